Context: an optimization exercise on an open-source flow, tuned for small area, a short achievable clock period and few clock cycles per item. The choices shown serve that exercise and are no tape-out recipe. At most, simulation tests tie the RTL to the original design; equivalence was not proved. Order is by start time. A run may have started before the one above it ended, and the first run may already hold edits. Some runs may be left out. An edit can pass the tests and still lose a function that they never use. For runs 5, 6, 8 to 11 and 13 to 15, only the layout was checked, not whether the RTL still works.

===== flow/design.v =====
`timescale 1ns/1ps
package idct_pkg;
	localparam int BLOCK_DIM = 8;
	localparam int BLOCK_SIZE = 64;
	localparam int ADDR_WIDTH = 6;
	localparam int COEF_WIDTH = 16;
	localparam int T_WIDTH = 24;
	localparam int ACC_WIDTH = 32;
	localparam int ROW_SHIFT = 8;
	localparam int COL_SHIFT = 16;
	localparam logic [7:0] PIXEL_MAX = 8'd255;
	function automatic logic signed [COEF_WIDTH-1:0] dct_matrix(input logic [2:0] k, input logic [2:0] n);
		case ({k, n})
			6'd0: dct_matrix = 16'sd1448;
			6'd1: dct_matrix = 16'sd1448;
			6'd2: dct_matrix = 16'sd1448;
			6'd3: dct_matrix = 16'sd1448;
			6'd4: dct_matrix = 16'sd1448;
			6'd5: dct_matrix = 16'sd1448;
			6'd6: dct_matrix = 16'sd1448;
			6'd7: dct_matrix = 16'sd1448;
			6'd8: dct_matrix = 16'sd2009;
			6'd9: dct_matrix = 16'sd1703;
			6'd10: dct_matrix = 16'sd1138;
			6'd11: dct_matrix = 16'sd400;
			6'd12: dct_matrix = -16'sd400;
			6'd13: dct_matrix = -16'sd1138;
			6'd14: dct_matrix = -16'sd1703;
			6'd15: dct_matrix = -16'sd2009;
			6'd16: dct_matrix = 16'sd1892;
			6'd17: dct_matrix = 16'sd784;
			6'd18: dct_matrix = -16'sd784;
			6'd19: dct_matrix = -16'sd1892;
			6'd20: dct_matrix = -16'sd1892;
			6'd21: dct_matrix = -16'sd784;
			6'd22: dct_matrix = 16'sd784;
			6'd23: dct_matrix = 16'sd1892;
			6'd24: dct_matrix = 16'sd1703;
			6'd25: dct_matrix = -16'sd400;
			6'd26: dct_matrix = -16'sd2009;
			6'd27: dct_matrix = -16'sd1138;
			6'd28: dct_matrix = 16'sd1138;
			6'd29: dct_matrix = 16'sd2009;
			6'd30: dct_matrix = 16'sd400;
			6'd31: dct_matrix = -16'sd1703;
			6'd32: dct_matrix = 16'sd1448;
			6'd33: dct_matrix = -16'sd1448;
			6'd34: dct_matrix = -16'sd1448;
			6'd35: dct_matrix = 16'sd1448;
			6'd36: dct_matrix = 16'sd1448;
			6'd37: dct_matrix = -16'sd1448;
			6'd38: dct_matrix = -16'sd1448;
			6'd39: dct_matrix = 16'sd1448;
			6'd40: dct_matrix = 16'sd1138;
			6'd41: dct_matrix = -16'sd2009;
			6'd42: dct_matrix = 16'sd400;
			6'd43: dct_matrix = 16'sd1703;
			6'd44: dct_matrix = -16'sd1703;
			6'd45: dct_matrix = -16'sd400;
			6'd46: dct_matrix = 16'sd2009;
			6'd47: dct_matrix = -16'sd1138;
			6'd48: dct_matrix = 16'sd784;
			6'd49: dct_matrix = -16'sd1892;
			6'd50: dct_matrix = 16'sd1892;
			6'd51: dct_matrix = -16'sd784;
			6'd52: dct_matrix = -16'sd784;
			6'd53: dct_matrix = 16'sd1892;
			6'd54: dct_matrix = -16'sd1892;
			6'd55: dct_matrix = 16'sd784;
			6'd56: dct_matrix = 16'sd400;
			6'd57: dct_matrix = -16'sd1138;
			6'd58: dct_matrix = 16'sd1703;
			6'd59: dct_matrix = -16'sd2009;
			6'd60: dct_matrix = 16'sd2009;
			6'd61: dct_matrix = -16'sd1703;
			6'd62: dct_matrix = 16'sd1138;
			6'd63: dct_matrix = -16'sd400;
			default: dct_matrix = '0;
		endcase
	endfunction
	typedef enum logic [1:0] {
		PASS_IDLE,
		PASS_ROW,
		PASS_DRAIN,
		PASS_COL
	} pass_e;
	typedef struct packed {
		logic we;
		logic [ADDR_WIDTH-1:0] addr;
		logic signed [COEF_WIDTH-1:0] data;
	} coef_wr_t;
	typedef struct packed {
		logic [ADDR_WIDTH-1:0] addr;
	} ram_rd_t;
	typedef struct packed {
		logic valid;
		pass_e pass;
		logic first;
		logic last;
		logic [2:0] k;
		logic [ADDR_WIDTH-1:0] out_index;
	} mac_ctl_t;
	typedef struct packed {
		logic valid;
		logic [ADDR_WIDTH-1:0] index;
		logic [7:0] value;
	} pixel_t;
endpackage
`timescale 1ns/1ps
module idct_dual_port_ram #(
	parameter int WIDTH = 16
) (
	input logic Clock,
	input logic wr_en,
	input logic [idct_pkg::ADDR_WIDTH-1:0] wr_addr,
	input logic [WIDTH-1:0] wr_data,
	input idct_pkg::ram_rd_t rd,
	output logic [WIDTH-1:0] rd_data
);
	logic [WIDTH-1:0] mem [idct_pkg::BLOCK_SIZE];
	always_ff @(posedge Clock) begin
		if (wr_en) begin
			mem[wr_addr] <= wr_data;
		end
	end
	always_ff @(posedge Clock) begin
		rd_data <= mem[rd.addr];
	end
endmodule
`timescale 1ns/1ps
module idct_sequencer (
	input logic Clock,
	input logic Resetn,
	input logic start,
	input idct_pkg::coef_wr_t coef_wr,
	output logic coef_wr_en,
	output logic [idct_pkg::ADDR_WIDTH-1:0] coef_wr_addr,
	output idct_pkg::ram_rd_t coef_rd,
	output idct_pkg::ram_rd_t t_rd,
	output idct_pkg::mac_ctl_t mac_ctl,
	output logic busy,
	output logic done
);
	idct_pkg::pass_e state;
	logic [idct_pkg::ADDR_WIDTH-1:0] out_idx;
	logic [2:0] k;
	logic [1:0] drain_cnt;
	logic issue;
	logic step_end;
	logic block_end;
	idct_pkg::mac_ctl_t mac_ctl_d;
	assign issue = (state == idct_pkg::PASS_ROW) ||
		((state == idct_pkg::PASS_COL) && (drain_cnt == 2'd0));
	assign step_end = &k;
	assign block_end = step_end && (&out_idx);
	assign busy = (state != idct_pkg::PASS_IDLE);
	assign coef_wr_en = coef_wr.we && (state == idct_pkg::PASS_IDLE);
	assign coef_wr_addr = coef_wr.addr;
	assign coef_rd.addr = (state == idct_pkg::PASS_IDLE) ? ~coef_wr.addr : {out_idx[5:3], k};
	assign t_rd.addr = (state == idct_pkg::PASS_ROW) ? out_idx : {k, out_idx[2:0]};
	always_comb begin
		mac_ctl_d.valid = issue;
		mac_ctl_d.pass = state;
		mac_ctl_d.first = (k == 3'd0);
		mac_ctl_d.last = step_end;
		mac_ctl_d.k = k;
		mac_ctl_d.out_index = out_idx;
	end
	always_ff @(posedge Clock or negedge Resetn) begin
		if (!Resetn) begin
			state <= idct_pkg::PASS_IDLE;
			out_idx <= '0;
			k <= 3'd0;
			drain_cnt <= 2'd0;
			done <= 1'b0;
			mac_ctl <= '0;
		end else begin
			mac_ctl <= mac_ctl_d;  
			done <= 1'b0;
			if (issue) begin
				k <= k + 3'd1;
				if (step_end) begin
					out_idx <= out_idx + 1'b1;
				end
			end
			case (state)
				idct_pkg::PASS_IDLE: begin
					if (start) begin
						state <= idct_pkg::PASS_ROW;
					end
				end
				idct_pkg::PASS_ROW: begin
					if (block_end) begin
						state <= idct_pkg::PASS_DRAIN;
					end
				end
				idct_pkg::PASS_DRAIN: begin
					drain_cnt <= drain_cnt + 2'd1;
					if (drain_cnt == 2'd1) begin
						drain_cnt <= 2'd0;
						state <= idct_pkg::PASS_COL;
					end
				end
				idct_pkg::PASS_COL: begin
					if ((drain_cnt != 2'd0) || block_end) begin
						drain_cnt <= drain_cnt + 2'd1;
					end
					if (drain_cnt == 2'd2) begin  
						drain_cnt <= 2'd0;
						state <= idct_pkg::PASS_IDLE;
						done <= 1'b1;
					end
				end
				default: state <= idct_pkg::PASS_IDLE;
			endcase
		end
	end
endmodule
`timescale 1ns/1ps
module idct_mac (
	input logic Clock,
	input logic Resetn,
	input idct_pkg::mac_ctl_t mac_ctl,
	input logic signed [idct_pkg::COEF_WIDTH-1:0] coef_data,
	input logic signed [idct_pkg::T_WIDTH-1:0] t_data,
	output logic t_wr_en,
	output logic [idct_pkg::ADDR_WIDTH-1:0] t_wr_addr,
	output logic signed [idct_pkg::T_WIDTH-1:0] t_wr_data,
	output idct_pkg::pixel_t pixel
);
	logic row_pass;
	logic [2:0] cos_col;
	logic signed [idct_pkg::COEF_WIDTH-1:0] cos_val;
	logic signed [idct_pkg::ACC_WIDTH-1:0] operand;
	logic signed [idct_pkg::ACC_WIDTH-1:0] product;
	logic signed [idct_pkg::ACC_WIDTH-1:0] acc;
	logic signed [idct_pkg::ACC_WIDTH-1:0] acc_sum;
	logic signed [idct_pkg::ACC_WIDTH-1:0] row_scaled;
	logic signed [idct_pkg::ACC_WIDTH-1:0] col_scaled;
	logic [7:0] pixel_clip;
	logic pix_valid;
	logic [idct_pkg::ADDR_WIDTH-1:0] pix_index;
	logic [7:0] pix_value;
	assign row_pass = (mac_ctl.pass == idct_pkg::PASS_ROW);
	assign cos_col = row_pass ? mac_ctl.out_index[2:0] : mac_ctl.out_index[5:3];
	assign cos_val = idct_pkg::dct_matrix(mac_ctl.k, cos_col);
	assign operand = row_pass ?
		{{(idct_pkg::ACC_WIDTH-idct_pkg::COEF_WIDTH){coef_data[idct_pkg::COEF_WIDTH-1]}},
			coef_data} :
		{{(idct_pkg::ACC_WIDTH-idct_pkg::T_WIDTH){t_data[idct_pkg::T_WIDTH-1]}}, t_data};
	assign product = operand * cos_val;
	assign acc_sum = (mac_ctl.first ? '0 : acc) + product;  
	assign row_scaled = acc_sum >>> idct_pkg::ROW_SHIFT;
	assign col_scaled = acc_sum >>> idct_pkg::COL_SHIFT;
	always_comb begin
		if (acc_sum[idct_pkg::ACC_WIDTH-1]) begin
			pixel_clip = 8'd0;
		end else if (|acc_sum[idct_pkg::ACC_WIDTH-2:idct_pkg::T_WIDTH]) begin
			pixel_clip = idct_pkg::PIXEL_MAX;  
		end else begin
			pixel_clip = col_scaled[7:0];
		end
	end
	always_ff @(posedge Clock or negedge Resetn) begin
		if (!Resetn) begin
			t_wr_en <= 1'b0;
			pix_valid <= 1'b0;
		end else begin
			t_wr_en <= mac_ctl.valid && mac_ctl.last && row_pass;
			pix_valid <= mac_ctl.valid && mac_ctl.last && !row_pass;
		end
	end
	always_ff @(posedge Clock) begin
		if (mac_ctl.valid) begin
			acc <= acc_sum;
		end
		if (mac_ctl.valid && mac_ctl.last) begin
			t_wr_addr <= mac_ctl.out_index;
			t_wr_data <= row_scaled[idct_pkg::T_WIDTH-1:0];
			pix_index <= mac_ctl.out_index;
			pix_value <= pixel_clip;
		end
	end
	assign pixel = {pix_valid, pix_index, pix_value};
endmodule
`timescale 1ns/1ps
module idct_top (
	input logic Clock,
	input logic Resetn,
	input logic start,
	input logic coef_we,
	input logic [5:0] coef_addr,
	input logic [15:0] coef_data_in,
	output logic pixel_valid,
	output logic [5:0] pixel_index,
	output logic [7:0] pixel_value,
	output logic busy,
	output logic done
);
	idct_pkg::coef_wr_t coef_wr;
	idct_pkg::pixel_t pixel;
	logic coef_wr_en;
	logic [idct_pkg::ADDR_WIDTH-1:0] coef_wr_addr;
	idct_pkg::ram_rd_t coef_rd;
	idct_pkg::ram_rd_t t_rd;
	idct_pkg::mac_ctl_t mac_ctl;
	logic signed [idct_pkg::COEF_WIDTH-1:0] coef_data;
	logic signed [idct_pkg::T_WIDTH-1:0] t_data;
	logic t_wr_en;
	logic [idct_pkg::ADDR_WIDTH-1:0] t_wr_addr;
	logic signed [idct_pkg::T_WIDTH-1:0] t_wr_data;
	assign coef_wr = {coef_we, coef_addr, coef_data_in};
	assign pixel_valid = pixel.valid;
	assign pixel_index = pixel.index;
	assign pixel_value = pixel.value;
	idct_sequencer i_sequencer (
		.Clock(Clock),
		.Resetn(Resetn),
		.start(start),
		.coef_wr(coef_wr),
		.coef_wr_en(coef_wr_en),
		.coef_wr_addr(coef_wr_addr),
		.coef_rd(coef_rd),
		.t_rd(t_rd),
		.mac_ctl(mac_ctl),
		.busy(busy),
		.done(done)
	);
	idct_dual_port_ram #(.WIDTH(idct_pkg::COEF_WIDTH)) i_coef_ram (
		.Clock(Clock),
		.wr_en(coef_wr_en),
		.wr_addr(coef_wr_addr),
		.wr_data(coef_wr.data),
		.rd(coef_rd),
		.rd_data(coef_data)
	);
	idct_dual_port_ram #(.WIDTH(idct_pkg::T_WIDTH)) i_t_ram (
		.Clock(Clock),
		.wr_en(t_wr_en),
		.wr_addr(t_wr_addr),
		.wr_data(t_wr_data),
		.rd(t_rd),
		.rd_data(t_data)
	);
	idct_mac i_mac (
		.Clock(Clock),
		.Resetn(Resetn),
		.mac_ctl(mac_ctl),
		.coef_data(coef_data),
		.t_data(t_data),
		.t_wr_en(t_wr_en),
		.t_wr_addr(t_wr_addr),
		.t_wr_data(t_wr_data),
		.pixel(pixel)
	);
endmodule

===== flow/run.sh =====
#!/bin/bash
# synth_recipe.tcl (not shown) runs the flow's synth.tcl, then flattens the netlist and writes it again
# the make line also repeats each setting of config.mk as NAME=value (left out here)
make -C /OpenROAD-flow-scripts/flow DESIGN_CONFIG=/design/flow/config.mk WORK_HOME=/design/flow/orfs CLKGATE_MAP_FILE= SYNTH_SCRIPT=/design/flow/synth_recipe.tcl finish

===== flow/config.mk =====
export PLATFORM = sky130hd
export DESIGN_NAME = idct_top
export DESIGN_NICKNAME = idct_top
export VERILOG_FILES = /design/flow/design.v
export SDC_FILE = /design/flow/constraint.sdc
export NUM_CORES = 4
export LEC_CHECK = 0
export CAP_MARGIN = 20
export CORE_MARGIN = 2
export CORE_UTILIZATION = 40
export SLEW_MARGIN = 20

===== flow/constraint.sdc =====
create_clock -name core_clock -period 11.0 [get_ports {Clock}]
set_input_delay 2.2000 -clock core_clock [delete_from_list [all_inputs] [get_ports {Clock}]]
set_output_delay 2.2000 -clock core_clock [all_outputs]
set_load 0.01 [all_outputs]

==> flow_summary_export.csv, run 1 <==
group,metric,value,unit
sta,final_max_slew_viol_count,0,
logic_synthesis,synthArstFlopShare,0.0111,
critical_path,slowest_stage,"and2b_4",
clock_network,cts_max_level,5,
die,die_h,543,um
finish,finalNonFillerCells,10300,
logic_synthesis,synth_comb_area_leader,"multiplexers",
logic_synthesis,netlist_area,116000,um2
route,routedWlPerCell,27.8,um
placed_design,place_hpwl,167000,um
sta,fin_worst_skew,91.3,ps
placed_design,dpl.cell_count,9748,
route,drc,0,
outcome,status,"finished clean",
placed_design,gp_congestion,0.858,
sta,max-slew-margin-rel,0.133,
logic_synthesis,synth_simple_gate_area_share,0.0336,
logic_synthesis,synthCells,6034,
sta,max_freq,97.3,MHz
clock_network,post-cts-setup-buffers,0,
route,dr.pass1.iters,5,
global_routing,globalRoute.totalOverflow,0,
die,start_util,0.402,
clock_network,cts_tree,"done",
logic_synthesis,yosys_register_bits,2700,
finish,drive_gt1_frac,0.227,
critical_path,worstReg2RegEnd,"i_mac.pix_value[1]",
die,die-area,294000,um2
critical_path,start_kind,"flip-flop",
logic_synthesis,yosys_warnings,4,
logic_synthesis,syn-num-nets,6502,
die,core_area,288000,um2
clock_network,cts_buffers,288,
worst_hold_path,hp-start,"i_sequencer.state[0]",
critical_path,critPathKind,"reg2reg",
critical_path,crit_path_end_kind,"flip-flop",
die,io_pins,43,
die,num_rows,197,
clock_network,clk_latency,910,ps
critical_path,r2r-start,"i_sequencer.mac_ctl[12]",
route,wl,286000,um
global_routing,grt_pass1_vias,59400,
sta,rsz0062_at_grt,"no",
sta,tns,0,ps
worst_hold_path,hold_depth,0,
global_routing,grt_pass1_wl,415000,um
logic_synthesis,synth.distinct_cells,75,
finish,syn2layout_area_growth,13.6,%
global_routing,antenna_found_initial,5,
logic_synthesis,synthFlopType,"edfxtp_1",
logic_synthesis,synth-edff-count,2630,
critical_path,required,11590,ps
critical_path,worst-path-max-fanout,30,
route,ant_nets,0,
clock_network,holdBufCountCts,0,
logic_synthesis,synth_mux_area_frac,0.152,
logic_synthesis,synth_fa_ha_area_frac,0.0687,
finish,nets,6743,
route,drt_iter0_drc,5963,
sta,fin_crit_sh,0.934,
route,vias,57600,
die,fp.dieW,543,um
clock_network,cts_root_buf,"clkbuf_16",
worst_hold_path,hold_class,"reg2reg",
critical_path,cp_common_cell,"fa_1",
clock_network,cts-resized-gates,0,
logic_synthesis,synth.avg_cell_area,19.2,um2
global_routing,grt_use_total,0.194,
sta,tightest_slew,1290,ps
critical_path,timing.critical_path.slowest_cell_delay,560,ps
logic_synthesis,synth-xor-area-share,0.00442,
global_routing,grt_max_degree,133,
placed_design,port_buffers,42,
worst_hold_path,worstHoldEndpoint,"i_sequencer.mac_ctl[11]",
critical_path,r2r_setup_slack,720,ps
sta,setup_violations,0,
clock_network,clk_pin_slew,60,ps
clock_network,clk_path_buf_depth,4,
logic_synthesis,yosysSeqAreaShare,0.694,
route,viasPerCell,5.60,
logic_synthesis,synth_compound_gate_area_share,0.0240,
clock_network,cts.sinks,2700,
run,cap_violations,0,
sta,min_period,10280,ps
critical_path,worst_ep_arrival_time,10870,ps
critical_path,rr_worst_depth,32,
sta,hold_viol_final,0,
-- worst max-delay path by stage --
stage                                       start            endpoint  slack (ps)
after floorplan           i_sequencer.mac_ctl[12]  i_mac.pix_value[0]        2160
after global placement    i_sequencer.mac_ctl[12]  i_mac.pix_value[6]         990
after detailed placement  i_sequencer.mac_ctl[12]  i_mac.pix_value[6]         720
after CTS                 i_sequencer.mac_ctl[12]  i_mac.pix_value[2]         720
after global routing      i_sequencer.mac_ctl[12]  i_mac.pix_value[6]          20
final                     i_sequencer.mac_ctl[12]  i_mac.pix_value[1]         720
-- layout by cell type (no fill, tap or decap), types with 27 or more instances in the layout --
master	n
edfxtp_1	2630
mux4_2	737
inv_1	421
fa_1	326
clkbuf_16	292
nand2_1	289
nor2_1	260
buf_4	164
a211oi_1	135
ha_1	116
a21oi_1	109
nor2b_1	109
mux2i_1	86
clkbuf_1	62
nor2_4	61
clkinv_1	59
clkinv_2	47
xnor2_1	46
dfxtp_1	40
a31oi_1	32
o21ai_0	28
dfrtp_1	27
-- flip-flops by register name (all words and copies together) (netlist names) --
register and count:
i_coef_ram.mem 1024, i_sequencer.out_idx 6, i_t_ram.rd_data 24, i_mac.pix_valid 1, i_sequencer.state 2, i_sequencer.k 3, i_mac.pix_index 6, i_mac.pix_value 8
i_t_ram.mem 1536, i_mac.t_wr_en 1, i_mac.t_wr_data 24, i_sequencer.mac_ctl 14, i_sequencer.done 1, i_mac.acc 32, i_sequencer.drain_cnt 2, i_coef_ram.rd_data 16
-- synth_stat cells, types with 6 or more instances --
| library cell | number | share of area |
|---|---|---|
| buf_2 | 28 | 0.0012 |
| nor3_1 | 14 | 0.00060 |
| clkbuf_1 | 211 | 0.0068 |
| xor2_1 | 10 | 0.00075 |
| o211ai_1 | 21 | 0.0014 |
| nand2_1 | 289 | 0.0093 |
| mux4_2 | 737 | 0.14 |
| nand3_1 | 26 | 0.0011 |
| nor2_1 | 321 | 0.010 |
| nand3b_1 | 11 | 0.00071 |
| and3_1 | 6 | 0.00032 |
| buf_1 | 53 | 0.0017 |
| mux2i_1 | 93 | 0.0080 |
| a21oi_1 | 111 | 0.0048 |
| a31oi_1 | 32 | 0.0017 |
| o21a_1 | 6 | 0.00039 |
| a2bb2oi_1 | 8 | 0.00060 |
| and2_1 | 26 | 0.0014 |
| mux2_2 | 7 | 0.00068 |
| o21ai_0 | 31 | 0.0013 |
| fa_1 | 326 | 0.056 |
| dfxtp_1 | 40 | 0.0069 |
| a211oi_1 | 141 | 0.0091 |
| a21o_1 | 19 | 0.0012 |
| edfxtp_1 | 2630 | 0.68 |
| nor2b_1 | 109 | 0.0059 |
| dfrtp_1 | 30 | 0.0065 |
| or2_2 | 9 | 0.00049 |
| ha_1 | 116 | 0.013 |
| nand2b_1 | 23 | 0.0012 |
| xnor2_1 | 46 | 0.0035 |
| inv_1 | 422 | 0.014 |
-- per-layer routing --
| metal | vias to the layer above | global-route usage | wire [um] |
|---|---|---|---|
| met5 | - | 0 | 0 |
| li1 | 24100 | - | - |
| met1 | 31200 | 0.263 | 116000 |
| met4 | 0 | 0.0548 | 7800 |
| met3 | 368 | 0.0356 | 19800 |
| met2 | 1879 | 0.321 | 142000 |
-- critical path, delay by kind of cell (launching register included) --
family                     cells  cell delay (ps)
adders and majority gates      8             3710
AOI/OAI and AO/OA             10             2590
and+or+nand+nor                7             1890
buffers and inverters          6             1020
muxes                          1              450
DFF                            1              390
-- final cells by class --
class,instances,area [um2]
Fill cell,24300,157000
Sequential cell,2700,80500
Multi-Input combinational cell,2617,33500
Clock buffer,355,7550
Tap cell,3781,4730
Timing Repair Buffer,244,2460
Inverter,424,1600
Clock inverter,157,1460
Antenna cell,5,12.5
-- kinds of logic (layout without fill, tap and decap cells) --
family	Yosys count	in the layout
muxes	838	838
and+or+nand+nor	865	865
AOI/OAI and AO/OA	415	415
xor gates and xnor gates	57	57
buffers and inverters	717	1180
DFF	2700	2700
other	0	5
adders and majority gates	442	442
-- metrics by stage --
stage / worst slack (ps) / utilization / hold slack (ps) / instance area, um2
finish: 724 / 0.457 / 467 / 132000
detailed placement: 722 / 0.424 / 455 / 122000
global route: 22.0 / 0.457 / 475 / 132000
global placement: 992 / 0.423 / 447 / 122000
CTS: 723 / 0.455 / 464 / 131000
floorplan: 2160 / - / 352 / 116000
Testbench counts, summed over its fixed seeds: cycles 104,936, blocks 96.
Power of run 1 is not shown: the default activity estimate is doubtful for this run.
==> run 2: too many edits to list; what changed since run 1 <==
flow/design.v: 356 -> 3817 lines; modules unchanged: 0
  idct_coef_ring: new, 33 lines
  idct_sequencer: edited, 88 -> 100 lines
  idct_rowdot: new, 1620 lines, not shown
  idct_coldot: new, 1873 lines, shown in part
  idct_top: edited, 70 -> 100 lines
  removed: idct_dual_port_ram, idct_mac
  code outside the modules changed too, not shown
==> module idct_coef_ring as of run 2 <==
module idct_coef_ring (
	input logic Clock,
	input logic wr_en,
	input logic [2:0] wr_pos,
	input logic [2:0] wr_slot,
	input logic [15:0] wr_data,
	output logic [127:0] head
);
	logic [1023:0] ring;
	logic [1023:0] shifted;
	logic [127:0] wrapped;
	assign head = ring[127:0];
	assign wrapped[0*16 +: 16] = ring[0*16 +: 16];
	assign wrapped[3*16 +: 16] = ring[1*16 +: 16];
	assign wrapped[6*16 +: 16] = ring[2*16 +: 16];
	assign wrapped[7*16 +: 16] = ~ring[3*16 +: 16];
	assign wrapped[4*16 +: 16] = ~ring[4*16 +: 16];
	assign wrapped[1*16 +: 16] = ~ring[5*16 +: 16];
	assign wrapped[2*16 +: 16] = ~ring[6*16 +: 16];
	assign wrapped[5*16 +: 16] = ~ring[7*16 +: 16];
	assign shifted = {wrapped, ring[1023:128]};
	always_ff @(posedge Clock) begin
		for (int p = 0; p < 8; p++) begin
			for (int s = 0; s < 8; s++) begin
				if (wr_en && (wr_pos == 3'(p)) && (wr_slot == 3'(s))) begin
					ring[p*128 + s*16 +: 16] <= wr_data;
				end else begin
					ring[p*128 + s*16 +: 16] <= shifted[p*128 + s*16 +: 16];
				end
			end
		end
	end
endmodule
==> module idct_sequencer as of run 2 <==
module idct_sequencer #(
	parameter int ROW_LAT = 2,
	parameter int COL_LAT = 2
) (
	input logic Clock,
	input logic Resetn,
	input logic start,
	input logic coef_we,
	input logic [5:0] coef_addr,
	input logic [15:0] coef_data_in,
	output logic ring_we,
	output logic [2:0] ring_pos,
	output logic [2:0] ring_slot,
	output logic [15:0] ring_data,
	output logic [5:0] tau,
	output logic hold_load,
	output logic [2:0] col_step,
	output logic pixel_valid,
	output logic [5:0] pixel_index,
	output logic busy,
	output logic done
);
	localparam int DLY = 8 + ROW_LAT + COL_LAT;
	logic we_r;
	logic [5:0] addr_r;
	logic [15:0] data_r;
	logic [5:0] tau2;
	logic armed;
	logic run;
	logic [6:0] cnt;
	logic [5:0] tau1;
	logic [5:0] tau_pix;
	logic [2:0] q1;
	logic [2:0] wu;
	logic [2:0] wn;
	logic [3:0] wmap;
	always_ff @(posedge Clock or negedge Resetn) begin
		if (!Resetn) begin
			we_r <= 1'b0;
			ring_we <= 1'b0;
		end else begin
			we_r <= coef_we && !busy;
			ring_we <= we_r;
		end
	end
	assign q1 = tau2[2:0];
	assign wu = addr_r[5:3];
	assign wn = tau2[5:3] + {2'b00, (wu < q1)};
	assign wmap = idct_pkg::wr_map(wn, addr_r[2:0]);
	always_ff @(posedge Clock) begin
		addr_r <= coef_addr;
		data_r <= coef_data_in;
		ring_pos <= wu - q1;
		ring_slot <= wmap[2:0];
		ring_data <= data_r ^ {16{wmap[3]}};
	end
	assign tau1 = tau + 6'd1;
	assign hold_load = (tau[2:0] == 3'(7 + ROW_LAT));
	assign col_step = tau[2:0] - 3'(ROW_LAT);
	assign tau_pix = tau1 - 6'(DLY);
	always_ff @(posedge Clock or negedge Resetn) begin
		if (!Resetn) begin
			tau <= '0;
			tau2 <= 6'd2;
			armed <= 1'b0;
			busy <= 1'b0;
			run <= 1'b0;
			cnt <= '0;
			done <= 1'b0;
			pixel_valid <= 1'b0;
		end else begin
			tau <= tau1;
			tau2 <= tau2 + 6'd1;
			armed <= busy;
			done <= 1'b0;
			pixel_valid <= 1'b0;
			if (!busy) begin
				if (start) begin
					busy <= 1'b1;
				end
			end else if (!run) begin
				if (armed && (tau[2:0] == 3'd0)) begin
					run <= 1'b1;
					cnt <= 7'd1;
				end
			end else begin
				cnt <= cnt + 7'd1;
				pixel_valid <= (cnt >= 7'(DLY - 1));
				if (cnt == 7'(DLY + 62)) begin
					busy <= 1'b0;
					run <= 1'b0;
					done <= 1'b1;
				end
			end
		end
	end
	always_ff @(posedge Clock) begin
		pixel_index <= {idct_pkg::jseq(tau_pix[2:0]), idct_pkg::jseq(tau_pix[5:3])};
	end
endmodule
==> module idct_coldot as of run 2, first 79 of 1873 lines <==
module idct_coldot (
	input logic Clock,
	input logic [2:0] n,
	input logic [22:0] ya,
	input logic [21:0] y1,
	input logic [21:0] y2,
	input logic [21:0] y3,
	input logic [21:0] y5,
	input logic [21:0] y6,
	input logic [21:0] y7,
	output logic [7:0] pix
);
	logic [31:0] ct_k;
	logic ct_s1, ct_c1;
	logic ct_s2, ct_c2;
	logic ct_s3, ct_c3;
	logic ct_s4, ct_c4;
	logic ct_s5, ct_c5;
	logic ct_s6, ct_c6;
	logic ct_s7, ct_c7;
	logic ct_s8, ct_c8;
	logic ct_s9, ct_c9;
	logic ct_s10, ct_c10;
	logic ct_s11, ct_c11;
	logic ct_s12, ct_c12;
	logic ct_s13, ct_c13;
	logic ct_s14, ct_c14;
	logic ct_s15, ct_c15;
	logic ct_s16, ct_c16;
	logic ct_s17, ct_c17;
	logic ct_s18, ct_c18;
	logic ct_s19, ct_c19;
	logic ct_s20, ct_c20;
	logic ct_s21, ct_c21;
	logic ct_s22, ct_c22;
	logic ct_s23, ct_c23;
	logic ct_s24, ct_c24;
	logic ct_s25, ct_c25;
	logic ct_s26, ct_c26;
	logic ct_s27, ct_c27;
	logic ct_s28, ct_c28;
	logic ct_s29, ct_c29;
	logic ct_s30, ct_c30;
	logic ct_s31, ct_c31;
	logic ct_s32, ct_c32;
	logic ct_s33, ct_c33;
	logic ct_s34, ct_c34;
	logic ct_s35, ct_c35;
	logic ct_s36, ct_c36;
	logic ct_s37, ct_c37;
	logic ct_s38, ct_c38;
	logic ct_s39, ct_c39;
	logic ct_s40, ct_c40;
	logic ct_s41, ct_c41;
	logic ct_s42, ct_c42;
	logic ct_s43, ct_c43;
	logic ct_s44, ct_c44;
	logic ct_s45, ct_c45;
	logic ct_s46, ct_c46;
	logic ct_s47, ct_c47;
	logic ct_s48, ct_c48;
	logic ct_s49, ct_c49;
	logic ct_s50, ct_c50;
	logic ct_s51, ct_c51;
	logic ct_s52, ct_c52;
	logic ct_s53, ct_c53;
	logic ct_s54, ct_c54;
	logic ct_s55, ct_c55;
	logic ct_s56, ct_c56;
	logic ct_s57, ct_c57;
	logic ct_s58, ct_c58;
	logic ct_s59, ct_c59;
	logic ct_s60, ct_c60;
	logic ct_s61, ct_c61;
	logic ct_s62, ct_c62;
	logic ct_s63, ct_c63;
	logic ct_s64, ct_c64;
	logic ct_s65, ct_c65;
	logic ct_s66, ct_c66;
==> module idct_top as of run 2 <==
module idct_top (
	input logic Clock,
	input logic Resetn,
	input logic start,
	input logic coef_we,
	input logic [5:0] coef_addr,
	input logic [15:0] coef_data_in,
	output logic pixel_valid,
	output logic [5:0] pixel_index,
	output logic [7:0] pixel_value,
	output logic busy,
	output logic done
);
	localparam int ROW_LAT = idct_pkg::ROW_LAT;
	localparam int COL_LAT = idct_pkg::COL_LAT;
	logic ring_we;
	logic [2:0] ring_pos;
	logic [2:0] ring_slot;
	logic [15:0] ring_data;
	logic [5:0] tau;
	logic hold_load;
	logic [2:0] col_step;
	logic [127:0] head;
	logic signed [21:0] t;
	logic signed [21:0] sr [7];
	logic [22:0] ha, hb;
	logic [21:0] h1, h2, h3, h5, h6, h7;
	idct_sequencer #(.ROW_LAT(ROW_LAT), .COL_LAT(COL_LAT)) i_sequencer (
		.Clock(Clock),
		.Resetn(Resetn),
		.start(start),
		.coef_we(coef_we),
		.coef_addr(coef_addr),
		.coef_data_in(coef_data_in),
		.ring_we(ring_we),
		.ring_pos(ring_pos),
		.ring_slot(ring_slot),
		.ring_data(ring_data),
		.tau(tau),
		.hold_load(hold_load),
		.col_step(col_step),
		.pixel_valid(pixel_valid),
		.pixel_index(pixel_index),
		.busy(busy),
		.done(done)
	);
	idct_coef_ring i_ring (
		.Clock(Clock),
		.wr_en(ring_we),
		.wr_pos(ring_pos),
		.wr_slot(ring_slot),
		.wr_data(ring_data),
		.head(head)
	);
	idct_rowdot i_row (
		.Clock(Clock),
		.m(tau[5:3]),
		.row(head),
		.t(t)
	);
	always_ff @(posedge Clock) begin
		for (int k = 0; k < 6; k++) begin
			sr[k] <= sr[k + 1];
		end
		sr[6] <= t;
	end
	always_ff @(posedge Clock) begin
		if (hold_load) begin
			ha <= 23'(sr[0]) + 23'(sr[4]);
			hb <= 23'(sr[0]) - 23'(sr[4]);
			h1 <= sr[1];
			h2 <= sr[2];
			h3 <= sr[3];
			h5 <= sr[5];
			h6 <= sr[6];
			h7 <= t;
		end else begin
			ha <= hb;
			hb <= ha;
			h3 <= h1;
			h6 <= h2;
			h7 <= ~h3;
			h1 <= ~h5;
			h2 <= ~h6;
			h5 <= ~h7;
		end
	end
	idct_coldot i_col (
		.Clock(Clock),
		.n(col_step),
		.ya(ha),
		.y1(h1),
		.y2(h2),
		.y3(h3),
		.y5(h5),
		.y6(h6),
		.y7(h7),
		.pix(pixel_value)
	);
endmodule
--- a/flow/config.mk
+++ b/flow/config.mk
@@ -5,6 +5,7 @@
 export SDC_FILE = /design/flow/constraint.sdc
 export NUM_CORES = 4
 export LEC_CHECK = 0
+export ABC_CLOCK_PERIOD_IN_PS = 4000
 export CAP_MARGIN = 20
 export CORE_MARGIN = 2
 export CORE_UTILIZATION = 40
==> flow_summary_export.csv, run 2 <==
group,metric,value,unit
finish,layout_common_cells,"dfxtp_1 (1658), inv_1 (1547), fa_1 (1075)",
finish,syn2layout_area_growth,11.7,%
sta,max_freq,227,MHz
placed_design,gp_congestion,0.971,
global_routing,grt_pass1_vias,49300,
global_routing,globalRoute.totalOverflow,0,
finish,largest_reg_flops,1024,
run,cap_violations,0,
sta,max-slew-margin-rel,0.292,
placed_design,port_buffers,42,
die,core_area,204000,um2
route,ant_nets,0,
sta,rsz0062_at_grt,"no",
outcome,status,"finished clean",
critical_path,worst_ep_arrival_time,5080,ps
finish,top_regs,"i_ring.ring x1024, sr x154, i_col.ct_r6 x127",
sta,tns,0,ps
logic_synthesis,synth-edff-count,0,
finish,largest-register,"i_ring.ring",
route,vias,45900,
critical_path,crit_buf_inv,2,
sta,tightest_slew,1060,ps
finish,design_area,91400,um2
die,fp.dieW,456,um
clock_network,clk_pin_slew,60,ps
critical_path,worst-path-max-fanout,8,
global_routing,antenna_found_initial,5,
logic_synthesis,yosysMostFrequentCell,"dfxtp_1",
logic_synthesis,synth.avg_cell_area,11.9,um2
global_routing,grt_max_degree,225,
global_routing,grt_pass1_wl,326000,um
finish,drive_gt1_frac,0.192,
critical_path,start_kind,"flip-flop",
clock_network,cts_buffers,174,
route,wl,219000,um
clock_network,clk_path_buf_depth,3,
logic_synthesis,syn-num-nets,8172,
sta,setup_violations,0,
placed_design,placed_cell_area,85200,um2
sta,min_period,4410,ps
clock_network,cts-resized-gates,0,
clock_network,clk_latency,880,ps
logic_synthesis,synthCells,6888,
critical_path,required,11670,ps
worst_hold_path,hold_class,"reg2reg",
logic_synthesis,netlist_area,81800,um2
route,viasPerCell,4.71,
logic_synthesis,post-synth-top-area-cell,"dfxtp_1",
logic_synthesis,synth_commonest_cells,"dfxtp_1 (1674), inv_1 (1547), fa_1 (1075)",
critical_path,crit_path_end_kind,"flip-flop",
global_routing,grt_use_total,0.213,
die,start_util,0.401,
clock_network,cts_tree,"done",
critical_path,cp_cell_sequence,"inv_1, fa_1, fa_1, inv_1, ha_1, and3_1, o21ai_0, a41o_1, o31ai_2, a41oi_2, o21ai_0, o311a_1, o211ai_1, nor3_4, a21oi_1",
placed_design,place_hpwl,166000,um
logic_synthesis,yosys_warnings,6,
logic_synthesis,yosys_register_bits,1700,
critical_path,critPathKind,"reg2reg",
die,io_pins,43,
logic_synthesis,synthFlopType,"dfxtp_1",
sta,fin_worst_skew,89.6,ps
route,dr.pass1.iters,6,
finish,seqCellArea,34200,um2
die,num_rows,166,
sta,final_max_slew_viol_count,0,
critical_path,path_delay_family,"compound AO/OA/AOI/OAI gates",
route,drt_iter0_drc,2774,
clock_network,holdBufCountCts,0,
clock_network,post-cts-setup-buffers,0,
die,die_h,456,um
clock_network,cts.sinks,1700,
finish,fill_cells,18800,
finish,nets,8196,
finish,multi_input_area,40900,um2
logic_synthesis,synth_top_area_share,0.410,
die,die-area,208000,um2
critical_path,timing.critical_path.slowest_cell_delay,590,ps
route,routedWlPerCell,22.4,um
logic_synthesis,yosysSeqAreaShare,0.418,
sta,hold_viol_final,0,
critical_path,slowest_stage,"o31ai_2",
clock_network,cts_max_level,4,
logic_synthesis,synthArstFlopShare,0.0153,
logic_synthesis,synth.distinct_cells,75,
sta,fin_crit_sh,0.401,
finish,final_common_cell,"dfxtp_1",
route,drc,0,
clock_network,cts_root_buf,"clkbuf_16",
logic_synthesis,synth.area.top_cells,"dfxtp_1 (41%), fa_1 (26%), mux2_2 (13%)",
[run 2: cell count changes after synthesis, moves of 67 or more]
cell      delta
ha_1        +67
mux2_2     +949
mux4_2     -736
nand2_1    -113
a21oi_1    +123
dfxtp_1   +1634
inv_1     +1125
nor2b_1     -94
fa_1       +749
o21ai_0     +74
a211oi_1   -139
edfxtp_1  -2630
mux2i_1     -85
[run 2: cells by family after synthesis]
group,Yosys count,synth area share
adders and majority gates,1258,0.291
and+or+nand+nor,577,0.0303
muxes,965,0.133
xor gates and xnor gates,114,0.0123
buffers and inverters,1806,0.0829
DFF,1700,0.418
AOI/OAI and AO/OA,468,0.0331
[run 2: layout make-up]
type                            count  area share
Multi-Input combinational cell   3382       0.448
Antenna cell                        4    0.000110
Inverter                         1547      0.0636
Clock buffer                      241      0.0548
Clock inverter                     75      0.0124
Timing Repair Buffer              107      0.0102
Sequential cell                  1700       0.374
Tap cell                         2688      0.0368
[run 2: per-stage QoR]
step	setup slack [ps]	util	hold slack, ps	instances
after floorplan	7140	-	327	6888
after global placement	6480	0.418	328	9423
after detailed placement	6430	0.418	334	9424
after CTS	6380	0.448	330	9740
after global routing	6390	0.448	334	9743
final	6590	0.448	328	9744
[run 2: per-layer routing]
metal,routed length (um),track usage
met5,10,0
met4,6840,0.0669
met3,8480,0.0311
met2,104000,0.355
met1,99000,0.285
[run 2: worst paths after layout]
kind                                 start  cells past startpoint                   to  slack, ps
min                               sr[5][1]                      0             sr[4][1]        330
min reg2reg                       sr[5][1]                      0             sr[4][1]        330
min in group asynchronous           Resetn                      1  i_sequencer.tau2[4]       1410
max                        i_col.ct_r6[19]                     15         i_col.pix[0]       6590
max in group asynchronous           Resetn                      1   i_sequencer.tau[0]       9040
max reg2reg                i_col.ct_r6[19]                     15         i_col.pix[0]       6590
[run 2: worst reg2reg max path: cells and delay by family, from the launching register on]
family          cells  cell delay (ps)
compound gates      8             2020
fa+ha+maj           3             1320
simple gates        2              530
flops               1              310
buf+inv             2               90
Testbench counts for the RTL of run 2, summed over its fixed seeds: cycles 13,848, blocks 96.
Power of run 2 is not shown: default switching activity piles up to over one toggle a cycle in this logic, so the estimate is an artifact.
==> run 3, diff against run 2 <==
--- a/flow/design.v
+++ b/flow/design.v
@@ -97,23 +97,31 @@
 	logic [1023:0] ring;
 	logic [1023:0] shifted;
 	logic [127:0] wrapped;
+	logic [1023:0] pol;
+	logic [1023:0] ring_true;
+	always_comb begin
+		for (int p = 0; p < 8; p++) begin
+			pol[p*128 +: 128] = {128{p[0]}};
+		end
+	end
+	assign ring_true = ring ^ pol;
 	assign head = ring[127:0];
-	assign wrapped[0*16 +: 16] = ring[0*16 +: 16];
-	assign wrapped[3*16 +: 16] = ring[1*16 +: 16];
-	assign wrapped[6*16 +: 16] = ring[2*16 +: 16];
-	assign wrapped[7*16 +: 16] = ~ring[3*16 +: 16];
-	assign wrapped[4*16 +: 16] = ~ring[4*16 +: 16];
-	assign wrapped[1*16 +: 16] = ~ring[5*16 +: 16];
-	assign wrapped[2*16 +: 16] = ~ring[6*16 +: 16];
-	assign wrapped[5*16 +: 16] = ~ring[7*16 +: 16];
-	assign shifted = {wrapped, ring[1023:128]};
+	assign wrapped[0*16 +: 16] = ring_true[0*16 +: 16];
+	assign wrapped[3*16 +: 16] = ring_true[1*16 +: 16];
+	assign wrapped[6*16 +: 16] = ring_true[2*16 +: 16];
+	assign wrapped[7*16 +: 16] = ~ring_true[3*16 +: 16];
+	assign wrapped[4*16 +: 16] = ~ring_true[4*16 +: 16];
+	assign wrapped[1*16 +: 16] = ~ring_true[5*16 +: 16];
+	assign wrapped[2*16 +: 16] = ~ring_true[6*16 +: 16];
+	assign wrapped[5*16 +: 16] = ~ring_true[7*16 +: 16];
+	assign shifted = {wrapped, ring_true[1023:128]};
 	always_ff @(posedge Clock) begin
 		for (int p = 0; p < 8; p++) begin
 			for (int s = 0; s < 8; s++) begin
 				if (wr_en && (wr_pos == 3'(p)) && (wr_slot == 3'(s))) begin
-					ring[p*128 + s*16 +: 16] <= wr_data;
+					ring[p*128 + s*16 +: 16] <= wr_data ^ {16{p[0]}};
 				end else begin
-					ring[p*128 + s*16 +: 16] <= shifted[p*128 + s*16 +: 16];
+					ring[p*128 + s*16 +: 16] <= shifted[p*128 + s*16 +: 16] ^ {16{p[0]}};
 				end
 			end
 		end
--- a/flow/config.mk
+++ b/flow/config.mk
@@ -5,8 +5,9 @@
 export SDC_FILE = /design/flow/constraint.sdc
 export NUM_CORES = 4
 export LEC_CHECK = 0
-export ABC_CLOCK_PERIOD_IN_PS = 4000
 export CAP_MARGIN = 20
 export CORE_MARGIN = 2
 export CORE_UTILIZATION = 40
+export CTS_CLUSTER_DIAMETER = 150
+export CTS_CLUSTER_SIZE = 30
 export SLEW_MARGIN = 20
==> flow_summary_export.csv, run 3 <==
group,metric,value,unit
outcome,status,"finished clean",
logic_synthesis,netlist_area,80300,um2
logic_synthesis,synth.area.top_cells,"dfxtp_1 (42%), fa_1 (27%), inv_1 (7.3%)",
finish,top_regs,"i_ring.ring x1024, sr x154, i_col.ct_r6 x127",
worst_hold_path,hp-start,"sr[5][10]",
global_routing,grt_use_total,0.220,
route,vias,47800,
global_routing,globalRoute.totalOverflow,0,
logic_synthesis,synth.avg_cell_area,10.7,um2
placed_design,dpl.cell_count,9952,
route,viasPerCell,4.76,
clock_network,cts_tree,"done",
sta,rsz0062_at_grt,"no",
logic_synthesis,synth.distinct_cells,65,
sta,final_max_slew_viol_count,0,
logic_synthesis,synth_top_area_share,0.417,
critical_path,r2r_setup_slack,6440,ps
finish,layout_common_cells,"dfxtp_1 (1658), inv_1 (1553), fa_1 (1075)",
finish,largest-register,"i_ring.ring",
sta,max_freq,219,MHz
sta,max-slew-margin-rel,0.270,
route,wl,222000,um
run,cap_violations,0,
critical_path,cp-startpoint,"i_col.ct_r6[15]",
sta,hold_viol_final,0,
logic_synthesis,yosys_register_bits,1700,
clock_network,holdBufCountCts,0,
finish,largest_reg_flops,1024,
sta,fin_worst_skew,45.3,ps
logic_synthesis,synth_commonest_cells,"dfxtp_1 (1674), inv_1 (1553), fa_1 (1075)",
critical_path,r2r-start,"i_col.ct_r6[15]",
critical_path,critPathKind,"reg2reg",
critical_path,crit_path_end_kind,"flip-flop",
finish,fill_cells,19000,
global_routing,grt_pass1_vias,49300,
route,routedWlPerCell,22.1,um
sta,tns,0,ps
clock_network,cts.sinks,1700,
clock_network,cts_max_level,3,
logic_synthesis,yosysMostFrequentCell,"dfxtp_1",
clock_network,cts_root_buf,"clkbuf_16",
die,start_util,0.402,
die,die-area,204000,um2
logic_synthesis,yosysSeqAreaShare,0.425,
placed_design,port_buffers,42,
finish,nets,8651,
die,io_pins,43,
worst_hold_path,hold_class,"reg2reg",
sta,tightest_slew,1090,ps
route,dr.pass1.iters,8,
logic_synthesis,synthCells,7501,
finish,final_common_cell,"dfxtp_1",
logic_synthesis,yosys_warnings,6,
clock_network,cts_buffers,68,
clock_network,clk_path_buf_depth,3,
logic_synthesis,post-synth-top-area-cell,"dfxtp_1",
route,drt_iter0_drc,3439,
logic_synthesis,synthFlopType,"dfxtp_1",
clock_network,clk_latency,750,ps
finish,drive_gt1_frac,0.0310,
placed_design,place_hpwl,172000,um
clock_network,post-cts-setup-buffers,0,
global_routing,grt_pass1_wl,332000,um
sta,fin_hold_ws,344,ps
logic_synthesis,syn-num-nets,8785,
clock_network,cts-resized-gates,0,
sta,min_period,4560,ps
critical_path,worst_ep_arrival_time,5190,ps
logic_synthesis,synth-edff-count,0,
placed_design,gp_congestion,0.959,
sta,fin_crit_sh,0.414,
route,drc,0,
die,num_rows,164,
critical_path,start_kind,"flip-flop",
die,core_area,200000,um2
finish,syn2layout_area_growth,6.59,%
logic_synthesis,synthArstFlopShare,0.0153,
route,ant_nets,0,
global_routing,grt_max_degree,220,
finish,finalNonFillerCells,10000,
global_routing,antenna_found_initial,2,
clock_network,clk_pin_slew,120,ps
sta,setup_violations,0,
critical_path,required,11630,ps
die,fp.dieW,452,um
die,die_h,452,um
critical_path,worst-path-max-fanout,8,
run 3: cell count changes after synthesis, moves of 17 or more:
cell      change
clkbuf_1     +35
o21ai_0      +94
mux2i_1     +432
mux2_2      -953
nor2_1      +416
nand2_1     +129
buf_1        +17
a21oi_1     +439
run 3: per-stage QoR:
stage                      util  instance area, um2  worst slack, ps
after global routing      0.429               85600             6200
final                     0.429               85600             6440
after CTS                 0.428               85500             6420
after floorplan               -               80300             7220
after global placement    0.418               83400             6490
after detailed placement  0.418               83600             6440
run 3: kinds of logic (layout without fill, tap and decap cells):
family	after synthesis	after routing	synth area share
muxes	443	443	0.0553
adders and majority gates	1258	1258	0.296
xor gates and xnor gates	116	116	0.0127
AOI/OAI and AO/OA	984	984	0.0658
DFF	1700	1700	0.425
and+or+nand+nor	1124	1124	0.0566
buffers and inverters	1876	1764	0.0879
other	0	1	0
run 3: layout make-up:
type | count | area [um2] | area share
diodes | 1 | 2.50 | 0.0000292
clock buffers | 82 | 1850 | 0.0216
clock inverters | 10 | 125 | 0.00146
inverters | 1554 | 5830 | 0.0681
multi-input cells | 3925 | 39200 | 0.458
flip-flops and latches | 1700 | 34200 | 0.399
well taps | 2656 | 3320 | 0.0388
repair buffers | 118 | 1080 | 0.0126
run 3: worst max-delay path: stages, from the launching register on:
cell      delay, ps
dfxtp_1         340
fa_1            530
inv_1            50
fa_1            490
inv_1            40
ha_1            280
a21oi_1         150
o21ai_0         140
o21ai_0         750
a31oi_1         230
o211ai_1        460
a31oi_1         190
xnor2_1         190
nand4_1         320
o21a_1          290
run 3: final timing paths:
| path | endpoint | cells past startpoint |
|---|---|---|
| min reg2reg | sr[4][10] | 0 |
| max reg2reg | i_col.pix[4] | 14 |
| max | i_col.pix[4] | 14 |
| max in group asynchronous | i_sequencer.tau2[1] | 2 |
| min | sr[4][10] | 0 |
| min in group asynchronous | i_sequencer.we_r | 2 |
run 3: layer usage:
metal | wire, um | up-vias | track usage
met5 | 0 | - | 0
met4 | 6530 | 0 | 0.0604
met3 | 8750 | 234 | 0.0243
met2 | 104000 | 951 | 0.361
met1 | 102000 | 24300 | 0.308
li1 | - | 22300 | -
Testbench counts for the RTL of run 3, summed over its fixed seeds: cycles 13,848, blocks 96.
Power of run 3 is left out for the same reason.
==> run 4, diff against run 3 <==
==> flow/flow/run.sh (new file) <==
#!/bin/bash
# Standard synthesis; then the inverters that synthesis leaves between full
# adders are removed (flow/fixinv.py flips adders, a full adder being
# self-dual); then the standard layout, with timing repair aimed at
# flow/margin.txt ns of setup slack.
set -euo pipefail
MARGIN=$(cat flow/margin.txt)
R=orfs/results/${FLOW_PLATFORM}/idct_top/base
bash standard.sh synth > synth.log 2>&1
python3 flow/fixinv.py $R/1_2_yosys.v $R/1_2_yosys_fixinv.v > fixinv.log 2>&1
cp $R/1_2_yosys.v $R/1_2_yosys_orig.v
cp $R/1_2_yosys_fixinv.v $R/1_2_yosys.v
rm -f $R/1_synth.odb $R/1_synth.sdc
bash standard.sh SETUP_SLACK_MARGIN=$MARGIN finish > layout.log 2>&1
==> flow/flow/fixinv.py (new file) <==
#!/usr/bin/env python3
"""Remove inverters around full adders in a flat Yosys netlist.

A full adder is self-dual: FA(~a, ~b, ~c) = (~sum, ~cout). Each fa cell may
therefore be "flipped" (fed the complements of its inputs, producing the
complements of its outputs) without changing the circuit's function. This
chooses flips that minimise the number of inverters needed, then rewires the
netlist: every signal keeps its driver, loads that need its complement share
one inverter. Usage: fixinv.py IN.v OUT.v
"""
import re
import sys
from collections import defaultdict

INV = re.compile(r"sky130_fd_sc_hd__(inv|clkinv)_\d+$")
FA = re.compile(r"sky130_fd_sc_hd__fa_\d+$")
OUTPINS = {"X", "Y", "Q", "Q_N", "SUM", "COUT", "HI", "LO"}

src = open(sys.argv[1]).read()
m = re.search(r"\bmodule\s+(\w+)\s*\((.*?)\);(.*)\bendmodule", src, re.S)
head_name, port_list, body = m.group(1), m.group(2), m.group(3)

# split body into statements
stmts = [s.strip() for s in body.split(";")]
decls = []
insts = []  # (type, name, {pin: net})
assigns = []
inst_re = re.compile(r"^(\S+)\s+(\S+)\s*\((.*)\)$", re.S)
pin_re = re.compile(r"\.(\w+)\s*\(\s*([^()]*?)\s*\)")
for s in stmts:
    if not s:
        continue
    if re.match(r"^(input|output|inout|wire|reg)\b", s):
        decls.append(s)
    elif s.startswith("assign"):
        assigns.append(s)
    else:
        mm = inst_re.match(s)
        if not mm:
            raise SystemExit(f"cannot parse: {s[:200]}")
        pins = dict(pin_re.findall(mm.group(3)))
        insts.append([mm.group(1), mm.group(2), pins])

ports = set()
for d in decls:
    if re.match(r"^(input|output|inout)\b", d):
        for n in re.findall(r"([A-Za-z_\\][\w$\\.\[\]]*)\s*$", d):
            ports.add(n)
        # vectors: port name is the last token
port_names = set()
for d in decls:
    mm = re.match(r"^(input|output|inout)\s+(\[[^\]]*\]\s*)?(\S+)$", d)
    if mm:
        port_names.add(mm.group(3))


def is_port_net(n):
    base = re.sub(r"\s*\[\d+\]$", "", n)
    return base in port_names


# nets named in assigns are treated as fixed (not rewired)
assign_nets = set()
for a in assigns:
    for n in re.findall(r"([A-Za-z_\\][\w$\\.]*(?:\s*\[\d+\])?)", a[6:]):
        assign_nets.add(n.strip())

driver = {}
loads = defaultdict(list)  # net -> [(inst index, pin)]
for i, (t, name, pins) in enumerate(insts):
    for p, n in pins.items():
        if not n:
            continue
        if p in OUTPINS:
            driver[n] = (i, p)
        else:
            loads[n].append((i, p))

is_inv = [bool(INV.match(t)) for t, _, _ in insts]
is_fa = [bool(FA.match(t)) for t, _, _ in insts]

# canonical root and polarity of each net
root = {}


def find(n):
    if n in root:
        return root[n]
    d = driver.get(n)
    if d is not None and is_inv[d[0]]:
        a = insts[d[0]][2]["A"]
        r, pol = find(a)
        root[n] = (r, pol ^ 1)
    else:
        root[n] = (n, 0)
    return root[n]


allnets = set(driver) | set(loads)
for n in allnets:
    find(n)

classes = defaultdict(list)  # root -> nets
for n, (r, pol) in root.items():
    classes[r].append(n)

# a class is fixed if any of its nets is a port, in an assign, or a constant
fixed_class = set()
for r, nets in classes.items():
    for n in nets:
        if is_port_net(n) or n in assign_nets or n.startswith("1'b") or "'" in n:
            fixed_class.add(r)
            break
    if r not in driver:
        fixed_class.add(r)

# flippable FAs: all pins on non-fixed classes
flippable = []
for i in range(len(insts)):
    if not is_fa[i]:
        continue
    pins = insts[i][2]
    ok = all(p in pins and pins[p] and root[pins[p]][0] not in fixed_class
             for p in ("A", "B", "CIN", "SUM", "COUT"))
    if ok:
        flippable.append(i)
flip = defaultdict(int)
fl_set = set(flippable)

# demands per class: list of (inst, pin, polarity wrt root value)
demands = defaultdict(list)
for n, ls in loads.items():
    r, pol = root[n]
    for (i, p) in ls:
        if is_inv[i]:
            continue
        demands[r].append((i, p, pol))
src_fa = {}
for r in classes:
    d = driver.get(r)
    if d is not None and is_fa[d[0]]:
        src_fa[r] = d[0]


def cost(r):
    if r in fixed_class:
        return 0
    s = flip[src_fa[r]] if r in src_fa else 0
    for (i, p, pol) in demands[r]:
        q = pol ^ (flip[i] if (is_fa[i] and i in fl_set) else 0)
        if q ^ s:
            return 1
    return 0


touch = defaultdict(set)  # FA -> classes affected
for i in flippable:
    for p in ("A", "B", "CIN", "SUM", "COUT"):
        touch[i].add(root[insts[i][2][p]][0])

before = sum(cost(r) for r in classes)
improved = True
passes = 0
while improved and passes < 50:
    improved = False
    passes += 1
    for i in flippable:
        cs = touch[i]
        c0 = sum(cost(r) for r in cs)
        flip[i] ^= 1
        c1 = sum(cost(r) for r in cs)
        if c1 < c0:
            improved = True
        else:
            flip[i] ^= 1
after = sum(cost(r) for r in classes)
sys.stderr.write(f"fixinv: {len(flippable)} flippable adders, inverters {before} -> {after} "
                 f"({sum(is_inv)} inverter cells before), {passes} passes\n")

# rebuild: drop inverters of non-fixed classes, rewire loads
keep = [True] * len(insts)
new_insts = []
for r, nets in classes.items():
    if r in fixed_class:
        continue
    for n in nets:
        d = driver.get(n)
        if d is not None and is_inv[d[0]]:
            keep[d[0]] = False
    s = flip[src_fa[r]] if r in src_fa else 0
    need_inv = False
    inv_net = None
    for (i, p, pol) in demands[r]:
        q = pol ^ (flip[i] if (is_fa[i] and i in fl_set) else 0)
        if q ^ s:
            need_inv = True
    if need_inv:
        # reuse a net name that was an inverted copy, else make one
        cands = [n for n in nets if root[n][1] == 1]
        inv_net = cands[0] if cands else None
        if inv_net is None:
            inv_net = f"_fixinv_{len(new_insts)}_"
            decls.append(f"wire {inv_net}")
        new_insts.append(["sky130_fd_sc_hd__inv_1", f"_fixinv_i{len(new_insts)}_",
                          {"A": r, "Y": inv_net}])
    for (i, p, pol) in demands[r]:
        q = pol ^ (flip[i] if (is_fa[i] and i in fl_set) else 0)
        insts[i][2][p] = inv_net if (q ^ s) else r

def fmt(n):
    return n + " " if n.startswith("\\") else n


out = [f"module {head_name}({port_list});"]
for d in decls:
    out.append(f"  {d} ;")
for a in assigns:
    out.append(f"  {a} ;")
for k, (t, name, pins) in enumerate(insts):
    if not keep[k]:
        continue
    ps = ", ".join(f".{p}({fmt(n)})" for p, n in pins.items())
    out.append(f"  {t} {name} ({ps});")
for t, name, pins in new_insts:
    ps = ", ".join(f".{p}({fmt(n)})" for p, n in pins.items())
    out.append(f"  {t} {name} ({ps});")
out.append("endmodule")
open(sys.argv[2], "w").write("\n".join(out) + "\n")
==> flow/flow/margin.txt (new file) <==
0
==> flow/standard.sh (new file) <==
#!/bin/bash
# synth_recipe.tcl (not shown) runs the flow's synth.tcl, then flattens the netlist and writes it again
# the make line also repeats each setting of config.mk as NAME=value (left out here)
make -C /OpenROAD-flow-scripts/flow DESIGN_CONFIG=/design/flow/config.mk WORK_HOME=/design/flow/orfs CLKGATE_MAP_FILE= SYNTH_SCRIPT=/design/flow/synth_recipe.tcl "${@:-finish}"
--- a/flow/config.mk
+++ b/flow/config.mk
@@ -9,5 +9,5 @@
 export CORE_MARGIN = 2
 export CORE_UTILIZATION = 40
 export CTS_CLUSTER_DIAMETER = 150
-export CTS_CLUSTER_SIZE = 30
+export CTS_CLUSTER_SIZE = 24
 export SLEW_MARGIN = 20
removed: flow/run.sh
==> flow_summary_export.csv, run 4 <==
group,metric,value,unit
sta,fin_crit_sh,0.382,
sta,final_max_slew_viol_count,0,
finish,top_regs,"i_ring.ring x1024, sr x154, i_col.ct_r6 x127",
critical_path,cp_common_cell,"fa_1",
placed_design,gp_congestion,0.993,
outcome,status,"finished clean",
die,io_pins,43,
critical_path,r2r-start,"i_ring.ring[52]",
die,die_h,442,um
route,wl,213000,um
finish,finalNonFillerCells,8954,
critical_path,cp_cell_sequence,"inv_1, fa_1, fa_1, inv_1, fa_1, fa_1, fa_1, inv_1, fa_1",
logic_synthesis,synthCells,6542,
run,cap_violations,0,
global_routing,grt_max_degree,221,
global_routing,grt_pass1_vias,46300,
worst_hold_path,hold_depth,0,
global_routing,grt_pass1_wl,315000,um
critical_path,critPathKind,"reg2reg",
route,drc,0,
clock_network,cts.sinks,1700,
route,vias,44700,
finish,largest-register,"i_ring.ring",
sta,hold_viol_final,0,
global_routing,antenna_found_initial,7,
critical_path,start_kind,"flip-flop",
die,start_util,0.403,
sta,tightest_slew,1110,ps
critical_path,crit_path_end_kind,"flip-flop",
critical_path,worst_ep_arrival_time,4810,ps
finish,multi_input_area,39200,um2
placed_design,port_buffers,42,
placed_design,place_hpwl,162000,um
die,fp.dieW,442,um
logic_synthesis,synth.avg_cell_area,11.7,um2
sta,max-slew-margin-rel,0.259,
critical_path,path_delay_family,"adder cells",
finish,largest_reg_flops,1024,
finish,fill_cells,17600,
worst_hold_path,worstHoldEndpoint,"sr[5][4]",
critical_path,worstReg2RegEnd,"i_row.rt_r6[70]",
sta,min_period,4210,ps
clock_network,post-cts-setup-buffers,0,
clock_network,cts_tree,"done",
die,core_area,190000,um2
clock_network,clk_latency,750,ps
route,routedWlPerCell,23.8,um
critical_path,worst-path-max-fanout,6,
worst_hold_path,hold_class,"reg2reg",
finish,nets,7708,
sta,fin_worst_skew,34.6,ps
route,dr.pass1.iters,5,
sta,rsz0062_at_grt,"no",
global_routing,grt_use_total,0.218,
clock_network,cts_root_buf,"clkbuf_16",
route,drt_iter0_drc,3413,
clock_network,cts-resized-gates,0,
die,num_rows,160,
finish,final_common_cell,"dfxtp_1",
finish,seqCellArea,34200,um2
clock_network,holdBufCountCts,0,
route,ant_nets,0,
clock_network,cts_buffers,82,
die,die-area,195000,um2
sta,max_freq,238,MHz
logic_synthesis,syn-num-nets,7826,
finish,design_area,82100,um2
global_routing,globalRoute.totalOverflow,0,
sta,setup_violations,0,
placed_design,placed_cell_area,79700,um2
critical_path,slowest_stage,"dfxtp_1",
route,viasPerCell,4.99,
critical_path,rr_worst_depth,9,
finish,syn2layout_area_growth,7.08,%
clock_network,clk_pin_slew,110,ps
critical_path,crit_buf_inv,3,
critical_path,r2r_setup_slack,6790,ps
worst_hold_path,hp-start,"sr[6][4]",
finish,drive_gt1_frac,0.0365,
sta,tns,0,ps
clock_network,clk_path_buf_depth,3,
clock_network,cts_max_level,3,
placed_design,dpl.cell_count,8845,
critical_path,required,11610,ps
logic_synthesis,yosys_warnings,6,
logic_synthesis,netlist_area,76700,um2
finish,layout_common_cells,"dfxtp_1 (1658), fa_1 (1075), nor2_1 (677)",
critical_path,timing.critical_path.slowest_cell_delay,710,ps
[run 4: through the flow]
stage	hold WS, ps	utilization	setup slack [ps]
after CTS	348	0.431	6800
final	346	0.431	6790
after floorplan	331	-	7170
after global placement	333	0.418	6830
after detailed placement	336	0.419	6800
after global routing	357	0.431	6640
[run 4: cell type report]
cell class	instances	area share
multi-input cells	3925	0.477
flip-flops and latches	1700	0.416
well taps	2511	0.0382
inverters	595	0.0272
clock buffers	90	0.0253
repair buffers	120	0.0136
clock inverters	10	0.00216
diodes	3	0.0000914
[run 4: how the worst max path moves through the flow]
stage / start / to / cells past startpoint
after floorplan: i_sequencer.tau[1] / i_col.ct_r6[46] / 11
after global placement: i_sequencer.tau[4] / i_row.rt_r6[46] / 10
after detailed placement: i_col.ct_r6[32] / i_col.pix[6] / 13
after CTS: i_col.ct_r6[32] / i_col.pix[6] / 13
after global routing: i_col.ct_r6[32] / i_col.pix[2] / 13
final: i_ring.ring[52] / i_row.rt_r6[70] / 9
[run 4: metal layers]
metal  vias up  routed length, um  part of all wire  GRT usage
met4         6               7490             0.035     0.0677
met2      1171              99300              0.47      0.355
li1      20400                  -                 -          -
met1     22800              95100              0.45      0.298
met3       312              11000             0.051     0.0374
met5         -                 40           0.00019          0
Power of run 4 is left out for the same reason.
==> run 5, diff against run 4 <==
--- a/flow/design.v
+++ b/flow/design.v
@@ -157,6 +157,10 @@
 	logic [5:0] tau2;
 	logic armed;
 	logic run;
+	logic waiting;
+	logic busy_i;
+	logic waiting_n;
+	logic run_n;
 	logic [6:0] cnt;
 	logic [5:0] tau1;
 	logic [5:0] tau_pix;
@@ -169,7 +173,7 @@
 			we_r <= 1'b0;
 			ring_we <= 1'b0;
 		end else begin
-			we_r <= coef_we && !busy;
+			we_r <= coef_we && !busy_i;
 			ring_we <= we_r;
 		end
 	end
@@ -185,42 +189,48 @@
 		ring_data <= data_r ^ {16{wmap[3]}};
 	end
 	assign tau1 = tau + 6'd1;
+	assign busy_i = waiting || run;
 	assign hold_load = (tau[2:0] == 3'(7 + ROW_LAT));
 	assign col_step = tau[2:0] - 3'(ROW_LAT);
 	assign tau_pix = tau1 - 6'(DLY);
+	always_comb begin
+		waiting_n = waiting;
+		run_n = run;
+		if (!busy_i) begin
+			waiting_n = start;
+		end else if (waiting) begin
+			if (armed && (tau[2:0] == 3'd0)) begin
+				waiting_n = 1'b0;
+				run_n = 1'b1;
+			end
+		end else if (cnt == 7'(DLY + 62)) begin
+			run_n = 1'b0;
+		end
+	end
 	always_ff @(posedge Clock or negedge Resetn) begin
 		if (!Resetn) begin
 			tau <= '0;
 			tau2 <= 6'd2;
 			armed <= 1'b0;
-			busy <= 1'b0;
+			waiting <= 1'b0;
 			run <= 1'b0;
+			busy <= 1'b0;
 			cnt <= '0;
 			done <= 1'b0;
 			pixel_valid <= 1'b0;
 		end else begin
 			tau <= tau1;
 			tau2 <= tau2 + 6'd1;
-			armed <= busy;
-			done <= 1'b0;
-			pixel_valid <= 1'b0;
-			if (!busy) begin
-				if (start) begin
-					busy <= 1'b1;
-				end
-			end else if (!run) begin
-				if (armed && (tau[2:0] == 3'd0)) begin
-					run <= 1'b1;
-					cnt <= 7'd1;
-				end
-			end else begin
+			armed <= busy_i;
+			waiting <= waiting_n;
+			run <= run_n;
+			busy <= waiting_n || run_n;
+			done <= run && (cnt == 7'(DLY + 62));
+			pixel_valid <= run && (cnt >= 7'(DLY - 1));
+			if (run) begin
 				cnt <= cnt + 7'd1;
-				pixel_valid <= (cnt >= 7'(DLY - 1));
-				if (cnt == 7'(DLY + 62)) begin
-					busy <= 1'b0;
-					run <= 1'b0;
-					done <= 1'b1;
-				end
+			end else begin
+				cnt <= 7'd1;
 			end
 		end
 	end
--- a/flow/flow/run.sh
+++ b/flow/flow/run.sh
@@ -11,4 +11,4 @@
 cp $R/1_2_yosys.v $R/1_2_yosys_orig.v
 cp $R/1_2_yosys_fixinv.v $R/1_2_yosys.v
 rm -f $R/1_synth.odb $R/1_synth.sdc
-bash standard.sh SETUP_SLACK_MARGIN=$MARGIN finish > layout.log 2>&1
+bash standard.sh SETUP_SLACK_MARGIN=$MARGIN MATCH_CELL_FOOTPRINT=0 finish > layout.log 2>&1
==> flow/flow/margin.txt (replaced) <==
7.2
==> flow_summary_export.csv, run 5 <==
group,metric,value,unit
clock_network,cts_buffers,82,
sta,fin_worst_skew,51.8,ps
placed_design,port_buffers,42,
route,ant_nets,0,
finish,final_common_cell,"dfxtp_1",
route,routedWlPerCell,23.2,um
finish,diodes,0,
route,drt_iter0_drc,3595,
worst_hold_path,hold_class,"reg2reg",
logic_synthesis,yosys_warnings,6,
die,die-area,195000,um2
global_routing,grt_pass1_vias,46100,
sta,setup_slack,7010,ps
sta,min_period,3990,ps
clock_network,clk_pin_slew,100,ps
clock_network,clk_path_buf_depth,3,
logic_synthesis,synthCells,6529,
die,fp.dieW,442,um
critical_path,critPathKind,"reg2reg",
sta,tightest_slew,1090,ps
sta,hold_viol_final,0,
global_routing,antenna_found_initial,2,
die,num_rows,160,
route,viasPerCell,4.99,
global_routing,globalRoute.totalOverflow,0,
die,start_util,0.403,
critical_path,worst-path-max-fanout,8,
placed_design,gp_congestion,0.995,
clock_network,cts_root_buf,"clkbuf_16",
route,wl,209000,um
critical_path,slowest_stage,"or4_4",
global_routing,grt_use_total,0.213,
die,io_pins,43,
finish,layout_common_cells,"dfxtp_1 (1555), fa_1 (1060), nor2_1 (664)",
clock_network,cts_tree,"done",
critical_path,start_kind,"flip-flop",
clock_network,cts.sinks,1701,
sta,rsz0062_at_grt,"yes",
finish,syn2layout_area_growth,8.68,%
clock_network,cts_max_level,3,
sta,tns,0,ps
logic_synthesis,netlist_area,76700,um2
sta,max_freq,251,MHz
critical_path,cp_common_cell,"fa_1",
run,cap_violations,0,
finish,top_regs,"i_ring.ring x1024, sr x154, i_col.ct_r6 x127",
route,dr.pass1.iters,5,
finish,final_util,0.438,
sta,setup_violations,0,
critical_path,timing.critical_path.slowest_cell_delay,580,ps
placed_design,place_hpwl,158000,um
finish,nets,7751,
logic_synthesis,synth.avg_cell_area,11.7,um2
global_routing,grt_max_degree,210,
global_routing,grt_pass1_wl,311000,um
finish,fill_cells,17600,
die,die_h,442,um
route,drc,0,
sta,fin_hold_ws,333,ps
critical_path,r2r_setup_slack,7010,ps
finish,largest-register,"i_ring.ring",
finish,largest_reg_flops,1024,
die,core_area,190000,um2
critical_path,required,11630,ps
clock_network,clk_latency,770,ps
sta,fin_crit_sh,0.362,
sta,max-slew-margin-rel,0.272,
sta,final_max_slew_viol_count,0,
route,vias,44800,
logic_synthesis,syn-num-nets,7813,
finish,drive_gt1_frac,0.0754,
critical_path,worst_ep_arrival_time,4610,ps
critical_path,cp_cell_sequence,"inv_1, fa_1, fa_1, ha_1, a21oi_2, nor2b_1, o41ai_4, a311oi_2, o31ai_2, o21ai_1, xor2_1, or4_4, o21a_1",
outcome,status,"finished clean",
placed_design,preCtsSetupSlack,6700,ps
critical_path,crit_path_end_kind,"flip-flop",
[run 5: cell type report]
| type | instances | area, um2 | area share |
|---|---|---|---|
| inverter | 583 | 2220 | 0.0266 |
| sequential | 1701 | 34500 | 0.413 |
| clock buffer | 90 | 2100 | 0.0252 |
| timing repair buffer | 174 | 1600 | 0.0192 |
| tap | 2511 | 3140 | 0.0377 |
| multi-input combinational | 3925 | 39600 | 0.475 |
| clock inverter | 11 | 219 | 0.00263 |
[run 5: final timing paths]
check,start,end,depth (start not counted)
setup / recovery,i_col.ct_r6[44],i_col.pix[0],13
hold / removal,sr[5][19],sr[4][19],0
setup reg to reg,i_col.ct_r6[44],i_col.pix[0],13
hold reg to reg,sr[5][19],sr[4][19],0
max in group asynchronous,Resetn,i_sequencer.tau[3],1
min in group asynchronous,Resetn,i_sequencer.tau2[5],1
[run 5: layer usage]
layer | global-route usage | up-vias | wire length, um
li1 | - | 20500 | -
met2 | 0.344 | 1196 | 96300
met5 | 0 | - | 13
met4 | 0.0643 | 2 | 7180
met1 | 0.300 | 22800 | 95100
met3 | 0.0291 | 315 | 10100
[run 5: what timing repair did]
action	in CTS	in global routing
setup buffers	21	43
pin swaps	19	50
gates resized for setup	182	99
hold buffers	0	0
cloned	0	0
setup endpoints to repair	121	55
[run 5: worst max-delay path, delay by kind of cell (launching register included)]
| family | cells | cell delay [ps] |
|---|---|---|
| flip-flops | 1 | 320 |
| AND/OR/NAND/NOR | 2 | 690 |
| buffers and inverters | 1 | 50 |
| adder cells (fa/ha/maj) | 3 | 1270 |
| XOR/XNOR | 1 | 170 |
| AO/OA/AOI/OAI | 6 | 1380 |
[run 5: stage by stage]
stage	cell area [um2]	std cells
after floorplan	76700	6529
after global placement	79600	8824
after detailed placement	79600	8826
after CTS	82500	8948
after global routing	83300	8995
final	83300	8995
Power of run 5 is left out for the same reason.
==> run 6, diff against run 5 <==
==> flow/flow/margin.txt (replaced) <==
7.5
==> flow_summary_export.csv, run 6 <==
group,metric,value,unit
outcome,status,"finished clean",
global_routing,antenna_found_initial,7,
finish,final_util,0.446,
global_routing,use_met3,0.0330,
clock_network,cts.sinks,1701,
finish,largest-register,"i_ring.ring",
sta,rsz0062_at_grt,"yes",
finish,final_common_cell,"dfxtp_1",
logic_synthesis,synthCells,6529,
finish,finalNonFillerCells,9082,
die,fp.dieW,442,um
global_routing,grt_pass1_wl,320000,um
sta,tns,0,ps
critical_path,worst_ep_arrival_time,4600,ps
clock_network,clk_latency,750,ps
logic_synthesis,netlist_area,76700,um2
critical_path,crit_path_end_kind,"flip-flop",
worst_hold_path,hold_class,"reg2reg",
critical_path,start_kind,"flip-flop",
global_routing,grt_use_total,0.220,
global_routing,grt_pass1_vias,47300,
critical_path,worst-path-max-fanout,8,
critical_path,critPathKind,"reg2reg",
die,io_pins,43,
sta,fin_worst_skew,47.9,ps
critical_path,required,11600,ps
route,drc,0,
logic_synthesis,synth.avg_cell_area,11.7,um2
die,die_h,442,um
global_routing,globalRoute.totalOverflow,0,
logic_synthesis,yosys_warnings,6,
critical_path,cp_common_cell,"buf_4",
finish,layout_common_cells,"dfxtp_1 (1494), fa_1 (908), nor2_1 (663)",
finish,syn2layout_area_growth,10.7,%
critical_path,timing.critical_path.slowest_cell_delay,600,ps
sta,max-slew-margin-rel,0.252,
placed_design,port_buffers,42,
placed_design,gp_congestion,0.983,
clock_network,clk_pin_slew,110,ps
sta,tightest_slew,1120,ps
die,start_util,0.403,
sta,final_max_slew_viol_count,0,
critical_path,rr_worst_depth,15,
run,cap_violations,0,
global_routing,grt-busiest-layer,"met2",
finish,nets,7831,
clock_network,cts_tree,"done",
route,viasPerCell,5.01,
worst_hold_path,hold_depth,0,
finish,largest_reg_flops,1024,
clock_network,cts_max_level,3,
route,wl,215000,um
die,die-area,195000,um2
critical_path,slowest_stage,"or4_4",
route,drt_iter0_drc,3572,
logic_synthesis,syn-num-nets,7813,
route,ant_nets,0,
placed_design,dpl.cell_count,8817,
clock_network,holdBufCountCts,0,
global_routing,grt_max_degree,213,
die,core_area,190000,um2
finish,drive_gt1_frac,0.134,
critical_path,cp_cell_sequence,"inv_2, fa_2, fa_1, ha_4, a21oi_4, buf_4, a21oi_2, o41ai_2, buf_4, a311oi_4, o31a_1, o211ai_2, mux2i_1, or4_4, o21a_1",
sta,fin_crit_sh,0.363,
finish,top_regs,"i_ring.ring x1024, sr x154, i_col.ct_r6 x127",
sta,setup_violations,0,
global_routing,use_met2,0.358,
clock_network,cts_root_buf,"clkbuf_16",
placed_design,place_hpwl,158000,um
sta,min_period,3990,ps
clock_network,cts_buffers,82,
global_routing,use_met1,0.300,
clock_network,clk_path_buf_depth,3,
sta,hold_viol_final,0,
route,vias,45500,
route,routedWlPerCell,23.7,um
sta,max_freq,250,MHz
route,dr.pass1.iters,6,
die,num_rows,160,
run 6: layout make-up:
type	instances	area (um2)
antenna	1	2.50
clock buffer	97	2130
clock inverter	10	166
fill	17500	105000
inverter	583	2260
multi-input combinational	3925	40300
sequential	1701	34600
tap	2511	3140
timing repair buffer	254	2260
run 6: worst paths after layout:
path / start / end / slack [ps]
worst max-delay path: i_col.ct_r6[56] / i_col.pix[3] / 7010
worst min-delay path: sr[5][8] / sr[4][8] / 350
worst max register to register: i_col.ct_r6[56] / i_col.pix[3] / 7010
worst min register to register: sr[5][8] / sr[4][8] / 350
max in group asynchronous: Resetn / i_sequencer.tau[5] / 8950
min in group asynchronous: Resetn / i_sequencer.tau2[2] / 1500
run 6: layer usage:
layer | share of wire | vias to the layer above
met4 | 0.041 | 8
li1 | - | 20700
met5 | 0.00029 | -
met3 | 0.051 | 355
met2 | 0.46 | 1221
met1 | 0.44 | 23300
run 6: repair_timing:
item | 4_1_cts | 5_1_grt
endpoints found under the setup margin | 169 | 126
setup buffers | 114 | 39
pin swaps | 184 | 137
resized for setup | 472 | 139
cloned | 0 | 0
run 6: worst max-delay path, delay by kind of cell, from the launching register on:
family          cells  cell delay, ps
fa+ha+maj           3            1290
compound gates      7            1160
simple gates        1             600
buf+inv             3             350
flops               1             330
mux                 1             130
run 6: through the flow:
stage / hold WS (ps) / worst slack, ps / area, um2
6_report: 348 / 7010 / 84900
5_1_grt: 339 / 6890 / 84900
4_1_cts: 339 / 7100 / 84100
3_5_place_dp: 335 / 6710 / 79700
3_3_place_gp: 332 / 6760 / 79700
2_1_floorplan: 331 / 7270 / 76800
Power of run 6 is left out for the same reason.
==> run 7, diff against run 6 <==
--- a/flow/design.v
+++ b/flow/design.v
@@ -157,10 +157,6 @@
 	logic [5:0] tau2;
 	logic armed;
 	logic run;
-	logic waiting;
-	logic busy_i;
-	logic waiting_n;
-	logic run_n;
 	logic [6:0] cnt;
 	logic [5:0] tau1;
 	logic [5:0] tau_pix;
@@ -173,7 +169,7 @@
 			we_r <= 1'b0;
 			ring_we <= 1'b0;
 		end else begin
-			we_r <= coef_we && !busy_i;
+			we_r <= coef_we && !busy;
 			ring_we <= we_r;
 		end
 	end
@@ -189,48 +185,42 @@
 		ring_data <= data_r ^ {16{wmap[3]}};
 	end
 	assign tau1 = tau + 6'd1;
-	assign busy_i = waiting || run;
 	assign hold_load = (tau[2:0] == 3'(7 + ROW_LAT));
 	assign col_step = tau[2:0] - 3'(ROW_LAT);
 	assign tau_pix = tau1 - 6'(DLY);
-	always_comb begin
-		waiting_n = waiting;
-		run_n = run;
-		if (!busy_i) begin
-			waiting_n = start;
-		end else if (waiting) begin
-			if (armed && (tau[2:0] == 3'd0)) begin
-				waiting_n = 1'b0;
-				run_n = 1'b1;
-			end
-		end else if (cnt == 7'(DLY + 62)) begin
-			run_n = 1'b0;
-		end
-	end
 	always_ff @(posedge Clock or negedge Resetn) begin
 		if (!Resetn) begin
 			tau <= '0;
 			tau2 <= 6'd2;
 			armed <= 1'b0;
-			waiting <= 1'b0;
-			run <= 1'b0;
 			busy <= 1'b0;
+			run <= 1'b0;
 			cnt <= '0;
 			done <= 1'b0;
 			pixel_valid <= 1'b0;
 		end else begin
 			tau <= tau1;
 			tau2 <= tau2 + 6'd1;
-			armed <= busy_i;
-			waiting <= waiting_n;
-			run <= run_n;
-			busy <= waiting_n || run_n;
-			done <= run && (cnt == 7'(DLY + 62));
-			pixel_valid <= run && (cnt >= 7'(DLY - 1));
-			if (run) begin
-				cnt <= cnt + 7'd1;
+			armed <= busy;
+			done <= 1'b0;
+			pixel_valid <= 1'b0;
+			if (!busy) begin
+				if (start) begin
+					busy <= 1'b1;
+				end
+			end else if (!run) begin
+				if (armed && (tau[2:0] == 3'd0)) begin
+					run <= 1'b1;
+					cnt <= 7'd1;
+				end
 			end else begin
-				cnt <= 7'd1;
+				cnt <= cnt + 7'd1;
+				pixel_valid <= (cnt >= 7'(DLY - 1));
+				if (cnt == 7'(DLY + 62)) begin
+					busy <= 1'b0;
+					run <= 1'b0;
+					done <= 1'b1;
+				end
 			end
 		end
 	end
--- a/flow/flow/run.sh
+++ b/flow/flow/run.sh
@@ -11,4 +11,4 @@
 cp $R/1_2_yosys.v $R/1_2_yosys_orig.v
 cp $R/1_2_yosys_fixinv.v $R/1_2_yosys.v
 rm -f $R/1_synth.odb $R/1_synth.sdc
-bash standard.sh SETUP_SLACK_MARGIN=$MARGIN MATCH_CELL_FOOTPRINT=0 finish > layout.log 2>&1
+bash standard.sh SETUP_SLACK_MARGIN=$MARGIN finish > layout.log 2>&1
==> flow/flow/margin.txt (replaced) <==
6.8
==> flow_summary_export.csv, run 7 <==
group,metric,value,unit
finish,final_util,0.432,
finish,multi_input_area,39200,um2
route,dr.pass1.iters,5,
die,num_rows,160,
logic_synthesis,netlist_area,76700,um2
sta,tightest_slew,1100,ps
finish,largest_reg_flops,1024,
finish,fill_cells,17700,
logic_synthesis,synthCells,6542,
critical_path,cp_cell_sequence,"inv_1, fa_1, fa_1, inv_1, fa_1, fa_1, fa_1, inv_1, fa_1",
global_routing,antenna_found_initial,4,
finish,syn2layout_area_growth,7.24,%
route,wl,214000,um
sta,fin_worst_skew,48.6,ps
sta,max-slew-margin-rel,0.268,
critical_path,worst_ep_arrival_time,4810,ps
die,die_h,442,um
placed_design,gp_congestion,0.981,
clock_network,holdBufCountCts,0,
finish,nets,7715,
die,die-area,195000,um2
finish,finalNonFillerCells,8957,
critical_path,required,11710,ps
route,ant_nets,0,
clock_network,cts_tree,"done",
critical_path,timing.critical_path.slowest_cell_delay,640,ps
critical_path,worst-path-max-fanout,6,
route,drc,0,
die,fp.dieW,442,um
clock_network,cts.sinks,1700,
critical_path,cp_common_cell,"fa_1",
clock_network,clk_path_buf_depth,3,
finish,design_area,82300,um2
route,vias,44700,
placed_design,dpl.cell_count,8852,
outcome,status,"finished clean",
die,core_area,190000,um2
die,start_util,0.403,
finish,layout_common_cells,"dfxtp_1 (1651), fa_1 (1075), nor2_1 (677)",
sta,setup_violations,0,
global_routing,globalRoute.totalOverflow,0,
logic_synthesis,synth.avg_cell_area,11.7,um2
logic_synthesis,yosys_warnings,6,
finish,drive_gt1_frac,0.0399,
route,routedWlPerCell,23.9,um
clock_network,cts_max_level,3,
critical_path,critPathKind,"reg2reg",
critical_path,crit_path_end_kind,"flip-flop",
placed_design,port_buffers,42,
sta,hold_viol_final,0,
global_routing,grt_pass1_vias,46600,
sta,rsz0062_at_grt,"yes",
clock_network,clk_latency,780,ps
die,io_pins,43,
critical_path,slowest_stage,"dfxtp_1",
sta,tns,0,ps
placed_design,place_hpwl,163000,um
run,cap_violations,0,
critical_path,start_kind,"flip-flop",
finish,top_regs,"i_ring.ring x1024, sr x154, i_col.ct_r6 x127",
global_routing,grt_pass1_wl,317000,um
clock_network,cts_buffers,82,
sta,max_freq,244,MHz
finish,largest-register,"i_ring.ring",
sta,fin_crit_sh,0.372,
global_routing,grt_use_total,0.220,
logic_synthesis,syn-num-nets,7826,
finish,seqCellArea,34200,um2
sta,min_period,4090,ps
global_routing,grt_max_degree,224,
worst_hold_path,hold_class,"reg2reg",
placed_design,placed_cell_area,79800,um2
sta,final_max_slew_viol_count,0,
clock_network,clk_pin_slew,110,ps
finish,final_common_cell,"dfxtp_1",
clock_network,cts_root_buf,"clkbuf_16",
route,drt_iter0_drc,3316,
route,viasPerCell,4.99,
[run 7: metal layers]
metal	vias to the layer above	wire (um)	global-route usage
met1	22900	96400	0.300
met2	1068	101000	0.365
li1	20400	-	-
met4	2	6510	0.0616
met5	-	13	0
met3	333	9670	0.0304
[run 7: repair_timing]
item / in CTS / in global routing
setup buffers: 0 / 1
resized for setup: 0 / 15
endpoints found under the setup margin: 0 / 22
[run 7: worst paths after layout]
path | cells after the start | end | from | slack, ps
worst max-delay path | 9 | i_row.rt_r6[70] | i_ring.ring[52] | 6910
max in group asynchronous | 1 | i_sequencer.tau[0] | Resetn | 8980
min in group asynchronous | 1 | i_sequencer.tau2[2] | Resetn | 1510
worst min-delay path | 0 | sr[2][21] | sr[3][21] | 340
worst max register to register | 9 | i_row.rt_r6[70] | i_ring.ring[52] | 6910
worst min register to register | 0 | sr[2][21] | sr[3][21] | 340
[run 7: final cells by class]
class,instances,share of cell area
Antenna cell,1,0.0000304
Clock buffer,87,0.0252
Clock inverter,11,0.00262
Inverter,595,0.0271
Multi-Input combinational cell,3925,0.477
Sequential cell,1700,0.416
Tap cell,2511,0.0382
Timing Repair Buffer,127,0.0144
[run 7: through the flow]
stage,hold slack (ps),setup WS [ps]
floorplan,331,7170
global placement,333,6850
detailed placement,336,6820
CTS,333,6810
global route,350,6750
finish,338,6910
[run 7: worst max-delay path: cells and delay by family, from the launching register on]
family	cells	cell delay (ps)
buffers and inverters	3	360
adders and majority gates	6	3040
DFF	1	640
Testbench counts for the RTL of run 7, summed over its fixed seeds: cycles 13,848, blocks 96.
Power of run 7 is left out for the same reason.
--- run 8: outline of the changes from run 7 ---
flow/design.v: 3825 -> 3829 lines; modules unchanged: 2
  idct_sequencer: edited, 100 -> 100 lines
  idct_rowdot: edited, 1620 -> 1620 lines, not shown
  idct_coldot: edited, 1873 -> 1877 lines, shown in part
  code outside the modules changed too, not shown
==> module idct_sequencer as of run 8 <==
module idct_sequencer #(
	parameter int ROW_LAT = 2,
	parameter int COL_LAT = 2
) (
	input logic Clock,
	input logic Resetn,
	input logic start,
	input logic coef_we,
	input logic [5:0] coef_addr,
	input logic [15:0] coef_data_in,
	output logic ring_we,
	output logic [2:0] ring_pos,
	output logic [2:0] ring_slot,
	output logic [15:0] ring_data,
	output logic [5:0] tau,
	output logic hold_load,
	output logic [2:0] col_step,
	output logic pixel_valid,
	output logic [5:0] pixel_index,
	output logic busy,
	output logic done
);
	localparam int DLY = 8 + ROW_LAT + COL_LAT;
	logic [5:0] tau2;
	logic run;
	logic waiting;
	logic busy_i;
	logic waiting_n;
	logic run_n;
	logic [6:0] cnt;
	logic [5:0] tau1;
	logic [5:0] tau_pix;
	logic [2:0] q1;
	logic [2:0] wu;
	logic [2:0] wn;
	logic [3:0] wmap;
	always_ff @(posedge Clock or negedge Resetn) begin
		if (!Resetn) begin
			ring_we <= 1'b0;
		end else begin
			ring_we <= coef_we && !busy_i;
		end
	end
	assign q1 = tau2[2:0];
	assign wu = coef_addr[5:3];
	assign wn = tau2[5:3] + {2'b00, (wu < q1)};
	assign wmap = idct_pkg::wr_map(wn, coef_addr[2:0]);
	always_ff @(posedge Clock) begin
		ring_pos <= wu - q1;
		ring_slot <= wmap[2:0];
		ring_data <= coef_data_in ^ {16{wmap[3]}};
	end
	assign tau1 = tau + 6'd1;
	assign busy_i = waiting || run;
	assign hold_load = (tau[2:0] == 3'(7 + ROW_LAT));
	assign col_step = tau[2:0] - 3'(ROW_LAT);
	assign tau_pix = tau1 - 6'(DLY);
	always_comb begin
		waiting_n = waiting;
		run_n = run;
		if (!busy_i) begin
			waiting_n = start;
		end else if (waiting) begin
			if (tau[2:0] == 3'd0) begin
				waiting_n = 1'b0;
				run_n = 1'b1;
			end
		end else if (cnt == 7'(DLY + 62)) begin
			run_n = 1'b0;
		end
	end
	always_ff @(posedge Clock or negedge Resetn) begin
		if (!Resetn) begin
			tau <= '0;
			tau2 <= 6'd2;
			waiting <= 1'b0;
			run <= 1'b0;
			busy <= 1'b0;
			cnt <= '0;
			done <= 1'b0;
			pixel_valid <= 1'b0;
		end else begin
			tau <= tau1;
			tau2 <= tau2 + 6'd1;
			waiting <= waiting_n;
			run <= run_n;
			busy <= waiting_n || run_n;
			done <= run && (cnt == 7'(DLY + 62));
			pixel_valid <= run && (cnt >= 7'(DLY - 1));
			if (run) begin
				cnt <= cnt + 7'd1;
			end else begin
				cnt <= 7'd1;
			end
		end
	end
	always_ff @(posedge Clock) begin
		pixel_index <= {idct_pkg::jseq(tau_pix[2:0]), idct_pkg::jseq(tau_pix[5:3])};
	end
endmodule
==> module idct_coldot, changes in run 8, first 39 of 530 lines <==
@@ -500,6 +500,7 @@
 	logic ct_s487, ct_c487;
 	logic ct_s488, ct_c488;
 	logic ct_s489, ct_c489;
+	logic [185:0] ct_r5;
 	logic ct_s490, ct_c490;
 	logic ct_s491, ct_c491;
 	logic ct_s492, ct_c492;
@@ -559,7 +560,6 @@
 	logic ct_s546, ct_c546;
 	logic ct_s547, ct_c547;
 	logic ct_s548, ct_c548;
-	logic [126:0] ct_r6;
 	logic ct_s549, ct_c549;
 	logic ct_s550, ct_c550;
 	logic ct_s551, ct_c551;
@@ -1614,260 +1614,264 @@
 	assign ct_c488 = (ct_c402 & ct_c403) | (ct_c402 & ct_c404) | (ct_c403 & ct_c404);
 	assign ct_s489 = ~ct_s405 ^ y5[21] ^ y6[21];
 	assign ct_c489 = (~ct_s405 & y5[21]) | (~ct_s405 & y6[21]) | (y5[21] & y6[21]);
-	assign ct_s490 = y1[2] ^ y2[0];
-	assign ct_c490 = y1[2] & y2[0];
-	assign ct_s491 = y3[0] ^ y5[2] ^ ct_k[3];
-	assign ct_c491 = (y3[0] & y5[2]) | (y3[0] & ct_k[3]) | (y5[2] & ct_k[3]);
-	assign ct_s492 = ct_s406 ^ ~y1[0];
-	assign ct_c492 = ct_s406 & ~y1[0];
-	assign ct_s493 = ct_c406 ^ ct_s407 ^ ct_s408;
-	assign ct_c493 = (ct_c406 & ct_s407) | (ct_c406 & ct_s408) | (ct_s407 & ct_s408);
-	assign ct_s494 = y1[1] ^ y3[4] ^ y5[0];
-	assign ct_c494 = (y1[1] & y3[4]) | (y1[1] & y5[0]) | (y3[4] & y5[0]);
-	assign ct_s495 = ct_c407 ^ ct_c408 ^ ct_s409;
-	assign ct_c495 = (ct_c407 & ct_c408) | (ct_c407 & ct_s409) | (ct_c408 & ct_s409);
-	assign ct_s496 = ~ct_s411 ^ y5[1] ^ ct_s410;
-	assign ct_c496 = (~ct_s411 & y5[1]) | (~ct_s411 & ct_s410) | (y5[1] & ct_s410);
-	assign ct_s497 = ct_c409 ^ ct_c411 ^ ct_s412;
-	assign ct_c497 = (ct_c409 & ct_c411) | (ct_c409 & ct_s412) | (ct_c411 & ct_s412);
-	assign ct_s498 = ~ct_s413 ^ ct_c410 ^ ct_s414;
-	assign ct_c498 = (~ct_s413 & ct_c410) | (~ct_s413 & ct_s414) | (ct_c410 & ct_s414);
-	assign ct_s499 = ct_c412 ^ ct_c413 ^ ct_s415;
--- a/flow/flow/run.sh
+++ b/flow/flow/run.sh
@@ -11,4 +11,4 @@
 cp $R/1_2_yosys.v $R/1_2_yosys_orig.v
 cp $R/1_2_yosys_fixinv.v $R/1_2_yosys.v
 rm -f $R/1_synth.odb $R/1_synth.sdc
-bash standard.sh SETUP_SLACK_MARGIN=$MARGIN finish > layout.log 2>&1
+bash standard.sh SETUP_SLACK_MARGIN=$MARGIN MATCH_CELL_FOOTPRINT=0 finish > layout.log 2>&1
==> flow/flow/margin.txt (replaced) <==
7.5
--- a/flow/config.mk
+++ b/flow/config.mk
@@ -9,5 +9,5 @@
 export CORE_MARGIN = 2
 export CORE_UTILIZATION = 40
 export CTS_CLUSTER_DIAMETER = 150
-export CTS_CLUSTER_SIZE = 24
+export CTS_CLUSTER_SIZE = 20
 export SLEW_MARGIN = 20
==> flow_summary_export.csv, run 8 <==
group,metric,value,unit
sta,rsz0062_at_grt,"yes",
finish,largest_reg_flops,1024,
finish,design_area,84400,um2
global_routing,grt_pass1_vias,46100,
critical_path,cp_cell_sequence,"fa_2, fa_1, fa_1, ha_1, o21ai_2, a221oi_4, a211oi_4, or4_4, a31o_4, a21oi_4, o21a_1, nor2_1, xnor2_1",
sta,min_period,3970,ps
clock_network,clk_path_buf_depth,3,
critical_path,path_delay_family,"adder cells",
sta,max_freq,252,MHz
logic_synthesis,yosys_warnings,6,
run,cap_violations,0,
finish,finalNonFillerCells,8845,
sta,max-slew-margin-rel,0.222,
die,start_util,0.403,
sta,setup_violations,0,
clock_network,clk_pin_slew,90,ps
sta,fin_crit_sh,0.361,
clock_network,clk_latency,800,ps
critical_path,worst-path-max-fanout,4,
placed_design,port_buffers,42,
die,num_rows,161,
clock_network,cts_max_level,3,
route,wl,201000,um
finish,fill_cells,17600,
critical_path,timing.critical_path.slowest_cell_delay,570,ps
sta,tns,0,ps
route,vias,44400,
sta,fin_worst_skew,48.1,ps
sta,final_max_slew_viol_count,0,
global_routing,grt_pass1_wl,301000,um
finish,drive_gt1_frac,0.0717,
clock_network,cts_tree,"done",
logic_synthesis,syn-num-nets,7671,
global_routing,grt_max_degree,87,
route,drc,0,
critical_path,required,11650,ps
route,dr.pass1.iters,5,
finish,syn2layout_area_growth,8.61,%
outcome,status,"finished clean",
route,routedWlPerCell,22.7,um
clock_network,cts.sinks,1792,
sta,tightest_slew,1160,ps
die,die-area,198000,um2
die,core_area,193000,um2
die,io_pins,43,
finish,final_common_cell,"dfxtp_1",
finish,layout_common_cells,"dfxtp_1 (1699), fa_1 (1067), a21oi_1 (647)",
critical_path,worst_ep_arrival_time,4620,ps
placed_design,place_hpwl,147000,um
sta,fin_hold_ws,331,ps
die,die_h,445,um
route,drt_iter0_drc,3242,
logic_synthesis,synthCells,6389,
critical_path,start_kind,"flip-flop",
finish,nets,7588,
clock_network,holdBufCountCts,0,
die,fp.dieW,445,um
clock_network,cts_buffers,99,
critical_path,cp_common_cell,"fa_1",
worst_hold_path,hold_class,"reg2reg",
placed_design,gp_congestion,0.921,
global_routing,antenna_found_initial,2,
clock_network,cts_root_buf,"clkbuf_16",
global_routing,globalRoute.totalOverflow,0,
logic_synthesis,synth.avg_cell_area,12.2,um2
placed_design,dpl.cell_count,8700,
route,viasPerCell,5.02,
critical_path,critPathKind,"reg2reg",
logic_synthesis,netlist_area,77700,um2
sta,hold_viol_final,0,
placed_design,placed_cell_area,80900,um2
global_routing,grt_use_total,0.205,
critical_path,crit_buf_inv,0,
finish,top_regs,"i_ring.ring x1024, i_col.ct_r5 x181, i_row.rt_r5 x156",
route,ant_nets,0,
finish,largest-register,"i_ring.ring",
critical_path,crit_path_end_kind,"flip-flop",
critical_path,slowest_stage,"fa_2",
==> run 8: final cells by class <==
cell class                      count  area, um2  area share
Multi-Input combinational cell   3935      40000       0.473
Sequential cell                  1792      36100       0.428
Tap cell                         2526       3160      0.0374
Clock buffer                      105       2500      0.0296
Timing Repair Buffer              143       1270      0.0151
Inverter                          335       1260      0.0149
Clock inverter                      8        156     0.00185
Antenna cell                        1       2.50   0.0000296
==> run 8: worst register-to-register path, delay by kind of cell, from the launching register on <==
| kind | cells | cell delay [ps] |
|---|---|---|
| compound gates | 6 | 1120 |
| flops | 1 | 330 |
| xor+xnor | 1 | 110 |
| fa+ha+maj | 4 | 1750 |
| simple gates | 2 | 530 |
==> run 8: layer usage <==
layer  GRT usage  routed length [um]
met1       0.277               88700
met2       0.336               93800
met3      0.0342               11000
met4      0.0700                7620
met5           0                   0
==> run 8: repair_timing <==
item	CTS	global route
setup buffers	15	8
gates cloned	1	0
setup endpoints to repair	101	82
resized for setup	147	60
pin swaps	34	18
==> run 8: path summary, 6_finish.rpt <==
kind | cells after the start | slack [ps] | from | to
setup / recovery | 13 | 7030 | i_col.ct_r5[14] | i_col.phi[8]
hold / removal | 0 | 330 | sr[2][10] | sr[1][10]
max in group asynchronous | 1 | 9020 | Resetn | i_sequencer.tau[4]
hold reg to reg | 0 | 330 | sr[2][10] | sr[1][10]
setup reg to reg | 13 | 7030 | i_col.ct_r5[14] | i_col.phi[8]
min in group asynchronous | 1 | 1460 | Resetn | i_sequencer.tau2[4]
==> run 8: stage by stage <==
| step | setup WS, ps | util |
|---|---|---|
| floorplan | 6680 | - |
| global placement | 5840 | 0.419 |
| detailed placement | 5810 | 0.420 |
| CTS | 6990 | 0.435 |
| global route | 6880 | 0.438 |
| finish | 7030 | 0.438 |
Power of run 8 is left out for the same reason.
==> run 9, diff against run 8 <==
==> flow/flow/margin.txt (replaced) <==
7.2
==> flow_summary_export.csv, run 9 <==
group,metric,value,unit
worst_hold_path,hold_class,"reg2reg",
finish,design_area,84300,um2
finish,final_common_cell,"dfxtp_1",
sta,max_freq,247,MHz
placed_design,port_buffers,42,
finish,final_util,0.437,
route,drt_iter0_drc,3623,
clock_network,cts_root_buf,"clkbuf_16",
clock_network,cts.sinks,1792,
die,core_area,193000,um2
die,fp.dieW,445,um
placed_design,gp_congestion,0.931,
global_routing,grt_use_total,0.211,
clock_network,clk_latency,790,ps
sta,hold_viol_final,0,
die,die_h,445,um
sta,fin_crit_sh,0.368,
global_routing,grt_pass1_wl,308000,um
critical_path,worst_ep_arrival_time,4680,ps
finish,drive_gt1_frac,0.0594,
route,routedWlPerCell,23.2,um
logic_synthesis,syn-num-nets,7671,
critical_path,r2r-start,"i_col.ct_r5[12]",
finish,syn2layout_area_growth,8.49,%
finish,top_regs,"i_ring.ring x1024, i_col.ct_r5 x181, i_row.rt_r5 x156",
sta,rsz0062_at_grt,"yes",
critical_path,worstReg2RegEnd,"i_col.phi[8]",
run,cap_violations,0,
sta,max-slew-margin-rel,0.265,
clock_network,cts_buffers,99,
clock_network,clk_path_buf_depth,3,
worst_hold_path,worstHoldEndpoint,"sr[2][2]",
global_routing,antenna_found_initial,6,
sta,final_max_slew_viol_count,0,
route,wl,206000,um
clock_network,holdBufCountCts,0,
logic_synthesis,synth.avg_cell_area,12.2,um2
die,io_pins,43,
global_routing,globalRoute.totalOverflow,0,
critical_path,critPathKind,"reg2reg",
global_routing,grt_pass1_vias,46300,
critical_path,rr_worst_depth,14,
die,die-area,198000,um2
sta,min_period,4050,ps
sta,tightest_slew,1100,ps
placed_design,placed_cell_area,80900,um2
finish,layout_common_cells,"dfxtp_1 (1746), fa_1 (1069), a21oi_1 (654)",
finish,fill_cells,17600,
logic_synthesis,yosys_warnings,6,
route,dr.pass1.iters,7,
finish,largest-register,"i_ring.ring",
outcome,status,"finished clean",
route,ant_nets,0,
logic_synthesis,synthCells,6389,
worst_hold_path,hold_depth,0,
critical_path,crit_path_end_kind,"flip-flop",
logic_synthesis,netlist_area,77700,um2
die,num_rows,161,
sta,tns,0,ps
sta,fin_worst_skew,44.6,ps
critical_path,worst-path-max-fanout,4,
route,drc,0,
route,viasPerCell,5.05,
global_routing,grt_max_degree,90,
worst_hold_path,hp-start,"sr[3][2]",
critical_path,start_kind,"flip-flop",
clock_network,clk_pin_slew,90,ps
clock_network,cts_max_level,3,
finish,largest_reg_flops,1024,
critical_path,r2r_setup_slack,6950,ps
placed_design,place_hpwl,149000,um
route,vias,44800,
finish,nets,7602,
clock_network,cts_tree,"done",
critical_path,required,11630,ps
sta,setup_violations,0,
die,start_util,0.403,
[run 9: changes by cell type in the layout (fill, tap and decap cells not counted), sizes merged]
cell	change
inv	-2
dlymetal6s2s	+14
clkbuf	-2
diode	+1
clkinv	+1
buf	+4
[run 9: worst max-delay path by stage]
| stage | startpoint | to | slack [ps] |
|---|---|---|---|
| detailed placement | coef_addr[4] | i_sequencer.ring_data[10] | 5810 |
| global placement | coef_addr[3] | i_sequencer.ring_data[10] | 5780 |
| global route | i_col.ct_r5[12] | i_col.phi[10] | 6810 |
| floorplan | coef_addr[4] | i_sequencer.ring_data[10] | 6660 |
| CTS | i_col.ct_r5[12] | i_col.phi[10] | 7010 |
| finish | i_col.ct_r5[12] | i_col.phi[8] | 6950 |
[run 9: metal layers]
layer  routed length (um)  global-route usage  vias to the layer above
met5                    0                   0                        -
met4                 6540              0.0614                        0
met3                11700              0.0349                      329
met2                94400               0.337                     1210
met1                93300               0.294                    22900
li1                     -                   -                    20300
[run 9: metrics by stage]
step | setup slack [ps] | instances | hold WS, ps
5_1_grt | 6810 | 8860 | 350
4_1_cts | 7010 | 8849 | 340
3_3_place_gp | 5780 | 8711 | 334
3_5_place_dp | 5810 | 8714 | 336
6_report | 6950 | 8861 | 345
2_1_floorplan | 6660 | 6389 | 331
[run 9: what timing repair did]
item / 4_1_cts / 5_1_grt
setup buffers: 20 / 6
gates resized for setup: 81 / 31
pin swaps: 38 / 25
cloned: 1 / 0
endpoints found under the setup margin: 61 / 30
[run 9: final cells by class]
type | instances | area, um2 | share of cell area
Multi-Input combinational cell | 3935 | 39800 | 0.472
Sequential cell | 1792 | 36000 | 0.427
Tap cell | 2526 | 3160 | 0.0375
Clock buffer | 107 | 2530 | 0.0300
Timing Repair Buffer | 157 | 1420 | 0.0168
Inverter | 335 | 1260 | 0.0149
Clock inverter | 7 | 119 | 0.00141
Antenna cell | 2 | 5.00 | 0.0000594
[run 9: worst max-delay path: stages (launching register included)]
cell and delay (ps):
dfxtp_2 330, fa_1 560, fa_1 440, fa_1 490, ha_4 290, o21ai_2 60, a221oi_2 260, buf_4 180
a211oi_4 90, or4_4 460, a31o_4 260, a21oi_4 210, o21a_1 130, nor2_1 40, xnor2_1 130
Power of run 9 is left out for the same reason.
## Run 10: large edit since run 9, in outline
flow/design.v: 3829 -> 3616 lines; modules unchanged: 0
  idct_coef_ring: edited, 41 -> 43 lines
  idct_sequencer: edited, 100 -> 103 lines
  idct_rowdot: edited, 1620 -> 1395 lines, shown in part
  idct_coldot: edited, 1877 -> 1877 lines, not shown
  idct_top: edited, 100 -> 107 lines
==> module idct_coef_ring, changes in run 10 <==
@@ -4,7 +4,8 @@
 	input logic [2:0] wr_pos,
 	input logic [2:0] wr_slot,
 	input logic [15:0] wr_data,
-	output logic [127:0] head
+	output logic [127:0] head,
+	output logic [127:0] next_head
 );
 	logic [1023:0] ring;
 	logic [1023:0] shifted;
@@ -18,6 +19,7 @@
 	end
 	assign ring_true = ring ^ pol;
 	assign head = ring[127:0];
+	assign next_head = ring_true[255:128];
 	assign wrapped[0*16 +: 16] = ring_true[0*16 +: 16];
 	assign wrapped[3*16 +: 16] = ring_true[1*16 +: 16];
 	assign wrapped[6*16 +: 16] = ring_true[2*16 +: 16];
==> module idct_sequencer, changes in run 10 <==
@@ -24,6 +24,7 @@
 	logic [5:0] tau2;
 	logic run;
 	logic waiting;
+	logic armed;
 	logic busy_i;
 	logic waiting_n;
 	logic run_n;
@@ -61,7 +62,7 @@
 		if (!busy_i) begin
 			waiting_n = start;
 		end else if (waiting) begin
-			if (tau[2:0] == 3'd0) begin
+			if (armed && (tau[2:0] == 3'd0)) begin
 				waiting_n = 1'b0;
 				run_n = 1'b1;
 			end
@@ -73,6 +74,7 @@
 		if (!Resetn) begin
 			tau <= '0;
 			tau2 <= 6'd2;
+			armed <= 1'b0;
 			waiting <= 1'b0;
 			run <= 1'b0;
 			busy <= 1'b0;
@@ -82,6 +84,7 @@
 		end else begin
 			tau <= tau1;
 			tau2 <= tau2 + 6'd1;
+			armed <= busy_i;
 			waiting <= waiting_n;
 			run <= run_n;
 			busy <= waiting_n || run_n;
==> module idct_rowdot as of run 10, first 80 of 1395 lines <==
module idct_rowdot (
	input logic Clock,
	input logic [2:0] m,
	input logic [127:0] row,
	input logic [16:0] y04,
	output logic signed [21:0] t
);
	logic [15:0] y1;
	assign y1 = row[31:16];
	logic [15:0] y2;
	assign y2 = row[47:32];
	logic [15:0] y3;
	assign y3 = row[63:48];
	logic [15:0] y5;
	assign y5 = row[95:80];
	logic [15:0] y6;
	assign y6 = row[111:96];
	logic [15:0] y7;
	assign y7 = row[127:112];
	logic [29:0] rt_k;
	logic rt_s1, rt_c1;
	logic rt_s2, rt_c2;
	logic rt_s3, rt_c3;
	logic rt_s4, rt_c4;
	logic rt_s5, rt_c5;
	logic rt_s6, rt_c6;
	logic rt_s7, rt_c7;
	logic rt_s8, rt_c8;
	logic rt_s9, rt_c9;
	logic rt_s10, rt_c10;
	logic rt_s11, rt_c11;
	logic rt_s12, rt_c12;
	logic rt_s13, rt_c13;
	logic rt_s14, rt_c14;
	logic rt_s15, rt_c15;
	logic rt_s16, rt_c16;
	logic rt_s17, rt_c17;
	logic rt_s18, rt_c18;
	logic rt_s19, rt_c19;
	logic rt_s20, rt_c20;
	logic rt_s21, rt_c21;
	logic rt_s22, rt_c22;
	logic rt_s23, rt_c23;
	logic rt_s24, rt_c24;
	logic rt_s25, rt_c25;
	logic rt_s26, rt_c26;
	logic rt_s27, rt_c27;
	logic rt_s28, rt_c28;
	logic rt_s29, rt_c29;
	logic rt_s30, rt_c30;
	logic rt_s31, rt_c31;
	logic rt_s32, rt_c32;
	logic rt_s33, rt_c33;
	logic rt_s34, rt_c34;
	logic rt_s35, rt_c35;
	logic rt_s36, rt_c36;
	logic rt_s37, rt_c37;
	logic rt_s38, rt_c38;
	logic rt_s39, rt_c39;
	logic rt_s40, rt_c40;
	logic rt_s41, rt_c41;
	logic rt_s42, rt_c42;
	logic rt_s43, rt_c43;
	logic rt_s44, rt_c44;
	logic rt_s45, rt_c45;
	logic rt_s46, rt_c46;
	logic rt_s47, rt_c47;
	logic rt_s48, rt_c48;
	logic rt_s49, rt_c49;
	logic rt_s50, rt_c50;
	logic rt_s51, rt_c51;
	logic rt_s52, rt_c52;
	logic rt_s53, rt_c53;
	logic rt_s54, rt_c54;
	logic rt_s55, rt_c55;
	logic rt_s56, rt_c56;
	logic rt_s57, rt_c57;
	logic rt_s58, rt_c58;
	logic rt_s59, rt_c59;
	logic rt_s60, rt_c60;
==> module idct_top, changes in run 10 <==
@@ -21,6 +21,8 @@
 	logic hold_load;
 	logic [2:0] col_step;
 	logic [127:0] head;
+	logic [127:0] next_head;
+	logic [16:0] y04;
 	logic signed [21:0] t;
 	logic signed [21:0] sr [7];
 	logic [22:0] ha, hb;
@@ -50,12 +52,17 @@
 		.wr_pos(ring_pos),
 		.wr_slot(ring_slot),
 		.wr_data(ring_data),
-		.head(head)
+		.head(head),
+		.next_head(next_head)
 	);
+	always_ff @(posedge Clock) begin
+		y04 <= 17'($signed(next_head[15:0])) + 17'($signed(next_head[79:64]));
+	end
 	idct_rowdot i_row (
 		.Clock(Clock),
 		.m(tau[5:3]),
 		.row(head),
+		.y04(y04),
 		.t(t)
 	);
 	always_ff @(posedge Clock) begin
==> flow/flow/margin.txt (replaced) <==
7.5
==> flow_summary_export.csv, run 10 <==
group,metric,value,unit
sta,min_period,3630,ps
die,io_pins,43,
sta,hold_viol_final,0,
global_routing,grt_pass1_vias,45400,
route,wl,193000,um
global_routing,grt_pass1_wl,291000,um
die,fp.dieW,438,um
sta,tightest_slew,1190,ps
sta,max_freq,275,MHz
critical_path,required,11690,ps
clock_network,cts_root_buf,"clkbuf_16",
clock_network,clk_path_buf_depth,3,
finish,largest_reg_flops,1024,
global_routing,globalRoute.totalOverflow,0,
critical_path,critPathKind,"reg2reg",
route,vias,44200,
logic_synthesis,synthCells,6397,
die,num_rows,159,
route,dr.pass1.iters,5,
sta,rsz0062_at_grt,"yes",
sta,tns,0,ps
finish,top_regs,"i_ring.ring x1024, sr x154, i_col.ct_r6 x127",
sta,final_max_slew_viol_count,0,
logic_synthesis,netlist_area,75500,um2
logic_synthesis,syn-num-nets,7623,
run,cap_violations,0,
finish,multi_input_area,39100,um2
logic_synthesis,synth.avg_cell_area,11.8,um2
clock_network,cts_tree,"done",
route,ant_nets,0,
finish,drive_gt1_frac,0.0948,
finish,largest-register,"i_ring.ring",
logic_synthesis,yosys_warnings,6,
global_routing,grt_use_total,0.202,
worst_hold_path,hold_class,"reg2reg",
die,start_util,0.402,
sta,max-slew-margin-rel,0.206,
critical_path,start_kind,"flip-flop",
global_routing,antenna_found_initial,9,
die,die-area,192000,um2
outcome,status,"finished clean",
finish,layout_common_cells,"dfxtp_1 (1543), fa_1 (944), a21oi_1 (674)",
placed_design,port_buffers,42,
route,drt_iter0_drc,3430,
clock_network,clk_latency,780,ps
route,routedWlPerCell,21.8,um
finish,nets,7575,
critical_path,crit_path_end_kind,"flip-flop",
route,drc,0,
sta,fin_worst_skew,30.5,ps
clock_network,cts_buffers,95,
finish,final_util,0.440,
die,core_area,188000,um2
clock_network,cts_max_level,3,
finish,syn2layout_area_growth,9.43,%
placed_design,gp_congestion,0.954,
finish,seqCellArea,34700,um2
sta,fin_crit_sh,0.330,
sta,setup_violations,0,
die,die_h,438,um
finish,fill_cells,17300,
clock_network,cts.sinks,1711,
critical_path,worst_ep_arrival_time,4320,ps
clock_network,holdBufCountCts,0,
placed_design,place_hpwl,138000,um
clock_network,clk_pin_slew,90,ps
finish,final_common_cell,"dfxtp_1",
route,viasPerCell,4.99,
sta,fin_hold_ws,343,ps
critical_path,worst-path-max-fanout,5,
global_routing,grt_max_degree,98,
[run 10: path summary, 6_finish.rpt]
| check | from | end | slack, ps | depth (start not counted) |
|---|---|---|---|---|
| worst max-delay path | ha[8] | i_col.ct_r6[50] | 7370 | 8 |
| min in group asynchronous | Resetn | i_sequencer.tau2[4] | 1470 | 1 |
| max in group asynchronous | Resetn | i_sequencer.tau[3] | 8980 | 1 |
| worst max register to register | ha[8] | i_col.ct_r6[50] | 7370 | 8 |
| worst min-delay path | sr[5][6] | sr[4][6] | 340 | 0 |
| worst min register to register | sr[5][6] | sr[4][6] | 340 | 0 |
[run 10: through the flow]
| stage | instances | instance area, um2 | worst slack (ps) |
|---|---|---|---|
| 5_1_grt | 8859 | 82600 | 7310 |
| 2_1_floorplan | 6397 | 75600 | 6680 |
| 3_3_place_gp | 8661 | 78300 | 5770 |
| 4_1_cts | 8834 | 81900 | 7320 |
| 3_5_place_dp | 8666 | 78400 | 5730 |
| 6_report | 8859 | 82600 | 7370 |
[run 10: layout make-up]
type | count | share of cell area
timing repair buffer | 178 | 0.0189
tap | 2495 | 0.0378
clock buffer | 103 | 0.0294
antenna | 2 | 0.0000606
inverter | 407 | 0.0186
clock inverter | 7 | 0.00164
multi-input combinational | 3956 | 0.474
sequential | 1711 | 0.420
[run 10: routing by layer]
layer	vias up	track usage	routed length, um
met2	1190	0.326	89100
met4	2	0.0637	6650
met3	326	0.0304	10200
met5	-	0	13
li1	20400	-	-
met1	22300	0.280	87000
[run 10: critical path, stage by stage (launching register included)]
cell     delay, ps
dfxtp_4        400
buf_4          150
fa_1           430
fa_2           470
fa_2           550
fa_2           440
fa_2           540
inv_2           40
fa_2           540
[run 10: repair_timing]
item / in CTS / in global routing
cloned: 1 / 0
setup buffers: 57 / 18
gates resized for setup: 233 / 124
pin swaps: 107 / 107
setup endpoints to repair: 162 / 141
Power of run 10 is left out for the same reason.
==> run 11, diff against run 10 <==
==> flow/flow/margin.txt (replaced) <==
7.3
==> flow_summary_export.csv, run 11 <==
group,metric,value,unit
route,wl,192000,um
critical_path,critPathKind,"in2reg",
global_routing,globalRoute.totalOverflow,0,
sta,rsz0062_at_grt,"yes",
critical_path,worst-path-max-fanout,8,
logic_synthesis,synth.avg_cell_area,11.8,um2
sta,final_max_slew_viol_count,0,
sta,min_period,3720,ps
critical_path,crit_buf_inv,1,
clock_network,clk_latency,780,ps
logic_synthesis,netlist_area,75500,um2
sta,tightest_slew,1130,ps
worst_hold_path,hold_class,"reg2reg",
sta,fin_crit_sh,0.338,
global_routing,grt_pass1_wl,291000,um
critical_path,start_kind,"input port",
global_routing,grt_max_degree,213,
route,drt_iter0_drc,3352,
die,die_h,438,um
sta,max_freq,269,MHz
die,start_util,0.402,
finish,nets,7550,
finish,syn2layout_area_growth,8.59,%
route,drc,0,
finish,largest-register,"i_ring.ring",
critical_path,crit_path_end_kind,"flip-flop",
sta,max-slew-margin-rel,0.248,
logic_synthesis,yosys_warnings,6,
outcome,status,"finished clean",
route,routedWlPerCell,21.7,um
critical_path,path_delay_family,"adder cells",
placed_design,gp_congestion,0.929,
die,num_rows,159,
logic_synthesis,syn-num-nets,7623,
global_routing,grt_pass1_vias,45300,
critical_path,required,11610,ps
finish,drive_gt1_frac,0.0655,
critical_path,slowest_stage,"mux4_2",
route,ant_nets,0,
die,core_area,188000,um2
finish,design_area,82000,um2
finish,final_common_cell,"dfxtp_1",
clock_network,cts_buffers,95,
finish,layout_common_cells,"dfxtp_1 (1602), fa_1 (995), a21oi_1 (678)",
die,fp.dieW,438,um
finish,largest_reg_flops,1024,
die,io_pins,43,
clock_network,cts_root_buf,"clkbuf_16",
critical_path,timing.critical_path.slowest_cell_delay,620,ps
clock_network,cts_tree,"done",
placed_design,placed_cell_area,78400,um2
critical_path,worst_ep_arrival_time,4330,ps
global_routing,antenna_found_initial,7,
logic_synthesis,synthCells,6397,
sta,setup_violations,0,
sta,tns,0,ps
critical_path,cp_cell_sequence,"buf_8, ha_4, a21o_1, a21oi_2, ha_2, ha_4, mux4_2, o21a_4, xor2_1",
sta,hold_viol_final,0,
route,viasPerCell,4.97,
route,dr.pass1.iters,5,
sta,fin_worst_skew,63.4,ps
clock_network,cts_max_level,3,
route,vias,43900,
finish,finalNonFillerCells,8832,
global_routing,grt_use_total,0.202,
run,cap_violations,0,
critical_path,cp_common_cell,"ha_4",
placed_design,dpl.cell_count,8673,
sta,fin_hold_ws,345,ps
placed_design,place_hpwl,138000,um
clock_network,clk_path_buf_depth,3,
clock_network,clk_pin_slew,80,ps
placed_design,port_buffers,42,
finish,top_regs,"i_ring.ring x1024, sr x154, i_col.ct_r6 x127",
clock_network,cts.sinks,1711,
die,die-area,192000,um2
[run 11: path summary, 6_finish.rpt]
kind                               from                  endpoint  slack [ps]  depth (start not counted)
hold reg to reg               sr[2][10]                 sr[1][10]         340                          0
setup / recovery           coef_addr[4]  i_sequencer.ring_data[0]        7280                          9
hold / removal                sr[2][10]                 sr[1][10]         340                          0
min in group asynchronous        Resetn       i_sequencer.tau2[0]        1460                          1
max in group asynchronous        Resetn        i_sequencer.tau[2]        8970                          1
setup reg to reg                  h3[7]           i_col.ct_r6[50]        7330                          6
[run 11: routing by layer]
layer  vias up  track usage  wire [um]
met5         -            0         16
met4         2       0.0626       6640
met3       331       0.0328       9950
met2      1116        0.328      88700
met1     22200        0.278      86600
li1      20300            -          -
[run 11: cell type report]
class / count / area, um2
clock buffers: 103 / 2450
well taps: 2495 / 3120
clock inverters: 6 / 126
inverters: 407 / 1540
repair buffers: 153 / 1400
diodes: 1 / 2.50
flip-flops and latches: 1711 / 34600
fillers: 17300 / 106000
multi-input cells: 3956 / 38800
[run 11: what timing repair did]
item,4_1_cts,5_1_grt
cloned,1,0
resized for setup,113,80
setup endpoints to repair,129,62
pin swaps,14,47
setup buffers,15,31
hold buffers,0,0
[run 11: worst reg2reg max path, cell delays in order (launching register included)]
cell and delay, ps:
dfxtp_1 930, fa_1 580, fa_1 510, fa_1 510, fa_1 490, inv_1 50, fa_1 460
[run 11: through the flow]
| stage | setup slack [ps] | utilization |
|---|---|---|
| after floorplan | 6660 | - |
| after global placement | 5700 | 0.418 |
| after detailed placement | 5710 | 0.418 |
| after CTS | 7290 | 0.434 |
| after global routing | 7260 | 0.437 |
| final | 7280 | 0.437 |
Power of run 11 is left out for the same reason.
==> run 12, diff against run 11 <==
--- a/flow/design.v
+++ b/flow/design.v
@@ -3565,7 +3565,7 @@
 		.next_head(next_head)
 	);
 	always_ff @(posedge Clock) begin
-		y04 <= 17'($signed(next_head[15:0])) + 17'($signed(next_head[79:64]));
+		y04 <= {next_head[15], next_head[15:0]} + {next_head[79], next_head[79:64]};
 	end
 	idct_rowdot i_row (
 		.Clock(Clock),
==> flow/flow/margin.txt (replaced) <==
7.5
==> flow_summary_export.csv, run 12 <==
group,metric,value,unit
outcome,status,"finished clean",
sta,max_freq,272,MHz
critical_path,cp_common_cell,"fa_2",
global_routing,grt_max_degree,197,
sta,min_period,3680,ps
placed_design,preCtsSetupSlack,5750,ps
placed_design,placed_cell_area,78500,um2
critical_path,crit_path_end_kind,"flip-flop",
sta,setup_violations,0,
logic_synthesis,synth.avg_cell_area,11.8,um2
sta,final_max_slew_viol_count,0,
die,die-area,192000,um2
finish,seqCellArea,34600,um2
clock_network,clk_path_buf_depth,3,
sta,tightest_slew,1110,ps
finish,drive_gt1_frac,0.0901,
critical_path,crit_buf_inv,2,
clock_network,clk_pin_slew,80,ps
clock_network,cts_root_buf,"clkbuf_16",
finish,design_area,82400,um2
logic_synthesis,netlist_area,75500,um2
finish,largest-register,"i_ring.ring",
finish,top_regs,"i_ring.ring x1024, sr x154, i_col.ct_r6 x127",
sta,tns,0,ps
die,fp.dieW,438,um
route,ant_nets,0,
critical_path,worst-path-max-fanout,4,
route,routedWlPerCell,21.8,um
finish,final_common_cell,"dfxtp_1",
finish,layout_common_cells,"dfxtp_1 (1559), fa_1 (939), a21oi_1 (675)",
route,drt_iter0_drc,3148,
critical_path,path_delay_family,"adder cells",
route,drc,0,
finish,fill_cells,17200,
finish,nets,7570,
sta,setup_slack,7320,ps
critical_path,critPathKind,"reg2reg",
sta,fin_crit_sh,0.335,
sta,fin_worst_skew,44.9,ps
clock_network,cts_buffers,95,
route,vias,44300,
global_routing,grt_use_total,0.202,
critical_path,rr_worst_depth,8,
route,dr.pass1.iters,5,
run,cap_violations,0,
logic_synthesis,synthCells,6397,
placed_design,gp_congestion,0.945,
critical_path,required,11670,ps
global_routing,grt_pass1_wl,291000,um
critical_path,cp_cell_sequence,"buf_6, fa_1, fa_2, fa_2, fa_2, fa_2, inv_2, fa_2",
critical_path,slowest_stage,"fa_2",
clock_network,clk_latency,780,ps
worst_hold_path,hold_class,"reg2reg",
worst_hold_path,worstHoldEndpoint,"sr[0][14]",
sta,rsz0062_at_grt,"yes",
die,core_area,188000,um2
critical_path,r2r-start,"ha[10]",
die,start_util,0.402,
sta,hold_viol_final,0,
worst_hold_path,hp-start,"sr[1][14]",
sta,max-slew-margin-rel,0.259,
placed_design,place_hpwl,138000,um
finish,multi_input_area,39000,um2
logic_synthesis,syn-num-nets,7623,
route,wl,193000,um
clock_network,cts_tree,"done",
global_routing,grt_pass1_vias,45400,
critical_path,start_kind,"flip-flop",
critical_path,worstReg2RegEnd,"i_col.ct_r6[62]",
finish,largest_reg_flops,1024,
clock_network,holdBufCountCts,0,
die,io_pins,43,
global_routing,antenna_found_initial,3,
route,viasPerCell,5.00,
worst_hold_path,hold_depth,0,
placed_design,port_buffers,42,
global_routing,globalRoute.totalOverflow,0,
die,die_h,438,um
clock_network,cts.sinks,1711,
die,num_rows,159,
logic_synthesis,yosys_warnings,6,
critical_path,timing.critical_path.slowest_cell_delay,580,ps
critical_path,worst_ep_arrival_time,4350,ps
critical_path,r2r_setup_slack,7320,ps
finish,syn2layout_area_growth,9.16,%
clock_network,cts_max_level,3,
[run 12: layer usage]
layer  vias up  track usage  wire length (um)
met2      1137        0.329             89900
li1      20400            -                 -
met1     22400        0.281             87500
met4         0       0.0586              6160
met5         -            0                 0
met3       311       0.0279              9780
[run 12: repair_timing]
item | CTS | global route
setup buffers | 52 | 14
resized for setup | 224 | 98
endpoints found under the setup margin | 163 | 102
pin swaps | 95 | 84
cloned | 1 | 0
[run 12: how the worst max path moves through the flow]
| stage | from | to | slack [ps] | cells past startpoint |
|---|---|---|---|---|
| global route | i_sequencer.tau[2] | i_col.ct_r6[50] | 7260 | 10 |
| floorplan | coef_addr[4] | i_sequencer.ring_data[10] | 6680 | 11 |
| global placement | coef_addr[4] | i_sequencer.ring_data[2] | 5760 | 9 |
| detailed placement | coef_addr[4] | i_sequencer.ring_data[1] | 5750 | 9 |
| finish | ha[10] | i_col.ct_r6[62] | 7320 | 8 |
| CTS | coef_addr[4] | i_sequencer.ring_data[1] | 7320 | 9 |
[run 12: per-stage QoR]
stage / utilization / hold slack, ps / instances
floorplan: - / 331 / 6397
global placement: 0.418 / 332 / 8668
detailed placement: 0.418 / 334 / 8671
CTS: 0.436 / 348 / 8836
global route: 0.439 / 348 / 8854
finish: 0.439 / 348 / 8856
[run 12: layout make-up]
cell class	count	area share
sequential	1711	0.420
multi-input combinational	3956	0.474
antenna	2	0.0000607
clock buffer	104	0.0295
clock inverter	8	0.00187
inverter	407	0.0187
timing repair buffer	173	0.0178
tap	2495	0.0379
Testbench counts for the RTL of run 12, summed over its fixed seeds: cycles 13,856, blocks 96.
Power of run 12 is left out for the same reason.
==> run 13, diff against run 12 <==
--- a/flow/design.v
+++ b/flow/design.v
@@ -92,6 +92,7 @@
 	input logic [2:0] wr_pos,
 	input logic [2:0] wr_slot,
 	input logic [15:0] wr_data,
+	input logic wr_inv,
 	output logic [127:0] head,
 	output logic [127:0] next_head
 );
@@ -121,7 +122,7 @@
 		for (int p = 0; p < 8; p++) begin
 			for (int s = 0; s < 8; s++) begin
 				if (wr_en && (wr_pos == 3'(p)) && (wr_slot == 3'(s))) begin
-					ring[p*128 + s*16 +: 16] <= wr_data ^ {16{p[0]}};
+					ring[p*128 + s*16 +: 16] <= wr_data ^ {16{wr_inv ^ p[0]}};
 				end else begin
 					ring[p*128 + s*16 +: 16] <= shifted[p*128 + s*16 +: 16] ^ {16{p[0]}};
 				end
@@ -144,6 +145,7 @@
 	output logic [2:0] ring_pos,
 	output logic [2:0] ring_slot,
 	output logic [15:0] ring_data,
+	output logic ring_inv,
 	output logic [5:0] tau,
 	output logic hold_load,
 	output logic [2:0] col_step,
@@ -181,7 +183,8 @@
 	always_ff @(posedge Clock) begin
 		ring_pos <= wu - q1;
 		ring_slot <= wmap[2:0];
-		ring_data <= coef_data_in ^ {16{wmap[3]}};
+		ring_data <= coef_data_in;
+		ring_inv <= wmap[3];
 	end
 	assign tau1 = tau + 6'd1;
 	assign busy_i = waiting || run;
@@ -3526,6 +3529,7 @@
 	logic [2:0] ring_pos;
 	logic [2:0] ring_slot;
 	logic [15:0] ring_data;
+	logic ring_inv;
 	logic [5:0] tau;
 	logic hold_load;
 	logic [2:0] col_step;
@@ -3547,6 +3551,7 @@
 		.ring_pos(ring_pos),
 		.ring_slot(ring_slot),
 		.ring_data(ring_data),
+		.ring_inv(ring_inv),
 		.tau(tau),
 		.hold_load(hold_load),
 		.col_step(col_step),
@@ -3561,6 +3566,7 @@
 		.wr_pos(ring_pos),
 		.wr_slot(ring_slot),
 		.wr_data(ring_data),
+		.wr_inv(ring_inv),
 		.head(head),
 		.next_head(next_head)
 	);
--- a/flow/config.mk
+++ b/flow/config.mk
@@ -7,7 +7,7 @@
 export LEC_CHECK = 0
 export CAP_MARGIN = 20
 export CORE_MARGIN = 2
-export CORE_UTILIZATION = 40
+export CORE_UTILIZATION = 55
 export CTS_CLUSTER_DIAMETER = 150
 export CTS_CLUSTER_SIZE = 20
 export SLEW_MARGIN = 20
==> flow_summary_export.csv, run 13 <==
group,metric,value,unit
logic_synthesis,netlist_area,75200,um2
die,fp.dieW,374,um
finish,syn2layout_area_growth,9.27,%
clock_network,cts_buffers,96,
placed_design,gp_congestion,0.975,
sta,fin_hold_ws,306,ps
clock_network,cts_tree,"done",
die,die-area,140000,um2
logic_synthesis,synth.avg_cell_area,11.2,um2
die,io_pins,43,
critical_path,crit_path_end_kind,"flip-flop",
clock_network,clk_pin_slew,90,ps
clock_network,cts.sinks,1712,
finish,diodes,0,
sta,min_period,3680,ps
finish,final_common_cell,"dfxtp_1",
sta,setup_violations,0,
critical_path,crit_buf_inv,5,
critical_path,cp-startpoint,"i_sequencer.tau[4]",
critical_path,r2r-start,"i_sequencer.tau[4]",
clock_network,holdBufCountCts,0,
critical_path,cp_common_cell,"fa_2",
sta,hold_viol_final,0,
critical_path,required,11670,ps
critical_path,cp_cell_sequence,"buf_6, inv_4, buf_6, ha_4, nand2b_4, inv_4, fa_2, fa_1, fa_2, fa_2, inv_2, fa_2",
critical_path,worst-path-max-fanout,3,
placed_design,placed_cell_area,77800,um2
route,vias,46400,
global_routing,grt_max_degree,196,
finish,drive_gt1_frac,0.0965,
outcome,status,"finished clean",
critical_path,worst_ep_arrival_time,4350,ps
sta,fin_worst_skew,60.6,ps
critical_path,slowest_stage,"fa_2",
finish,layout_common_cells,"dfxtp_1 (1557), fa_1 (951), nand2_1 (673)",
sta,max_freq,272,MHz
die,start_util,0.554,
sta,fin_crit_sh,0.334,
sta,tightest_slew,1080,ps
die,num_rows,135,
critical_path,critPathKind,"reg2reg",
route,dr.pass1.iters,6,
logic_synthesis,syn-num-nets,7934,
run,cap_violations,0,
sta,final_max_slew_viol_count,0,
placed_design,port_buffers,42,
finish,nets,7895,
placed_design,place_hpwl,153000,um
worst_hold_path,hp-start,"sr[2][8]",
die,die_h,374,um
global_routing,antenna_found_initial,3,
global_routing,globalRoute.totalOverflow,0,
logic_synthesis,synthCells,6708,
route,drc,0,
finish,largest-register,"i_ring.ring",
clock_network,cts_max_level,3,
global_routing,grt_pass1_wl,313000,um
finish,top_regs,"i_ring.ring x1024, sr x154, i_col.ct_r6 x127",
route,routedWlPerCell,25.0,um
route,ant_nets,0,
critical_path,timing.critical_path.slowest_cell_delay,560,ps
finish,finalNonFillerCells,8463,
placed_design,dpl.cell_count,8275,
sta,rsz0062_at_grt,"yes",
sta,max-slew-margin-rel,0.281,
finish,design_area,82100,um2
global_routing,grt_use_total,0.308,
route,wl,212000,um
worst_hold_path,hold_class,"reg2reg",
clock_network,clk_latency,780,ps
sta,tns,0,ps
clock_network,cts_root_buf,"clkbuf_16",
global_routing,grt_pass1_vias,46900,
clock_network,clk_path_buf_depth,3,
finish,largest_reg_flops,1024,
critical_path,path_delay_family,"adder cells",
logic_synthesis,yosys_warnings,6,
route,drt_iter0_drc,3520,
route,viasPerCell,5.48,
die,core_area,136000,um2
critical_path,start_kind,"flip-flop",
[run 13: cell count changes in the layout (fill, tap and decap cells not counted), moves of 12 or more]
cell / previous run / this run
nor2_1: 673 / 596
o21ai_0: 185 / 548
xor2_4: 0 / 16
xor2_1: 39 / 22
buf_4: 119 / 150
mux2i_1: 437 / 134
nand2_1: 306 / 673
a21oi_1: 675 / 599
xnor2_2: 0 / 19
fa_2: 61 / 49
fa_1: 939 / 951
[run 13: area by class of cell]
cell class,count,area (um2)
timing repair buffer,208,1760
multi-input combinational,4244,39300
sequential,1712,34700
tap,1781,2230
inverter,407,1550
clock buffer,101,2420
fill,11100,53500
clock inverter,10,221
[run 13: per-stage QoR]
stage / setup slack (ps) / utilization
after CTS: 7260 / 0.602
after floorplan: 7310 / -
after global placement: 6660 / 0.573
final: 7320 / 0.606
after global routing: 7200 / 0.606
after detailed placement: 6690 / 0.574
[run 13: timing repair]
action                                 in CTS  in global routing
pin swaps                                 110                 96
gates resized for setup                   262                105
setup buffers                              58                 16
endpoints found under the hold margin       0                  0
setup endpoints to repair                 159                 91
[run 13: final timing paths]
check | to | slack [ps] | depth (start not counted)
max | i_row.rt_r6[54] | 7320 | 12
min | sr[1][8] | 310 | 0
max reg2reg | i_row.rt_r6[54] | 7320 | 12
min reg2reg | sr[1][8] | 310 | 0
max in group asynchronous | i_sequencer.tau[5] | 8880 | 2
min in group asynchronous | i_sequencer.tau2[3] | 1790 | 2
[run 13: per-layer routing]
layer  GRT usage  wire (um)
met1       0.407      88600
met2       0.508     101000
met3      0.0412      11000
met4       0.139      11600
met5           0          0
Power of run 13 is left out for the same reason.
==> run 14, diff against run 13 <==
==> flow/flow/margin.txt (replaced) <==
7.8
--- a/flow/config.mk
+++ b/flow/config.mk
@@ -7,7 +7,7 @@
 export LEC_CHECK = 0
 export CAP_MARGIN = 20
 export CORE_MARGIN = 2
-export CORE_UTILIZATION = 55
+export CORE_UTILIZATION = 40
 export CTS_CLUSTER_DIAMETER = 150
 export CTS_CLUSTER_SIZE = 20
 export SLEW_MARGIN = 20
==> flow_summary_export.csv, run 14 <==
group,metric,value,unit
outcome,status,"finished clean",
sta,hold_viol_final,0,
finish,nets,7925,
critical_path,worstReg2RegEnd,"i_row.t[20]",
worst_hold_path,hold_depth,0,
placed_design,place_hpwl,150000,um
finish,layout_common_cells,"dfxtp_1 (1504), fa_1 (785), nand2_1 (667)",
logic_synthesis,syn-num-nets,7934,
finish,seqCellArea,34800,um2
worst_hold_path,hold_class,"reg2reg",
sta,tns,0,ps
logic_synthesis,synthCells,6708,
critical_path,cp_common_cell,"fa_1",
logic_synthesis,synth.avg_cell_area,11.2,um2
logic_synthesis,yosys_warnings,6,
die,io_pins,43,
critical_path,slowest_stage,"fa_1",
route,ant_nets,0,
finish,drive_gt1_frac,0.145,
die,core_area,187000,um2
route,drc,0,
critical_path,required,11630,ps
critical_path,cp-startpoint,"i_row.rt_r6[17]",
route,wl,210000,um
global_routing,grt_pass1_vias,47100,
finish,final_common_cell,"dfxtp_1",
global_routing,globalRoute.totalOverflow,0,
critical_path,worst_ep_arrival_time,4320,ps
sta,fin_worst_skew,48.0,ps
clock_network,cts_buffers,95,
sta,fin_crit_sh,0.336,
sta,max-slew-margin-rel,0.239,
clock_network,cts_root_buf,"clkbuf_16",
placed_design,port_buffers,42,
sta,max_freq,271,MHz
critical_path,worstSetupEndpoint,"i_row.t[20]",
global_routing,antenna_found_initial,4,
finish,top_regs,"i_ring.ring x1024, sr x154, i_col.ct_r6 x127",
die,fp.dieW,438,um
critical_path,timing.critical_path.slowest_cell_delay,550,ps
clock_network,cts.sinks,1712,
critical_path,crit_path_end_kind,"flip-flop",
clock_network,clk_path_buf_depth,3,
route,viasPerCell,5.02,
sta,min_period,3690,ps
clock_network,clk_latency,780,ps
die,num_rows,159,
clock_network,cts_tree,"done",
route,routedWlPerCell,22.8,um
critical_path,r2r_setup_slack,7310,ps
die,die-area,191000,um2
sta,rsz0062_at_grt,"yes",
route,dr.pass1.iters,6,
finish,largest_reg_flops,1024,
route,drt_iter0_drc,3654,
finish,fill_cells,17100,
run,cap_violations,0,
critical_path,rr_worst_depth,14,
route,vias,46300,
logic_synthesis,netlist_area,75200,um2
finish,syn2layout_area_growth,12.0,%
die,die_h,438,um
sta,final_max_slew_viol_count,0,
critical_path,cp_cell_sequence,"fa_1, fa_1, ha_1, a21o_1, a21oi_1, inv_1, nor4_2, nor2_2, a221oi_4, buf_6, o21ai_4, a221o_1, a2111oi_4, nor3_1",
global_routing,grt_use_total,0.220,
die,start_util,0.402,
finish,multi_input_area,40000,um2
global_routing,grt_max_degree,112,
global_routing,grt_pass1_wl,311000,um
clock_network,cts_max_level,3,
finish,largest-register,"i_ring.ring",
sta,tightest_slew,1140,ps
critical_path,critPathKind,"reg2reg",
clock_network,clk_pin_slew,90,ps
critical_path,worst-path-max-fanout,3,
sta,setup_violations,0,
critical_path,r2r-start,"i_row.rt_r6[17]",
placed_design,gp_congestion,0.941,
critical_path,start_kind,"flip-flop",
run 14: cell types whose count changed in the layout (fill, tap and decap cells not counted), sizes merged, moves of 2 or more:
cell	before	now
clkbuf	106	116
dlymetal6s2s	18	3
clkdlybuf4s50	21	19
diode	0	3
inv	410	408
buf	164	214
run 14: worst min path at each step:
stage | end | slack [ps] | startpoint
2_1_floorplan | sr[0][0] | 330 | sr[1][0]
4_1_cts | sr[2][0] | 340 | sr[3][0]
3_5_place_dp | sr[2][13] | 330 | sr[3][13]
3_3_place_gp | sr[2][14] | 330 | sr[3][14]
6_report | sr[1][1] | 340 | sr[2][1]
5_1_grt | sr[5][15] | 350 | sr[6][15]
run 14: critical path, delay by kind of cell (launching register included):
family                     cells  cell delay, ps
AOI/OAI and AO/OA              6            1310
adders and majority gates      3            1270
buffers and inverters          2             240
DFF                            1             320
and+or+nand+nor                3             430
run 14: metal layers:
metal,vias to the layer above,track usage,part of all wire,wire length (um)
met5,-,0,0.00011,23
met4,4,0.0698,0.036,7530
met3,362,0.0288,0.050,10400
met2,1243,0.365,0.47,99500
li1,21300,-,-,-
met1,23300,0.298,0.44,92600
run 14: through the flow:
stage | instances | cell area (um2) | util | hold WS, ps | setup WS (ps)
after floorplan | 6708 | 75700 | - | 331 | 7310
after global placement | 8980 | 79000 | 0.422 | 332 | 6530
after detailed placement | 8984 | 79100 | 0.422 | 334 | 6620
after CTS | 9174 | 83200 | 0.445 | 342 | 7370
after global routing | 9218 | 84200 | 0.450 | 351 | 7150
final | 9220 | 84200 | 0.450 | 339 | 7310
run 14: what timing repair did:
action	in CTS	in global routing
pin swaps	151	128
gates cloned	0	0
resized for setup	446	179
endpoints found under the setup margin	247	170
setup buffers	70	43
hold buffers	0	0
run 14: cell type report:
| cell class | instances | share of cell area |
|---|---|---|
| Tap cell | 2495 | 0.0371 |
| Clock inverter | 7 | 0.00226 |
| Antenna cell | 3 | 0.0000891 |
| Clock buffer | 113 | 0.0295 |
| Timing Repair Buffer | 239 | 0.0248 |
| Inverter | 407 | 0.0183 |
| Multi-Input combinational cell | 4244 | 0.474 |
| Sequential cell | 1712 | 0.413 |
Power of run 14 is left out for the same reason.
==> run 15, diff against run 14 <==
==> flow/flow/margin.txt (replaced) <==
7.5
==> flow_summary_export.csv, run 15 <==
group,metric,value,unit
outcome,status,"finished clean",
die,io_pins,43,
sta,max_freq,275,MHz
route,viasPerCell,5.05,
sta,hold_viol_final,0,
placed_design,port_buffers,42,
clock_network,clk_path_buf_depth,3,
finish,final_common_cell,"dfxtp_1",
route,drt_iter0_drc,3737,
clock_network,clk_pin_slew,100,ps
sta,final_max_slew_viol_count,0,
logic_synthesis,syn-num-nets,7934,
clock_network,clk_latency,770,ps
die,start_util,0.402,
route,routedWlPerCell,22.9,um
finish,layout_common_cells,"dfxtp_1 (1546), fa_1 (950), nand2_1 (676)",
sta,setup_violations,0,
critical_path,cp-startpoint,"i_sequencer.tau[1]",
critical_path,worst_ep_arrival_time,4310,ps
global_routing,grt_pass1_vias,47300,
clock_network,cts.sinks,1712,
sta,max-slew-margin-rel,0.298,
sta,tightest_slew,1050,ps
finish,top_regs,"i_ring.ring x1024, sr x154, i_col.ct_r6 x127",
clock_network,cts_max_level,3,
worst_hold_path,hold_class,"reg2reg",
placed_design,gp_congestion,0.948,
placed_design,place_hpwl,149000,um
critical_path,critPathKind,"reg2reg",
route,drc,0,
route,dr.pass1.iters,5,
critical_path,worst-path-max-fanout,6,
global_routing,grt_pass1_wl,312000,um
global_routing,antenna_found_initial,6,
critical_path,crit_path_end_kind,"flip-flop",
die,fp.dieW,438,um
clock_network,holdBufCountCts,0,
global_routing,grt_max_degree,190,
clock_network,cts_root_buf,"clkbuf_16",
route,vias,46200,
run,cap_violations,0,
route,ant_nets,0,
logic_synthesis,yosys_warnings,6,
critical_path,r2r-start,"i_sequencer.tau[1]",
die,num_rows,159,
finish,drive_gt1_frac,0.0976,
route,wl,210000,um
logic_synthesis,netlist_area,75200,um2
sta,fin_crit_sh,0.330,
sta,tns,0,ps
worst_hold_path,hp-start,"sr[6][14]",
sta,fin_worst_skew,52.0,ps
global_routing,globalRoute.totalOverflow,0,
finish,largest-register,"i_ring.ring",
sta,rsz0062_at_grt,"yes",
logic_synthesis,synth.avg_cell_area,11.2,um2
logic_synthesis,synthCells,6708,
clock_network,cts_buffers,95,
die,die-area,191000,um2
sta,min_period,3630,ps
critical_path,required,11680,ps
finish,syn2layout_area_growth,10.3,%
finish,largest_reg_flops,1024,
finish,nets,7881,
clock_network,cts_tree,"done",
critical_path,start_kind,"flip-flop",
die,die_h,438,um
die,core_area,187000,um2
global_routing,grt_use_total,0.220,
==> run 15: routing by layer <==
metal	vias up	wire, um	global-route usage
li1	21200	-	-
met1	23400	93100	0.301
met2	1215	98400	0.363
met3	365	10300	0.0279
met4	0	7690	0.0712
met5	-	0	0
==> run 15: path summary, 6_finish.rpt <==
path | to | slack [ps] | cells after the start
min in group asynchronous | i_sequencer.tau2[2] | 1440 | 1
worst min register to register | sr[5][14] | 320 | 0
worst max-delay path | i_col.ct_r6[50] | 7370 | 10
max in group asynchronous | i_sequencer.tau[0] | 9020 | 1
worst min-delay path | sr[5][14] | 320 | 0
worst max register to register | i_col.ct_r6[50] | 7370 | 10
==> run 15: worst max-delay path, cell delays in order (launching register included) <==
cell and delay [ps]:
dfrtp_2 470, ha_4 340, inv_6 50, nor2_4 100, inv_2 70, fa_2 530
fa_2 450, fa_1 470, fa_1 510, inv_2 40, fa_2 540
==> run 15: final cells by class <==
type / count / area (um2)
Tap cell: 2495 / 3120
Sequential cell: 1712 / 34700
Fill cell: 17300 / 104000
Clock inverter: 5 / 101
Timing Repair Buffer: 195 / 1720
Antenna cell: 2 / 5.00
Clock buffer: 100 / 2420
Inverter: 407 / 1540
Multi-Input combinational cell: 4244 / 39300
==> run 15: through the flow <==
stage	cell area [um2]	hold slack, ps	utilization	instances	setup WS (ps)
floorplan	75300	331	-	6708	7310
global placement	78600	332	0.420	8981	6550
detailed placement	78700	335	0.420	8984	6660
CTS	82200	331	0.439	9144	7260
global route	82900	339	0.443	9158	7250
finish	82900	321	0.443	9160	7370
==> run 15: what timing repair did <==
item	CTS	global route
endpoints found under the setup margin	156	98
gates resized for setup	241	136
gates cloned	0	0
setup buffers	55	11
pin swaps	109	134
Power of run 15 is left out for the same reason.
==> run 16: too many edits to list; what changed since run 15 <==
flow/design.v: 3622 -> 3431 lines; modules unchanged: 1
  idct_coef_ring: edited, 44 -> 43 lines
  idct_sequencer: edited, 105 -> 103 lines
  idct_rowdot: edited, 1395 -> 1209 lines, shown in part
  idct_top: edited, 110 -> 108 lines
==> module idct_coef_ring, changes in run 16 <==
@@ -4,7 +4,6 @@
 	input logic [2:0] wr_pos,
 	input logic [2:0] wr_slot,
 	input logic [15:0] wr_data,
-	input logic wr_inv,
 	output logic [127:0] head,
 	output logic [127:0] next_head
 );
@@ -34,7 +33,7 @@
 		for (int p = 0; p < 8; p++) begin
 			for (int s = 0; s < 8; s++) begin
 				if (wr_en && (wr_pos == 3'(p)) && (wr_slot == 3'(s))) begin
-					ring[p*128 + s*16 +: 16] <= wr_data ^ {16{wr_inv ^ p[0]}};
+					ring[p*128 + s*16 +: 16] <= wr_data ^ {16{p[0]}};
 				end else begin
 					ring[p*128 + s*16 +: 16] <= shifted[p*128 + s*16 +: 16] ^ {16{p[0]}};
 				end
==> module idct_sequencer, changes in run 16 <==
@@ -12,7 +12,6 @@
 	output logic [2:0] ring_pos,
 	output logic [2:0] ring_slot,
 	output logic [15:0] ring_data,
-	output logic ring_inv,
 	output logic [5:0] tau,
 	output logic hold_load,
 	output logic [2:0] col_step,
@@ -50,8 +49,7 @@
 	always_ff @(posedge Clock) begin
 		ring_pos <= wu - q1;
 		ring_slot <= wmap[2:0];
-		ring_data <= coef_data_in;
-		ring_inv <= wmap[3];
+		ring_data <= coef_data_in ^ {16{wmap[3]}};
 	end
 	assign tau1 = tau + 6'd1;
 	assign busy_i = waiting || run;
==> module idct_rowdot as of run 16, first 80 of 1209 lines <==
module idct_rowdot (
	input logic Clock,
	input logic [2:0] m,
	input logic [127:0] row,
	input logic [17:0] y043,
	output logic signed [21:0] t
);
	logic [15:0] y1;
	assign y1 = row[31:16];
	logic [15:0] y2;
	assign y2 = row[47:32];
	logic [15:0] y3;
	assign y3 = row[63:48];
	logic [15:0] y5;
	assign y5 = row[95:80];
	logic [15:0] y6;
	assign y6 = row[111:96];
	logic [15:0] y7;
	assign y7 = row[127:112];
	logic [29:0] rt_k;
	logic rt_s1, rt_c1;
	logic rt_s2, rt_c2;
	logic rt_s3, rt_c3;
	logic rt_s4, rt_c4;
	logic rt_s5, rt_c5;
	logic rt_s6, rt_c6;
	logic rt_s7, rt_c7;
	logic rt_s8, rt_c8;
	logic rt_s9, rt_c9;
	logic rt_s10, rt_c10;
	logic rt_s11, rt_c11;
	logic rt_s12, rt_c12;
	logic rt_s13, rt_c13;
	logic rt_s14, rt_c14;
	logic rt_s15, rt_c15;
	logic rt_s16, rt_c16;
	logic rt_s17, rt_c17;
	logic rt_s18, rt_c18;
	logic rt_s19, rt_c19;
	logic rt_s20, rt_c20;
	logic rt_s21, rt_c21;
	logic rt_s22, rt_c22;
	logic rt_s23, rt_c23;
	logic rt_s24, rt_c24;
	logic rt_s25, rt_c25;
	logic rt_s26, rt_c26;
	logic rt_s27, rt_c27;
	logic rt_s28, rt_c28;
	logic rt_s29, rt_c29;
	logic rt_s30, rt_c30;
	logic rt_s31, rt_c31;
	logic rt_s32, rt_c32;
	logic rt_s33, rt_c33;
	logic rt_s34, rt_c34;
	logic rt_s35, rt_c35;
	logic rt_s36, rt_c36;
	logic rt_s37, rt_c37;
	logic rt_s38, rt_c38;
	logic rt_s39, rt_c39;
	logic rt_s40, rt_c40;
	logic rt_s41, rt_c41;
	logic rt_s42, rt_c42;
	logic rt_s43, rt_c43;
	logic rt_s44, rt_c44;
	logic rt_s45, rt_c45;
	logic rt_s46, rt_c46;
	logic rt_s47, rt_c47;
	logic rt_s48, rt_c48;
	logic rt_s49, rt_c49;
	logic rt_s50, rt_c50;
	logic rt_s51, rt_c51;
	logic rt_s52, rt_c52;
	logic rt_s53, rt_c53;
	logic rt_s54, rt_c54;
	logic rt_s55, rt_c55;
	logic rt_s56, rt_c56;
	logic rt_s57, rt_c57;
	logic rt_s58, rt_c58;
	logic rt_s59, rt_c59;
	logic rt_s60, rt_c60;
==> module idct_top, changes in run 16 <==
@@ -17,13 +17,12 @@
 	logic [2:0] ring_pos;
 	logic [2:0] ring_slot;
 	logic [15:0] ring_data;
-	logic ring_inv;
 	logic [5:0] tau;
 	logic hold_load;
 	logic [2:0] col_step;
 	logic [127:0] head;
 	logic [127:0] next_head;
-	logic [16:0] y04;
+	logic [17:0] y043;
 	logic signed [21:0] t;
 	logic signed [21:0] sr [7];
 	logic [22:0] ha, hb;
@@ -39,7 +38,6 @@
 		.ring_pos(ring_pos),
 		.ring_slot(ring_slot),
 		.ring_data(ring_data),
-		.ring_inv(ring_inv),
 		.tau(tau),
 		.hold_load(hold_load),
 		.col_step(col_step),
@@ -54,18 +52,18 @@
 		.wr_pos(ring_pos),
 		.wr_slot(ring_slot),
 		.wr_data(ring_data),
-		.wr_inv(ring_inv),
 		.head(head),
 		.next_head(next_head)
 	);
 	always_ff @(posedge Clock) begin
-		y04 <= {next_head[15], next_head[15:0]} + {next_head[79], next_head[79:64]};
+		y043 <= {{2{next_head[15]}}, next_head[15:0]} + {{2{next_head[79]}}, next_head[79:64]}
+			+ {{2{next_head[63]}}, next_head[63:48]};
 	end
 	idct_rowdot i_row (
 		.Clock(Clock),
 		.m(tau[5:3]),
 		.row(head),
-		.y04(y04),
+		.y043(y043),
 		.t(t)
 	);
 	always_ff @(posedge Clock) begin
--- a/flow/config.mk
+++ b/flow/config.mk
@@ -8,6 +8,7 @@
 export CAP_MARGIN = 20
 export CORE_MARGIN = 2
 export CORE_UTILIZATION = 40
-export CTS_CLUSTER_DIAMETER = 150
-export CTS_CLUSTER_SIZE = 20
+export CTS_BUF_LIST = sky130_fd_sc_hd__clkbuf_8 sky130_fd_sc_hd__clkbuf_16
+export CTS_CLUSTER_DIAMETER = 100
+export CTS_CLUSTER_SIZE = 12
 export SLEW_MARGIN = 20
==> flow_summary_export.csv, run 16 <==
group,metric,value,unit
outcome,status,"finished clean",
critical_path,worst_ep_arrival_time,4350,ps
sta,tns,0,ps
route,drt_iter0_drc,3330,
clock_network,cts_root_buf,"clkbuf_16",
clock_network,cts_max_level,4,
critical_path,worst-path-max-fanout,3,
clock_network,cts.sinks,1688,
route,routed-wl-met3,10500,um
route,ant_nets,0,
finish,drive_gt1_frac,0.124,
die,core_area,185000,um2
critical_path,critPathKind,"reg2reg",
sta,fin_crit_sh,0.332,
logic_synthesis,syn-num-nets,7581,
route,dr.pass1.iters,6,
global_routing,grt_pass1_vias,46900,
placed_design,dpl.cell_count,8645,
route,drc,0,
clock_network,clk_path_buf_depth,3,
global_routing,globalRoute.totalOverflow,0,
sta,max-slew-margin-rel,0.245,
finish,layout_common_cells,"dfxtp_1 (1489), fa_1 (843), a21oi_1 (691)",
sta,fin_hold_ws,336,ps
sta,final_max_slew_viol_count,0,
finish,seqCellArea,34400,um2
die,fp.dieW,436,um
sta,min_period,3660,ps
logic_synthesis,netlist_area,74500,um2
critical_path,required,11690,ps
sta,setup_violations,0,
route,wl_met2,96500,um
route,wl,201000,um
finish,fill_cells,17000,
route,drt-met1-wl,87200,um
critical_path,crit_path_end_kind,"flip-flop",
global_routing,grt_max_degree,191,
clock_network,cts_buffers,160,
global_routing,grt_use_total,0.214,
critical_path,start_kind,"flip-flop",
placed_design,place_hpwl,142000,um
die,die_h,436,um
sta,fin_worst_skew,40.3,ps
die,io_pins,43,
finish,largest_reg_flops,1024,
logic_synthesis,yosys_warnings,6,
die,start_util,0.402,
finish,finalNonFillerCells,8955,
placed_design,port_buffers,42,
clock_network,holdBufCountCts,0,
die,num_rows,158,
clock_network,cts_tree,"done",
clock_network,clk_pin_slew,60,ps
logic_synthesis,synthCells,6405,
die,die-area,190000,um2
sta,tightest_slew,1130,ps
route,routed.top_layer,"met4",
logic_synthesis,synth.avg_cell_area,11.6,um2
route,routedWlPerCell,22.4,um
route,viasPerCell,5.00,
finish,multi_input_area,38400,um2
run,cap_violations,0,
worst_hold_path,hold_class,"reg2reg",
placed_design,gp_congestion,0.924,
finish,largest-register,"i_ring.ring",
sta,hold_viol_final,0,
finish,top_regs,"i_ring.ring x1024, sr x154, i_col.ct_r6 x127",
sta,rsz0062_at_grt,"yes",
sta,max_freq,273,MHz
global_routing,grt_pass1_wl,304000,um
finish,nets,7621,
finish,syn2layout_area_growth,12.5,%
finish,final_common_cell,"dfxtp_1",
clock_network,clk_latency,820,ps
route,vias,44800,
global_routing,antenna_found_initial,8,
## run 16: changes by cell type in the layout (fill, tap and decap cells not counted), sizes merged, moves of 26 or more
| cell | before | now |
|---|---|---|
| nor2 | 616 | 674 |
| nand2 | 690 | 320 |
| xnor2 | 110 | 84 |
| buf | 154 | 182 |
| fa | 1000 | 958 |
| clkbuf | 104 | 170 |
| mux2i | 134 | 438 |
| inv | 408 | 472 |
| a21oi | 611 | 697 |
| o21ai | 565 | 188 |
## run 16: final timing paths
path / start / end / slack [ps] / cells after the start
worst min-delay path: sr[6][4] / sr[5][4] / 340 / 0
max in group asynchronous: Resetn / i_sequencer.tau[0] / 9030 / 1
worst min register to register: sr[6][4] / sr[5][4] / 340 / 0
min in group asynchronous: Resetn / i_sequencer.tau2[0] / 1440 / 1
worst max register to register: i_ring.ring[49] / i_row.rt_r6[29] / 7340 / 8
worst max-delay path: i_ring.ring[49] / i_row.rt_r6[29] / 7340 / 8
## run 16: final cells by class
cell class / instances / area share
Multi-Input combinational cell: 3926 / 0.458
Sequential cell: 1688 / 0.410
Clock buffer: 162 / 0.0482
Tap cell: 2480 / 0.0370
Timing Repair Buffer: 211 / 0.0215
Inverter: 458 / 0.0207
Clock inverter: 29 / 0.00473
Antenna cell: 1 / 0.0000298
## run 16: per-stage QoR
step	utilization	area [um2]	setup WS, ps
floorplan	-	74700	6680
global placement	0.418	77400	5970
detailed placement	0.418	77400	5970
CTS	0.449	83100	7330
global route	0.453	83900	7280
finish	0.453	83900	7340
## run 16: critical path, cell delays in order (launching register included)
cell and delay, ps:
dfxtp_2 480, fa_1 510, fa_2 500, fa_1 510
inv_2 40, fa_1 470, inv_1 50, fa_2 520
fa_2 420
## run 16: per-layer routing
layer / vias up / GRT usage
met5: - / 0
met4: 0 / 0.0706
met3: 329 / 0.0350
met2: 1147 / 0.358
met1: 22700 / 0.283
li1: 20600 / -
## run 16: timing repair
| action | in CTS | in global routing |
|---|---|---|
| setup buffers | 69 | 48 |
| pin swaps | 125 | 111 |
| endpoints found under the setup margin | 149 | 112 |
| gates resized for setup | 395 | 122 |
| cloned | 1 | 0 |
Testbench counts for the RTL of run 16, summed over its fixed seeds: cycles 13,856, blocks 96.
Power of run 16 is left out for the same reason.
==> run 17, diff against run 16 <==
--- a/flow/config.mk
+++ b/flow/config.mk
@@ -8,7 +8,6 @@
 export CAP_MARGIN = 20
 export CORE_MARGIN = 2
 export CORE_UTILIZATION = 40
-export CTS_BUF_LIST = sky130_fd_sc_hd__clkbuf_8 sky130_fd_sc_hd__clkbuf_16
-export CTS_CLUSTER_DIAMETER = 100
-export CTS_CLUSTER_SIZE = 12
+export CTS_CLUSTER_DIAMETER = 150
+export CTS_CLUSTER_SIZE = 20
 export SLEW_MARGIN = 20
==> flow_summary_export.csv, run 17 <==
group,metric,value,unit
critical_path,worst-path-max-fanout,8,
finish,nets,7539,
route,viasPerCell,4.97,
sta,fin_worst_skew,44.9,ps
global_routing,grt_max_degree,185,
clock_network,cts_tree,"done",
finish,largest-register,"i_ring.ring",
die,die_h,436,um
die,io_pins,43,
global_routing,antenna_found_initial,5,
sta,hold_viol_final,0,
die,die-area,190000,um2
sta,rsz0062_at_grt,"yes",
logic_synthesis,netlist_area,74500,um2
sta,max-slew-margin-rel,0.208,
placed_design,preCtsSetupSlack,5690,ps
critical_path,crit_path_end_kind,"flip-flop",
logic_synthesis,syn-num-nets,7581,
clock_network,cts.sinks,1688,
critical_path,required,11640,ps
finish,design_area,81800,um2
logic_synthesis,synthCells,6405,
placed_design,gp_congestion,0.919,
critical_path,critPathKind,"in2reg",
sta,min_period,3640,ps
clock_network,cts_buffers,94,
sta,setup_violations,0,
sta,tns,0,ps
finish,final_common_cell,"dfxtp_1",
clock_network,clk_path_buf_depth,3,
critical_path,worst_ep_arrival_time,4280,ps
route,drc,0,
clock_network,clk_pin_slew,90,ps
finish,syn2layout_area_growth,9.71,%
global_routing,globalRoute.totalOverflow,0,
global_routing,grt_use_total,0.208,
clock_network,cts_max_level,3,
global_routing,grt_pass1_wl,297000,um
die,fp.dieW,436,um
sta,fin_crit_sh,0.331,
critical_path,worstReg2RegEnd,"i_col.ct_r6[50]",
route,dr.pass1.iters,7,
worst_hold_path,hold_class,"reg2reg",
placed_design,placed_cell_area,77400,um2
logic_synthesis,synth.avg_cell_area,11.6,um2
global_routing,grt_pass1_vias,46000,
clock_network,cts_root_buf,"clkbuf_16",
critical_path,start_kind,"input port",
placed_design,port_buffers,42,
finish,fill_cells,17100,
critical_path,cp-startpoint,"coef_addr[4]",
critical_path,worstSetupEndpoint,"i_sequencer.ring_data[4]",
finish,largest_reg_flops,1024,
route,wl,196000,um
critical_path,r2r-start,"i_sequencer.tau[1]",
route,drt_iter0_drc,3200,
sta,tightest_slew,1180,ps
sta,setup_slack,7360,ps
finish,top_regs,"i_ring.ring x1024, sr x154, i_col.ct_r6 x127",
critical_path,rr_worst_depth,11,
die,num_rows,158,
finish,layout_common_cells,"dfxtp_1 (1487), fa_1 (855), a21oi_1 (690)",
finish,drive_gt1_frac,0.110,
critical_path,r2r_setup_slack,7370,ps
route,ant_nets,0,
sta,final_max_slew_viol_count,0,
die,core_area,185000,um2
sta,max_freq,275,MHz
placed_design,place_hpwl,140000,um
logic_synthesis,yosys_warnings,6,
run,cap_violations,0,
route,vias,44000,
route,routedWlPerCell,22.2,um
outcome,status,"finished clean",
clock_network,holdBufCountCts,0,
die,start_util,0.402,
clock_network,clk_latency,780,ps
[run 17: worst min-delay path by stage]
stage | start | cells past startpoint | end
finish | sr[2][11] | 0 | sr[1][11]
global route | sr[2][11] | 0 | sr[1][11]
CTS | sr[2][6] | 0 | sr[1][6]
detailed placement | sr[3][8] | 0 | sr[2][8]
global placement | sr[3][9] | 0 | sr[2][9]
floorplan | sr[1][21] | 0 | sr[0][21]
[run 17: through the flow]
stage,util,std cells,hold slack [ps]
2_1_floorplan,-,6405,331
4_1_cts,0.438,8823,346
5_1_grt,0.441,8855,354
3_5_place_dp,0.418,8647,335
3_3_place_gp,0.418,8645,332
6_report,0.441,8856,338
[run 17: worst max-delay path: stages]
cell	delay, ps
buf_8	100
ha_4	240
a21o_1	140
a21oi_4	70
ha_4	160
ha_4	270
mux4_2	600
o21a_4	310
xor2_1	170
[run 17: layout make-up]
type | instances | area, um2 | area share
multi-input combinational | 3927 | 38400 | 0.470
sequential | 1688 | 34400 | 0.420
tap | 2480 | 3100 | 0.0379
clock buffer | 100 | 2410 | 0.0294
inverter | 458 | 1730 | 0.0212
timing repair buffer | 194 | 1600 | 0.0196
clock inverter | 8 | 141 | 0.00173
antenna | 1 | 2.50 | 0.0000306
[run 17: per-layer routing]
layer,up-vias,part of all wire,track usage
met2,1052,0.48,0.349
met1,22200,0.44,0.277
li1,20400,-,-
met3,335,0.049,0.0301
met5,-,0,0
met4,0,0.036,0.0679
[run 17: what timing repair did]
item                                    CTS  global route
gates resized for setup                 351           134
pin swaps                               111           137
cloned                                    1             0
endpoints found under the setup margin  145           113
setup buffers                            67            30
Power of run 17 is left out for the same reason.

-- port drivers added, routing unchanged --
How much do the figures lean on ideal ports? The routed layouts below were timed once more, with nothing changed but the port constraints.
Step 1 assumes that a clkbuf_16 drives the clock port and a buf_2 every other input.
Step 2 times the ports against the registers' clock, not the clock port: input delays grow and output delays shrink by t, the midpoint of the rising clock arrivals with the driver on.
Three values: ideal, step 1, step 2; two values: the first two.
run	shift t [ns]	setup slack, ns	hold slack, ns	worst setup path at the end
run 1	0.958	0.724 / 0.724 / 0.724	0.467 / 0.467 / 0.467	register to register
run 2	0.916	6.592 / 6.592 / 6.592	0.328 / 0.328 / 0.328	register to register
run 3	0.821	6.442 / 6.442 / 6.442	0.344 / 0.344 / 0.344	register to register
run 4	0.807	6.793 / 6.793 / 6.793	0.346 / 0.346 / 0.346	register to register
run 5	0.826	7.014 / 7.014 / 7.014	0.333 / 0.333 / 0.333	register to register
run 6	0.817	7.006 / 7.006 / 7.006	0.348 / 0.348 / 0.348	register to register
run 7	0.840	6.906 / 6.860 / 6.906	0.338 / 0.338 / 0.338	register to register
run 8	0.856	7.028 / 7.028 / 6.600	0.331 / 0.331 / 0.331	input to register
run 9	0.845	6.949 / 6.949 / 6.514	0.345 / 0.345 / 0.345	input to register
run 10	0.837	7.367 / 7.367 / 6.605	0.343 / 0.343 / 0.343	input to register
run 11	0.829	7.284 / 7.324 / 6.495	0.345 / 0.345 / 0.345	input to register
run 12	0.825	7.319 / 7.319 / 6.559	0.348 / 0.348 / 0.348	input to register
run 13	0.834	7.324 / 7.324 / 6.887	0.306 / 0.306 / 0.306	input to register
run 14	0.838	7.309 / 7.309 / 7.039	0.339 / 0.339 / 0.339	input to register
run 15	0.829	7.365 / 7.365 / 6.833	0.321 / 0.321 / 0.321	input to register
run 16	0.887	7.343 / 7.343 / 6.594	0.336 / 0.336 / 0.336	input to register
run 17	0.827	7.362 / 7.366 / 6.570	0.338 / 0.338 / 0.338	input to register
After both steps setup and hold are still met in every run listed. For run 17, which loses most, drivers alone change the setup slack by +0.004 ns; drivers and shift together by -0.792 ns.
